Background: an optimization exercise with open tools, aiming at small area, a short achievable clock period and few clock cycles per item. Do not read the settings as production practice.
Where RTL was checked, it was by simulation tests only, not by an equivalence proof against the original.
The runs stand in the order in which they began. Some may have run side by side, so a run need not build on the results above it, and the first need not be the original design.
The series may have gaps, and a smaller design here may also do less where the tests do not look.
For runs 2 to 9, 12, 14, 17 and 29, only the layout was checked, not whether the RTL still works.
Power is estimated from default activity; no workload was simulated.

**flow/design.v**
```verilog
module line_mem_engine #(
    parameter int WORDS_PER_LINE = 16,
    parameter int LINE_BITS      = 32 * WORDS_PER_LINE
) (
    input  logic                 clk,
    input  logic                 rst,
    input  logic                 req_valid,
    output logic                 req_ready,
    input  logic                 req_wr,
    input  logic [31:0]          req_addr,
    input  logic [LINE_BITS-1:0] req_wdata,
    output logic                 resp_valid,
    output logic [LINE_BITS-1:0] resp_rdata,
    output logic                 mem_valid,
    input  logic                 mem_ready,
    output logic                 mem_we,
    output logic [31:0]          mem_addr,
    output logic [31:0]          mem_wdata,
    input  logic                 mem_rvalid,
    input  logic [31:0]          mem_rdata,
    output logic                 err
);
    typedef enum logic [1:0] {
        IDLE,
        WR_BURST,
        RD_BURST,
        RESP
    } state_t;
    localparam logic [4:0] LAST_BEAT = 5'(WORDS_PER_LINE - 1);
    localparam logic [4:0] NUM_BEATS = 5'(WORDS_PER_LINE);
    state_t                 state_q, state_d;
    logic [31:0]            base_q, base_d;
    logic [LINE_BITS-1:0]   wline_q, wline_d;
    logic [LINE_BITS-1:0]   rline_q, rline_d;
    logic [4:0]             cmd_cnt_q, cmd_cnt_d;
    logic [4:0]             data_cnt_q, data_cnt_d;
    logic                   err_q, err_d;
    logic [31:0]            beat_addr;
    logic                   rd_ok;
    assign beat_addr = base_q + {25'd0, cmd_cnt_q, 2'b00};
    assign rd_ok = (state_q == RD_BURST) && (data_cnt_q < cmd_cnt_q);
    always_comb begin
        state_d    = state_q;
        base_d     = base_q;
        wline_d    = wline_q;
        rline_d    = rline_q;
        cmd_cnt_d  = cmd_cnt_q;
        data_cnt_d = data_cnt_q;
        err_d      = err_q;
        req_ready  = 1'b0;
        resp_valid = 1'b0;
        mem_valid  = 1'b0;
        mem_we     = 1'b0;
        mem_addr   = 32'd0;
        mem_wdata  = 32'd0;
        unique case (state_q)
            IDLE: begin
                req_ready = 1'b1;
                if (req_valid) begin
                    base_d     = req_addr & 32'hFFFF_FFC0;
                    wline_d    = req_wdata;
                    cmd_cnt_d  = 5'd0;
                    data_cnt_d = 5'd0;
                    state_d    = req_wr ? WR_BURST : RD_BURST;
                end
            end
            WR_BURST: begin
                mem_valid = 1'b1;
                mem_we    = 1'b1;
                mem_addr  = beat_addr;
                mem_wdata = wline_q[{cmd_cnt_q[3:0], 5'd0} +: 32];
                if (mem_ready) begin
                    cmd_cnt_d = cmd_cnt_q + 5'd1;
                    if (cmd_cnt_q == LAST_BEAT) begin
                        state_d = RESP;
                    end
                end
            end
            RD_BURST: begin
                if (cmd_cnt_q < NUM_BEATS) begin
                    mem_valid = 1'b1;
                    mem_addr  = beat_addr;
                    if (mem_ready) begin
                        cmd_cnt_d = cmd_cnt_q + 5'd1;
                    end
                end
                if (mem_rvalid && rd_ok) begin
                    rline_d[{data_cnt_q[3:0], 5'd0} +: 32] = mem_rdata;
                    data_cnt_d = data_cnt_q + 5'd1;
                    if (data_cnt_q == LAST_BEAT) begin
                        state_d = RESP;
                    end
                end
            end
            RESP: begin
                resp_valid = 1'b1;
                state_d    = IDLE;
            end
            default: state_d = IDLE;
        endcase
        if (mem_rvalid && !rd_ok) begin
            err_d = 1'b1;
        end
    end
    always_ff @(posedge clk or negedge rst) begin
        if (!rst) begin
            state_q    <= IDLE;
            base_q     <= 32'd0;
            wline_q    <= '0;
            rline_q    <= '0;
            cmd_cnt_q  <= 5'd0;
            data_cnt_q <= 5'd0;
            err_q      <= 1'b0;
        end else begin
            state_q    <= state_d;
            base_q     <= base_d;
            wline_q    <= wline_d;
            rline_q    <= rline_d;
            cmd_cnt_q  <= cmd_cnt_d;
            data_cnt_q <= data_cnt_d;
            err_q      <= err_d;
        end
    end
    assign resp_rdata = rline_q;
    assign err        = err_q;
endmodule
```
**flow/run.sh**
```bash
#!/bin/bash
# synth_recipe.tcl (not shown) runs the flow's synth.tcl, then flattens the netlist and writes it again
# the make line also repeats each setting of config.mk as NAME=value (left out here)
make -C /OpenROAD-flow-scripts/flow DESIGN_CONFIG=/design/flow/config.mk WORK_HOME=/design/flow/orfs CLKGATE_MAP_FILE= SYNTH_SCRIPT=/design/flow/synth_recipe.tcl finish
```
**flow/config.mk**
```make
export PLATFORM = sky130hd
export DESIGN_NAME = line_mem_engine
export DESIGN_NICKNAME = line_mem_engine
export VERILOG_FILES = /design/flow/design.v
export SDC_FILE = /design/flow/constraint.sdc
export NUM_CORES = 4
export LEC_CHECK = 0
export CAP_MARGIN = 20
export CORE_AREA = 6 6 414 414
export DIE_AREA = 0 0 420 420
export SLEW_MARGIN = 20
```
**flow/constraint.sdc**
```tcl
create_clock -name core_clock -period 5.5 [get_ports {clk}]
set_input_delay 1.1000 -clock core_clock [delete_from_list [all_inputs] [get_ports {clk}]]
set_output_delay 1.1000 -clock core_clock [all_outputs]
set_load 0.01 [all_outputs]
```
==> results of run 1 <==
## through the flow
stage / instance area, sq um / hold WS [ns] / power [uW] / util [%]
after floorplan: 44900 / 0.474 / 16600 / -
after global placement: 59100 / 0.468 / 20400 / 35.8
after detailed placement: 59100 / 0.474 / 20600 / 35.8
after CTS: 63000 / 0.312 / 28700 / 38.1
after global routing: 63000 / 0.351 / 29600 / 38.2
final: 63100 / 0.384 / 28200 / 38.2
## power breakdown
group	internal [uW]	leakage (uW)	switching, uW
Combinational	5000	0.0122	3670
Clock	4670	0.00191	3280
Sequential	10100	0.0136	1410
Total	19800	0.0278	8360
## final cells by class
type                            count  area share, %
Clock buffer                      175           5.50
Tap cell                         2189           4.34
Clock inverter                     32          0.740
Multi-Input combinational cell   1481           27.5
Inverter                           18          0.107
Sequential cell                  1063           42.2
Antenna cell                       26          0.103
Timing Repair Buffer             1235           19.5
## Yosys cell counts (16+ instances only)
library cell	count
dfrtp_1	1063
mux2_2	820
mux2_1	171
mux4_2	128
clkbuf_1	117
mux2i_1	67
mux2_4	60
buf_2	50
nor2_1	32
o22ai_1	32
nand2_1	23
ha_1	18
inv_1	16
xor2_1	16
## kinds of logic after synthesis
logic type | count (synthesis)
fa+ha+maj | 18
buf+inv | 213
compound gates | 64
mux | 1246
other cells | 1
flops | 1063
xor+xnor | 25
simple gates | 126
## path summary, 6_finish.rpt
| kind | from | endpoint | slack [ns] | cells after the start |
|---|---|---|---|---|
| max | cmd_cnt_q[0] | mem_wdata[25] | 0.47 | 6 |
| min | rst | wline_q[120] | 0.38 | 1 |
| max reg2reg | cmd_cnt_q[2] | rline_q[127] | 1.47 | 9 |
| min reg2reg | rline_q[370] | rline_q[370] | 0.48 | 1 |
| max in group asynchronous | rst | wline_q[498] | 3.72 | 2 |
| min in group core_clock | rline_q[370] | rline_q[370] | 0.48 | 1 |
## worst register-to-register path: cells and delay by family (launching register included)
family | cells | cell delay (ns)
buf+inv | 3 | 0.88
simple gates | 1 | 0.86
flops | 1 | 0.78
compound gates | 3 | 0.52
mux | 1 | 0.43
fa+ha+maj | 1 | 0.42
## routing by layer
layer  wire length (um)  GRT usage [%]  part of all wire (%)
met1              56400           18.9                    35
met2              87200           33.0                    54
met3              12600           5.87                   7.8
met4               5630           6.20                   3.5
met5                301              0                  0.19
## sequential cells by signal, indices dropped and copies added, names as in the netlist
signal,flops
rline_q,512
wline_q,512
base_q,26
cmd_cnt_q,5
data_cnt_q,5
state_q,2
err_q,1
## cells in the final DEF (no fill, tap or decap), types with 18 or more instances in the layout
cell	n
clkdlybuf4s50_1	1153
dfrtp_1	1060
mux2_2	820
mux2_1	171
mux4_2	128
clkbuf_16	118
buf_4	70
mux2i_1	67
mux2_4	60
nor2_1	32
o22ai_1	32
clkbuf_8	30
clkbuf_1	27
diode_2	26
nand2_1	20
ha_1	18
==> qor.yml, run 1 <==
synth_cell_types: 55
netlist_area_sq_mm: 0.0449
multi_input_area_sq_mm: 0.0174
num_vias: 28600
dp_cells: 5986
fmaxAchievable_mhz: 199
cts_sinks: 1063
yosysTopAreaCell: "dfrtp_1"
post-cts-setup-buffer-count: 0
ctsRootBufferMaster: "clkbuf_16"
synth-simple-area-share_pct: 1.82
critical_path_class: "flip-flop to output pin"
crit_required_ns: 4.40
cts_buffers: 116
synth_flop_cell: "dfrtp_1"
insertion_delay_ns: 0.73
synth_edf_count: 0
cts_tree: "built"
htree_levels: 3
path_clk_slew_ns: 0.06
leakagePower_uw: 0.0278
layout-drive-gt1-share_pct: 32.6
vias_per_cell: 4.59
antenna_found_initial: 61
crit_path_start_kind: "flip-flop"
dp_slack_ns: 1.09
avgSynthCellArea_sq_um: 16.3
fillCellCount: 15800
cp_cell_sequence: "buf_4, mux4_2, mux2i_1, buf_4, o22ai_1, clkdlybuf4s50_1"
ys_ff_latch: 1063
wire_per_inst_um: 26.1
drtIter0Drc: 1232
final_nets: 4515
synth_top_area_share_pct: 59.3
portBuffers: 1154
path_buf_inv: 3
irDropWorstVdd_mv: 0.294
synthArstFlopShare_pct: 100
grtUsageTotal_pct: 17.8
worstPathArrival_ns: 3.93
critPathMostFrequentCell: "buf_4"
maxCapViolCount: 0
end_kind: "output pin"
grt_overflow_total: 0
firstDrtPassIters: 4
fin_crit_ns: 5.03
cts_resized: 0
status: "complete, no violations"
hold_buffers: 0
synth_compound_area_share_pct: 0.962
synth.yosys.seq_area_share_pct: 59.3
yosys.area_share.adder_pct: 0.502
fin_cells: 6219
rows: 149
synthXorXnorAreaFrac_pct: 0.521
synth_mux_area_share_pct: 34.8
tightest_slew_ns: 1.13
grt_pass1_wl_mm: 228
slew_headroom_pct: 24.7
regArea_sq_mm: 0.0266
clockBufferDepth: 3
dieWidth_um: 420
tns_ns: 0
worst_path_largest_cell_delay_ns: 0.75
slowest_stage: "dfrtp_4"
slew_viol_final: 0
skew_ns: 0.0479
io-pin-count: 1163
gp_congestion: 0.811
power_density_mw_per_mm2: 447
path_max_fanout: 22
synthCells: 2756
setup_viol: 0
finalCritPeriodShare_pct: 91.4
grt_pass1_vias: 30700
ant_nets: 0
routed_wl_mm: 162
hpwl_mm: 122
die_area_sq_mm: 0.176
yosys_warnings: 1
start_util_pct: 27.2
chipHeight_um: 420
synthTopCellsByArea: "dfrtp_1, mux2_2, mux4_2, mux2_1, mux2_4"
worst_slack_ns: 0.474
area_growth_pct: 40.6
synth_comb_area_leader: "multiplexers"
hold_path.class: "primary input to asynchronous set/reset pin"
grt_max_degree: 136
core_sq_mm: 0.165
drt_drc_violations_left: 0
grt_setup_unrepaired: "false"
hold_viol: 0
crit_family: "buffers and inverters"
Testbench counts, summed over its fixed seeds: cycles 40,804, items 1,600.
==> run 2, diff against run 1 <==
==> flow/design.v (replaced) <==
module line_mem_engine #(
    parameter int WORDS_PER_LINE = 16,
    parameter int LINE_BITS      = 32 * WORDS_PER_LINE
) (
    input  logic                 clk,
    input  logic                 rst,
    input  logic                 req_valid,
    output logic                 req_ready,
    input  logic                 req_wr,
    input  logic [31:0]          req_addr,
    input  logic [LINE_BITS-1:0] req_wdata,
    output logic                 resp_valid,
    output logic [LINE_BITS-1:0] resp_rdata,
    output logic                 mem_valid,
    input  logic                 mem_ready,
    output logic                 mem_we,
    output logic [31:0]          mem_addr,
    output logic [31:0]          mem_wdata,
    input  logic                 mem_rvalid,
    input  logic [31:0]          mem_rdata,
    output logic                 err
);
    localparam int BUF_BITS = LINE_BITS - 32;
    logic        rdy_q;      
    logic        val_q;      
    logic        resp_q;
    logic        err_q;
    logic        pend_q;     
    logic [3:0]  cnt_q;      
    logic [4:0]  out_q;      
    logic        we_q;
    logic [25:0] base_q;
    logic [31:0]         w_q;
    logic [BUF_BITS-1:0] buf_q;
    logic xfer, rd_ok, last_cmd, last_beat;
    assign xfer      = val_q & mem_ready;
    assign rd_ok     = (out_q != 5'd0);
    assign last_cmd  = (cnt_q == 4'd15);
    assign last_beat = mem_rvalid & ~rdy_q & ~we_q & ~val_q & (out_q == 5'd1);
    always_ff @(posedge clk or negedge rst) begin
        if (!rst) begin
            rdy_q  <= 1'b1;
            val_q  <= 1'b0;
            resp_q <= 1'b0;
            err_q  <= 1'b0;
            pend_q <= 1'b0;
            cnt_q  <= 4'd0;
            out_q  <= 5'd0;
        end else begin
            resp_q <= 1'b0;
            if (rdy_q) begin
                if (req_valid) begin
                    rdy_q <= 1'b0;
                    val_q <= 1'b1;
                end
            end else begin
                if (xfer && last_cmd) begin
                    val_q <= 1'b0;
                    if (we_q) begin
                        resp_q <= 1'b1;
                        rdy_q  <= 1'b1;
                    end
                end
                if (last_beat) begin
                    resp_q <= 1'b1;
                    rdy_q  <= 1'b1;
                end
            end
            if (xfer) cnt_q <= cnt_q + 4'd1;
            if (xfer && !we_q && !(mem_rvalid && rd_ok))
                out_q <= out_q + 5'd1;
            else if (!(xfer && !we_q) && mem_rvalid && rd_ok)
                out_q <= out_q - 5'd1;
            if (mem_rvalid && !rd_ok) err_q <= 1'b1;
            pend_q <= we_q ? xfer : (mem_rvalid & rd_ok);
        end
    end
    always_ff @(posedge clk) begin
        if (rdy_q) begin
            we_q   <= req_wr;
            base_q <= req_addr[31:6];
        end
    end
    always_ff @(posedge clk) begin
        if (rdy_q)
            w_q <= req_wdata[31:0];
        else if (we_q) begin
            if (mem_ready)
                w_q <= pend_q ? buf_q[63:32] : buf_q[31:0];
        end else if (mem_rvalid)
            w_q <= mem_rdata;
    end
    always_ff @(posedge clk) begin
        if (rdy_q)
            buf_q <= req_wdata[LINE_BITS-1:32];
        else if (pend_q)
            buf_q <= {w_q, buf_q[BUF_BITS-1:32]};
    end
    assign req_ready  = rdy_q;
    assign resp_valid = resp_q;
    assign resp_rdata = {w_q, buf_q};
    assign mem_valid  = val_q;
    assign mem_we     = we_q;
    assign mem_addr   = {base_q, cnt_q, 2'b00};
    assign mem_wdata  = w_q;
    assign err        = err_q;
endmodule
==> qor.yml, run 2 <==
yosys.area_share.adder_pct: 0.262  # -0.24 points
slew_headroom_pct: 35.4  # +11 points
synth.yosys.seq_area_share_pct: 69.4  # +10 points
crit_path_start_kind: "flip-flop"
die_area_sq_mm: 0.176  # unchanged
dieWidth_um: 420  # unchanged
cts_tree: "built"
ant_nets: 0  # unchanged
crit_required_ns: 4.40  # about the same
cts_sinks: 553  # -48%
synth_cell_types: 33  # -40%
final_nets: 3082  # -32%
yosys_warnings: 1  # unchanged
yosysTopAreaCell: "edfxtp_1"
finalCritPeriodShare_pct: 64.0  # -27 points
path_buf_inv: 1  # -2
synthXorXnorAreaFrac_pct: 0.294  # -0.23 points
cts_buffers: 78  # -33%
routed_wl_mm: 177  # +8.9%
synth_edf_count: 539  # +539
hold_viol: 0  # unchanged
final_common_cell: "clkdlybuf4s50_1"
slew_viol_final: 0  # unchanged
synthTopCellsByArea: "edfxtp_1, mux2_2, o21ai_0, mux2i_1, dfrtp_1"
chipHeight_um: 420  # unchanged
vias_per_cell: 3.87  # -16%
fin_util_pct: 24.4  # -14 points
synth_mux_area_share_pct: 24.1  # -11 points
synth_flop_cell: "edfxtp_1"
fin_cells: 4754  # -24%
grt_pass1_vias: 18200  # -41%
grt_pass1_wl_mm: 213  # -6.6%
synth_common_cells: "edfxtp_1, mux2_2, o21ai_0"
num_vias: 18400  # -36%
end_kind: "output pin"
synth_top_area_share_pct: 67.9  # +8.6 points
irDropWorstVdd_mv: 0.220  # -25%
layout_common_cells: "clkdlybuf4s50_1, edfxtp_1, mux2_2, clkbuf_16, o21ai_0"
portBuffers: 1154  # unchanged
gp_congestion: 0.944  # +16%
io-pin-count: 1163  # unchanged
largestRegisters: "buf_q (480), w_q (32), base_q (26)"
avgSynthCellArea_sq_um: 17.6  # +8.0%
cp_cell_sequence: "clkdlybuf4s50_1"
area_growth_pct: 68.8
grt_setup_unrepaired: "false"
maxCapViolCount: 0  # unchanged
clockBufferDepth: 3  # unchanged
synthArstFlopShare_pct: 2.53  # -97 points
ctsRootBufferMaster: "clkbuf_16"
worstPathArrival_ns: 2.42  # -1.51 ns
drt_drc_violations_left: 0  # unchanged
tightest_slew_ns: 0.968  # -0.157 ns
netlist_area_sq_mm: 0.0238  # -47%
path_clk_slew_ns: 0.06  # about the same
cts_resized: 0  # unchanged
path_max_fanout: 49  # +120%
layout-drive-gt1-share_pct: 23.8  # -8.7 points
setup_viol: 0  # unchanged
synth_compound_area_share_pct: 1.74  # +0.78 points
tns_ns: 0  # unchanged
synthCells: 1355  # -51%
core_sq_mm: 0.165  # unchanged
crit_family: "flip-flops"
leakagePower_uw: 0.0133  # -52%
antenna_found_initial: 87  # +43%
hold_path.class: "flip-flop to flip-flop"
skew_ns: 0.0230  # -0.0249 ns
worst_path_largest_cell_delay_ns: 1.06  # +0.31 ns
htree_levels: 3  # unchanged
slowest_stage: "dfstp_4"
dp_cells: 4604  # -23%
insertion_delay_ns: 0.66  # -0.07 ns
rows: 149  # unchanged
synth_most_common_cell: "edfxtp_1"
hold_buffers: 0  # unchanged
post-cts-setup-buffer-count: 0  # unchanged
grt_overflow_total: 0  # unchanged
start_util_pct: 14.4  # -13 points
largest_reg_flops: 480
grtUsageTotal_pct: 18.9  # +1.1 points
hpwl_mm: 149  # +23%
wire_per_inst_um: 37.1  # +43%
status: "complete, no violations"
synth_comb_area_leader: "multiplexers"
critical_path_class: "flip-flop to output pin"
regMostFlops: "buf_q"
fin_crit_ns: 3.52  # -1.51 ns
fmaxAchievable_mhz: 284  # +43%
drtIter0Drc: 1746  # +42%
synth-simple-area-share_pct: 1.53  # -0.29 points
firstDrtPassIters: 5  # +1
grt_max_degree: 136  # unchanged
ys_ff_latch: 553  # -48%
power_density_mw_per_mm2: 446  # -0.18%
## run 2: worst paths after layout
kind | start | slack (ns) | to | cells after the start
min | err_q | 0.49 | err_q | 1
min reg2reg | err_q | 0.49 | err_q | 1
max in group asynchronous | rst | 4.00 | pend_q | 1
min in group asynchronous | rst | 0.92 | resp_q | 1
max | rdy_q | 1.98 | req_ready | 1
max reg2reg | rdy_q | 2.68 | buf_q[281] | 2
## run 2: kinds of logic (layout without fill, tap and decap cells)
| kind of cell | count (synthesis) | count (layout) |
|---|---|---|
| xor+xnor | 8 | 8 |
| compound gates | 78 | 78 |
| simple gates | 84 | 84 |
| flops | 553 | 553 |
| fa+ha+maj | 5 | 5 |
| buf+inv | 112 | 1311 |
| other cells | 1 | 12 |
| mux | 514 | 514 |
## run 2: metrics by stage
step / cell area [sq um] / setup slack, ns / hold WS (ns) / total power, uW
3_5_place_dp: 37700 / 2.56 / 0.465 / 13000
4_1_cts: 40200 / 1.86 / 0.494 / 18300
2_1_floorplan: 23800 / 0.0395 / 0.482 / 8740
5_1_grt: 40200 / 1.85 / 0.515 / 18700
6_report: 40300 / 1.98 / 0.494 / 17900
3_3_place_gp: 37700 / 2.56 / 0.477 / 13000
## run 2: metal layers
layer	global-route usage (%)	wire length, um	share of wire (%)	up-vias
met5	0	99	0.056	-
met4	3.82	4110	2.3	14
met3	7.51	18200	10	257
met2	32.7	87600	50	1083
met1	22.3	66600	38	9505
li1	-	-	-	7534
## run 2: power by group
part	internal [uW]	total, uW	switching [uW]
logic	2730	5450	2710
clock network	3000	5150	2160
registers	6090	7350	1260
total	11800	17900	6130
## run 2: final cells by class
cell class                      instances  area [sq um]
Inverter                                4          15.0
Clock inverter                         40           389
Antenna cell                           10          25.0
Timing Repair Buffer                 1167         11800
Tap cell                             2189          2740
Multi-Input combinational cell        691          6670
Clock buffer                          100          2110
Fill cell                           17300        125000
Sequential cell                       553         16500
==> run 3, diff against run 2 <==
--- a/flow/design.v
+++ b/flow/design.v
@@ -32,11 +32,15 @@
     logic [25:0] base_q;
     logic [31:0]         w_q;
     logic [BUF_BITS-1:0] buf_q;
-    logic xfer, rd_ok, last_cmd, last_beat;
+    logic xfer, rd_ok, beat, idle, wfin, last_beat, fin, pre;
     assign xfer      = val_q & mem_ready;
     assign rd_ok     = (out_q != 5'd0);
-    assign last_cmd  = (cnt_q == 4'd15);
-    assign last_beat = mem_rvalid & ~rdy_q & ~we_q & ~val_q & (out_q == 5'd1);
+    assign beat      = mem_rvalid & rd_ok;
+    assign idle      = rdy_q & ~val_q;
+    assign wfin      = xfer & we_q & (cnt_q == 4'd15);
+    assign last_beat = beat & ~val_q & (out_q == 5'd1);
+    assign fin       = wfin | last_beat;
+    assign pre       = req_valid & (wfin | (last_beat & ~req_wr));
     always_ff @(posedge clk or negedge rst) begin
         if (!rst) begin
             rdy_q  <= 1'b1;
@@ -47,54 +51,40 @@
             cnt_q  <= 4'd0;
             out_q  <= 5'd0;
         end else begin
-            resp_q <= 1'b0;
-            if (rdy_q) begin
-                if (req_valid) begin
-                    rdy_q <= 1'b0;
-                    val_q <= 1'b1;
-                end
-            end else begin
-                if (xfer && last_cmd) begin
-                    val_q <= 1'b0;
-                    if (we_q) begin
-                        resp_q <= 1'b1;
-                        rdy_q  <= 1'b1;
-                    end
-                end
-                if (last_beat) begin
-                    resp_q <= 1'b1;
-                    rdy_q  <= 1'b1;
-                end
-            end
+            rdy_q  <= fin | (rdy_q & ~req_valid);
+            val_q  <= pre | (idle & req_valid) | (val_q & ~(xfer & (cnt_q == 4'd15)));
+            resp_q <= fin;
             if (xfer) cnt_q <= cnt_q + 4'd1;
-            if (xfer && !we_q && !(mem_rvalid && rd_ok))
+            if (xfer && !we_q && !beat)
                 out_q <= out_q + 5'd1;
-            else if (!(xfer && !we_q) && mem_rvalid && rd_ok)
+            else if (!(xfer && !we_q) && beat)
                 out_q <= out_q - 5'd1;
             if (mem_rvalid && !rd_ok) err_q <= 1'b1;
-            pend_q <= we_q ? xfer : (mem_rvalid & rd_ok);
+            pend_q <= we_q ? xfer : beat;
         end
     end
     always_ff @(posedge clk) begin
-        if (rdy_q) begin
+        if (idle || fin) begin
             we_q   <= req_wr;
             base_q <= req_addr[31:6];
         end
     end
     always_ff @(posedge clk) begin
-        if (rdy_q)
+        if (idle || (wfin && req_valid))
             w_q <= req_wdata[31:0];
-        else if (we_q) begin
-            if (mem_ready)
-                w_q <= pend_q ? buf_q[63:32] : buf_q[31:0];
-        end else if (mem_rvalid)
+        else if (we_q && xfer)
+            w_q <= rdy_q ? req_wdata[63:32] : (pend_q ? buf_q[63:32] : buf_q[31:0]);
+        else if (!we_q && mem_rvalid)
             w_q <= mem_rdata;
     end
+    logic sel_ld, sel_sh, sel_hd;
+    assign sel_ld = rdy_q;
+    assign sel_sh = ~rdy_q & pend_q;
+    assign sel_hd = ~rdy_q & ~pend_q;
     always_ff @(posedge clk) begin
-        if (rdy_q)
-            buf_q <= req_wdata[LINE_BITS-1:32];
-        else if (pend_q)
-            buf_q <= {w_q, buf_q[BUF_BITS-1:32]};
+        buf_q <= ({BUF_BITS{sel_ld}} & req_wdata[LINE_BITS-1:32])
+               | ({BUF_BITS{sel_sh}} & {w_q, buf_q[BUF_BITS-1:32]})
+               | ({BUF_BITS{sel_hd}} & buf_q);
     end
     assign req_ready  = rdy_q;
     assign resp_valid = resp_q;
==> flow/flow/run.sh (new file) <==
#!/bin/bash
# Standard ORFS layout, but with the smallest buffer on every input and
# output port instead of the default port-buffer cell.
set -euo pipefail
export BUFFER_PORTS_ARGS="-buffer_cell sky130_fd_sc_hd__buf_1"
bash standard.sh > standard_flow.log 2>&1
==> flow/standard.sh (new file) <==
#!/bin/bash
# synth_recipe.tcl (not shown) runs the flow's synth.tcl, then flattens the netlist and writes it again
# the make line also repeats each setting of config.mk as NAME=value (left out here)
make -C /OpenROAD-flow-scripts/flow DESIGN_CONFIG=/design/flow/config.mk WORK_HOME=/design/flow/orfs CLKGATE_MAP_FILE= SYNTH_SCRIPT=/design/flow/synth_recipe.tcl "${@:-finish}"
removed: flow/run.sh
==> qor.yml, run 3 <==
yosys_warnings: 1  # unchanged
synthArstFlopShare_pct: 2.53  # unchanged
placed_area_sq_mm: 0.0292  # -23%
maxCapViolCount: 0  # unchanged
path_clk_slew_ns: 0.07  # about the same
critical_path_class: "flip-flop to output pin"
layout-drive-gt1-share_pct: 4.38  # -19 points
firstDrtPassIters: 5  # unchanged
grt_max_degree: 209  # +54%
netlist_area_sq_mm: 0.0232  # -2.5%
fin_crit_ns: 3.04  # -0.481 ns
start_util_pct: 14.1  # -0.37 points
stdcell_area_sq_mm: 0.0321  # -20%
wire_per_inst_um: 31.9  # -14%
cts_buffers: 78  # unchanged
drtIter0Drc: 1942  # +11%
core_sq_mm: 0.165  # unchanged
slew_viol_final: 0  # unchanged
clockBufferDepth: 3  # unchanged
path_max_fanout: 46  # -6.1%
num_vias: 23400  # +27%
tns_ns: 0  # unchanged
insertion_delay_ns: 0.68  # +0.02 ns
chipHeight_um: 420  # unchanged
io-pin-count: 1163  # unchanged
cts_resized: 0  # unchanged
dp_slack_ns: 1.87  # -0.684 ns
gp_congestion: 0.969  # +2.6%
grt_pass1_wl_mm: 227  # +6.7%
synth_cell_types: 39  # +18%
cp_cell_sequence: "buf_1"
fmaxAchievable_mhz: 329  # +16%
finalCritPeriodShare_pct: 55.2  # -8.7 points
regToRegSetupSlack_ns: 2.49  # -0.19 ns
worstPathArrival_ns: 1.94  # -0.48 ns
power_density_mw_per_mm2: 726  # +63%
rows: 149  # unchanged
crit_family: "flip-flops"
synthTopCellsByArea: "dfxtp_1, mux2i_1, o21ai_0, nand2_1, edfxtp_1"
dp_cells: 5542  # +20%
largestRegisters: "buf_q (480), w_q (32), base_q (26)"
fin_cells: 5697  # +20%
hpwl_mm: 153  # +3.0%
largest_reg_flops: 480  # unchanged
tightest_slew_ns: 1.10  # +0.132 ns
total_power_uw: 23300  # +30%
vias_per_cell: 4.10  # +5.9%
hold_viol: 0  # unchanged
routed_wl_mm: 182  # +2.9%
synth_flop_cell: "dfxtp_1"
area_growth_pct: 38.0
crit_path_start_kind: "flip-flop"
worst_path_largest_cell_delay_ns: 1.00  # -0.06 ns
drt_drc_violations_left: 0  # unchanged
synth_top_area_share_pct: 41.4  # -27 points
yosysTopAreaCell: "dfxtp_1"
regMostFlops: "buf_q"
slowest_stage: "dfstp_4"
synth_most_common_cell: "nand2_1"
ctsRootBufferMaster: "clkbuf_16"
skew_ns: 0.0434  # +0.0204 ns
die_area_sq_mm: 0.176  # unchanged
synth_edf_count: 59  # -89%
status: "complete, no violations"
irDropWorstVdd_mv: 0.269  # +23%
dieWidth_um: 420  # unchanged
final_nets: 4021  # +30%
cts_sinks: 553  # unchanged
post-cts-setup-buffer-count: 0  # unchanged
leakagePower_uw: 0.0111  # -16%
hold_buffers: 0  # unchanged
synth.yosys.seq_area_share_pct: 50.5  # -19 points
grt_overflow_total: 0  # unchanged
ys_ff_latch: 553  # unchanged
setup_viol: 0  # unchanged
portBuffers: 1154  # unchanged
antenna_found_initial: 76  # -13%
final_common_cell: "buf_1"
htree_levels: 3  # unchanged
layout_common_cells: "buf_1, nand2_1, dfxtp_1, o21ai_0, mux2i_1"
grtUsageTotal_pct: 19.4  # +0.45 points
worst_slack_ns: 2.46  # +0.481 ns
grt_setup_unrepaired: "false"
fillCellCount: 18800  # +8.6%
end_kind: "output pin"
ant_nets: 0  # unchanged
crit_required_ns: 4.40  # about the same
synthCells: 2389  # +76%
grt_pass1_vias: 22700  # +25%
avgSynthCellArea_sq_um: 9.73  # -45%
path_buf_inv: 1  # unchanged
cts_tree: "built"
synth_common_cells: "nand2_1, dfxtp_1, o21ai_0"
hold_path.class: "flip-flop to flip-flop"
slew_headroom_pct: 26.7  # -8.8 points
-- run 3: changes by cell type in the layout (fill, tap and decap cells not counted), sizes merged, moves of 419 or more --
cell / delta
buf: +1161
clkdlybuf4s50: -1154
dfxtp: +480
edfxtp: -480
mux2: -480
nand2: +419
-- run 3: logic make-up (layout without fill, tap and decap cells) --
| kind of cell | after synthesis | count (layout) | share of synthesized area (%) |
|---|---|---|---|
| compound gates | 553 | 553 | 13.2 |
| xor+xnor | 8 | 8 | 0.302 |
| fa+ha+maj | 6 | 6 | 0.323 |
| buf+inv | 216 | 1320 | 5.99 |
| flops | 553 | 553 | 50.5 |
| mux | 450 | 450 | 19.4 |
| other cells | 1 | 16 | 0.0161 |
| simple gates | 602 | 602 | 10.3 |
-- run 3: worst paths after layout --
check / depth (start not counted) / endpoint / startpoint
max: 1 / req_ready / rdy_q
min: 1 / out_q[4] / out_q[4]
max reg2reg: 4 / w_q[7] / cnt_q[0]
min reg2reg: 1 / out_q[4] / out_q[4]
max in group asynchronous: 1 / pend_q / rst
min in group asynchronous: 1 / out_q[4] / rst
-- run 3: per-stage QoR --
step	util, %	hold WS (ns)
after floorplan	-	0.443
after global placement	17.7	0.463
after detailed placement	17.7	0.460
after CTS	19.4	0.455
after global routing	19.4	0.492
final	19.4	0.470
-- run 3: power breakdown --
group          total (uW)  switching [uW]  internal (uW)
Combinational        7550            4950           2600
Clock                5620            2220           3400
Sequential          10100            3910           6180
-- run 3: layout make-up --
cell class                 count  area [sq um]  area share (%)
antenna                       14          35.0           0.109
sequential                   553         11700            36.6
clock buffer                 108          2280            7.12
tap                         2189          2740            8.54
timing repair buffer        1174          4570            14.3
multi-input combinational   1621         10100            31.6
inverter                       5          18.8          0.0585
clock inverter                33           543            1.69
-- run 3: metal layers --
| metal | track usage (%) | vias to the layer above | part of all wire [%] |
|---|---|---|---|
| met3 | 5.63 | 267 | 7.9 |
| met2 | 34.7 | 1138 | 50 |
| met5 | 0 | - | 0.025 |
| li1 | - | 10400 | - |
| met4 | 4.79 | 6 | 3.0 |
| met1 | 22.7 | 11500 | 39 |
==> run 4, diff against run 3 <==
--- a/flow/config.mk
+++ b/flow/config.mk
@@ -8,4 +8,5 @@
 export CAP_MARGIN = 20
 export CORE_AREA = 6 6 414 414
 export DIE_AREA = 0 0 420 420
+export SETUP_SLACK_MARGIN = 3
 export SLEW_MARGIN = 20
==> qor.yml, run 4 <==
irDropWorstVdd_mv: 0.292  # +8.4%
p_sw_uw: 11200  # +0.75%
worstPathArrival_ns: 3.09  # +1.15 ns
grt_pass1_wl_mm: 235  # +3.4%
portBuffers: 1154  # unchanged
routed_wl_mm: 189  # +3.8%
synth_cell_types: 39  # unchanged
seq_power_share_pct: 42.0  # -1.4 points
synthArstFlopShare_pct: 2.53  # unchanged
core_sq_mm: 0.165  # unchanged
drtIter0Drc: 1887  # -2.8%
insertion_delay_ns: 0.69  # about the same
drt_drc_violations_left: 0  # unchanged
cts_sinks: 553  # unchanged
status: "complete, no violations"
tightest_slew_ns: 1.08  # -0.0234 ns
p_int_uw: 13000  # +6.8%
largestRegisters: "buf_q (480), w_q (32), base_q (26)"
yosysTopAreaCell: "dfxtp_1"
final_nets: 4089  # +1.7%
layout_common_cells: "buf_1, nand2_1, o21ai_0, mux2i_1, dfxtp_1"
area_growth_pct: 46.9
dp_cells: 5541  # -0.018%
synthTopCellsByArea: "dfxtp_1, mux2i_1, o21ai_0, nand2_1, edfxtp_1"
synth_flop_cell: "dfxtp_1"
slew_headroom_pct: 28.2  # +1.6 points
synth_edf_count: 59  # unchanged
skew_ns: 0.0492  # +0.00575 ns
setup_viol: 0  # unchanged
cts_tree: "built"
grt_pass1_vias: 23400  # +2.9%
ys_ff_latch: 553  # unchanged
hold_viol: 0  # unchanged
antenna_found_initial: 86  # +13%
htree_levels: 3  # unchanged
largest_reg_flops: 480  # unchanged
netlist_area_sq_mm: 0.0232  # unchanged
avgSynthCellArea_sq_um: 9.73  # unchanged
combPwrFrac_pct: 35.1  # +2.6 points
crit_required_ns: 5.92  # +1.52 ns
maxCapViolCount: 0  # unchanged
leakagePower_uw: 0.0124  # +11%
swShare_pct: 46.2  # -1.4 points
layout-drive-gt1-share_pct: 18.6  # +14 points
power_density_mw_per_mm2: 708  # -2.4%
fin_cells: 5779  # +1.4%
synth_most_common_cell: "nand2_1"
critical_path_class: "flip-flop to flip-flop"
start_util_pct: 14.1  # unchanged
firstDrtPassIters: 6  # +1
hold_path.class: "flip-flop to flip-flop"
finalCritPeriodShare_pct: 48.5  # -6.7 points
slew_viol_final: 0  # unchanged
synthCells: 2389  # unchanged
clockBufferDepth: 3  # unchanged
chipHeight_um: 420  # unchanged
grt_overflow_total: 0  # unchanged
ant_nets: 0  # unchanged
clock_power_share_pct: 22.9  # -1.3 points
rows: 149  # unchanged
io-pin-count: 1163  # unchanged
synth.yosys.seq_area_share_pct: 50.5  # unchanged
wire_per_inst_um: 32.6  # +2.3%
cts_buffers: 78  # unchanged
synth_common_cells: "nand2_1, dfxtp_1, o21ai_0"
final_common_cell: "buf_1"
regMostFlops: "buf_q"
fin_crit_ns: 2.67  # -0.371 ns
tns_ns: 0  # unchanged
dieWidth_um: 420  # unchanged
gp_congestion: 0.969  # unchanged
hpwl_mm: 153  # -0.25%
ctsRootBufferMaster: "clkbuf_16"
total_power_uw: 24200  # +3.9%
die_area_sq_mm: 0.176  # unchanged
path_max_fanout: 33  # -28%
grtUsageTotal_pct: 20.1  # +0.72 points
synth_top_area_share_pct: 41.4  # unchanged
num_vias: 23900  # +2.2%
end_kind: "flip-flop"
grt_setup_unrepaired: "true"
grt_max_degree: 214  # +2.4%
path_clk_slew_ns: 0.06  # about the same
yosys_warnings: 1  # unchanged
vias_per_cell: 4.13  # +0.74%
fmaxAchievable_mhz: 375  # +14%
crit_path_start_kind: "flip-flop"
hold_buffers: 0  # unchanged
run 4: cell counts after synthesis:
Identical to the previous run, type by type.
run 4: area by class of cell:
class / count / area [sq um]
antenna: 26 / 65.1
clock buffer: 102 / 2150
clock inverter: 41 / 614
fill: 18600 / 131000
inverter: 5 / 21.3
multi-input combinational: 1622 / 10200
sequential: 553 / 12300
tap: 2189 / 2740
timing repair buffer: 1241 / 6120
run 4: worst max-delay path, stage by stage, from the launching register on:
cell      delay, ns
dfstp_4        0.67
buf_4          0.47
inv_4          0.34
nor2_1         0.42
o311ai_0       0.29
o21a_1         0.19
run 4: cells by family after synthesis:
| kind of cell | count (synthesis) | share of synthesized area (%) |
|---|---|---|
| mux | 450 | 19.4 |
| simple gates | 602 | 10.3 |
| compound gates | 553 | 13.2 |
| xor+xnor | 8 | 0.302 |
| fa+ha+maj | 6 | 0.323 |
| flops | 553 | 50.5 |
| buf+inv | 216 | 5.99 |
| other cells | 1 | 0.0161 |
run 4: path summary, 6_finish.rpt:
check,startpoint,to,slack (ns),depth (start not counted)
setup reg to reg,rdy_q,w_q[2],2.83,5
hold / removal,out_q[4],out_q[4],0.48,1
setup / recovery,rdy_q,w_q[2],2.83,5
min in group asynchronous,rst,resp_q,0.57,1
max in group asynchronous,rst,pend_q,4.14,1
hold reg to reg,out_q[4],out_q[4],0.48,1
run 4: metrics by stage:
step                      worst slack [ns]  hold slack, ns  cell area (sq um)  utilization [%]
after CTS                             2.75           0.474              33900             20.5
after global routing                  2.76           0.492              34100             20.6
final                                 2.83           0.483              34100             20.7
after floorplan                       3.03           0.443              23300                -
after detailed placement              2.01           0.458              29200             17.7
after global placement                2.06           0.461              29200             17.7
run 4: what timing repair did:
item	in CTS	in global routing
endpoints found under the setup margin	674	81
pin swaps	1	0
gates cloned	7	0
gates resized for setup	624	41
setup buffers	57	5
run 4: power by group through the flow:
| stage | Clock [uW] | Combinational [uW] | Sequential [uW] |
|---|---|---|---|
| detailed placement | 0 | 7590 | 10200 |
| CTS | 5710 | 8550 | 10300 |
| floorplan | 0 | 3310 | 8410 |
| finish | 5530 | 8490 | 10200 |
| global placement | 0 | 7540 | 10200 |
| global route | 5850 | 9200 | 10400 |
run 4: per-layer routing:
layer  up-vias  GRT usage, %  wire (um)
met1     11800          24.0      73900
met4         8          6.81       6640
met2      1150          34.8      93500
met3       292          5.38      14600
li1      10600             -          -
met5         -             0         44
==> run 5, diff against run 4 <==
==> flow/design.v (replaced) <==
module line_mem_engine #(
    parameter int WORDS_PER_LINE = 16,
    parameter int LINE_BITS      = 32 * WORDS_PER_LINE
) (
    input  logic                 clk,
    input  logic                 rst,
    input  logic                 req_valid,
    output logic                 req_ready,
    input  logic                 req_wr,
    input  logic [31:0]          req_addr,
    input  logic [LINE_BITS-1:0] req_wdata,
    output logic                 resp_valid,
    output logic [LINE_BITS-1:0] resp_rdata,
    output logic                 mem_valid,
    input  logic                 mem_ready,
    output logic                 mem_we,
    output logic [31:0]          mem_addr,
    output logic [31:0]          mem_wdata,
    input  logic                 mem_rvalid,
    input  logic [31:0]          mem_rdata,
    output logic                 err
);
    localparam int BUF_BITS = LINE_BITS - 32;
    logic        rdy_q;      
    logic        busy_q;     
    logic        val_q;      
    logic        resp_q;
    logic        err_q;
    logic        pend_q;     
    logic [3:0]  cnt_q;      
    logic [4:0]  out_q;      
    logic        bld_q, bsh_q, bhd_q;
    logic        m_idle_q;   
    logic        m_rd_q;     
    logic        m_wacc_q;   
    logic        m_wlast_q;  
    logic        m_wr_q;     
    logic        we_q;
    logic [25:0] base_q;
    logic [31:0]         w_q;
    logic [BUF_BITS-1:0] buf_q;
    logic xfer, rd_ok, beat, idle, last_cmd, wfin, last_beat, fin, pre;
    logic rdy_n, val_n, we_n, pend_n, idle_n;
    logic [3:0] cnt_n;
    assign xfer      = val_q & mem_ready;
    assign rd_ok     = (out_q != 5'd0);
    assign beat      = mem_rvalid & rd_ok;
    assign idle      = rdy_q & ~val_q;
    assign last_cmd  = (cnt_q == 4'd15);
    assign wfin      = xfer & we_q & last_cmd;
    assign last_beat = beat & ~val_q & (out_q == 5'd1);
    assign fin       = wfin | last_beat;
    assign pre       = req_valid & (wfin | (last_beat & ~req_wr));
    assign rdy_n  = fin | (rdy_q & ~req_valid);
    assign val_n  = pre | (idle & req_valid) | (val_q & ~(xfer & last_cmd));
    assign we_n   = (idle | fin) ? req_wr : we_q;
    assign cnt_n  = cnt_q + {3'd0, xfer};
    assign pend_n = we_q ? xfer : beat;
    assign idle_n = rdy_n & ~val_n;
    always_ff @(posedge clk or negedge rst) begin
        if (!rst) begin
            rdy_q     <= 1'b1;
            busy_q    <= 1'b0;
            val_q     <= 1'b0;
            resp_q    <= 1'b0;
            err_q     <= 1'b0;
            pend_q    <= 1'b0;
            cnt_q     <= 4'd0;
            out_q     <= 5'd0;
            bld_q     <= 1'b1;
            bsh_q     <= 1'b0;
            bhd_q     <= 1'b0;
            m_idle_q  <= 1'b1;
            m_rd_q    <= 1'b0;
            m_wacc_q  <= 1'b0;
            m_wlast_q <= 1'b0;
            m_wr_q    <= 1'b0;
        end else begin
            rdy_q     <= rdy_n;
            busy_q    <= ~rdy_n;
            val_q     <= val_n;
            resp_q    <= fin;
            cnt_q     <= cnt_n;
            if (xfer && !we_q && !beat)
                out_q <= out_q + 5'd1;
            else if (!(xfer && !we_q) && beat)
                out_q <= out_q - 5'd1;
            if (mem_rvalid && !rd_ok) err_q <= 1'b1;
            pend_q    <= pend_n;
            bld_q     <= rdy_n;
            bsh_q     <= ~rdy_n & pend_n;
            bhd_q     <= ~rdy_n & ~pend_n;
            m_idle_q  <= idle_n;
            m_rd_q    <= ~idle_n & ~we_n;
            m_wacc_q  <= rdy_n & val_n & we_n;
            m_wlast_q <= ~rdy_n & val_n & we_n & (cnt_n == 4'd15);
            m_wr_q    <= ~idle_n & we_n;
        end
    end
    always_ff @(posedge clk) begin
        if (idle || fin) begin
            we_q   <= req_wr;
            base_q <= req_addr[31:6];
        end
    end
    always_ff @(posedge clk) begin
        if (m_idle_q || m_rd_q || (m_wr_q && mem_ready)) begin
            if (m_idle_q || m_wlast_q)
                w_q <= req_wdata[31:0];
            else if (m_wacc_q)
                w_q <= req_wdata[63:32];
            else if (m_rd_q)
                w_q <= mem_rdata;
            else
                w_q <= pend_q ? buf_q[63:32] : buf_q[31:0];
        end
    end
    always_ff @(posedge clk) begin
        buf_q <= ({BUF_BITS{bld_q}} & req_wdata[LINE_BITS-1:32])
               | ({BUF_BITS{bsh_q}} & {w_q, buf_q[BUF_BITS-1:32]})
               | ({BUF_BITS{bhd_q}} & buf_q);
    end
    assign req_ready  = ~busy_q;
    assign resp_valid = resp_q;
    assign resp_rdata = {w_q, buf_q};
    assign mem_valid  = val_q;
    assign mem_we     = we_q;
    assign mem_addr   = {base_q, cnt_q, 2'b00};
    assign mem_wdata  = w_q;
    assign err        = err_q;
endmodule
--- a/flow/config.mk
+++ b/flow/config.mk
@@ -5,6 +5,7 @@
 export SDC_FILE = /design/flow/constraint.sdc
 export NUM_CORES = 4
 export LEC_CHECK = 0
+export ABC_AREA = 1
 export CAP_MARGIN = 20
 export CORE_AREA = 6 6 414 414
 export DIE_AREA = 0 0 420 420
==> qor.yml, run 5 <==
status: "complete, no violations"
tns_ns: 0  # unchanged
maxCapViolCount: 0  # unchanged
layout_common_cells: "nand2_1, buf_1, nand3_1, dfxtp_1, buf_2"
crit_family: "flip-flops"
placed_area_sq_mm: 0.0289  # -1.0%
setup_viol: 0  # unchanged
synth_flop_cell: "dfxtp_1"
p_sw_uw: 10500  # -5.5%
path_clk_slew_ns: 0.06  # about the same
grtUsageTotal_pct: 19.5  # -0.60 points
synth_top_area_share_pct: 42.9  # +1.5 points
netlist_area_sq_mm: 0.0224  # -3.5%
chipHeight_um: 420  # unchanged
yosysTopAreaCell: "dfxtp_1"
hpwl_mm: 150  # -2.3%
fillCellCount: 19000  # +1.7%
clock_power_share_pct: 22.2  # -0.7 points
seq_power_share_pct: 38.5  # -3.5 points
hold_buffers: 0  # unchanged
synth_edf_count: 59  # unchanged
area_growth_pct: 48.0
slew_viol_final: 0  # unchanged
slowest_stage: "edfxtp_1"
worstPathArrival_ns: 1.49  # -1.60 ns
crit_required_ns: 4.40  # -1.52 ns
cts_tree: "built"
antenna_found_initial: 49  # -43%
stdcell_area_sq_mm: 0.0332  # -2.8%
leakagePower_uw: 0.0135  # +8.9%
drt_drc_violations_left: 0  # unchanged
critical_path_class: "flip-flop to output pin"
portBuffers: 1154  # unchanged
cp_cell_sequence: "buf_2"
hold_viol: 0  # unchanged
insertion_delay_ns: 0.67  # -0.02 ns
grt_overflow_total: 0  # unchanged
start_util_pct: 13.6  # -0.49 points
core_sq_mm: 0.165  # unchanged
path_max_fanout: 3  # -91%
gp_congestion: 0.982  # +1.4%
hold_path.class: "primary input to asynchronous set/reset pin"
power_density_mw_per_mm2: 685  # -3.3%
vias_per_cell: 4.18  # +1.3%
fmaxAchievable_mhz: 387  # +3.1%
grt_max_degree: 160  # -25%
cts_sinks: 561  # +1.4%
fin_cells: 6386  # +11%
avgSynthCellArea_sq_um: 7.42  # -24%
layout-drive-gt1-share_pct: 14.7  # -3.9 points
synthArstFlopShare_pct: 3.92  # +1.4 points
cts_buffers: 74  # -5.1%
synthTopCellsByArea: "dfxtp_1, nand2_1, nand3_1, edfxtp_1, dfrtp_1"
combPwrFrac_pct: 39.3  # +4.2 points
largestRegisters: "buf_q (480), w_q (32), base_q (26)"
regMostFlops: "buf_q"
total_power_uw: 22700  # -6.0%
largest_reg_flops: 480  # unchanged
clockBufferDepth: 3  # unchanged
path_buf_inv: 1  # -1
drtIter0Drc: 2677  # +42%
rows: 149  # unchanged
htree_levels: 3  # unchanged
p_int_uw: 12200  # -6.4%
ys_ff_latch: 561  # +1.4%
finalCritPeriodShare_pct: 47.0  # -1.5 points
yosys_warnings: 1  # unchanged
worst_path_largest_cell_delay_ns: 0.60  # -0.07 ns
crit_path_start_kind: "flip-flop"
routed_wl_mm: 183  # -3.0%
dieWidth_um: 420  # unchanged
synth_common_cells: "nand2_1, nand3_1, dfxtp_1"
die_area_sq_mm: 0.176  # unchanged
num_vias: 26700  # +12%
synth_cell_types: 32  # -18%
slew_headroom_pct: 32.1  # +3.9 points
ant_nets: 0  # unchanged
synthCells: 3020  # +26%
synth_most_common_cell: "nand2_1"
ctsRootBufferMaster: "clkbuf_16"
end_kind: "output pin"
fin_crit_ns: 2.59  # -0.0801 ns
grt_pass1_vias: 24700  # +5.6%
grt_setup_unrepaired: "true"
dp_cells: 6188  # +12%
final_common_cell: "nand2_1"
final_nets: 4705  # +15%
wire_per_inst_um: 28.7  # -12%
grt_pass1_wl_mm: 232  # -1.4%
irDropWorstVdd_mv: 0.315  # +8.0%
tightest_slew_ns: 1.02  # -0.0585 ns
synth.yosys.seq_area_share_pct: 53.2  # +2.7 points
firstDrtPassIters: 6  # unchanged
skew_ns: 0.0308  # -0.0184 ns
swShare_pct: 46.4  # +0.25 points
io-pin-count: 1163  # unchanged
[run 5: changes by cell type after synthesis, moves of 34 or more]
cell and delta:
nand2_1 +1054, nand3_1 +513, mux2i_1 -449, o21ai_0 -443, clkbuf_1 +64, buf_6 -34
[run 5: area by class of cell]
| class | instances | area [sq um] | area share [%] |
|---|---|---|---|
| sequential | 561 | 12300 | 37.0 |
| multi-input combinational | 2214 | 9360 | 28.2 |
| inverter | 25 | 93.8 | 0.283 |
| timing repair buffer | 1240 | 6170 | 18.6 |
| clock buffer | 108 | 2260 | 6.80 |
| antenna | 23 | 57.6 | 0.173 |
| tap | 2189 | 2740 | 8.26 |
| clock inverter | 26 | 226 | 0.683 |
[run 5: repair_timing]
action                                  CTS  global route
gates resized for setup                 576            21
setup buffers                            41             0
endpoints found under the setup margin  317            68
pin swaps                                 0             0
[run 5: stage by stage]
stage               hold WS [ns]  setup WS, ns  utilization [%]
floorplan                  0.464          3.24                -
global placement           0.460          2.73             17.5
detailed placement         0.466          2.69             17.5
CTS                        0.308          2.89             20.0
global route               0.361          2.88             20.1
finish                     0.406          2.91             20.1
[run 5: power by group through the flow]
| stage | clock network, uW | logic, uW | registers, uW |
|---|---|---|---|
| after detailed placement | 0 | 7540 | 9060 |
| final | 5040 | 8930 | 8760 |
| after CTS | 5210 | 8970 | 8850 |
| after global placement | 0 | 7480 | 9020 |
| after global routing | 5360 | 9630 | 8970 |
| after floorplan | 0 | 3040 | 8040 |
[run 5: worst paths after layout]
path	from	to	slack (ns)	cells after the start
worst min register to register	buf_q[26]	buf_q[26]	0.47	2
worst max-delay path	w_q[28]	mem_wdata[28]	2.91	1
min in group core_clock	buf_q[26]	buf_q[26]	0.47	2
max in group asynchronous	rst	bld_q	4.81	2
worst max register to register	bld_q	buf_q[407]	3.09	3
worst min-delay path	rst	cnt_q[2]	0.41	2
[run 5: logic make-up (layout without fill, tap and decap cells)]
group           after synthesis  after routing  synth area share, %
compound gates               81             81                 2.46
xor+xnor                      7              7                0.273
fa+ha+maj                     7              7                0.391
buf+inv                     246           1399                 5.10
flops                       561            561                 53.2
other cells                   1             25               0.0167
simple gates               2117           2117                 38.5
[run 5: metal layers]
layer	global-route usage [%]	vias up	part of all wire, %
li1	-	11900	-
met2	31.8	1441	47
met3	7.69	265	11
met4	6.80	12	3.8
met1	23.3	13100	38
met5	0	-	0.042
==> run 6, diff against run 5 <==
--- a/flow/design.v
+++ b/flow/design.v
@@ -30,17 +30,18 @@
     logic [3:0]  cnt_q;      
     logic [4:0]  out_q;      
     logic        bld_q, bsh_q, bhd_q;
-    logic        m_idle_q;   
-    logic        m_rd_q;     
+    logic        m_free_q;   
     logic        m_wacc_q;   
     logic        m_wlast_q;  
-    logic        m_wr_q;     
+    logic        m_wb0_q;    
+    logic        m_wb1_q;    
     logic        we_q;
     logic [25:0] base_q;
-    logic [31:0]         w_q;
+    logic [31:0]         wd_q;
+    logic [31:0]         rd_q;
     logic [BUF_BITS-1:0] buf_q;
-    logic xfer, rd_ok, beat, idle, last_cmd, wfin, last_beat, fin, pre;
-    logic rdy_n, val_n, we_n, pend_n, idle_n;
+    logic xfer, rd_ok, beat, idle, last_cmd, wfin, last_beat, fin;
+    logic rdy_n, val_n, we_n, pend_n, wcmd_n;
     logic [3:0] cnt_n;
     assign xfer      = val_q & mem_ready;
     assign rd_ok     = (out_q != 5'd0);
@@ -50,13 +51,12 @@
     assign wfin      = xfer & we_q & last_cmd;
     assign last_beat = beat & ~val_q & (out_q == 5'd1);
     assign fin       = wfin | last_beat;
-    assign pre       = req_valid & (wfin | (last_beat & ~req_wr));
     assign rdy_n  = fin | (rdy_q & ~req_valid);
-    assign val_n  = pre | (idle & req_valid) | (val_q & ~(xfer & last_cmd));
+    assign val_n  = (fin & req_valid) | (idle & req_valid) | (val_q & ~(xfer & last_cmd));
     assign we_n   = (idle | fin) ? req_wr : we_q;
     assign cnt_n  = cnt_q + {3'd0, xfer};
     assign pend_n = we_q ? xfer : beat;
-    assign idle_n = rdy_n & ~val_n;
+    assign wcmd_n = val_n & we_n;
     always_ff @(posedge clk or negedge rst) begin
         if (!rst) begin
             rdy_q     <= 1'b1;
@@ -70,11 +70,11 @@
             bld_q     <= 1'b1;
             bsh_q     <= 1'b0;
             bhd_q     <= 1'b0;
-            m_idle_q  <= 1'b1;
-            m_rd_q    <= 1'b0;
+            m_free_q  <= 1'b1;
             m_wacc_q  <= 1'b0;
             m_wlast_q <= 1'b0;
-            m_wr_q    <= 1'b0;
+            m_wb0_q   <= 1'b0;
+            m_wb1_q   <= 1'b0;
         end else begin
             rdy_q     <= rdy_n;
             busy_q    <= ~rdy_n;
@@ -90,11 +90,11 @@
             bld_q     <= rdy_n;
             bsh_q     <= ~rdy_n & pend_n;
             bhd_q     <= ~rdy_n & ~pend_n;
-            m_idle_q  <= idle_n;
-            m_rd_q    <= ~idle_n & ~we_n;
-            m_wacc_q  <= rdy_n & val_n & we_n;
-            m_wlast_q <= ~rdy_n & val_n & we_n & (cnt_n == 4'd15);
-            m_wr_q    <= ~idle_n & we_n;
+            m_free_q  <= ~wcmd_n;
+            m_wacc_q  <= wcmd_n & rdy_n;
+            m_wlast_q <= wcmd_n & ~rdy_n & (cnt_n == 4'd15);
+            m_wb0_q   <= wcmd_n & ~rdy_n & (cnt_n != 4'd15) & ~pend_n;
+            m_wb1_q   <= wcmd_n & ~rdy_n & (cnt_n != 4'd15) & pend_n;
         end
     end
     always_ff @(posedge clk) begin
@@ -103,29 +103,33 @@
             base_q <= req_addr[31:6];
         end
     end
+    logic s_w0, s_w1, s_b0, s_b1, s_hd;
+    assign s_w0 = m_free_q | (m_wlast_q & mem_ready);
+    assign s_w1 = m_wacc_q & mem_ready;
+    assign s_b0 = m_wb0_q & mem_ready;
+    assign s_b1 = m_wb1_q & mem_ready;
+    assign s_hd = ~m_free_q & ~mem_ready;
     always_ff @(posedge clk) begin
-        if (m_idle_q || m_rd_q || (m_wr_q && mem_ready)) begin
-            if (m_idle_q || m_wlast_q)
-                w_q <= req_wdata[31:0];
-            else if (m_wacc_q)
-                w_q <= req_wdata[63:32];
-            else if (m_rd_q)
-                w_q <= mem_rdata;
-            else
-                w_q <= pend_q ? buf_q[63:32] : buf_q[31:0];
-        end
+        wd_q <= ({32{s_w0}} & req_wdata[31:0])
+              | ({32{s_w1}} & req_wdata[63:32])
+              | ({32{s_b0}} & buf_q[31:0])
+              | ({32{s_b1}} & buf_q[63:32])
+              | ({32{s_hd}} & wd_q);
+    end
+    always_ff @(posedge clk) begin
+        rd_q <= mem_rdata;
     end
     always_ff @(posedge clk) begin
         buf_q <= ({BUF_BITS{bld_q}} & req_wdata[LINE_BITS-1:32])
-               | ({BUF_BITS{bsh_q}} & {w_q, buf_q[BUF_BITS-1:32]})
+               | ({BUF_BITS{bsh_q}} & {rd_q, buf_q[BUF_BITS-1:32]})
                | ({BUF_BITS{bhd_q}} & buf_q);
     end
     assign req_ready  = ~busy_q;
     assign resp_valid = resp_q;
-    assign resp_rdata = {w_q, buf_q};
+    assign resp_rdata = {rd_q, buf_q};
     assign mem_valid  = val_q;
     assign mem_we     = we_q;
     assign mem_addr   = {base_q, cnt_q, 2'b00};
-    assign mem_wdata  = w_q;
+    assign mem_wdata  = wd_q;
     assign err        = err_q;
 endmodule
==> qor.yml, run 6 <==
synth_most_common_cell: "nand2_1"
grt_overflow_total: 0  # unchanged
busiest_layer: "met2"
rr_worst_depth: 3  # unchanged
power_density_mw_per_mm2: 657  # -4.1%
timing.rr.start: "bsh_q"
synth_common_cells: "nand2_1, dfxtp_1, nand3_1"
ant_nets: 0  # unchanged
final_nets: 4640  # -1.4%
grt_max_degree: 162  # +1.3%
routed_wl_mm: 149  # -19%
synth_cell_types: 30  # -6.3%
synth_top_area_share_pct: 49.3  # +6.5 points
synthTopCellsByArea: "dfxtp_1, nand2_1, nand3_1, edfxtp_1, clkbuf_1"
synth_edf_count: 27  # -54%
yosys_warnings: 1  # unchanged
clockBufferDepth: 3  # unchanged
htree_levels: 3  # unchanged
tightest_slew_ns: 1.24  # +0.224 ns
drt_drc_violations_left: 0  # unchanged
cts_sinks: 592  # +5.5%
met1_usage_pct: 16.9  # -6.4 points
hold_buffers: 0  # unchanged
largest_reg_flops: 480  # unchanged
hold_viol: 0  # unchanged
worst_path_largest_cell_delay_ns: 0.47  # -0.13 ns
hpwl_mm: 116  # -22%
crit_required_ns: 4.40  # about the same
path_clk_slew_ns: 0.06  # about the same
cp_cell_sequence: "buf_1"
worstPathArrival_ns: 1.32  # -0.17 ns
path_buf_inv: 1  # unchanged
antenna_found_initial: 23  # -53%
tns_ns: 0  # unchanged
status: "complete, no violations"
layout-drive-gt1-share_pct: 10.9  # -3.9 points
insertion_delay_ns: 0.69  # +0.02 ns
fmaxAchievable_mhz: 413  # +6.8%
core_sq_mm: 0.165  # unchanged
grtUsageTotal_pct: 15.9  # -3.6 points
hold_path.class: "primary input to asynchronous set/reset pin"
final_common_cell: "nand2_1"
cts_tree: "built"
num_vias: 25000  # -6.5%
crit_family: "flip-flops"
rows: 149  # unchanged
met2_usage_pct: 28.6  # -3.2 points
path_max_fanout: 1  # -2
portBuffers: 1154  # unchanged
fin_cells: 6312  # -1.2%
gp_congestion: 0.946  # -3.7%
skew_ns: 0.0234  # -0.00735 ns
grt_pass1_wl_mm: 196  # -16%
leakagePower_uw: 0.0129  # -3.8%
maxCapViolCount: 0  # unchanged
regToRegSetupSlack_ns: 3.18  # +0.09 ns
area_growth_pct: 46.5
slew_headroom_pct: 17.2  # -15 points
grt_use_met3_pct: 4.80  # -2.9 points
wire_per_inst_um: 23.6  # -18%
finalCritPeriodShare_pct: 44.0  # -3.0 points
end_kind: "output pin"
synthCells: 2940  # -2.6%
slew_viol_final: 0  # unchanged
grt_pass1_vias: 23900  # -3.3%
cts_buffers: 73  # -1.4%
setup_viol: 0  # unchanged
slowest_stage: "edfxtp_1"
synth.yosys.seq_area_share_pct: 55.4  # +2.2 points
synthArstFlopShare_pct: 3.55  # -0.37 points
io-pin-count: 1163  # unchanged
die_area_sq_mm: 0.176  # unchanged
start_util_pct: 13.4  # -0.21 points
vias_per_cell: 3.96  # -5.4%
regMostFlops: "buf_q"
drtIter0Drc: 1753  # -35%
dieWidth_um: 420  # unchanged
grt_setup_unrepaired: "true"
dp_cells: 6142  # -0.74%
chipHeight_um: 420  # unchanged
yosysTopAreaCell: "dfxtp_1"
reg2reg_to: "buf_q[446]"
layout_common_cells: "nand2_1, buf_1, nand3_1, dfxtp_1, buf_2"
synth_flop_cell: "dfxtp_1"
ys_ff_latch: 592  # +5.5%
largestRegisters: "buf_q (480), rd_q (32), wd_q (32)"
irDropWorstVdd_mv: 0.342  # +8.4%
critical_path_class: "flip-flop to output pin"
firstDrtPassIters: 5  # -1
avgSynthCellArea_sq_um: 7.51  # +1.1%
fin_crit_ns: 2.42  # -0.164 ns
ctsRootBufferMaster: "clkbuf_16"
crit_path_start_kind: "flip-flop"
netlist_area_sq_mm: 0.0221  # -1.6%
## run 6: cell count changes after synthesis, moves of 8 or more
cell	change
nand4_1	+33
nor2_1	-31
clkbuf_1	+34
o211ai_1	-32
buf_4	-34
buf_2	-46
a31oi_1	-29
a22oi_1	+32
dfxtp_1	+64
nand2_1	+8
edfxtp_1	-32
nand3_1	-31
## run 6: cell type report
type / instances / area (sq um)
Clock inverter: 30 / 403
Inverter: 19 / 71.3
Fill cell: 19000 / 133000
Antenna cell: 14 / 35.0
Multi-Input combinational cell: 2153 / 9100
Timing Repair Buffer: 1212 / 5460
Sequential cell: 592 / 12500
Clock buffer: 103 / 2080
Tap cell: 2189 / 2740
## run 6: timing repair
item / in CTS / in global routing
cloned: 0 / 0
setup buffers: 22 / 0
setup endpoints to repair: 210 / 7
gates resized for setup: 390 / 4
## run 6: power by group
| group | internal, uW | switching [uW] |
|---|---|---|
| registers | 6390 | 2150 |
| clock network | 2950 | 2110 |
| logic | 2530 | 5110 |
## run 6: how the worst max path moves through the flow
stage / cells past startpoint / from / end / slack (ns)
6_report: 1 / base_q[8] / mem_addr[14] / 3.08
5_1_grt: 1 / buf_q[251] / resp_rdata[251] / 3.00
4_1_cts: 1 / buf_q[251] / resp_rdata[251] / 2.85
3_5_place_dp: 6 / mem_ready / wd_q[2] / 2.33
3_3_place_gp: 6 / mem_ready / wd_q[20] / 2.38
2_1_floorplan: 8 / mem_ready / m_wacc_q / 3.23
## run 6: worst reg2reg max path, stage by stage, from the launching register on
cell	delay, ns
dfrtp_4	0.86
buf_12	0.54
nand2_1	0.61
nand3_1	0.24
## run 6: cells by family after synthesis
family,share of synthesized area (%)
and+or+nand+nor,39.0
AOI/OAI and AO/OA,1.36
DFF,55.4
other,0.0170
xor gates and xnor gates,0.278
adders and majority gates,0.397
buffers and inverters,3.49
## run 6: layer usage
layer	vias to the layer above	wire, um
met5	-	38
met4	6	7310
met3	222	11900
met2	1062	76600
met1	12000	53300
li1	11700	-
## run 6: per-stage QoR
| step | instance area, sq um | setup slack, ns | hold WS, ns | util, % | total power [uW] |
|---|---|---|---|---|---|
| finish | 32300 | 3.08 | 0.403 | 19.6 | 21200 |
| CTS | 32300 | 2.85 | 0.316 | 19.5 | 21700 |
| global placement | 28800 | 2.38 | 0.445 | 17.4 | 15500 |
| detailed placement | 28800 | 2.33 | 0.458 | 17.4 | 15600 |
| global route | 32300 | 3.00 | 0.383 | 19.6 | 22600 |
| floorplan | 22100 | 3.23 | 0.464 | - | 11100 |
==> run 7, diff against run 6 <==
--- a/flow/config.mk
+++ b/flow/config.mk
@@ -7,7 +7,7 @@
 export LEC_CHECK = 0
 export ABC_AREA = 1
 export CAP_MARGIN = 20
-export CORE_AREA = 6 6 414 414
-export DIE_AREA = 0 0 420 420
+export CORE_AREA = 6 6 254 254
+export DIE_AREA = 0 0 260 260
 export SETUP_SLACK_MARGIN = 3
 export SLEW_MARGIN = 20
==> qor.yml, run 7 <==
synthTopCellsByArea: "dfxtp_1, nand2_1, nand3_1, edfxtp_1, clkbuf_1"
yosysTopAreaCell: "dfxtp_1"
synthArstFlopShare_pct: 3.55  # unchanged
synth_edf_count: 27  # unchanged
dieWidth_um: 260  # -38%
error_line: "[ERROR PPL-0024] Number of IO pins (1163) exceeds maximum number of available positions (936). Increase the die perimeter from 1040.00um to 1581.68um."
synth_top_area_share_pct: 49.3  # unchanged
synth_cell_types: 30  # unchanged
synthCells: 2940  # unchanged
synth_common_cells: "nand2_1, dfxtp_1, nand3_1"
chipHeight_um: 260  # -38%
synth_most_common_cell: "nand2_1"
status: "did not finish"
ys_ff_latch: 592  # unchanged
avgSynthCellArea_sq_um: 7.51  # unchanged
yosys_warnings: 1  # unchanged
netlist_area_sq_mm: 0.0221  # unchanged
rows: 90  # -40%
synth_flop_cell: "dfxtp_1"
lastStage: "3_2_place_iop"
synth.yosys.seq_area_share_pct: 55.4  # unchanged
start_util_pct: 36.4  # +23 points
==> run 7: kinds of logic after synthesis <==
group / Yosys count / synth area share, %
simple gates: 2096 / 39.0
flops: 592 / 55.4
buf+inv: 196 / 3.49
compound gates: 41 / 1.36
xor+xnor: 7 / 0.278
fa+ha+maj: 7 / 0.397
other cells: 1 / 0.0170
==> run 8, diff against run 7 <==
--- a/flow/config.mk
+++ b/flow/config.mk
@@ -7,7 +7,9 @@
 export LEC_CHECK = 0
 export ABC_AREA = 1
 export CAP_MARGIN = 20
-export CORE_AREA = 6 6 254 254
-export DIE_AREA = 0 0 260 260
+export CORE_AREA = 6 6 414 414
+export CTS_CLUSTER_DIAMETER = 100
+export CTS_CLUSTER_SIZE = 22
+export DIE_AREA = 0 0 420 420
 export SETUP_SLACK_MARGIN = 3
 export SLEW_MARGIN = 20
==> qor.yml, run 8 <==
busiest_layer: "met2"
final_common_cell: "nand2_1"
fmaxAchievable_mhz: 406
drt_drc_violations_left: 0
chipHeight_um: 420  # +62%
cts_buffers: 36
crit_required_ns: 4.40
stdcell_area_sq_mm: 0.0304
synthTopCellsByArea: "dfxtp_1, nand2_1, nand3_1, edfxtp_1, clkbuf_1"
yosys_warnings: 1  # unchanged
cts_sinks: 592
insertion_delay_ns: 0.63
cts_tree: "built"
num_vias: 24500
synth_cell_types: 30  # unchanged
slowest_stage: "dfxtp_1"
rows: 149  # +66%
grt_setup_unrepaired: "false"
reg2reg_to: "buf_q[120]"
grt_pass1_vias: 23400
status: "complete, no violations"
core_sq_mm: 0.165
regMostFlops: "buf_q"
layout-drive-gt1-share_pct: 5.86
irDropWorstVdd_mv: 0.282
final_nets: 4584
skew_ns: 0.0434
setup_viol: 0
io-pin-count: 1163
routed_wl_mm: 143
synthArstFlopShare_pct: 3.55  # unchanged
met2_usage_pct: 27.2
path_max_fanout: 3
yosysTopAreaCell: "dfxtp_1"
gp_congestion: 0.946
ctsRootBufferMaster: "clkbuf_16"
grtUsageTotal_pct: 15.1
hpwl_mm: 116
synth_top_area_share_pct: 49.3  # unchanged
tns_ns: 0
maxCapViolCount: 0
hold_buffers: 0
largest_reg_flops: 480
leakagePower_uw: 0.0119
synth_most_common_cell: "nand2_1"
synth_edf_count: 27  # unchanged
netlist_area_sq_mm: 0.0221  # unchanged
slew_headroom_pct: 20.5
start_util_pct: 13.4  # -23 points
power_density_mw_per_mm2: 615
portBuffers: 1154
clockBufferDepth: 3
hold_viol: 0
worst_path_largest_cell_delay_ns: 0.56
grt_use_met3_pct: 4.59
end_kind: "output pin"
wire_per_inst_um: 23.0
timing.rr.start: "bld_q"
regArea_sq_mm: 0.0123
fin_crit_ns: 2.46
synth_flop_cell: "dfxtp_1"
grt_overflow_total: 0
placed_area_sq_mm: 0.0288
fillCellCount: 19200
path_buf_inv: 1
drtIter0Drc: 1794
slew_viol_final: 0
die_area_sq_mm: 0.176
htree_levels: 2
cp_cell_sequence: "buf_1"
ys_ff_latch: 592  # unchanged
critical_path_class: "flip-flop to output pin"
avgSynthCellArea_sq_um: 7.51  # unchanged
rr_worst_depth: 3
antenna_found_initial: 24
firstDrtPassIters: 5
synth.yosys.seq_area_share_pct: 55.4  # unchanged
met1_usage_pct: 16.5
tightest_slew_ns: 1.19
grt_pass1_wl_mm: 189
hold_path.class: "primary input to asynchronous set/reset pin"
vias_per_cell: 3.95
ant_nets: 0
crit_path_start_kind: "flip-flop"
crit_family: "flip-flops"
finalCritPeriodShare_pct: 44.8
dieWidth_um: 420  # +62%
synthCells: 2940  # unchanged
regToRegSetupSlack_ns: 3.23
layout_common_cells: "nand2_1, buf_1, dfxtp_1, nand3_1, buf_2"
largestRegisters: "buf_q (480), rd_q (32), wd_q (32)"
total_power_uw: 18700
path_clk_slew_ns: 0.10
area_growth_pct: 37.6
worstPathArrival_ns: 1.36
synth_common_cells: "nand2_1, dfxtp_1, nand3_1"
multi_input_area_sq_mm: 0.00910
grt_max_degree: 162
## run 8: cells by family after synthesis
group / count (synthesis) / synth area share [%]
AND/OR/NAND/NOR: 2096 / 39.0
flip-flops: 592 / 55.4
buffers and inverters: 196 / 3.49
AO/OA/AOI/OAI: 41 / 1.36
XOR/XNOR: 7 / 0.278
adder cells (fa/ha/maj): 7 / 0.397
other: 1 / 0.0170
## run 8: where the power goes
part	total, uW	internal [uW]	switching, uW
clock network	3110	1410	1700
logic	7080	2210	4880
registers	8480	6300	2170
total	18700	9920	8750
## run 8: area by class of cell
cell class              instances  share of cell area (%)
inverters                      19                   0.235
clock buffers                  42                    3.25
flip-flops and latches        592                    40.6
diodes                         11                  0.0906
repair buffers               1193                    16.3
clock inverters                13                   0.573
well taps                    2189                    9.02
multi-input cells            2153                    29.9
## run 8: per-stage QoR
stage               hold WS [ns]  setup WS (ns)  instances  utilization, %
global route               0.443           3.00       6211            18.4
detailed placement         0.458           2.33       6142            17.4
floorplan                  0.464           3.23       2941               -
CTS                        0.406           2.88       6200            18.3
finish                     0.456           3.04       6212            18.4
global placement           0.445           2.38       6142            17.4
## run 8: what timing repair did
| item | in CTS | in global routing |
|---|---|---|
| pin swaps | 1 | 0 |
| resized for setup | 159 | 10 |
| endpoints found under the setup margin | 116 | 12 |
| hold endpoints to repair | 0 | 0 |
| setup buffers | 3 | 0 |
## run 8: routing by layer
metal	part of all wire, %	vias to the layer above
met2	51	1034
met1	36	11800
met4	4.3	6
met3	8.5	197
li1	-	11500
met5	0.093	-
## run 8: worst max-delay path by stage
stage | start | to | depth (start not counted)
6_report | buf_q[152] | resp_rdata[152] | 1
2_1_floorplan | mem_ready | m_wacc_q | 8
5_1_grt | buf_q[409] | resp_rdata[409] | 1
3_3_place_gp | mem_ready | wd_q[20] | 6
4_1_cts | buf_q[251] | resp_rdata[251] | 1
3_5_place_dp | mem_ready | wd_q[2] | 6
==> run 9, diff against run 8 <==
==> flow/design.v (replaced) <==
module line_mem_engine #(
    parameter int WORDS_PER_LINE = 16,
    parameter int LINE_BITS      = 32 * WORDS_PER_LINE
) (
    input  logic                 clk,
    input  logic                 rst,
    input  logic                 req_valid,
    output logic                 req_ready,
    input  logic                 req_wr,
    input  logic [31:0]          req_addr,
    input  logic [LINE_BITS-1:0] req_wdata,
    output logic                 resp_valid,
    output logic [LINE_BITS-1:0] resp_rdata,
    output logic                 mem_valid,
    input  logic                 mem_ready,
    output logic                 mem_we,
    output logic [31:0]          mem_addr,
    output logic [31:0]          mem_wdata,
    input  logic                 mem_rvalid,
    input  logic [31:0]          mem_rdata,
    output logic                 err
);
    logic        rdy_q;      
    logic        busy_q;     
    logic        val_q;      
    logic        resp_q;
    logic        err_q;
    logic [3:0]  cnt_q;      
    logic [4:0]  out_q;      
    logic        m_idle_q;   
    logic        m_wlast_q;  
    logic        m_wb_q;     
    logic        m_rd_q;     
    logic        we_q;
    logic [25:0] base_q;
    logic [LINE_BITS-1:0] line_q;
    logic xfer, rd_ok, beat, idle, last_cmd, wfin, last_beat, fin, pre;
    logic rdy_n, val_n, we_n, idle_n;
    logic [3:0] cnt_n;
    assign xfer      = val_q & mem_ready;
    assign rd_ok     = (out_q != 5'd0);
    assign beat      = mem_rvalid & rd_ok;
    assign idle      = rdy_q & ~val_q;
    assign last_cmd  = (cnt_q == 4'd15);
    assign wfin      = xfer & we_q & last_cmd;
    assign last_beat = beat & ~val_q & (out_q == 5'd1);
    assign fin       = wfin | last_beat;
    assign pre       = req_valid & (wfin | (last_beat & ~req_wr));
    assign rdy_n  = fin | (rdy_q & ~req_valid);
    assign val_n  = pre | (idle & req_valid) | (val_q & ~(xfer & last_cmd));
    assign we_n   = (idle | fin) ? req_wr : we_q;
    assign cnt_n  = cnt_q + {3'd0, xfer};
    assign idle_n = rdy_n & ~val_n;
    always_ff @(posedge clk or negedge rst) begin
        if (!rst) begin
            rdy_q     <= 1'b1;
            busy_q    <= 1'b0;
            val_q     <= 1'b0;
            resp_q    <= 1'b0;
            err_q     <= 1'b0;
            cnt_q     <= 4'd0;
            out_q     <= 5'd0;
            m_idle_q  <= 1'b1;
            m_wlast_q <= 1'b0;
            m_wb_q    <= 1'b0;
            m_rd_q    <= 1'b0;
        end else begin
            rdy_q     <= rdy_n;
            busy_q    <= ~rdy_n;
            val_q     <= val_n;
            resp_q    <= fin;
            cnt_q     <= cnt_n;
            if (xfer && !we_q && !beat)
                out_q <= out_q + 5'd1;
            else if (!(xfer && !we_q) && beat)
                out_q <= out_q - 5'd1;
            if (mem_rvalid && !rd_ok) err_q <= 1'b1;
            m_idle_q  <= idle_n;
            m_wlast_q <= ~idle_n & we_n & (cnt_n == 4'd15);
            m_wb_q    <= ~idle_n & we_n & (cnt_n != 4'd15);
            m_rd_q    <= ~idle_n & ~we_n;
        end
    end
    always_ff @(posedge clk) begin
        if (idle || fin) begin
            we_q   <= req_wr;
            base_q <= req_addr[31:6];
        end
    end
    logic s_ld, s_sh, s_hd;
    assign s_ld = m_idle_q | (m_wlast_q & mem_ready);
    assign s_sh = (m_wb_q & mem_ready) | (m_rd_q & mem_rvalid & rd_ok);
    assign s_hd = ~s_ld & ~s_sh;
    always_ff @(posedge clk) begin
        line_q <= ({LINE_BITS{s_ld}} & req_wdata)
                | ({LINE_BITS{s_sh}} & {mem_rdata, line_q[LINE_BITS-1:32]})
                | ({LINE_BITS{s_hd}} & line_q);
    end
    assign req_ready  = ~busy_q;
    assign resp_valid = resp_q;
    assign resp_rdata = line_q;
    assign mem_valid  = val_q;
    assign mem_we     = we_q;
    assign mem_addr   = {base_q, cnt_q, 2'b00};
    assign mem_wdata  = line_q[31:0];
    assign err        = err_q;
endmodule
==> qor.yml, run 9 <==
status: "complete, no violations"
regToRegSetupSlack_ns: 3.05  # -0.18 ns
yosysTopAreaCell: "dfxtp_1"
placed_area_sq_mm: 0.0278  # -3.5%
leakagePower_uw: 0.0116  # -2.0%
largest_reg_flops: 512  # +6.7%
grtUsageTotal_pct: 13.7  # -1.4 points
slowest_stage: "dfrtp_2"
clockBufferDepth: 3  # unchanged
critical_path_class: "flip-flop to flip-flop"
avgSynthCellArea_sq_um: 7.38  # -1.6%
area_growth_pct: 38.4
core_sq_mm: 0.165  # unchanged
tns_ns: 0  # unchanged
path_max_fanout: 111  # +108
grt_pass1_vias: 22200  # -5.0%
hold_viol: 0  # unchanged
rr_worst_depth: 10  # +7
num_vias: 23600  # -3.9%
wire_per_inst_um: 21.4  # -6.8%
slew_viol_final: 0  # unchanged
hpwl_mm: 104  # -10%
maxCapViolCount: 0  # unchanged
synth.yosys.seq_area_share_pct: 53.8  # -1.6 points
cp_cell_sequence: "inv_1, ha_1, inv_1, nor2_2, a21oi_4, nand2_8, nand2_8, buf_16, nand2_1, nand3_1"
htree_levels: 2  # unchanged
synth_cell_types: 27  # -10%
cts_buffers: 36  # unchanged
regMostFlops: "line_q"
largestRegisters: "line_q (512), base_q (26), out_q (5)"
synth_top_area_share_pct: 47.9  # -1.5 points
ys_ff_latch: 557  # -5.9%
final_nets: 4527  # -1.2%
vias_per_cell: 3.83  # -3.0%
crit_start: "out_q[0]"
firstDrtPassIters: 5  # unchanged
hold_path.class: "primary input to asynchronous set/reset pin"
worstPathArrival_ns: 3.00  # +1.64 ns
crit_family: "simple AND/OR/NAND/NOR gates"
routed_wl_mm: 132  # -7.7%
synthArstFlopShare_pct: 3.23  # -0.32 points
chipHeight_um: 420  # unchanged
netlist_area_sq_mm: 0.0214  # -3.0%
antenna_found_initial: 15  # -38%
synth_flop_cell: "dfxtp_1"
regArea_sq_mm: 0.0116  # -5.8%
drtIter0Drc: 1523  # -15%
irDropWorstVdd_mv: 0.307  # +8.9%
worst_path_largest_cell_delay_ns: 0.43  # -0.13 ns
rows: 149  # unchanged
synth_most_common_cell: "nand2_1"
synthCells: 2900  # -1.4%
path_clk_slew_ns: 0.10  # about the same
synth_common_cells: "nand2_1, nand3_1, dfxtp_1"
grt_overflow_total: 0  # unchanged
crit_required_ns: 6.05  # +1.65 ns
gp_congestion: 0.930  # -1.6%
reg2reg_to: "line_q[433]"
grt_max_degree: 147  # -9.3%
end_kind: "flip-flop"
path_buf_inv: 3  # +2
die_area_sq_mm: 0.176  # unchanged
skew_ns: 0.0328  # -0.0106 ns
io-pin-count: 1163  # unchanged
fmaxAchievable_mhz: 408  # +0.61%
final_common_cell: "nand2_1"
grt_pass1_wl_mm: 173  # -8.4%
tightest_slew_ns: 0.866  # -0.326 ns
yosys_warnings: 1  # unchanged
slew_headroom_pct: 42.3  # +22 points
layout-drive-gt1-share_pct: 5.41  # -0.45 points
power_density_mw_per_mm2: 602  # -2.1%
multi_input_area_sq_mm: 0.00883  # -2.9%
fin_crit_ns: 2.45  # -0.0149 ns
cts_tree: "built"
setup_viol: 0  # unchanged
layout_common_cells: "nand2_1, buf_1, nand3_1, dfxtp_1, clkbuf_16"
finalCritPeriodShare_pct: 44.5  # -0.27 points
synthTopCellsByArea: "dfxtp_1, nand2_1, nand3_1, edfxtp_1, buf_2"
dieWidth_um: 420  # unchanged
ant_nets: 0  # unchanged
ctsRootBufferMaster: "clkbuf_16"
grt_setup_unrepaired: "true"
stdcell_area_sq_mm: 0.0296  # -2.5%
portBuffers: 1154  # unchanged
cts_sinks: 557  # -5.9%
synth_edf_count: 27  # unchanged
crit_path_start_kind: "flip-flop"
fillCellCount: 19300  # +0.56%
timing.rr.start: "out_q[0]"
hold_buffers: 0  # unchanged
start_util_pct: 13.0  # -0.40 points
drt_drc_violations_left: 0  # unchanged
insertion_delay_ns: 0.63  # about the same
## run 9: area by class of cell
type / instances / share of cell area (%)
sequential: 557 / 39.2
multi-input combinational: 2120 / 29.8
timing repair buffer: 1200 / 17.5
tap: 2189 / 9.25
clock buffer: 44 / 3.29
clock inverter: 12 / 0.549
inverter: 23 / 0.291
antenna: 13 / 0.110
## run 9: how the worst max path moves through the flow
stage	to	slack, ns	depth (start not counted)
4_1_cts	resp_rdata[185]	3.00	1
5_1_grt	line_q[65]	2.93	10
3_5_place_dp	line_q[397]	1.98	10
6_report	line_q[433]	3.05	10
2_1_floorplan	m_rd_q	3.01	11
3_3_place_gp	line_q[433]	2.01	10
## run 9: kinds of logic after synthesis
group                    synth area share (%)
flip-flops                               53.8
adder cells (fa/ha/maj)                 0.409
XOR/XNOR                                0.286
AO/OA/AOI/OAI                           0.280
buffers and inverters                    5.33
other                                  0.0175
AND/OR/NAND/NOR                          39.9
## run 9: stage by stage
step / std cells / total power [uW] / utilization (%) / setup WS, ns / hold slack [ns]
after floorplan: 2901 / 10700 / - / 3.01 / 0.501
after global placement: 6069 / 14500 / 16.8 / 2.01 / 0.459
after detailed placement: 6069 / 14700 / 16.8 / 1.98 / 0.458
after CTS: 6142 / 18100 / 17.9 / 3.00 / 0.475
after global routing: 6154 / 19000 / 17.9 / 2.93 / 0.393
final: 6158 / 17800 / 17.9 / 3.05 / 0.419
## run 9: per-layer routing
metal	wire (um)	share of wire (%)	track usage, %	up-vias
met5	26	0.020	0	-
met1	48000	36	14.9	11300
met4	5620	4.3	6.10	4
met3	10000	7.6	3.66	138
met2	68300	52	24.9	937
li1	-	-	-	11200
## run 9: what timing repair did
item                       CTS  global route
hold endpoints to repair     0             0
pin swaps                    3             0
cloned                       7             2
gates resized for setup    142            21
setup endpoints to repair  606           224
setup buffers               10             1
## run 9: where the power goes
part,switching (uW),internal (uW),total [uW]
registers,1960,5890,7840
logic,4720,2270,6990
clock network,1660,1320,2990
==> run 10, diff against run 9 <==
--- a/flow/design.v
+++ b/flow/design.v
@@ -27,6 +27,7 @@
     logic        err_q;
     logic [3:0]  cnt_q;      
     logic [4:0]  out_q;      
+    logic        rdok_q;     
     logic        m_idle_q;   
     logic        m_wlast_q;  
     logic        m_wb_q;     
@@ -36,9 +37,10 @@
     logic [LINE_BITS-1:0] line_q;
     logic xfer, rd_ok, beat, idle, last_cmd, wfin, last_beat, fin, pre;
     logic rdy_n, val_n, we_n, idle_n;
+    logic [4:0] out_n;
     logic [3:0] cnt_n;
     assign xfer      = val_q & mem_ready;
-    assign rd_ok     = (out_q != 5'd0);
+    assign rd_ok     = rdok_q;
     assign beat      = mem_rvalid & rd_ok;
     assign idle      = rdy_q & ~val_q;
     assign last_cmd  = (cnt_q == 4'd15);
@@ -51,6 +53,13 @@
     assign we_n   = (idle | fin) ? req_wr : we_q;
     assign cnt_n  = cnt_q + {3'd0, xfer};
     assign idle_n = rdy_n & ~val_n;
+    always_comb begin
+        out_n = out_q;
+        if (xfer && !we_q && !beat)
+            out_n = out_q + 5'd1;
+        else if (!(xfer && !we_q) && beat)
+            out_n = out_q - 5'd1;
+    end
     always_ff @(posedge clk or negedge rst) begin
         if (!rst) begin
             rdy_q     <= 1'b1;
@@ -60,6 +69,7 @@
             err_q     <= 1'b0;
             cnt_q     <= 4'd0;
             out_q     <= 5'd0;
+            rdok_q    <= 1'b0;
             m_idle_q  <= 1'b1;
             m_wlast_q <= 1'b0;
             m_wb_q    <= 1'b0;
@@ -70,10 +80,8 @@
             val_q     <= val_n;
             resp_q    <= fin;
             cnt_q     <= cnt_n;
-            if (xfer && !we_q && !beat)
-                out_q <= out_q + 5'd1;
-            else if (!(xfer && !we_q) && beat)
-                out_q <= out_q - 5'd1;
+            out_q     <= out_n;
+            rdok_q    <= (out_n != 5'd0);
             if (mem_rvalid && !rd_ok) err_q <= 1'b1;
             m_idle_q  <= idle_n;
             m_wlast_q <= ~idle_n & we_n & (cnt_n == 4'd15);
==> flow/flow/run.sh (replaced) <==
#!/bin/bash
# Standard ORFS layout with two changes: the smallest buffer on every input
# and output port instead of the default port-buffer cell, and the data
# pins of each bit column of the line register placed side by side, in
# shift order (flow/io.tcl), before the standard pin placement.
set -euo pipefail
export BUFFER_PORTS_ARGS="-buffer_cell sky130_fd_sc_hd__buf_1"
export PRE_IO_PLACEMENT_TCL="$(pwd)/flow/io.tcl"
bash standard.sh > standard_flow.log 2>&1
==> flow/flow/io.tcl (new file) <==
# Pin order: each of the 32 bit columns of the line shift register gets
# its pins side by side, in shift order: mem_rdata[c], then for words 15
# down to 0 the word's req_wdata and resp_rdata bits, then mem_wdata[c].
# Eight columns go on each edge; the other pins are placed freely.
set edges {bottom right top left}
for {set e 0} {$e < 4} {incr e} {
  set pins {}
  for {set c [expr {$e * 8}]} {$c < [expr {$e * 8 + 8}]} {incr c} {
    lappend pins "mem_rdata\[$c\]"
    for {set j 15} {$j >= 0} {incr j -1} {
      set k [expr {32 * $j + $c}]
      lappend pins "req_wdata\[$k\]" "resp_rdata\[$k\]"
    }
    lappend pins "mem_wdata\[$c\]"
  }
  set_io_pin_constraint -pin_names $pins -region [lindex $edges $e]:* -group -order
}
--- a/flow/config.mk
+++ b/flow/config.mk
@@ -11,5 +11,5 @@
 export CTS_CLUSTER_DIAMETER = 100
 export CTS_CLUSTER_SIZE = 22
 export DIE_AREA = 0 0 420 420
-export SETUP_SLACK_MARGIN = 3
+export SETUP_SLACK_MARGIN = 3.4
 export SLEW_MARGIN = 20
==> qor.yml, run 10 <==
status: "complete, no violations"
avgSynthCellArea_sq_um: 8.68  # +18%
fin_crit_ns: 2.31  # -0.136 ns
synth_top_area_share_pct: 49.1  # +1.2 points
cp_cell_sequence: "buf_6"
tightest_slew_ns: 0.688  # -0.178 ns
core_sq_mm: 0.165  # unchanged
insertion_delay_ns: 0.66  # +0.03 ns
portBuffers: 1154  # unchanged
rr_worst_depth: 10  # unchanged
skew_ns: 0.0195  # -0.0132 ns
irDropWorstVdd_mv: 0.416  # +35%
synth_cell_types: 26  # -3.7%
tns_ns: 0  # unchanged
maxCapViolCount: 0  # unchanged
drtIter0Drc: 1288  # -15%
die_area_sq_mm: 0.176  # unchanged
reg2reg_to: "line_q[4]"
critical_path_class: "flip-flop to output pin"
synth_comb_area_leader: "simple AND/OR/NAND/NOR gates"
grt_overflow_total: 0  # unchanged
yosysTopAreaCell: "dfxtp_1"
cts_sinks: 558  # +0.18%
hpwl_mm: 46.9  # -55%
layout-drive-gt1-share_pct: 42.7  # +37 points
worst_path_largest_cell_delay_ns: 0.43  # about the same
cp_num_cells: 1  # -9
crit_start: "val_q"
synth_most_common_cell: "nand2_1"
ys_ff_latch: 558  # +0.18%
ant_nets: 0  # unchanged
final_nets: 4511  # -0.35%
leakagePower_uw: 0.0169  # +45%
path_max_fanout: 2  # -98%
timing.hold.ws_ns: 0.388  # -0.0314 ns
endpoint: "mem_valid"
largestRegisters: "line_q (512), base_q (26), out_q (5)"
grt_pass1_vias: 24100  # +8.4%
synthCells: 2405  # -17%
slowest_stage: "dfrtp_2"
synth_flop_cell: "dfxtp_1"
clockBufferDepth: 3  # unchanged
layout_common_cells: "nand2_1, buf_1, buf_6, a22oi_1"
cts_tree: "built"
synth_compound_area_share_pct: 18.6  # +18 points
largest_reg_flops: 512  # unchanged
grt_setup_unrepaired: "true"
finalCritPeriodShare_pct: 42.1  # -2.5 points
grt_max_degree: 150  # +2.0%
yosys_warnings: 1  # unchanged
hold_viol: 0  # unchanged
synth-simple-area-share_pct: 19.9  # -20 points
hold_path.class: "primary input to asynchronous set/reset pin"
crit_required_ns: 4.40  # -1.65 ns
synthXorXnorAreaFrac_pct: 0.0839  # -0.20 points
num_antenna_cells: 0  # -13
hold_buffers: 0  # unchanged
dieWidth_um: 420  # unchanged
worstPathArrival_ns: 1.21  # -1.79 ns
num_vias: 23700  # +0.64%
firstDrtPassIters: 5  # unchanged
grtUsageTotal_pct: 8.32  # -5.4 points
io-pin-count: 1163  # unchanged
regToRegSetupSlack_ns: 3.57  # +0.52 ns
ctsRootBufferMaster: "clkbuf_16"
synth_edf_count: 27  # unchanged
synth_mux_area_share_pct: 0  # unchanged
slew_headroom_pct: 54.2  # +12 points
path_buf_inv: 1  # -2
crit_family: "flip-flops"
yosys.area_share.adder_pct: 0.300  # -0.11 points
synth_common_cells: "nand2_1, a22oi_1, dfxtp_1"
htree_levels: 1  # -1
drt_drc_violations_left: 0  # unchanged
end_kind: "output pin"
crit_path_start_kind: "flip-flop"
wire_per_inst_um: 13.7  # -36%
gp_congestion: 0.775  # -17%
power_density_mw_per_mm2: 595  # -1.0%
final_common_cell: "nand2_1"
netlist_area_sq_mm: 0.0209  # -2.5%
fmaxAchievable_mhz: 432  # +5.9%
grt_pass1_wl_mm: 123  # -29%
start_util_pct: 12.6  # -0.32 points
rows: 149  # unchanged
regMostFlops: "line_q"
synthTopCellsByArea: "dfxtp_1, nand2_1, a22oi_1, edfxtp_1, buf_4"
timing.rr.start: "rdok_q"
area_growth_pct: 77.6
setup_viol: 0  # unchanged
synth.yosys.seq_area_share_pct: 55.3  # +1.5 points
fillCellCount: 17600  # -8.9%
chipHeight_um: 420  # unchanged
slew_viol_final: 0  # unchanged
synthArstFlopShare_pct: 3.41  # +0.17 points
cts_buffers: 30  # -17%
vias_per_cell: 3.88  # +1.3%
routed_wl_mm: 84.0  # -36%
path_clk_slew_ns: 0.10  # about the same
antenna_found_initial: 4  # -11
run 10: changes by cell type after synthesis, sizes merged, moves of 2 or more:
cell | previous run | this run
a22oi | 0 | 512
buf | 148 | 145
ha | 7 | 5
nand2 | 1559 | 1064
nand3 | 522 | 13
nand3b | 0 | 2
nor2 | 11 | 14
xor2 | 5 | 1
run 10: kinds of logic (layout without fill, tap and decap cells):
logic type / after synthesis / count (layout)
and+or+nand+nor: 1093 / 1096
DFF: 558 / 558
AOI/OAI and AO/OA: 520 / 520
buffers and inverters: 226 / 1747
adders and majority gates: 5 / 5
xor gates and xnor gates: 2 / 2
other: 1 / 2
run 10: per-stage QoR:
step	setup WS [ns]	utilization (%)	power (uW)	instance area (sq um)	std cells
final	3.19	22.4	22100	37100	6119
after global routing	3.12	22.4	23400	37100	6119
after CTS	3.12	22.2	21700	36600	6076
after detailed placement	1.90	16.5	13600	27300	5583
after global placement	1.93	16.5	13400	27300	5583
after floorplan	2.93	-	11200	20900	2406
run 10: worst min-delay path by stage:
stage / from / endpoint / slack (ns) / cells past startpoint
5_1_grt: rst / resp_q / 0.39 / 1
6_report: rst / resp_q / 0.39 / 1
2_1_floorplan: line_q[481] / line_q[449] / 0.49 / 2
3_5_place_dp: line_q[489] / line_q[457] / 0.46 / 2
4_1_cts: line_q[489] / line_q[457] / 0.47 / 2
3_3_place_gp: line_q[505] / line_q[473] / 0.45 / 2
run 10: routing by layer:
layer,GRT usage (%),part of all wire [%],up-vias
li1,-,-,11200
met1,8.98,38,11300
met2,15.6,51,1081
met3,1.75,7.5,186
met4,3.54,4.1,4
met5,0,0.023,-
run 10: area by class of cell:
class                           count  area (sq um)  area share (%)
Timing Repair Buffer             1682         12900            34.7
Clock buffer                       34           787            2.12
Timing Repair inverter              3          26.3          0.0709
Multi-Input combinational cell   1625          8260            22.3
Clock inverter                      4          68.8           0.186
Sequential cell                   558         12200            32.9
Inverter                           24           116           0.314
Tap cell                         2189          2740            7.39
run 10: where the power goes:
part,internal [uW],switching [uW]
combinational,6720,5160
clock,1070,1390
sequential,6310,1430
run 10: repair_timing:
item,CTS,global route
setup buffers,442,42
gates resized for setup,1685,33
gates cloned,13,1
pin swaps,3,2
endpoints found under the setup margin,1091,663
Testbench counts for the RTL of run 10, summed over its fixed seeds: cycles 37,500, items 1,600.
==> run 11, diff against run 10 <==
--- a/flow/config.mk
+++ b/flow/config.mk
@@ -11,5 +11,5 @@
 export CTS_CLUSTER_DIAMETER = 100
 export CTS_CLUSTER_SIZE = 22
 export DIE_AREA = 0 0 420 420
-export SETUP_SLACK_MARGIN = 3.4
+export SETUP_SLACK_MARGIN = 3
 export SLEW_MARGIN = 20
==> qor.yml, run 11 <==
status: "complete, no violations"
rr_worst_depth: 9  # -1
io-pin-count: 1163  # unchanged
portBuffers: 1154  # unchanged
crit_family: "buffers and inverters"
num_antenna_cells: 0  # unchanged
setup_viol: 0  # unchanged
synth_mux_area_share_pct: 0  # unchanged
grt_max_degree: 175  # +17%
cts_buffers: 30  # unchanged
p_sw_uw: 6710  # -16%
layout_common_cells: "buf_1, nand2_1, a22oi_1, dfxtp_1, clkbuf_16"
path_max_fanout: 97  # +95
crit_path_start_kind: "primary input"
irDropWorstVdd_mv: 0.343  # -17%
hold_buffers: 0  # unchanged
cts_tree: "built"
worstPathArrival_ns: 3.02  # +1.81 ns
synth.yosys.seq_area_share_pct: 55.3  # unchanged
rows: 149  # unchanged
grt_pass1_vias: 19400  # -19%
synth_cell_types: 26  # unchanged
slew_headroom_pct: 53.8  # -0.35 points
insertion_delay_ns: 0.64  # -0.02 ns
vias_per_cell: 3.66  # -5.5%
synthTopCellsByArea: "dfxtp_1, nand2_1, a22oi_1, edfxtp_1, buf_4"
clockBufferDepth: 3  # unchanged
total_power_uw: 16100  # -27%
slowest_stage: "bufinv_16"
fin_crit_ns: 2.48  # +0.169 ns
dp_cells: 5583  # unchanged
core_sq_mm: 0.165  # unchanged
regArea_sq_mm: 0.0115  # -5.5%
worst_slack_ns: 3.02  # -0.169 ns
wire_per_inst_um: 12.2  # -11%
maxCapViolCount: 0  # unchanged
synthXorXnorAreaFrac_pct: 0.0839  # unchanged
antenna_found_initial: 1  # -3
clock_power_share_pct: 15.2  # +4.1 points
netlist_area_sq_mm: 0.0209  # unchanged
power_density_mw_per_mm2: 567  # -4.8%
path_buf_inv: 4  # +3
combPwrFrac_pct: 39.3  # -14 points
chipHeight_um: 420  # unchanged
grtUsageTotal_pct: 6.57  # -1.7 points
grt_pass1_wl_mm: 98.7  # -20%
synth_comb_area_leader: "simple AND/OR/NAND/NOR gates"
fmaxAchievable_mhz: 403  # -6.8%
dieWidth_um: 420  # unchanged
critical_path_class: "primary input to flip-flop"
synth_top_area_share_pct: 49.1  # unchanged
drt_drc_violations_left: 0  # unchanged
ctsRootBufferMaster: "clkbuf_16"
synth_edf_count: 27  # unchanged
fin_cells: 5632  # -8.0%
grt_setup_unrepaired: "false"
tns_ns: 0  # unchanged
final_nets: 4024  # -11%
swShare_pct: 41.8  # +5.7 points
layout-drive-gt1-share_pct: 2.88  # -40 points
ys_ff_latch: 558  # unchanged
ant_nets: 0  # unchanged
path_clk_slew_ns: 0.10  # about the same
grt_overflow_total: 0  # unchanged
timing.rr.start: "rdok_q"
die_area_sq_mm: 0.176  # unchanged
seq_power_share_pct: 45.6  # +10 points
num_vias: 20600  # -13%
yosysTopAreaCell: "dfxtp_1"
routed_wl_mm: 68.5  # -18%
endpoint: "line_q[104]"
p_int_uw: 9350  # -34%
hold_viol: 0  # unchanged
tightest_slew_ns: 0.693  # +0.00518 ns
firstDrtPassIters: 5  # unchanged
dp_slack_ns: 1.90  # unchanged
worst_path_largest_cell_delay_ns: 0.44  # about the same
drtIter0Drc: 918  # -29%
hpwl_mm: 46.9  # unchanged
end_kind: "flip-flop"
yosys_warnings: 1  # unchanged
synth-simple-area-share_pct: 19.9  # unchanged
slew_viol_final: 0  # unchanged
synth_most_common_cell: "nand2_1"
avgSynthCellArea_sq_um: 8.68  # unchanged
regToRegSetupSlack_ns: 3.28  # -0.29 ns
yosys.area_share.adder_pct: 0.300  # unchanged
area_growth_pct: 35.7
final_common_cell: "buf_1"
synthArstFlopShare_pct: 3.41  # unchanged
largest_reg_flops: 512  # unchanged
reg2reg_to: "line_q[488]"
leakagePower_uw: 0.0113  # -33%
synth_flop_cell: "dfxtp_1"
multi_input_area_sq_mm: 0.00823  # -0.38%
cts_sinks: 558  # unchanged
htree_levels: 1  # unchanged
cp_cell_sequence: "buf_1, a21oi_2, bufinv_16, nor2_8, buf_12, buf_12, a22oi_1, nand2_1"
fillCellCount: 18800  # +6.9%
cp_num_cells: 8  # +7
crit_required_ns: 6.03  # +1.63 ns
synth_compound_area_share_pct: 18.6  # unchanged
largestRegisters: "line_q (512), base_q (26), out_q (5)"
regMostFlops: "line_q"
crit_start: "mem_ready"
gp_congestion: 0.775  # unchanged
skew_ns: 0.0181  # -0.00140 ns
finalCritPeriodShare_pct: 45.1  # +3.1 points
fin_util_pct: 17.2  # -5.3 points
start_util_pct: 12.6  # unchanged
synthCells: 2405  # unchanged
hold_path.class: "primary input to asynchronous set/reset pin"
synth_common_cells: "nand2_1, a22oi_1, dfxtp_1"
critPathMostFrequentCell: "buf_12"
[run 11: changes by cell type in the layout (fill, tap and decap cells not counted), moves of 18 or more]
cell     before   now
buf_1       575  1153
dfxtp_1       0   512
buf_6       557     1
buf_4       500    31
buf_2        18     0
dfxtp_2     500     0
[run 11: worst min path at each step]
stage	endpoint	slack, ns
after floorplan	line_q[449]	0.49
after global placement	line_q[473]	0.45
after detailed placement	line_q[457]	0.46
after CTS	line_q[457]	0.47
after global routing	resp_q	0.39
final	resp_q	0.40
[run 11: cell families (layout without fill, tap and decap cells)]
group	count (synthesis)	after routing
AOI/OAI and AO/OA	520	520
xor gates and xnor gates	2	2
adders and majority gates	5	5
buffers and inverters	226	1260
DFF	558	558
other	1	2
and+or+nand+nor	1093	1096
[run 11: cell type report]
class / instances / share of cell area, %
inverter: 24 / 0.411
sequential: 558 / 40.7
clock inverter: 4 / 0.243
clock buffer: 34 / 2.78
timing repair buffer: 1198 / 17.2
tap: 2189 / 9.66
multi-input combinational: 1625 / 29.0
[run 11: worst register-to-register path: stages, from the launching register on]
cell and delay [ns]:
dfrtp_1 0.45, nand2_8 0.10, inv_2 0.05, nand2_2 0.28, nand2_8 0.18, nor2_8 0.20
buf_12 0.22, buf_12 0.40, a22oi_1 0.20, nand2_1 0.09
[run 11: timing repair]
item	in CTS	in global routing
cloned	3	3
setup buffers	3	2
pin swaps	2	1
setup endpoints to repair	458	350
resized for setup	7	3
endpoints found under the hold margin	0	0
[run 11: power by group through the flow]
stage | Sequential, uW | Combinational [uW] | Clock (uW)
final | 7320 | 6300 | 2430
after global routing | 7560 | 7060 | 2690
after CTS | 7300 | 6340 | 2570
after detailed placement | 7380 | 6200 | 0
after global placement | 7320 | 6100 | 0
after floorplan | 8000 | 3220 | 0
[run 11: routing by layer]
metal	up-vias	wire (um)	track usage, %
met1	9466	27500	7.72
met2	849	33400	11.7
met3	112	5380	1.41
met5	-	8	0
met4	2	2160	2.53
li1	10200	-	-
[run 11: stage by stage]
| step | instance area [sq um] | hold WS [ns] |
|---|---|---|
| after global placement | 27300 | 0.452 |
| after global routing | 28300 | 0.385 |
| final | 28300 | 0.397 |
| after floorplan | 20900 | 0.486 |
| after CTS | 28200 | 0.469 |
| after detailed placement | 27300 | 0.458 |
==> run 12, diff against run 11 <==
==> flow/design.v (replaced) <==
module line_mem_engine #(
    parameter int WORDS_PER_LINE = 16,
    parameter int LINE_BITS      = 32 * WORDS_PER_LINE
) (
    input  logic                 clk,
    input  logic                 rst,
    input  logic                 req_valid,
    output logic                 req_ready,
    input  logic                 req_wr,
    input  logic [31:0]          req_addr,
    input  logic [LINE_BITS-1:0] req_wdata,
    output logic                 resp_valid,
    output logic [LINE_BITS-1:0] resp_rdata,
    output logic                 mem_valid,
    input  logic                 mem_ready,
    output logic                 mem_we,
    output logic [31:0]          mem_addr,
    output logic [31:0]          mem_wdata,
    input  logic                 mem_rvalid,
    input  logic [31:0]          mem_rdata,
    output logic                 err
);
    localparam int BUF_BITS = LINE_BITS - 32;
    logic        rdy_q;      
    logic        busy_q;     
    logic        val_q;      
    logic        resp_q;
    logic        err_q;
    logic        pend_q;     
    logic [3:0]  cnt_q;      
    logic [4:0]  out_q;      
    logic        rdok_q;     
    logic        bld_q, bsh_q, bhd_q;
    logic        m_free_q;   
    logic        m_wacc_q;   
    logic        m_wlast_q;  
    logic        m_wb0_q;    
    logic        m_wb1_q;    
    logic        we_q;
    logic [25:0] base_q;
    logic [31:0]         wd_q;
    logic [31:0]         rd_q;
    logic [BUF_BITS-1:0] buf_q;
    logic xfer, rd_ok, beat, idle, last_cmd, wfin, last_beat, fin;
    logic rdy_n, val_n, we_n, pend_n, wcmd_n;
    logic [4:0] out_n;
    logic [3:0] cnt_n;
    assign xfer      = val_q & mem_ready;
    assign rd_ok     = rdok_q;
    assign beat      = mem_rvalid & rd_ok;
    assign idle      = rdy_q & ~val_q;
    assign last_cmd  = (cnt_q == 4'd15);
    assign wfin      = xfer & we_q & last_cmd;
    assign last_beat = beat & ~val_q & (out_q == 5'd1);
    assign fin       = wfin | last_beat;
    assign rdy_n  = fin | (rdy_q & ~req_valid);
    assign val_n  = (fin & req_valid) | (idle & req_valid) | (val_q & ~(xfer & last_cmd));
    assign we_n   = (idle | fin) ? req_wr : we_q;
    assign cnt_n  = cnt_q + {3'd0, xfer};
    assign pend_n = we_q ? xfer : beat;
    assign wcmd_n = val_n & we_n;
    always_comb begin
        out_n = out_q;
        if (xfer && !we_q && !beat)
            out_n = out_q + 5'd1;
        else if (!(xfer && !we_q) && beat)
            out_n = out_q - 5'd1;
    end
    always_ff @(posedge clk or negedge rst) begin
        if (!rst) begin
            rdy_q     <= 1'b1;
            busy_q    <= 1'b0;
            val_q     <= 1'b0;
            resp_q    <= 1'b0;
            err_q     <= 1'b0;
            pend_q    <= 1'b0;
            cnt_q     <= 4'd0;
            out_q     <= 5'd0;
            rdok_q    <= 1'b0;
            bld_q     <= 1'b1;
            bsh_q     <= 1'b0;
            bhd_q     <= 1'b0;
            m_free_q  <= 1'b1;
            m_wacc_q  <= 1'b0;
            m_wlast_q <= 1'b0;
            m_wb0_q   <= 1'b0;
            m_wb1_q   <= 1'b0;
        end else begin
            rdy_q     <= rdy_n;
            busy_q    <= ~rdy_n;
            val_q     <= val_n;
            resp_q    <= fin;
            cnt_q     <= cnt_n;
            out_q     <= out_n;
            rdok_q    <= (out_n != 5'd0);
            if (mem_rvalid && !rd_ok) err_q <= 1'b1;
            pend_q    <= pend_n;
            bld_q     <= rdy_n;
            bsh_q     <= ~rdy_n & pend_n;
            bhd_q     <= ~rdy_n & ~pend_n;
            m_free_q  <= ~wcmd_n;
            m_wacc_q  <= wcmd_n & rdy_n;
            m_wlast_q <= wcmd_n & ~rdy_n & (cnt_n == 4'd15);
            m_wb0_q   <= wcmd_n & ~rdy_n & (cnt_n != 4'd15) & ~pend_n;
            m_wb1_q   <= wcmd_n & ~rdy_n & (cnt_n != 4'd15) & pend_n;
        end
    end
    always_ff @(posedge clk) begin
        if (idle || fin) begin
            we_q   <= req_wr;
            base_q <= req_addr[31:6];
        end
    end
    logic s_w0, s_w1, s_b0, s_b1, s_hd;
    assign s_w0 = m_free_q | (m_wlast_q & mem_ready);
    assign s_w1 = m_wacc_q & mem_ready;
    assign s_b0 = m_wb0_q & mem_ready;
    assign s_b1 = m_wb1_q & mem_ready;
    assign s_hd = ~m_free_q & ~mem_ready;
    always_ff @(posedge clk) begin
        wd_q <= ({32{s_w0}} & req_wdata[31:0])
              | ({32{s_w1}} & req_wdata[63:32])
              | ({32{s_b0}} & buf_q[31:0])
              | ({32{s_b1}} & buf_q[63:32])
              | ({32{s_hd}} & wd_q);
    end
    always_ff @(posedge clk) begin
        rd_q <= mem_rdata;
    end
    always_ff @(posedge clk) begin
        buf_q <= ({BUF_BITS{bld_q}} & req_wdata[LINE_BITS-1:32])
               | ({BUF_BITS{bsh_q}} & {rd_q, buf_q[BUF_BITS-1:32]})
               | ({BUF_BITS{bhd_q}} & buf_q);
    end
    assign req_ready  = ~busy_q;
    assign resp_valid = resp_q;
    assign resp_rdata = {rd_q, buf_q};
    assign mem_valid  = val_q;
    assign mem_we     = we_q;
    assign mem_addr   = {base_q, cnt_q, 2'b00};
    assign mem_wdata  = wd_q;
    assign err        = err_q;
endmodule
==> flow/flow/run.sh (replaced) <==
#!/bin/bash
# Standard ORFS layout with two changes: the smallest buffer on every input
# and output port instead of the default port-buffer cell, and a pin plan
# (flow/io.tcl) applied before the standard pin placement.
set -euo pipefail
export BUFFER_PORTS_ARGS="-buffer_cell sky130_fd_sc_hd__buf_1"
export PRE_IO_PLACEMENT_TCL="$(pwd)/flow/io.tcl"
bash standard.sh > standard_flow.log 2>&1
==> flow/flow/io.tcl (replaced) <==
# Pin plan. The memory-port pins, the control pins, word 0 of req_wdata and
# word 15 of resp_rdata sit together in the middle of the bottom edge, next
# to the logic that answers mem_ready and mem_rvalid within the cycle. The
# rest of each of the 32 bit columns of the line buffer gets its pins side
# by side in shift order (word 15 down to word 1 of req_wdata, paired with
# the resp_rdata bit of the buffer word it loads), two columns on the
# bottom edge and ten on each of the others.
set ctl {req_valid req_ready req_wr resp_valid mem_valid mem_ready mem_we mem_rvalid err rst clk}
for {set b 6} {$b < 32} {incr b} { lappend ctl "req_addr\[$b\]" }
for {set b 0} {$b < 32} {incr b} { lappend ctl "mem_addr\[$b\]" }
set half [expr {[llength $ctl] / 2}]
set mid {}
for {set c 0} {$c < 16} {incr c} {
  set k [expr {480 + $c}]
  lappend mid "mem_rdata\[$c\]" "resp_rdata\[$k\]" "req_wdata\[$c\]" "mem_wdata\[$c\]"
}
set mid [concat $mid $ctl]
for {set c 16} {$c < 32} {incr c} {
  set k [expr {480 + $c}]
  lappend mid "mem_rdata\[$c\]" "resp_rdata\[$k\]" "req_wdata\[$c\]" "mem_wdata\[$c\]"
}
set_io_pin_constraint -pin_names $mid -region bottom:* -group -order

proc column_pins {c} {
  set pins {}
  for {set m 14} {$m >= 0} {incr m -1} {
    set k [expr {32 * ($m + 1) + $c}]
    set r [expr {32 * $m + $c}]
    lappend pins "req_wdata\[$k\]" "resp_rdata\[$r\]"
  }
  return $pins
}
set sides {bottom right top left}
set first {0 2 12 22}
set count {2 10 10 10}
for {set s 0} {$s < 4} {incr s} {
  set pins {}
  for {set i 0} {$i < [lindex $count $s]} {incr i} {
    set pins [concat $pins [column_pins [expr {[lindex $first $s] + $i}]]]
  }
  set_io_pin_constraint -pin_names $pins -region [lindex $sides $s]:* -group -order
}
==> qor.yml, run 12 <==
core_sq_mm: 0.165  # unchanged
gp_congestion: 0.887  # +14%
portBuffers: 1154  # unchanged
regMostFlops: "buf_q"
synth_top_area_share_pct: 49.3  # +0.25 points
grt_overflow_total: 0  # unchanged
status: "complete, no violations"
fin_crit_ns: 2.43  # -0.0482 ns
rr_worst_depth: 3  # -6
crit_path_start_kind: "flip-flop"
start_util_pct: 13.4  # +0.72 points
path_buf_inv: 1  # -3
synth.yosys.seq_area_share_pct: 55.5  # +0.26 points
grt_max_degree: 198  # +13%
fillCellCount: 18800  # +0.11%
largest_reg_flops: 480  # -6.3%
maxCapViolCount: 0  # unchanged
insertion_delay_ns: 0.61  # -0.03 ns
cts_sinks: 593  # +6.3%
regToRegSetupSlack_ns: 3.26  # -0.02 ns
netlist_area_sq_mm: 0.0221  # +5.7%
drtIter0Drc: 1242  # +35%
cts_tree: "built"
num_vias: 23100  # +12%
synth_common_cells: "nand2_1, dfxtp_1, nand3_1"
clockBufferDepth: 3  # unchanged
crit_required_ns: 4.40  # -1.63 ns
ys_ff_latch: 593  # +6.3%
hold_buffers: 0  # unchanged
regArea_sq_mm: 0.0124  # +7.2%
fin_cells: 6192  # +9.9%
final_nets: 4576  # +14%
worst_path_largest_cell_delay_ns: 0.54  # +0.10 ns
end_kind: "output pin"
hold_viol: 0  # unchanged
vias_per_cell: 3.74  # +2.1%
irDropWorstVdd_mv: 0.304  # -11%
clock_power_share_pct: 18.5  # +3.3 points
wire_per_inst_um: 18.4  # +51%
grt_setup_unrepaired: "false"
synthArstFlopShare_pct: 3.71  # +0.30 points
cp_cell_sequence: "buf_1"
hold_path.class: "primary input to asynchronous set/reset pin"
largestRegisters: "buf_q (480), rd_q (32), wd_q (32)"
synth_mux_area_share_pct: 0  # unchanged
layout_common_cells: "nand2_1, buf_1, dfxtp_1, nand3_1, clkbuf_16"
ant_nets: 0  # unchanged
final_common_cell: "nand2_1"
p_sw_uw: 6500  # -3.2%
tightest_slew_ns: 1.21  # +0.517 ns
crit_family: "flip-flops"
synth_compound_area_share_pct: 1.28  # -17 points
setup_viol: 0  # unchanged
fmaxAchievable_mhz: 411  # +2.0%
yosysTopAreaCell: "dfxtp_1"
routed_wl_mm: 114  # +66%
yosys_warnings: 1  # unchanged
synthTopCellsByArea: "dfxtp_1, nand2_1, nand3_1, edfxtp_1, clkbuf_1"
leakagePower_uw: 0.0116  # +2.4%
critical_path_class: "flip-flop to output pin"
synthXorXnorAreaFrac_pct: 0.159  # +0.075 points
dp_cells: 6138  # +9.9%
yosys.area_share.adder_pct: 0.283  # -0.016 points
path_max_fanout: 2  # -98%
synth-simple-area-share_pct: 39.2  # +19 points
placed_area_sq_mm: 0.0287  # +5.4%
swShare_pct: 42.2  # +0.38 points
ctsRootBufferMaster: "clkbuf_16"
stdcell_area_sq_mm: 0.0300  # +5.9%
slowest_stage: "dfxtp_1"
cts_buffers: 35  # +17%
layout-drive-gt1-share_pct: 3.88  # +1.0 points
io-pin-count: 1163  # unchanged
synth_flop_cell: "dfxtp_1"
p_int_uw: 8910  # -4.7%
firstDrtPassIters: 5  # unchanged
hpwl_mm: 91.7  # +96%
synth_comb_area_leader: "simple AND/OR/NAND/NOR gates"
area_growth_pct: 36.0
reg2reg_to: "buf_q[396]"
grt_pass1_vias: 21200  # +9.2%
synth_most_common_cell: "nand2_1"
drt_drc_violations_left: 0  # unchanged
multi_input_area_sq_mm: 0.00906  # +10%
chipHeight_um: 420  # unchanged
skew_ns: 0.0293  # +0.0111 ns
die_area_sq_mm: 0.176  # unchanged
synth_cell_types: 28  # +7.7%
slew_viol_final: 0  # unchanged
synthCells: 2950  # +23%
dieWidth_um: 420  # unchanged
worstPathArrival_ns: 1.33  # -1.69 ns
slew_headroom_pct: 19.4  # -34 points
path_clk_slew_ns: 0.09  # about the same
rows: 149  # unchanged
htree_levels: 2  # +1
grtUsageTotal_pct: 11.8  # +5.2 points
tns_ns: 0  # unchanged
power_density_mw_per_mm2: 513  # -9.4%
synth_edf_count: 27  # unchanged
finalCritPeriodShare_pct: 44.3  # -0.88 points
combPwrFrac_pct: 34.8  # -4.5 points
timing.rr.start: "bld_q"
avgSynthCellArea_sq_um: 7.48  # -14%
seq_power_share_pct: 46.7  # +1.1 points
grt_pass1_wl_mm: 151  # +53%
antenna_found_initial: 34  # +33
run 12: changes by cell type in the layout (fill, tap and decap cells not counted), sizes merged, moves of 5 or more:
cell	previous run	this run
nand3	13	486
buf	1194	1177
inv	26	21
nand2	1067	1569
nand4	0	35
a22oi	512	32
dfxtp	512	544
run 12: per-stage QoR:
step | hold slack (ns) | worst slack (ns) | utilization [%] | power, uW
after floorplan | 0.428 | 3.21 | - | 9900
after global placement | 0.461 | 2.29 | 17.4 | 12600
after detailed placement | 0.465 | 2.31 | 17.4 | 12700
after CTS | 0.388 | 2.83 | 18.1 | 15700
after global routing | 0.417 | 3.00 | 18.2 | 16600
final | 0.452 | 3.07 | 18.2 | 15400
run 12: worst max path at each step:
stage	startpoint	endpoint	slack, ns	depth (start not counted)
after floorplan	mem_rvalid	m_wacc_q	3.21	8
after global placement	mem_ready	wd_q[20]	2.29	7
after detailed placement	mem_ready	wd_q[14]	2.31	7
after CTS	wd_q[11]	mem_wdata[11]	2.83	1
after global routing	rd_q[29]	resp_rdata[509]	3.00	1
final	rd_q[29]	resp_rdata[509]	3.07	1
run 12: metal layers:
layer	routed length [um]	vias up	share of wire [%]	GRT usage (%)
li1	-	11500	-	-
met1	46300	10500	41	14.2
met2	56100	1009	49	21.2
met3	8680	147	7.6	2.62
met4	2880	2	2.5	2.95
met5	9	-	0.0079	0
run 12: cell type report:
type                    instances  area share (%)
repair buffers               1178            15.7
clock inverters                 8           0.384
clock buffers                  40            3.12
multi-input cells            2162            30.2
diodes                          3          0.0250
well taps                    2189            9.13
flip-flops and latches        593            41.2
inverters                      19           0.246
run 12: power groups by stage:
stage	clock network (uW)	logic, uW	registers (uW)
final	2860	5350	7200
after CTS	3020	5490	7240
after detailed placement	0	5430	7310
after global routing	3130	6010	7430
after floorplan	0	2330	7570
after global placement	0	5340	7250
run 12: what timing repair did:
item / 4_1_cts / 5_1_grt
setup endpoints to repair: 70 / 34
setup buffers: 1 / 2
pin swaps: 1 / 0
resized for setup: 132 / 6
run 12: worst reg2reg max path, delay by kind of cell (launching register included):
family,cells,cell delay (ns)
buf+inv,1,0.55
flops,1,0.94
simple gates,2,0.71
run 12: logic make-up (layout without fill, tap and decap cells):
family / count (synthesis) / in the layout
and+or+nand+nor: 2112 / 2112
DFF: 593 / 593
buffers and inverters: 196 / 1245
AOI/OAI and AO/OA: 39 / 39
adders and majority gates: 5 / 5
xor gates and xnor gates: 4 / 4
other: 1 / 5
==> run 13, diff against run 12 <==
==> flow/design.v: back to that of run 10 <==
==> flow/flow/run.sh (replaced) <==
#!/bin/bash
# Standard ORFS layout with two changes: the smallest buffer on every input
# and output port instead of the default port-buffer cell, and the data
# pins of each bit column of the line register placed side by side, in
# shift order (flow/io.tcl), before the standard pin placement.
set -euo pipefail
export BUFFER_PORTS_ARGS="-buffer_cell sky130_fd_sc_hd__buf_1"
export PRE_IO_PLACEMENT_TCL="$(pwd)/flow/io.tcl"
bash standard.sh > standard_flow.log 2>&1
==> flow/flow/io.tcl (replaced) <==
# Pin order: each of the 32 bit columns of the line shift register gets
# its pins side by side, in shift order: mem_rdata[c], then for words 15
# down to 0 the word's req_wdata and resp_rdata bits, then mem_wdata[c].
# Eight columns go on each edge; the other pins are placed freely.
set edges {bottom right top left}
for {set e 0} {$e < 4} {incr e} {
  set pins {}
  for {set c [expr {$e * 8}]} {$c < [expr {$e * 8 + 8}]} {incr c} {
    lappend pins "mem_rdata\[$c\]"
    for {set j 15} {$j >= 0} {incr j -1} {
      set k [expr {32 * $j + $c}]
      lappend pins "req_wdata\[$k\]" "resp_rdata\[$k\]"
    }
    lappend pins "mem_wdata\[$c\]"
  }
  set_io_pin_constraint -pin_names $pins -region [lindex $edges $e]:* -group -order
}
--- a/flow/config.mk
+++ b/flow/config.mk
@@ -11,5 +11,5 @@
 export CTS_CLUSTER_DIAMETER = 100
 export CTS_CLUSTER_SIZE = 22
 export DIE_AREA = 0 0 420 420
-export SETUP_SLACK_MARGIN = 3
+export SETUP_SLACK_MARGIN = 3.2
 export SLEW_MARGIN = 20
==> qor.yml, run 13 <==
slew_viol_final: 0  # unchanged
ys_ff_latch: 558  # -5.9%
num_antenna_cells: 0  # -3
slew_headroom_pct: 52.0  # +33 points
fillCellCount: 18400  # -2.2%
finalCritPeriodShare_pct: 41.9  # -2.3 points
cts_buffers: 30  # -14%
final_nets: 4233  # -7.5%
layout-drive-gt1-share_pct: 38.2  # +34 points
combPwrFrac_pct: 46.4  # +12 points
cts_tree: "built"
synth_edf_count: 27  # unchanged
clock_power_share_pct: 13.1  # -5.4 points
leakagePower_uw: 0.0149  # +28%
grt_max_degree: 150  # -24%
p_sw_uw: 7160  # +10%
cp_cell_sequence: "buf_6"
slowest_stage: "dfrtp_2"
final_common_cell: "nand2_1"
die_area_sq_mm: 0.176  # unchanged
seq_power_share_pct: 40.6  # -6.1 points
fin_cells: 5841  # -5.7%
skew_ns: 0.0194  # -0.00984 ns
path_buf_inv: 1  # unchanged
path_max_fanout: 2  # unchanged
grtUsageTotal_pct: 7.31  # -4.5 points
swShare_pct: 38.1  # -4.1 points
dieWidth_um: 420  # unchanged
portBuffers: 1154  # unchanged
hold_path.class: "primary input to asynchronous set/reset pin"
grt_pass1_vias: 21300  # +0.28%
grt_overflow_total: 0  # unchanged
start_util_pct: 12.6  # -0.72 points
power_density_mw_per_mm2: 580  # +13%
synthArstFlopShare_pct: 3.41  # -0.30 points
ctsRootBufferMaster: "clkbuf_16"
hold_viol: 0  # unchanged
irDropWorstVdd_mv: 0.354  # +17%
dp_cells: 5583  # -9.0%
netlist_area_sq_mm: 0.0209  # -5.4%
rows: 149  # unchanged
placed_area_sq_mm: 0.0273  # -5.2%
fin_util_pct: 19.6  # +1.4 points
end_kind: "output pin"
fin_crit_ns: 2.31  # -0.128 ns
worst_path_largest_cell_delay_ns: 0.43  # -0.11 ns
io-pin-count: 1163  # unchanged
htree_levels: 1  # -1
synthCells: 2405  # -18%
grt_setup_unrepaired: "true"
antenna_found_initial: 3  # -91%
yosysTopAreaCell: "dfxtp_1"
routed_wl_mm: 74.5  # -35%
drtIter0Drc: 1037  # -17%
worstPathArrival_ns: 1.21  # -0.12 ns
path_clk_slew_ns: 0.10  # about the same
critical_path_class: "flip-flop to output pin"
rr_worst_depth: 5  # +2
synth_top_area_share_pct: 49.1  # -0.25 points
synth_flop_cell: "dfxtp_1"
regMostFlops: "line_q"
synth_cell_types: 26  # -7.1%
yosys_warnings: 1  # unchanged
drt_drc_violations_left: 0  # unchanged
setup_viol: 0  # unchanged
core_sq_mm: 0.165  # unchanged
cts_sinks: 558  # -5.9%
ant_nets: 0  # unchanged
layout_common_cells: "nand2_1, buf_1, a22oi_1, dfxtp_2, buf_2"
vias_per_cell: 3.76  # +0.62%
crit_required_ns: 4.40  # about the same
clockBufferDepth: 3  # unchanged
cp_num_cells: 1  # unchanged
insertion_delay_ns: 0.65  # +0.04 ns
fmaxAchievable_mhz: 434  # +5.6%
wire_per_inst_um: 12.8  # -31%
area_growth_pct: 55.2
status: "complete, no violations"
crit_path_start_kind: "flip-flop"
chipHeight_um: 420  # unchanged
synth_most_common_cell: "nand2_1"
firstDrtPassIters: 6  # +1
maxCapViolCount: 0  # unchanged
avgSynthCellArea_sq_um: 8.68  # +16%
synthTopCellsByArea: "dfxtp_1, nand2_1, a22oi_1, edfxtp_1, buf_4"
p_int_uw: 11600  # +31%
num_vias: 22000  # -5.1%
crit_family: "flip-flops"
grt_pass1_wl_mm: 108  # -28%
synth_common_cells: "nand2_1, a22oi_1, dfxtp_1"
hold_buffers: 0  # unchanged
largest_reg_flops: 512  # +6.7%
hpwl_mm: 46.9  # -49%
largestRegisters: "line_q (512), base_q (26), out_q (5)"
gp_congestion: 0.775  # -13%
stdcell_area_sq_mm: 0.0324  # +8.0%
tns_ns: 0  # unchanged
tightest_slew_ns: 0.721  # -0.489 ns
synth.yosys.seq_area_share_pct: 55.3  # -0.26 points
## run 13: worst paths after layout
path                              from     endpoint  slack, ns
hold / removal                     rst       resp_q       0.39
setup / recovery                 val_q    mem_valid       3.19
hold reg to reg            line_q[508]  line_q[476]       0.46
min in group core_clock    line_q[508]  line_q[476]       0.46
setup reg to reg              m_idle_q  line_q[488]       3.47
max in group asynchronous          rst     m_idle_q       4.73
## run 13: cell type report
class,count,area [sq um],share of cell area [%]
sequential,558,12200,37.6
multi-input combinational,1625,8250,25.5
timing repair buffer,1406,8250,25.5
tap,2189,2740,8.45
clock buffer,34,787,2.43
inverter,24,116,0.359
clock inverter,4,68.8,0.212
timing repair inverter,1,8.76,0.0270
## run 13: repair_timing
item,CTS,global route
pin swaps,2,0
resized for setup,1264,34
setup buffers,200,12
gates cloned,7,1
endpoints found under the setup margin,1080,226
## run 13: power groups by stage
stage               clock network (uW)  registers [uW]  logic, uW
finish                            2450            7620       8710
global route                      2680            7840       9540
CTS                               2570            7550       8620
detailed placement                   0            7380       6200
global placement                     0            7320       6100
floorplan                            0            8000       3220
## run 13: per-layer routing
| layer | GRT usage (%) | up-vias | routed length [um] | share of wire [%] |
|---|---|---|---|---|
| met5 | 0 | - | 19 | 0.025 |
| met4 | 2.98 | 4 | 2640 | 3.5 |
| met3 | 1.45 | 121 | 5680 | 7.6 |
| met1 | 8.34 | 10300 | 28900 | 39 |
| met2 | 13.3 | 938 | 37300 | 50 |
| li1 | - | 10600 | - | - |
## run 13: kinds of logic (layout without fill, tap and decap cells)
family          after synthesis  after routing  share of synthesized area, %
buf+inv                     226           1469                          5.83
fa+ha+maj                     5              5                         0.300
compound gates              520            520                          18.6
flops                       558            558                          55.3
other cells                   1              2                        0.0180
xor+xnor                      2              2                        0.0839
simple gates               1093           1096                          19.9
## run 13: through the flow
step                total power (uW)  setup WS, ns  hold WS, ns
detailed placement             13600          1.90        0.458
CTS                            18700          3.12        0.459
floorplan                      11200          2.93        0.486
global placement               13400          1.93        0.452
finish                         18800          3.19        0.395
global route                   20100          3.11        0.385
Testbench counts for the RTL of run 13, summed over its fixed seeds: cycles 37,500, items 1,600.
==> run 14, diff against run 13 <==
==> flow/design.v: back to that of run 12 <==
==> flow/flow/run.sh (replaced) <==
#!/bin/bash
# Standard ORFS layout with two changes: the smallest buffer on every input
# and output port instead of the default port-buffer cell, and a pin plan
# (flow/io.tcl) applied before the standard pin placement.
set -euo pipefail
export BUFFER_PORTS_ARGS="-buffer_cell sky130_fd_sc_hd__buf_1"
export PRE_IO_PLACEMENT_TCL="$(pwd)/flow/io.tcl"
bash standard.sh > standard_flow.log 2>&1
==> flow/flow/io.tcl (replaced) <==
# Pin plan. The memory-port pins, the control pins, word 0 of req_wdata and
# word 15 of resp_rdata sit together in the middle of the bottom edge, next
# to the logic that answers mem_ready and mem_rvalid within the cycle. The
# rest of each of the 32 bit columns of the line buffer gets its pins side
# by side in shift order (word 15 down to word 1 of req_wdata, paired with
# the resp_rdata bit of the buffer word it loads), two columns on the
# bottom edge and ten on each of the others.
set ctl {req_valid req_ready req_wr resp_valid mem_valid mem_ready mem_we mem_rvalid err rst clk}
for {set b 6} {$b < 32} {incr b} { lappend ctl "req_addr\[$b\]" }
for {set b 0} {$b < 32} {incr b} { lappend ctl "mem_addr\[$b\]" }
set half [expr {[llength $ctl] / 2}]
set mid {}
for {set c 0} {$c < 16} {incr c} {
  set k [expr {480 + $c}]
  lappend mid "mem_rdata\[$c\]" "resp_rdata\[$k\]" "req_wdata\[$c\]" "mem_wdata\[$c\]"
}
set mid [concat $mid $ctl]
for {set c 16} {$c < 32} {incr c} {
  set k [expr {480 + $c}]
  lappend mid "mem_rdata\[$c\]" "resp_rdata\[$k\]" "req_wdata\[$c\]" "mem_wdata\[$c\]"
}
set_io_pin_constraint -pin_names $mid -region bottom:* -group -order

proc column_pins {c} {
  set pins {}
  for {set m 14} {$m >= 0} {incr m -1} {
    set k [expr {32 * ($m + 1) + $c}]
    set r [expr {32 * $m + $c}]
    lappend pins "req_wdata\[$k\]" "resp_rdata\[$r\]"
  }
  return $pins
}
set sides {bottom right top left}
set first {0 2 12 22}
set count {2 10 10 10}
for {set s 0} {$s < 4} {incr s} {
  set pins {}
  for {set i 0} {$i < [lindex $count $s]} {incr i} {
    set pins [concat $pins [column_pins [expr {[lindex $first $s] + $i}]]]
  }
  set_io_pin_constraint -pin_names $pins -region [lindex $sides $s]:* -group -order
}
==> qor.yml, run 14 <==
firstDrtPassIters: 5  # -1
ys_ff_latch: 593  # +6.3%
hold_viol: 0  # unchanged
yosysTopAreaCell: "dfxtp_1"
synth_most_common_cell: "nand2_1"
tightest_slew_ns: 1.18  # +0.461 ns
worstPathArrival_ns: 1.19  # -0.02 ns
path_clk_slew_ns: 0.10  # about the same
chipHeight_um: 420  # unchanged
die_area_sq_mm: 0.176  # unchanged
htree_levels: 2  # +1
largestRegisters: "buf_q (480), rd_q (32), wd_q (32)"
slew_headroom_pct: 21.2  # -31 points
rows: 149  # unchanged
portBuffers: 1154  # unchanged
synth_flop_cell: "dfxtp_1"
leakagePower_uw: 0.0140  # -6.3%
irDropWorstVdd_mv: 0.305  # -14%
synthArstFlopShare_pct: 3.71  # +0.30 points
fmaxAchievable_mhz: 437  # +0.71%
largest_reg_flops: 480  # -6.3%
critical_path_class: "flip-flop to output pin"
worst_path_largest_cell_delay_ns: 0.43  # about the same
antenna_found_initial: 35  # +32
regMostFlops: "buf_q"
cts_tree: "built"
grt_pass1_wl_mm: 154  # +42%
grt_max_degree: 198  # +32%
slowest_stage: "dfrtp_1"
synth_common_cells: "nand2_1, dfxtp_1, nand3_1"
insertion_delay_ns: 0.61  # -0.04 ns
grt_overflow_total: 0  # unchanged
fin_crit_ns: 2.29  # -0.0163 ns
crit_family: "flip-flops"
start_util_pct: 13.4  # +0.72 points
wire_per_inst_um: 18.5  # +45%
skew_ns: 0.0292  # +0.00980 ns
ant_nets: 0  # unchanged
cts_buffers: 35  # +17%
core_sq_mm: 0.165  # unchanged
routed_wl_mm: 116  # +55%
synth_cell_types: 28  # +7.7%
drtIter0Drc: 1272  # +23%
synth.yosys.seq_area_share_pct: 55.5  # +0.26 points
grt_pass1_vias: 21800  # +2.2%
path_buf_inv: 1  # unchanged
netlist_area_sq_mm: 0.0221  # +5.7%
ctsRootBufferMaster: "clkbuf_16"
fillCellCount: 18600  # +1.3%
yosys_warnings: 1  # unchanged
fin_util_pct: 19.4  # -0.21 points
hold_buffers: 0  # unchanged
hold_path.class: "primary input to asynchronous set/reset pin"
path_max_fanout: 4  # +2
cts_sinks: 593  # +6.3%
crit_path_start_kind: "flip-flop"
avgSynthCellArea_sq_um: 7.48  # -14%
maxCapViolCount: 0  # unchanged
grtUsageTotal_pct: 12.0  # +4.7 points
layout_common_cells: "nand2_1, buf_1, nand3_1, buf_2, dfxtp_2"
tns_ns: 0  # unchanged
setup_viol: 0  # unchanged
end_kind: "output pin"
vias_per_cell: 3.77  # +0.28%
fin_cells: 6251  # +7.0%
power_density_mw_per_mm2: 511  # -12%
clockBufferDepth: 3  # unchanged
layout-drive-gt1-share_pct: 25.8  # -12 points
crit_required_ns: 4.40  # about the same
finalCritPeriodShare_pct: 41.6  # -0.30 points
grt_setup_unrepaired: "true"
synthTopCellsByArea: "dfxtp_1, nand2_1, nand3_1, edfxtp_1, clkbuf_1"
synth_edf_count: 27  # unchanged
timing.hold.ws_ns: 0.457  # +0.0623 ns
synthCells: 2950  # +23%
cp_cell_sequence: "buf_6"
dp_cells: 6138  # +9.9%
final_common_cell: "nand2_1"
dieWidth_um: 420  # unchanged
num_vias: 23600  # +7.3%
status: "complete, no violations"
synth_top_area_share_pct: 49.3  # +0.25 points
final_nets: 4632  # +9.4%
slew_viol_final: 0  # unchanged
io-pin-count: 1163  # unchanged
drt_drc_violations_left: 0  # unchanged
hpwl_mm: 91.7  # +96%
area_growth_pct: 45.2
gp_congestion: 0.887  # +14%
run 14: layout make-up:
class	instances	area (sq um)	area share (%)
flip-flops and latches	593	12800	40.1
multi-input cells	2162	9060	28.3
repair buffers	1234	6270	19.6
well taps	2189	2740	8.54
clock buffers	40	937	2.92
clock inverters	8	115	0.359
inverters	19	73.8	0.230
diodes	6	15.0	0.0468
run 14: kinds of logic (layout without fill, tap and decap cells):
logic type / after synthesis / after routing / synth area share (%)
other: 1 / 8 / 0.0170
adder cells (fa/ha/maj): 5 / 5 / 0.283
XOR/XNOR: 4 / 4 / 0.159
flip-flops: 593 / 593 / 55.5
buffers and inverters: 196 / 1301 / 3.54
AO/OA/AOI/OAI: 39 / 39 / 1.28
AND/OR/NAND/NOR: 2112 / 2112 / 39.2
run 14: through the flow:
step                total power, uW  cell area [sq um]  worst slack [ns]
floorplan                      9900              22100              3.21
global placement              12600              28700              2.29
detailed placement            12700              28700              2.31
CTS                           16600              31800              3.08
global route                  17600              32000              3.14
finish                        16400              32100              3.21
run 14: worst paths after layout:
kind	start	end	slack (ns)	cells past startpoint
worst min-delay path	rst	err_q	0.46	2
worst min register to register	buf_q[301]	buf_q[269]	0.47	2
worst max register to register	bld_q	buf_q[396]	3.32	3
worst max-delay path	val_q	mem_valid	3.21	1
max in group asynchronous	rst	m_free_q	4.75	2
min in group core_clock	buf_q[301]	buf_q[269]	0.47	2
run 14: what timing repair did:
action / 4_1_cts / 5_1_grt
setup buffers: 56 / 3
setup endpoints to repair: 618 / 225
gates resized for setup: 958 / 171
pin swaps: 1 / 0
run 14: layer usage:
layer	global-route usage [%]	part of all wire, %
met1	14.4	40
met3	2.86	7.6
met4	2.95	2.5
met2	21.6	50
met5	0	0.022
run 14: report_power, final:
group	switching, uW	internal, uW
Combinational	3750	2470
Sequential	1230	6070
Clock	1570	1290
==> run 15, diff against run 14 <==
==> flow/design.v: back to that of run 10 <==
==> flow/flow/run.sh (replaced) <==
#!/bin/bash
# Standard ORFS layout with two changes: the smallest buffer on every input
# and output port instead of the default port-buffer cell, and the data
# pins of each bit column of the line register placed side by side, in
# shift order (flow/io.tcl), before the standard pin placement.
set -euo pipefail
export BUFFER_PORTS_ARGS="-buffer_cell sky130_fd_sc_hd__buf_1"
export PRE_IO_PLACEMENT_TCL="$(pwd)/flow/io.tcl"
bash standard.sh > standard_flow.log 2>&1
==> flow/flow/io.tcl (replaced) <==
# Pin order: each of the 32 bit columns of the line shift register gets
# its pins side by side, in shift order: mem_rdata[c], then for words 15
# down to 0 the word's req_wdata and resp_rdata bits, then mem_wdata[c].
# Eight columns go on each edge; the other pins are placed freely.
set edges {bottom right top left}
for {set e 0} {$e < 4} {incr e} {
  set pins {}
  for {set c [expr {$e * 8}]} {$c < [expr {$e * 8 + 8}]} {incr c} {
    lappend pins "mem_rdata\[$c\]"
    for {set j 15} {$j >= 0} {incr j -1} {
      set k [expr {32 * $j + $c}]
      lappend pins "req_wdata\[$k\]" "resp_rdata\[$k\]"
    }
    lappend pins "mem_wdata\[$c\]"
  }
  set_io_pin_constraint -pin_names $pins -region [lindex $edges $e]:* -group -order
}
--- a/flow/config.mk
+++ b/flow/config.mk
@@ -11,5 +11,5 @@
 export CTS_CLUSTER_DIAMETER = 100
 export CTS_CLUSTER_SIZE = 22
 export DIE_AREA = 0 0 420 420
-export SETUP_SLACK_MARGIN = 3.2
+export SETUP_SLACK_MARGIN = 3.1
 export SLEW_MARGIN = 20
==> qor.yml, run 15 <==
power_density_mw_per_mm2: 567  # +11%
synthArstFlopShare_pct: 3.41  # -0.30 points
hold_buffers: 0  # unchanged
core_sq_mm: 0.165  # unchanged
path_clk_slew_ns: 0.10  # about the same
fin_crit_ns: 2.35  # +0.0619 ns
insertion_delay_ns: 0.65  # +0.04 ns
synth_edf_count: 27  # unchanged
synthTopCellsByArea: "dfxtp_1, nand2_1, a22oi_1, edfxtp_1, buf_4"
finalCritPeriodShare_pct: 42.8  # +1.1 points
grt_setup_unrepaired: "false"
worst_slack_ns: 3.15  # -0.0619 ns
tightest_slew_ns: 0.701  # -0.481 ns
num_vias: 20800  # -12%
grtUsageTotal_pct: 6.70  # -5.3 points
num_antenna_cells: 0  # -6
ctsRootBufferMaster: "clkbuf_16"
end_kind: "flip-flop"
grt_pass1_vias: 19500  # -10%
drtIter0Drc: 934  # -27%
final_common_cell: "buf_1"
largest_reg_flops: 512  # +6.7%
grt_max_degree: 175  # -12%
slew_viol_final: 0  # unchanged
area_growth_pct: 36.6
start_util_pct: 12.6  # -0.72 points
die_area_sq_mm: 0.176  # unchanged
timing.rr.start: "m_wlast_q"
cts_tree: "built"
leakagePower_uw: 0.0115  # -18%
htree_levels: 1  # -1
io-pin-count: 1163  # unchanged
path_max_fanout: 49  # +45
irDropWorstVdd_mv: 0.341  # +12%
hold_viol: 0  # unchanged
wire_per_inst_um: 12.3  # -33%
chipHeight_um: 420  # unchanged
grt_pass1_wl_mm: 100  # -35%
layout-drive-gt1-share_pct: 4.05  # -22 points
ant_nets: 0  # unchanged
final_nets: 4034  # -13%
slew_headroom_pct: 53.3  # +32 points
skew_ns: 0.0197  # -0.00955 ns
route.met3.wl_mm: 5.74  # -35%
firstDrtPassIters: 6  # +1
status: "complete, no violations"
dp_slack_ns: 1.90  # -0.412 ns
regToRegSetupSlack_ns: 3.45  # +0.13 ns
drt_drc_violations_left: 0  # unchanged
synth_top_area_share_pct: 49.1  # -0.25 points
yosys_warnings: 1  # unchanged
grt_overflow_total: 0  # unchanged
portBuffers: 1154  # unchanged
gp_congestion: 0.775  # -13%
ys_ff_latch: 558  # -5.9%
total_power_uw: 16200  # -1.2%
worstPathArrival_ns: 2.94  # +1.75 ns
critical_path_class: "primary input to flip-flop"
synth_flop_cell: "dfxtp_1"
maxCapViolCount: 0  # unchanged
tns_ns: 0  # unchanged
largestRegisters: "line_q (512), base_q (26), out_q (5)"
synth.yosys.seq_area_share_pct: 55.3  # -0.26 points
crit_required_ns: 6.08  # +1.68 ns
rows: 149  # unchanged
timing.hold.ws_ns: 0.394  # -0.0632 ns
routed_wl_mm: 69.5  # -40%
rr_worst_depth: 7  # +4
layout_common_cells: "buf_1, nand2_1, a22oi_1, dfxtp_1, buf_4"
clockBufferDepth: 3  # unchanged
synth_most_common_cell: "nand2_1"
synth_cell_types: 26  # -7.1%
yosysTopAreaCell: "dfxtp_1"
met2_length_mm: 34.0  # -41%
cts_buffers: 30  # -14%
hpwl_mm: 46.9  # -49%
wl_met1_mm: 27.6  # -41%
synth_common_cells: "nand2_1, a22oi_1, dfxtp_1"
dieWidth_um: 420  # unchanged
avgSynthCellArea_sq_um: 8.68  # +16%
synthCells: 2405  # -18%
highest-signal-layer: "met5"
reg2reg_to: "line_q[76]"
crit_path_start_kind: "primary input"
antenna_found_initial: 2  # -94%
setup_viol: 0  # unchanged
cts_sinks: 558  # -5.9%
vias_per_cell: 3.68  # -2.5%
regMostFlops: "line_q"
fmaxAchievable_mhz: 425  # -2.6%
netlist_area_sq_mm: 0.0209  # -5.4%
hold_path.class: "primary input to asynchronous set/reset pin"
run 15: cell types whose count changed in the layout (fill, tap and decap cells not counted), sizes merged, moves of 3 or more:
cell    before   now
dfxtp      544   512
nor2        18    14
clkbuf      89    49
a22oi       32   512
xor2         4     1
dfrtp       20    17
buf       1185  1191
diode        6     0
nand3      486    13
nand2     1569  1067
nand4       35     0
inv         21    27
run 15: where the power goes:
part	internal [uW]	switching (uW)	leakage, uW
sequential	5930	1390	0.00472
clock	1070	1370	0.000419
combinational	2420	4000	0.00637
run 15: repair_timing:
| item | 4_1_cts | 5_1_grt |
|---|---|---|
| setup endpoints to repair | 495 | 356 |
| resized for setup | 32 | 18 |
| setup buffers | 11 | 2 |
| pin swaps | 2 | 1 |
| gates cloned | 5 | 3 |
run 15: worst max-delay path: stages:
cell	delay (ns)
clkbuf_2	0.19
a21oi_4	0.37
clkinv_16	0.24
nor2_8	0.19
buf_12	0.21
clkbuf_16	0.31
a22oi_1	0.09
nand2_1	0.08
run 15: worst max path at each step:
stage | start | end | slack, ns | cells past startpoint
floorplan | mem_ready | m_rd_q | 2.93 | 8
global placement | mem_rvalid | line_q[496] | 1.93 | 10
detailed placement | mem_rvalid | line_q[240] | 1.90 | 10
CTS | line_q[338] | resp_rdata[338] | 3.10 | 1
global route | line_q[153] | resp_rdata[153] | 3.10 | 1
finish | mem_ready | line_q[76] | 3.15 | 8
run 15: kinds of logic (layout without fill, tap and decap cells):
group	Yosys count	count (layout)	synth area share, %
xor+xnor	2	2	0.0839
simple gates	1093	1096	19.9
other cells	1	2	0.0180
compound gates	520	520	18.6
fa+ha+maj	5	5	0.300
flops	558	558	55.3
buf+inv	226	1270	5.83
run 15: per-stage QoR:
stage | area, sq um | utilization (%) | cells
6_report | 28500 | 17.3 | 5642
3_5_place_dp | 27300 | 16.5 | 5583
2_1_floorplan | 20900 | - | 2406
5_1_grt | 28500 | 17.3 | 5642
3_3_place_gp | 27300 | 16.5 | 5583
4_1_cts | 28400 | 17.2 | 5637
run 15: area by class of cell:
class,count,area [sq um]
Fill cell,18700,137000
Sequential cell,558,11500
Multi-Input combinational cell,1625,8250
Timing Repair Buffer,1207,5000
Tap cell,2189,2740
Clock buffer,34,787
Inverter,24,116
Clock inverter,4,68.8
Timing Repair inverter,1,11.3
run 15: routing by layer:
layer  up-vias  GRT usage (%)
met5         -              0
met4         2           2.59
met3       108           1.41
met2       864           11.9
met1      9571           7.90
li1      10200              -
Testbench counts for the RTL of run 15, summed over its fixed seeds: cycles 37,500, items 1,600.
==> run 16, diff against run 15 <==
--- a/flow/config.mk
+++ b/flow/config.mk
@@ -11,5 +11,5 @@
 export CTS_CLUSTER_DIAMETER = 100
 export CTS_CLUSTER_SIZE = 22
 export DIE_AREA = 0 0 420 420
-export SETUP_SLACK_MARGIN = 3.1
+export SETUP_SLACK_MARGIN = 3.15
 export SLEW_MARGIN = 20
==> qor.yml, run 16 <==
grt_pass1_vias: 19700  # +0.62%
netlist_area_sq_mm: 0.0209  # unchanged
path_max_fanout: 2  # -96%
synth.yosys.seq_area_share_pct: 55.3  # unchanged
num_antenna_cells: 0  # unchanged
worstPathArrival_ns: 1.21  # -1.73 ns
hold_viol: 0  # unchanged
synth_most_common_cell: "nand2_1"
ys_ff_latch: 558  # unchanged
io-pin-count: 1163  # unchanged
chipHeight_um: 420  # unchanged
grt_setup_unrepaired: "true"
leakagePower_uw: 0.0132  # +15%
synth_common_cells: "nand2_1, a22oi_1, dfxtp_1"
crit_start: "val_q"
crit_path_start_kind: "flip-flop"
regMostFlops: "line_q"
synthTopCellsByArea: "dfxtp_1, nand2_1, a22oi_1, edfxtp_1, buf_4"
area_growth_pct: 40.2
grtUsageTotal_pct: 6.84  # +0.14 points
start_util_pct: 12.6  # unchanged
timing.rr.start: "rdok_q"
num_vias: 20800  # +0.27%
wire_per_inst_um: 12.4  # +0.34%
regToRegSetupSlack_ns: 3.44  # about the same
yosys_warnings: 1  # unchanged
rows: 149  # unchanged
largestRegisters: "line_q (512), base_q (26), out_q (5)"
portBuffers: 1154  # unchanged
drt_drc_violations_left: 0  # unchanged
synth_flop_cell: "dfxtp_1"
grt_overflow_total: 0  # unchanged
finalCritPeriodShare_pct: 41.9  # -0.85 points
reg2reg_to: "line_q[472]"
synthArstFlopShare_pct: 3.41  # unchanged
hpwl_mm: 46.9  # unchanged
grt_pass1_wl_mm: 102  # +1.6%
irDropWorstVdd_mv: 0.345  # +1.2%
ctsRootBufferMaster: "clkbuf_16"
status: "complete, no violations"
crit_required_ns: 4.40  # -1.68 ns
slew_viol_final: 0  # unchanged
hold_path.class: "primary input to asynchronous set/reset pin"
grt_max_degree: 150  # -14%
end_kind: "output pin"
antenna_found_initial: 3  # +1
vias_per_cell: 3.69  # +0.25%
synthCells: 2405  # unchanged
setup_viol: 0  # unchanged
synth_edf_count: 27  # unchanged
tns_ns: 0  # unchanged
slowest_stage: "dfrtp_2"
layout_common_cells: "nand2_1, buf_1, a22oi_1, buf_2, dfxtp_1"
insertion_delay_ns: 0.65  # about the same
routed_wl_mm: 69.7  # +0.35%
crit_family: "flip-flops"
drtIter0Drc: 928  # -0.64%
largest_reg_flops: 512  # unchanged
synth_cell_types: 26  # unchanged
rr_worst_depth: 9  # +2
cts_tree: "built"
synth_top_area_share_pct: 49.1  # unchanged
cp_cell_sequence: "buf_6"
skew_ns: 0.0191  # -0.000625 ns
critical_path_class: "flip-flop to output pin"
layout-drive-gt1-share_pct: 20.2  # +16 points
fmaxAchievable_mhz: 434  # +2.0%
stdcell_area_sq_mm: 0.0293  # +2.6%
cts_sinks: 558  # unchanged
fillCellCount: 18600  # -0.49%
path_buf_inv: 1  # -3
slew_headroom_pct: 52.4  # -0.84 points
final_nets: 4035  # +0.025%
core_sq_mm: 0.165  # unchanged
ant_nets: 0  # unchanged
fin_crit_ns: 2.31  # -0.0469 ns
avgSynthCellArea_sq_um: 8.68  # unchanged
maxCapViolCount: 0  # unchanged
firstDrtPassIters: 8  # +2
path_clk_slew_ns: 0.10  # about the same
tightest_slew_ns: 0.713  # +0.0126 ns
final_common_cell: "nand2_1"
power_density_mw_per_mm2: 569  # +0.27%
die_area_sq_mm: 0.176  # unchanged
gp_congestion: 0.775  # unchanged
cts_buffers: 30  # unchanged
htree_levels: 1  # unchanged
dieWidth_um: 420  # unchanged
placed_area_sq_mm: 0.0273  # unchanged
yosysTopAreaCell: "dfxtp_1"
worst_path_largest_cell_delay_ns: 0.43  # +0.06 ns
clockBufferDepth: 3  # unchanged
==> run 16: cell counts after synthesis <==
No cell type changed its count.
==> run 16: what timing repair did <==
action	in CTS	in global routing
cloned	7	1
pin swaps	2	0
gates resized for setup	487	120
endpoints found under the setup margin	908	410
hold buffers	0	0
setup buffers	13	1
==> run 16: where the power goes <==
| group | internal (uW) | switching, uW |
|---|---|---|
| logic | 2850 | 4000 |
| clock network | 1070 | 1370 |
| registers | 6000 | 1350 |
==> run 16: final cells by class <==
cell class | instances | area [sq um] | area share [%]
well taps | 2189 | 2740 | 9.36
flip-flops and latches | 558 | 11700 | 39.8
repair buffers | 1208 | 5640 | 19.3
repair inverters | 1 | 8.76 | 0.0299
clock inverters | 4 | 68.8 | 0.235
clock buffers | 34 | 787 | 2.69
inverters | 24 | 116 | 0.398
multi-input cells | 1625 | 8250 | 28.2
==> run 16: cell families after synthesis <==
logic type / after synthesis / share of synthesized area (%)
AOI/OAI and AO/OA: 520 / 18.6
xor gates and xnor gates: 2 / 0.0839
adders and majority gates: 5 / 0.300
buffers and inverters: 226 / 5.83
DFF: 558 / 55.3
other: 1 / 0.0180
and+or+nand+nor: 1093 / 19.9
==> run 16: per-stage QoR <==
stage          cells  util (%)  total power (uW)  hold WS [ns]  worst slack, ns
5_1_grt         5643      17.7             17900         0.385             3.12
4_1_cts         5641      17.6             16800         0.469             3.12
6_report        5643      17.7             16600         0.397             3.19
3_3_place_gp    5583      16.5             13400         0.452             1.93
3_5_place_dp    5583      16.5             13600         0.458             1.90
2_1_floorplan   2406         -             11200         0.486             2.93
==> run 16: worst max path at each step <==
stage                  end  slack [ns]  cells past startpoint
4_1_cts          mem_valid        3.12                      1
6_report         mem_valid        3.19                      1
3_5_place_dp   line_q[240]        1.90                     10
3_3_place_gp   line_q[496]        1.93                     10
5_1_grt             mem_we        3.12                      1
2_1_floorplan       m_rd_q        2.93                      8
==> run 16: routing by layer <==
layer	up-vias	wire length, um	global-route usage (%)
li1	10200	-	-
met1	9632	27900	8.11
met2	837	34200	12.1
met3	110	5310	1.42
met4	4	2270	2.61
met5	-	19	0
==> run 17, diff against run 16 <==
==> flow/design.v: back to that of run 12 <==
==> flow/flow/run.sh (replaced) <==
#!/bin/bash
# Standard ORFS layout with two changes: the smallest buffer on every input
# and output port instead of the default port-buffer cell, and a pin plan
# (flow/io.tcl) applied before the standard pin placement.
set -euo pipefail
export BUFFER_PORTS_ARGS="-buffer_cell sky130_fd_sc_hd__buf_1"
export PRE_IO_PLACEMENT_TCL="$(pwd)/flow/io.tcl"
bash standard.sh > standard_flow.log 2>&1
==> flow/flow/io.tcl (replaced) <==
# Pin plan. The memory-port pins, the control pins, word 0 of req_wdata and
# word 15 of resp_rdata sit together in the middle of the bottom edge, next
# to the logic that answers mem_ready and mem_rvalid within the cycle. The
# rest of each of the 32 bit columns of the line buffer gets its pins side
# by side in shift order (word 15 down to word 1 of req_wdata, paired with
# the resp_rdata bit of the buffer word it loads), two columns on the
# bottom edge and ten on each of the others.
set ctl {req_valid req_ready req_wr resp_valid mem_valid mem_ready mem_we mem_rvalid err rst clk}
for {set b 6} {$b < 32} {incr b} { lappend ctl "req_addr\[$b\]" }
for {set b 0} {$b < 32} {incr b} { lappend ctl "mem_addr\[$b\]" }
set half [expr {[llength $ctl] / 2}]
set mid {}
for {set c 0} {$c < 16} {incr c} {
  set k [expr {480 + $c}]
  lappend mid "mem_rdata\[$c\]" "resp_rdata\[$k\]" "req_wdata\[$c\]" "mem_wdata\[$c\]"
}
set mid [concat $mid $ctl]
for {set c 16} {$c < 32} {incr c} {
  set k [expr {480 + $c}]
  lappend mid "mem_rdata\[$c\]" "resp_rdata\[$k\]" "req_wdata\[$c\]" "mem_wdata\[$c\]"
}
set_io_pin_constraint -pin_names $mid -region bottom:* -group -order

proc column_pins {c} {
  set pins {}
  for {set m 14} {$m >= 0} {incr m -1} {
    set k [expr {32 * ($m + 1) + $c}]
    set r [expr {32 * $m + $c}]
    lappend pins "req_wdata\[$k\]" "resp_rdata\[$r\]"
  }
  return $pins
}
set sides {bottom right top left}
set first {0 2 12 22}
set count {2 10 10 10}
for {set s 0} {$s < 4} {incr s} {
  set pins {}
  for {set i 0} {$i < [lindex $count $s]} {incr i} {
    set pins [concat $pins [column_pins [expr {[lindex $first $s] + $i}]]]
  }
  set_io_pin_constraint -pin_names $pins -region [lindex $sides $s]:* -group -order
}
--- a/flow/config.mk
+++ b/flow/config.mk
@@ -11,5 +11,5 @@
 export CTS_CLUSTER_DIAMETER = 100
 export CTS_CLUSTER_SIZE = 22
 export DIE_AREA = 0 0 420 420
-export SETUP_SLACK_MARGIN = 3.15
+export SETUP_SLACK_MARGIN = 3.1
 export SLEW_MARGIN = 20
==> qor.yml, run 17 <==
status: "complete, no violations"
io-pin-count: 1163  # unchanged
cts_sinks: 593  # +6.3%
fillCellCount: 18800  # +0.65%
synth_cell_types: 28  # +7.7%
synth_most_common_cell: "nand2_1"
dp_slack_ns: 2.31  # +0.412 ns
hpwl_mm: 91.7  # +96%
synth.yosys.seq_area_share_pct: 55.5  # +0.26 points
slew_viol_final: 0  # unchanged
tightest_slew_ns: 1.24  # +0.531 ns
rows: 149  # unchanged
drtIter0Drc: 1368  # +47%
avgSynthCellArea_sq_um: 7.48  # -14%
synth_common_cells: "nand2_1, dfxtp_1, nand3_1"
crit_family: "flip-flops"
firstDrtPassIters: 4  # -4
yosys_warnings: 1  # unchanged
ctsRootBufferMaster: "clkbuf_16"
dieWidth_um: 420  # unchanged
synth_flop_cell: "dfxtp_1"
layout_common_cells: "nand2_1, buf_1, dfxtp_1, nand3_1, buf_4"
routed_wl_mm: 114  # +64%
route.met3.wl_mm: 8.61  # +62%
fin_crit_ns: 2.33  # +0.0220 ns
grt_pass1_vias: 21400  # +8.6%
crit_required_ns: 4.40  # about the same
finalCritPeriodShare_pct: 42.3  # +0.40 points
cp_cell_sequence: "buf_1"
area_growth_pct: 37.6
timing.rr.start: "bld_q"
wire_per_inst_um: 18.4  # +49%
skew_ns: 0.0314  # +0.0123 ns
yosysTopAreaCell: "dfxtp_1"
num_vias: 23400  # +12%
maxCapViolCount: 0  # unchanged
grtUsageTotal_pct: 11.8  # +5.0 points
insertion_delay_ns: 0.61  # -0.04 ns
core_sq_mm: 0.165  # unchanged
worstPathArrival_ns: 1.23  # +0.02 ns
vias_per_cell: 3.76  # +1.9%
path_clk_slew_ns: 0.10  # about the same
layout-drive-gt1-share_pct: 5.42  # -15 points
leakagePower_uw: 0.0119  # -10%
antenna_found_initial: 37  # +34
final_common_cell: "nand2_1"
regToRegSetupSlack_ns: 3.25  # -0.19 ns
synthArstFlopShare_pct: 3.71  # +0.30 points
grt_overflow_total: 0  # unchanged
ant_nets: 0  # unchanged
synthCells: 2950  # +23%
critical_path_class: "flip-flop to output pin"
slowest_stage: "dfxtp_2"
crit_path_start_kind: "flip-flop"
rr_worst_depth: 3  # -6
fin_cells: 6218  # +10%
clockBufferDepth: 3  # unchanged
path_max_fanout: 2  # unchanged
ys_ff_latch: 593  # +6.3%
met2_length_mm: 56.0  # +64%
synthTopCellsByArea: "dfxtp_1, nand2_1, nand3_1, edfxtp_1, clkbuf_1"
netlist_area_sq_mm: 0.0221  # +5.7%
die_area_sq_mm: 0.176  # unchanged
start_util_pct: 13.4  # +0.72 points
cts_tree: "built"
regMostFlops: "buf_q"
final_nets: 4600  # +14%
power_density_mw_per_mm2: 510  # -10%
fmaxAchievable_mhz: 430  # -0.94%
reg2reg_to: "buf_q[461]"
timing.hold.ws_ns: 0.458  # +0.0608 ns
slew_headroom_pct: 17.0  # -35 points
setup_viol: 0  # unchanged
gp_congestion: 0.887  # +14%
synth_edf_count: 27  # unchanged
end_kind: "output pin"
htree_levels: 2  # +1
hold_viol: 0  # unchanged
synth_top_area_share_pct: 49.3  # +0.25 points
worst_slack_ns: 3.17  # -0.0220 ns
dp_cells: 6138  # +9.9%
grt_max_degree: 198  # +32%
drt_drc_violations_left: 0  # unchanged
worst_path_largest_cell_delay_ns: 0.45  # +0.02 ns
wl_met1_mm: 46.6  # +67%
largest_reg_flops: 480  # -6.3%
hold_path.class: "primary input to asynchronous set/reset pin"
largestRegisters: "buf_q (480), rd_q (32), wd_q (32)"
cts_buffers: 35  # +17%
cp_num_cells: 1  # unchanged
tns_ns: 0  # unchanged
chipHeight_um: 420  # unchanged
path_buf_inv: 1  # unchanged
highest-signal-layer: "met4"
grt_pass1_wl_mm: 151  # +49%
portBuffers: 1154  # unchanged
grt_setup_unrepaired: "false"
irDropWorstVdd_mv: 0.304  # -12%
==> run 17: layout make-up <==
cell class,instances,area (sq um),area share (%)
flip-flops and latches,593,12400,40.9
multi-input cells,2162,9060,29.8
repair buffers,1202,5010,16.5
well taps,2189,2740,9.02
clock buffers,40,937,3.09
clock inverters,8,115,0.379
inverters,19,73.8,0.243
diodes,5,12.5,0.0412
==> run 17: worst max-delay path by stage <==
stage | startpoint | to | slack, ns
2_1_floorplan | mem_rvalid | m_wacc_q | 3.21
3_3_place_gp | mem_ready | wd_q[20] | 2.29
3_5_place_dp | mem_ready | wd_q[14] | 2.31
4_1_cts | wd_q[11] | mem_wdata[11] | 2.96
5_1_grt | bld_q | m_wb1_q | 3.08
6_report | rd_q[31] | resp_rdata[511] | 3.17
==> run 17: per-layer routing <==
layer  vias up  track usage (%)
li1      11500                -
met1     10700             14.3
met2      1031             21.3
met3       151             2.55
met4         0             2.88
met5         -                0
==> run 17: kinds of logic (layout without fill, tap and decap cells) <==
| logic type | Yosys count | in the layout | synth area share [%] |
|---|---|---|---|
| adder cells (fa/ha/maj) | 5 | 5 | 0.283 |
| buffers and inverters | 196 | 1269 | 3.54 |
| AO/OA/AOI/OAI | 39 | 39 | 1.28 |
| XOR/XNOR | 4 | 4 | 0.159 |
| flip-flops | 593 | 593 | 55.5 |
| other | 1 | 7 | 0.0170 |
| AND/OR/NAND/NOR | 2112 | 2112 | 39.2 |
==> run 17: per-stage QoR <==
step,power [uW],utilization [%],area [sq um]
CTS,15900,18.3,30300
global placement,12600,17.4,28700
floorplan,9900,-,22100
detailed placement,12700,17.4,28700
global route,16700,18.4,30400
finish,15500,18.4,30400
==> run 17: timing repair <==
item	in CTS	in global routing
pin swaps	1	0
endpoints found under the setup margin	101	148
gates resized for setup	206	12
gates cloned	0	0
setup buffers	25	2
hold buffers	0	0
==> run 17: power breakdown <==
part           total [uW]  switching (uW)  internal (uW)
combinational        5500            3660           1840
clock                2850            1560           1290
sequential           7140            1260           5880
total               15500            6480           9010
==> run 18, diff against run 17 <==
==> flow/design.v: back to that of run 10 <==
==> flow/flow/run.sh (replaced) <==
#!/bin/bash
# Standard ORFS layout with two changes: the smallest buffer on every input
# and output port instead of the default port-buffer cell, and the data
# pins of each bit column of the line register placed side by side, in
# shift order (flow/io.tcl), before the standard pin placement.
set -euo pipefail
export BUFFER_PORTS_ARGS="-buffer_cell sky130_fd_sc_hd__buf_1"
export PRE_IO_PLACEMENT_TCL="$(pwd)/flow/io.tcl"
bash standard.sh > standard_flow.log 2>&1
==> flow/flow/io.tcl (replaced) <==
# Pin order: each of the 32 bit columns of the line shift register gets
# its pins side by side, in shift order: mem_rdata[c], then for words 15
# down to 0 the word's req_wdata and resp_rdata bits, then mem_wdata[c].
# Eight columns go on each edge; the other pins are placed freely.
set edges {bottom right top left}
for {set e 0} {$e < 4} {incr e} {
  set pins {}
  for {set c [expr {$e * 8}]} {$c < [expr {$e * 8 + 8}]} {incr c} {
    lappend pins "mem_rdata\[$c\]"
    for {set j 15} {$j >= 0} {incr j -1} {
      set k [expr {32 * $j + $c}]
      lappend pins "req_wdata\[$k\]" "resp_rdata\[$k\]"
    }
    lappend pins "mem_wdata\[$c\]"
  }
  set_io_pin_constraint -pin_names $pins -region [lindex $edges $e]:* -group -order
}
--- a/flow/config.mk
+++ b/flow/config.mk
@@ -9,7 +9,7 @@
 export CAP_MARGIN = 20
 export CORE_AREA = 6 6 414 414
 export CTS_CLUSTER_DIAMETER = 100
-export CTS_CLUSTER_SIZE = 22
+export CTS_CLUSTER_SIZE = 26
 export DIE_AREA = 0 0 420 420
-export SETUP_SLACK_MARGIN = 3.1
+export SETUP_SLACK_MARGIN = 3.15
 export SLEW_MARGIN = 20
==> qor.yml, run 18 <==
status: "complete, no violations"
synth_most_common_cell: "nand2_1"
final_common_cell: "nand2_1"
start_util_pct: 12.6  # -0.72 points
met1_usage_pct: 8.05  # -6.2 points
hold_viol: 0  # unchanged
grt_pass1_wl_mm: 102  # -32%
gp_congestion: 0.775  # -13%
clockBufferDepth: 3  # unchanged
ant_nets: 0  # unchanged
insertion_delay_ns: 0.65  # +0.04 ns
crit_path_start_kind: "flip-flop"
avgSynthCellArea_sq_um: 8.68  # +16%
grt_pass1_vias: 19700  # -7.7%
synthArstFlopShare_pct: 3.41  # -0.30 points
irDropWorstVdd_mv: 0.320  # +5.4%
busiest_layer: "met2"
crit_required_ns: 4.40  # about the same
grtUsageTotal_pct: 6.87  # -4.9 points
hold_path.class: "primary input to asynchronous set/reset pin"
num_antenna_cells: 0  # -5
ys_ff_latch: 558  # -5.9%
ctsRootBufferMaster: "clkbuf_16"
cp_cell_sequence: "clkbuf_2"
area_growth_pct: 41.3
cts_sinks: 558  # -5.9%
htree_levels: 1  # -1
synth_edf_count: 27  # unchanged
largestRegisters: "line_q (512), base_q (26), out_q (5)"
synth.yosys.seq_area_share_pct: 55.3  # -0.26 points
leakagePower_uw: 0.0135  # +14%
firstDrtPassIters: 5  # +1
timing.rr.start: "rdok_q"
final_nets: 4030  # -12%
path_clk_slew_ns: 0.10  # about the same
path_max_fanout: 2  # unchanged
synthTopCellsByArea: "dfxtp_1, nand2_1, a22oi_1, edfxtp_1, buf_4"
fin_crit_ns: 2.32  # -0.0105 ns
fmaxAchievable_mhz: 432  # +0.45%
vias_per_cell: 3.68  # -2.1%
path_buf_inv: 1  # unchanged
cts_tree: "built"
yosys_warnings: 1  # unchanged
portBuffers: 1154  # unchanged
synth_common_cells: "nand2_1, a22oi_1, dfxtp_1"
drt_drc_violations_left: 0  # unchanged
cts_buffers: 26  # -26%
skew_ns: 0.0330  # +0.00161 ns
timing.hold.ws_ns: 0.391  # -0.0664 ns
synth_cell_types: 26  # -7.1%
yosysTopAreaCell: "dfxtp_1"
drtIter0Drc: 1046  # -24%
reg2reg_to: "line_q[488]"
grt_overflow_total: 0  # unchanged
regToRegSetupSlack_ns: 3.40  # +0.15 ns
rows: 149  # unchanged
chipHeight_um: 420  # unchanged
grt_setup_unrepaired: "true"
synth_top_area_share_pct: 49.1  # -0.25 points
power_density_mw_per_mm2: 565  # +11%
tns_ns: 0  # unchanged
core_sq_mm: 0.165  # unchanged
layout-drive-gt1-share_pct: 28.1  # +23 points
end_kind: "output pin"
crit_family: "flip-flops"
maxCapViolCount: 0  # unchanged
synthCells: 2405  # -18%
routed_wl_mm: 70.0  # -39%
tightest_slew_ns: 0.698  # -0.547 ns
die_area_sq_mm: 0.176  # unchanged
synth_flop_cell: "dfxtp_1"
slew_headroom_pct: 53.5  # +36 points
largest_reg_flops: 512  # +6.7%
io-pin-count: 1163  # unchanged
grt_use_met3_pct: 1.69  # -0.86 points
slew_viol_final: 0  # unchanged
rr_worst_depth: 9  # +6
met2_usage_pct: 12.2  # -9.1 points
dieWidth_um: 420  # unchanged
antenna_found_initial: 3  # -92%
total_power_uw: 16700  # +7.7%
grt_max_degree: 150  # -24%
hpwl_mm: 46.9  # -49%
slowest_stage: "edfxtp_1"
regMostFlops: "line_q"
num_vias: 20700  # -11%
netlist_area_sq_mm: 0.0209  # -5.4%
worstPathArrival_ns: 1.22  # about the same
wire_per_inst_um: 12.4  # -32%
fin_util_pct: 17.9  # -0.52 points
setup_viol: 0  # unchanged
layout_common_cells: "nand2_1, buf_1, buf_2, a22oi_1, dfxtp_2"
worst_path_largest_cell_delay_ns: 0.41  # -0.04 ns
fillCellCount: 18600  # -0.74%
critical_path_class: "flip-flop to output pin"
finalCritPeriodShare_pct: 42.1  # -0.19 points
## run 18: worst max path at each step
stage          startpoint          end  slack (ns)  cells past startpoint
6_report             we_q       mem_we        3.18                      1
4_1_cts             val_q    mem_valid        3.11                      1
2_1_floorplan   mem_ready       m_rd_q        2.93                      8
5_1_grt              we_q       mem_we        3.09                      1
3_5_place_dp   mem_rvalid  line_q[240]        1.90                     10
3_3_place_gp   mem_rvalid  line_q[496]        1.93                     10
## run 18: where the power goes
part           switching [uW]  internal, uW  total [uW]
Sequential               1340          6150        7490
Combinational            4000          2900        6900
Clock                    1360           929        2290
Total                    6700          9980       16700
## run 18: kinds of logic (layout without fill, tap and decap cells)
kind of cell | count (synthesis) | in the layout | share of synthesized area (%)
and+or+nand+nor | 1093 | 1096 | 19.9
DFF | 558 | 558 | 55.3
AOI/OAI and AO/OA | 520 | 520 | 18.6
buffers and inverters | 226 | 1269 | 5.83
adders and majority gates | 5 | 5 | 0.300
xor gates and xnor gates | 2 | 2 | 0.0839
other | 1 | 2 | 0.0180
## run 18: final cells by class
type,count,area (sq um),area share [%]
inverters,24,116,0.394
multi-input cells,1625,8250,28.0
flip-flops and latches,558,11900,40.4
repair buffers,1207,5700,19.3
clock inverters,5,47.5,0.161
well taps,2189,2740,9.29
repair inverters,1,8.76,0.0297
clock buffers,32,716,2.43
## run 18: stage by stage
stage | std cells | area, sq um | worst slack, ns
5_1_grt | 5641 | 29500 | 3.09
3_5_place_dp | 5583 | 27300 | 1.90
2_1_floorplan | 2406 | 20900 | 2.93
3_3_place_gp | 5583 | 27300 | 1.93
4_1_cts | 5639 | 29200 | 3.11
6_report | 5641 | 29500 | 3.18
## run 18: timing repair
action,in CTS,in global routing
setup buffers,12,2
gates cloned,7,0
hold buffers,0,0
gates resized for setup,704,178
pin swaps,2,0
endpoints found under the setup margin,1012,399
## run 18: routing by layer
| layer | part of all wire (%) | wire (um) | vias up |
|---|---|---|---|
| met1 | 40 | 27800 | 9585 |
| met4 | 3.4 | 2390 | 4 |
| li1 | - | - | 10200 |
| met5 | 0.033 | 23 | - |
| met2 | 49 | 34200 | 850 |
| met3 | 8.0 | 5630 | 103 |
Testbench counts for the RTL of run 18, summed over its fixed seeds: cycles 37,500, items 1,600.
==> run 19, diff against run 18 <==
--- a/flow/config.mk
+++ b/flow/config.mk
@@ -9,7 +9,8 @@
 export CAP_MARGIN = 20
 export CORE_AREA = 6 6 414 414
 export CTS_CLUSTER_DIAMETER = 100
-export CTS_CLUSTER_SIZE = 26
+export CTS_CLUSTER_SIZE = 22
 export DIE_AREA = 0 0 420 420
+export PLACE_DENSITY = 0.8
 export SETUP_SLACK_MARGIN = 3.15
 export SLEW_MARGIN = 20
==> qor.yml, run 19 <==
irDropWorstVdd_mv: 0.323  # +0.67%
insertion_delay_ns: 0.66  # about the same
dp_cells: 5578  # -0.090%
synth_flop_cell: "dfxtp_1"
timing.rr.start: "rdok_q"
worst_path_largest_cell_delay_ns: 0.45  # +0.04 ns
synthArstFlopShare_pct: 3.41  # unchanged
fin_cells: 5642  # +0.018%
fin_crit_ns: 2.38  # +0.0649 ns
leakagePower_uw: 0.0136  # +0.62%
crit_family: "flip-flops"
status: "complete, no violations"
hold_viol: 0  # unchanged
grt_pass1_vias: 19100  # -3.4%
grt_setup_unrepaired: "true"
synth.yosys.seq_area_share_pct: 55.3  # unchanged
path_clk_slew_ns: 0.09  # about the same
slew_headroom_pct: 41.1  # -12 points
area_growth_pct: 42.0
synth_top_area_share_pct: 49.1  # unchanged
antenna_found_initial: 0  # -3
tns_ns: 0  # unchanged
clockBufferDepth: 3  # unchanged
grt_pass1_wl_mm: 94.2  # -7.6%
setup_viol: 0  # unchanged
fmaxAchievable_mhz: 420  # -2.7%
largestRegisters: "line_q (512), base_q (26), out_q (5)"
path_buf_inv: 1  # unchanged
hold_buffers: 0  # unchanged
layout_common_cells: "nand2_1, buf_1, buf_2, a22oi_1, dfxtp_2"
ctsRootBufferMaster: "clkbuf_16"
maxCapViolCount: 0  # unchanged
netlist_area_sq_mm: 0.0209  # unchanged
critical_path_class: "flip-flop to output pin"
path_max_fanout: 3  # +1
gp_congestion: 0.758  # -2.2%
finalCritPeriodShare_pct: 43.3  # +1.2 points
routed_wl_mm: 65.6  # -6.4%
vias_per_cell: 3.64  # -0.96%
end_kind: "output pin"
hold_path.class: "primary input to asynchronous set/reset pin"
drt_drc_violations_left: 0  # unchanged
dieWidth_um: 420  # unchanged
layout-drive-gt1-share_pct: 29.4  # +1.3 points
yosys_warnings: 1  # unchanged
avgSynthCellArea_sq_um: 8.68  # unchanged
num_vias: 20600  # -0.94%
yosysTopAreaCell: "dfxtp_1"
largest_reg_flops: 512  # unchanged
ant_nets: 0  # unchanged
io-pin-count: 1163  # unchanged
power_density_mw_per_mm2: 564  # -0.26%
final_common_cell: "nand2_1"
crit_path_start_kind: "flip-flop"
die_area_sq_mm: 0.176  # unchanged
cts_sinks: 558  # unchanged
cts_tree: "built"
grt_max_degree: 176  # +17%
synth_common_cells: "nand2_1, a22oi_1, dfxtp_1"
core_sq_mm: 0.165  # unchanged
synthCells: 2405  # unchanged
crit_required_ns: 4.40  # about the same
grtUsageTotal_pct: 6.24  # -0.62 points
drtIter0Drc: 1027  # -1.8%
synth_edf_count: 27  # unchanged
firstDrtPassIters: 5  # unchanged
ys_ff_latch: 558  # unchanged
htree_levels: 1  # unchanged
start_util_pct: 12.6  # unchanged
slowest_stage: "edfxtp_1"
wire_per_inst_um: 11.6  # -6.4%
cts_buffers: 29  # +12%
hpwl_mm: 42.6  # -9.0%
crit_start: "we_q"
cp_cell_sequence: "buf_6"
chipHeight_um: 420  # unchanged
skew_ns: 0.0388  # +0.00585 ns
worstPathArrival_ns: 1.28  # +0.06 ns
regMostFlops: "line_q"
slew_viol_final: 0  # unchanged
final_nets: 4034  # +0.099%
tightest_slew_ns: 0.884  # +0.186 ns
rows: 149  # unchanged
synth_most_common_cell: "nand2_1"
portBuffers: 1154  # unchanged
synthTopCellsByArea: "dfxtp_1, nand2_1, a22oi_1, edfxtp_1, buf_4"
synth_cell_types: 26  # unchanged
grt_overflow_total: 0  # unchanged
-- run 19: stage by stage --
step	area [sq um]	hold slack [ns]	util (%)	setup WS, ns	power [uW]
final	29700	0.376	18.0	3.12	16700
after global routing	29700	0.339	18.0	3.02	18000
after CTS	29400	0.463	17.8	3.04	16800
after detailed placement	27200	0.456	16.5	1.88	13400
after global placement	27200	0.456	16.5	1.88	13300
after floorplan	20900	0.486	-	2.93	11200
-- run 19: report_power, final --
part | switching [uW] | internal (uW)
combinational | 3940 | 2930
clock | 1330 | 1030
sequential | 1330 | 6170
total | 6590 | 10100
-- run 19: final cells by class --
| cell class | count | area [sq um] |
|---|---|---|
| Fill cell | 18400 | 136000 |
| Sequential cell | 558 | 12000 |
| Multi-Input combinational cell | 1626 | 8260 |
| Timing Repair Buffer | 1207 | 5760 |
| Tap cell | 2189 | 2740 |
| Clock buffer | 32 | 747 |
| Inverter | 24 | 116 |
| Clock inverter | 4 | 65.1 |
| Timing Repair inverter | 1 | 8.76 |
| Antenna cell | 1 | 2.50 |
-- run 19: repair_timing --
action | 4_1_cts | 5_1_grt
pin swaps | 2 | 1
setup buffers | 16 | 3
endpoints found under the setup margin | 1068 | 224
endpoints found under the hold margin | 0 | 0
gates cloned | 6 | 2
gates resized for setup | 829 | 104
-- run 19: path summary, 6_finish.rpt --
| path | to | slack, ns | cells after the start |
|---|---|---|---|
| setup / recovery | mem_we | 3.12 | 1 |
| hold / removal | busy_q | 0.38 | 1 |
| setup reg to reg | line_q[377] | 3.35 | 12 |
| hold reg to reg | line_q[472] | 0.46 | 2 |
| max in group asynchronous | m_idle_q | 4.77 | 1 |
| min in group core_clock | line_q[472] | 0.46 | 2 |
-- run 19: layer usage --
layer	vias up	part of all wire (%)	track usage (%)
met2	891	49	11.3
li1	10200	-	-
met4	0	3.5	2.35
met5	-	0	0
met3	124	8.3	1.59
met1	9308	39	7.01
-- run 19: kinds of logic (layout without fill, tap and decap cells) --
kind of cell    Yosys count  in the layout  share of synthesized area [%]
fa+ha+maj                 5              5                          0.300
simple gates           1093           1097                           19.9
xor+xnor                  2              2                         0.0839
other cells               1              3                         0.0180
flops                   558            558                           55.3
compound gates          520            520                           18.6
buf+inv                 226           1268                           5.83
==> run 20, diff against run 19 <==
==> flow/flow/io.tcl (replaced) <==
# Pin plan. Each of the 32 bit columns of the line shift register gets its
# pins side by side, in shift order: mem_rdata[c], then for words 15 down to
# 0 the word's req_wdata and resp_rdata bits, then mem_wdata[c]. Nine
# columns go on each of the bottom, right and top edges and five on the
# left, where the handshake, clock and reset pins sit between the second
# and third column, so that the select lines they drive reach every part of
# the line register about equally fast. The other pins are placed freely.
set ctl {req_valid req_ready req_wr resp_valid mem_valid mem_we err rst mem_ready clk mem_rvalid}

proc column_pins {c} {
  set pins [list "mem_rdata\[$c\]"]
  for {set j 15} {$j >= 0} {incr j -1} {
    set k [expr {32 * $j + $c}]
    lappend pins "req_wdata\[$k\]" "resp_rdata\[$k\]"
  }
  lappend pins "mem_wdata\[$c\]"
  return $pins
}
set c 0
foreach {side n} {bottom 9 right 9 top 9 left 5} {
  set pins {}
  for {set i 0} {$i < $n} {incr i} {
    if {$side eq "left" && $i == 2} { set pins [concat $pins $ctl] }
    set pins [concat $pins [column_pins $c]]
    incr c
  }
  set region $side:*
  if {$side eq "left"} { set region left:80-340 }
  set_io_pin_constraint -pin_names $pins -region $region -group -order
}
--- a/flow/config.mk
+++ b/flow/config.mk
@@ -11,6 +11,5 @@
 export CTS_CLUSTER_DIAMETER = 100
 export CTS_CLUSTER_SIZE = 22
 export DIE_AREA = 0 0 420 420
-export PLACE_DENSITY = 0.8
 export SETUP_SLACK_MARGIN = 3.15
 export SLEW_MARGIN = 20
==> qor.yml, run 20 <==
firstDrtPassIters: 5  # unchanged
wire_per_inst_um: 12.7  # +9.7%
largest_reg_flops: 512  # unchanged
io-pin-count: 1163  # unchanged
finalCritPeriodShare_pct: 45.0  # +1.7 points
total_power_uw: 16900  # +1.0%
chipHeight_um: 420  # unchanged
path_clk_slew_ns: 0.09  # about the same
final_nets: 4037  # +0.074%
slowest_stage: "a22oi_1"
synthArstFlopShare_pct: 3.41  # unchanged
worst_path_largest_cell_delay_ns: 0.41  # -0.04 ns
netlist_area_sq_mm: 0.0209  # unchanged
drt_drc_violations_left: 0  # unchanged
grt_pass1_vias: 19600  # +2.8%
synth_edf_count: 27  # unchanged
met1_usage_pct: 7.44  # +0.43 points
routed_wl_mm: 71.9  # +9.7%
synth_mux_area_share_pct: 0  # unchanged
drtIter0Drc: 1117  # +8.8%
insertion_delay_ns: 0.65  # about the same
critical_path_class: "primary input to flip-flop"
timing.rr.start: "m_wlast_q"
cts_buffers: 29  # unchanged
power_density_mw_per_mm2: 568  # +0.76%
slew_viol_final: 0  # unchanged
grt_pass1_wl_mm: 102  # +8.2%
dp_slack_ns: 1.85  # -0.0389 ns
p_int_uw: 10100  # +0.17%
worst_slack_ns: 3.02  # -0.0948 ns
die_area_sq_mm: 0.176  # unchanged
area_growth_pct: 42.4
busiest_layer: "met2"
yosys_warnings: 1  # unchanged
irDropWorstVdd_mv: 0.314  # -2.7%
layout_common_cells: "nand2_1, buf_1, buf_2, a22oi_1, dfxtp_2"
synth-simple-area-share_pct: 19.9  # unchanged
regToRegSetupSlack_ns: 3.26  # -0.09 ns
synthTopCellsByArea: "dfxtp_1, nand2_1, a22oi_1, edfxtp_1, buf_4"
clockBufferDepth: 3  # unchanged
p_sw_uw: 6750  # +2.4%
grt_max_degree: 163  # -7.4%
antenna_found_initial: 0  # unchanged
avgSynthCellArea_sq_um: 8.68  # unchanged
skew_ns: 0.0143  # -0.0245 ns
synth_common_cells: "nand2_1, a22oi_1, dfxtp_1"
cts_tree: "built"
start_util_pct: 12.6  # unchanged
htree_levels: 1  # unchanged
cp_cell_sequence: "buf_2, a21oi_4, bufinv_16, buf_16, a22oi_1, nand2_1"
hold_viol: 0  # unchanged
crit_start: "mem_ready"
clock_power_share_pct: 13.6  # -0.5 points
grt_overflow_total: 0  # unchanged
ctsRootBufferMaster: "clkbuf_16"
dieWidth_um: 420  # unchanged
tns_ns: 0  # unchanged
grt_use_met3_pct: 1.55  # -0.033 points
synth_compound_area_share_pct: 18.6  # unchanged
hold_path.class: "primary input to asynchronous set/reset pin"
seq_power_share_pct: 44.7  # about the same
core_sq_mm: 0.165  # unchanged
synthCells: 2405  # unchanged
crit_family: "buffers and inverters"
synth_top_area_share_pct: 49.1  # unchanged
synth_most_common_cell: "nand2_1"
fin_cells: 5645  # +0.053%
met2_usage_pct: 13.1  # +1.7 points
status: "complete, no violations"
yosysTopAreaCell: "dfxtp_1"
crit_required_ns: 6.03  # +1.63 ns
ys_ff_latch: 558  # unchanged
setup_viol: 0  # unchanged
endpoint: "line_q[461]"
yosys.area_share.adder_pct: 0.300  # unchanged
num_vias: 20900  # +1.8%
final_common_cell: "nand2_1"
fin_crit_ns: 2.48  # +0.0948 ns
layout-drive-gt1-share_pct: 30.6  # +1.2 points
fillCellCount: 18500  # +0.93%
regMostFlops: "line_q"
worstPathArrival_ns: 3.01  # +1.73 ns
gp_congestion: 0.773  # +2.0%
vias_per_cell: 3.70  # +1.7%
portBuffers: 1154  # unchanged
cp_num_cells: 6  # +5
grtUsageTotal_pct: 6.87  # +0.62 points
end_kind: "flip-flop"
rows: 149  # unchanged
dp_cells: 5580  # +0.036%
swShare_pct: 40.0  # +0.53 points
fmaxAchievable_mhz: 404  # -3.8%
maxCapViolCount: 0  # unchanged
hold_buffers: 0  # unchanged
crit_path_start_kind: "primary input"
tightest_slew_ns: 1.05  # +0.164 ns
reg2reg_to: "line_q[461]"
grt_setup_unrepaired: "true"
path_buf_inv: 3  # +2
synth.yosys.seq_area_share_pct: 55.3  # unchanged
leakagePower_uw: 0.0136  # about the same
path_max_fanout: 162  # +159
rr_worst_depth: 5  # -7
placed_area_sq_mm: 0.0272  # about the same
cts_sinks: 558  # unchanged
synth_cell_types: 26  # unchanged
hpwl_mm: 48.1  # +13%
stdcell_area_sq_mm: 0.0297  # +0.29%
synth_comb_area_leader: "simple AND/OR/NAND/NOR gates"
slew_headroom_pct: 30.2  # -11 points
ant_nets: 0  # unchanged
combPwrFrac_pct: 41.6  # +0.6 points
synthXorXnorAreaFrac_pct: 0.0839  # unchanged
synth_flop_cell: "dfxtp_1"
largestRegisters: "line_q (512), base_q (26), out_q (5)"
==> run 20: cell counts after synthesis <==
Identical to the previous run, type by type.
==> run 20: per-layer routing <==
metal,part of all wire (%),vias to the layer above
li1,-,10200
met1,37,9757
met2,52,807
met3,7.4,113
met4,3.7,0
met5,0,-
==> run 20: power by group through the flow <==
| stage | Sequential (uW) | Combinational, uW | Clock (uW) |
|---|---|---|---|
| 2_1_floorplan | 8000 | 3220 | 0 |
| 3_3_place_gp | 7320 | 6140 | 0 |
| 3_5_place_dp | 7380 | 6240 | 0 |
| 4_1_cts | 7480 | 7080 | 2460 |
| 5_1_grt | 7790 | 7790 | 2550 |
| 6_report | 7560 | 7040 | 2300 |
==> run 20: kinds of logic (layout without fill, tap and decap cells) <==
kind of cell | Yosys count | after routing
compound gates | 520 | 520
simple gates | 1093 | 1097
flops | 558 | 558
fa+ha+maj | 5 | 5
xor+xnor | 2 | 2
other cells | 1 | 3
buf+inv | 226 | 1271
==> run 20: worst register-to-register path, delay by kind of cell (launching register included) <==
family,cells,cell delay [ns]
AOI/OAI and AO/OA,2,1.06
buffers and inverters,2,0.58
DFF,1,0.40
and+or+nand+nor,1,0.08
==> run 20: final cells by class <==
class                      count  area, sq um  share of cell area [%]
multi-input combinational   1626         8260                    27.8
sequential                   558        12000                    40.4
clock buffer                  34          744                    2.50
inverter                      24          116                   0.391
timing repair inverter         1         8.76                  0.0294
clock inverter                 2         15.0                  0.0505
antenna                        1         2.50                 0.00841
tap                         2189         2740                    9.21
timing repair buffer        1210         5840                    19.6
==> run 20: worst min-delay path by stage <==
stage	startpoint	endpoint
final	rst	resp_q
after global routing	rst	resp_q
after CTS	line_q[502]	line_q[470]
after detailed placement	line_q[481]	line_q[449]
after global placement	line_q[498]	line_q[466]
after floorplan	line_q[481]	line_q[449]
==> run 20: through the flow <==
stage / hold WS [ns] / utilization, %
after floorplan: 0.486 / -
after global placement: 0.453 / 16.5
after detailed placement: 0.462 / 16.5
after CTS: 0.454 / 17.9
after global routing: 0.369 / 18.0
final: 0.413 / 18.0
==> run 20: timing repair <==
item | in CTS | in global routing
gates cloned | 7 | 2
pin swaps | 2 | 1
gates resized for setup | 906 | 80
setup buffers | 19 | 0
endpoints found under the setup margin | 1065 | 233
==> run 21, diff against run 20 <==
==> flow/flow/io.tcl (replaced) <==
# Pin order: each of the 32 bit columns of the line shift register gets
# its pins side by side, in shift order: mem_rdata[c], then for words 15
# down to 0 the word's req_wdata and resp_rdata bits, then mem_wdata[c].
# Eight columns go on each edge; the other pins are placed freely.
set edges {bottom right top left}
for {set e 0} {$e < 4} {incr e} {
  set pins {}
  for {set c [expr {$e * 8}]} {$c < [expr {$e * 8 + 8}]} {incr c} {
    lappend pins "mem_rdata\[$c\]"
    for {set j 15} {$j >= 0} {incr j -1} {
      set k [expr {32 * $j + $c}]
      lappend pins "req_wdata\[$k\]" "resp_rdata\[$k\]"
    }
    lappend pins "mem_wdata\[$c\]"
  }
  set_io_pin_constraint -pin_names $pins -region [lindex $edges $e]:* -group -order
}
--- a/flow/config.mk
+++ b/flow/config.mk
@@ -6,10 +6,10 @@
 export NUM_CORES = 4
 export LEC_CHECK = 0
 export ABC_AREA = 1
-export CAP_MARGIN = 20
+export CAP_MARGIN = 0
 export CORE_AREA = 6 6 414 414
 export CTS_CLUSTER_DIAMETER = 100
 export CTS_CLUSTER_SIZE = 22
 export DIE_AREA = 0 0 420 420
 export SETUP_SLACK_MARGIN = 3.15
-export SLEW_MARGIN = 20
+export SLEW_MARGIN = 0
==> qor.yml, run 21 <==
met2_usage_pct: 12.1  # -0.95 points
dieWidth_um: 420  # unchanged
fmaxAchievable_mhz: 434  # +7.4%
grt_pass1_vias: 19700  # +0.34%
synthTopCellsByArea: "dfxtp_1, nand2_1, a22oi_1, edfxtp_1, buf_4"
hold_viol: 0  # unchanged
crit_path_start_kind: "flip-flop"
yosys_warnings: 1  # unchanged
worstPathArrival_ns: 1.21  # -1.80 ns
synth_cell_types: 26  # unchanged
grt_max_degree: 150  # -8.0%
ctsRootBufferMaster: "clkbuf_16"
leakagePower_uw: 0.0132  # -2.6%
num_vias: 20800  # -0.41%
chipHeight_um: 420  # unchanged
layout_common_cells: "nand2_1, buf_1, a22oi_1, buf_2, dfxtp_1"
drt_drc_violations_left: 0  # unchanged
fin_util_pct: 17.7  # -0.29 points
gp_congestion: 0.775  # +0.21%
crit_family: "flip-flops"
crit_start: "val_q"
busiest_layer: "met2"
rows: 149  # unchanged
io-pin-count: 1163  # unchanged
final_common_cell: "nand2_1"
worst_path_largest_cell_delay_ns: 0.43  # +0.02 ns
grt_overflow_total: 0  # unchanged
regMostFlops: "line_q"
firstDrtPassIters: 8  # +3
netlist_area_sq_mm: 0.0209  # unchanged
antenna_found_initial: 3  # +3
routed_wl_mm: 69.7  # -3.0%
endpoint: "mem_valid"
critical_path_class: "flip-flop to output pin"
yosysTopAreaCell: "dfxtp_1"
wire_per_inst_um: 12.4  # -3.0%
synth_edf_count: 27  # unchanged
grt_setup_unrepaired: "true"
hold_buffers: 0  # unchanged
synth_most_common_cell: "nand2_1"
setup_viol: 0  # unchanged
largest_reg_flops: 512  # unchanged
path_max_fanout: 2  # -99%
cp_cell_sequence: "buf_6"
slowest_stage: "dfrtp_2"
final_nets: 4035  # -0.050%
clockBufferDepth: 3  # unchanged
htree_levels: 1  # unchanged
regToRegSetupSlack_ns: 3.44  # +0.18 ns
timing.rr.start: "rdok_q"
cp_num_cells: 1  # -5
synth_top_area_share_pct: 49.1  # unchanged
skew_ns: 0.0191  # +0.00476 ns
finalCritPeriodShare_pct: 41.9  # -3.1 points
grtUsageTotal_pct: 6.84  # -0.028 points
avgSynthCellArea_sq_um: 8.68  # unchanged
min_path_cells: 2
synth.yosys.seq_area_share_pct: 55.3  # unchanged
hold_path.class: "flip-flop to flip-flop"
status: "complete, no violations"
maxCapViolCount: 0  # unchanged
num_antenna_cells: 0  # -1
drtIter0Drc: 928  # -17%
cts_buffers: 30  # +3.4%
insertion_delay_ns: 0.65  # about the same
start_util_pct: 12.6  # unchanged
rr_worst_depth: 9  # +4
end_kind: "output pin"
layout-drive-gt1-share_pct: 20.1  # -10 points
ant_nets: 0  # unchanged
tns_ns: 0  # unchanged
slew_headroom_pct: 28.7  # -1.5 points
grt_use_met3_pct: 1.42  # -0.14 points
synthArstFlopShare_pct: 3.41  # unchanged
path_clk_slew_ns: 0.10  # about the same
area_growth_pct: 40.2
ys_ff_latch: 558  # unchanged
reg2reg_to: "line_q[472]"
hpwl_mm: 46.9  # -2.4%
slew_viol_final: 0  # unchanged
irDropWorstVdd_mv: 0.345  # +9.8%
cts_sinks: 558  # unchanged
vias_per_cell: 3.69  # -0.38%
met1_usage_pct: 8.11  # +0.66 points
synth_common_cells: "nand2_1, a22oi_1, dfxtp_1"
cts_tree: "built"
grt_pass1_wl_mm: 102  # -0.41%
synth_flop_cell: "dfxtp_1"
path_buf_inv: 1  # -2
fin_crit_ns: 2.31  # -0.171 ns
tightest_slew_ns: 1.07  # +0.0219 ns
crit_required_ns: 4.40  # -1.63 ns
synthCells: 2405  # unchanged
core_sq_mm: 0.165  # unchanged
die_area_sq_mm: 0.176  # unchanged
largestRegisters: "line_q (512), base_q (26), out_q (5)"
portBuffers: 1154  # unchanged
power_density_mw_per_mm2: 569  # about the same
-- run 21: cell types whose count changed in the layout (fill, tap and decap cells not counted), moves of 5 or more --
cell / delta
buf_4: -5
dfxtp_1: +283
buf_2: -114
dfxtp_2: -283
buf_1: +78
clkbuf_2: +51
buf_6: -12
-- run 21: through the flow --
step / total power [uW] / hold WS (ns) / cells / area, sq um / setup WS, ns
2_1_floorplan: 11200 / 0.486 / 2406 / 20900 / 2.93
3_3_place_gp: 13400 / 0.452 / 5583 / 27300 / 1.93
3_5_place_dp: 13600 / 0.458 / 5583 / 27300 / 1.90
4_1_cts: 16800 / 0.469 / 5641 / 29100 / 3.12
5_1_grt: 17900 / 0.489 / 5643 / 29300 / 3.12
6_report: 16600 / 0.468 / 5643 / 29300 / 3.19
-- run 21: how the worst min path moves through the flow --
| stage | startpoint | endpoint | slack (ns) |
|---|---|---|---|
| 5_1_grt | line_q[485] | line_q[453] | 0.49 |
| 3_5_place_dp | line_q[489] | line_q[457] | 0.46 |
| 2_1_floorplan | line_q[481] | line_q[449] | 0.49 |
| 4_1_cts | line_q[489] | line_q[457] | 0.47 |
| 3_3_place_gp | line_q[505] | line_q[473] | 0.45 |
| 6_report | line_q[485] | line_q[453] | 0.47 |
-- run 21: final cells by class --
cell class,count,area [sq um]
clock buffers,34,787
clock inverters,4,68.8
fillers,18600,136000
inverters,24,116
multi-input cells,1625,8250
flip-flops and latches,558,11700
well taps,2189,2740
repair buffers,1208,5640
repair inverters,1,8.76
-- run 21: metal layers --
metal | vias to the layer above | wire length (um)
li1 | 10200 | -
met1 | 9647 | 27900
met2 | 846 | 34200
met3 | 110 | 5320
met4 | 4 | 2270
met5 | - | 19
-- run 21: timing repair --
action | in CTS | in global routing
gates resized for setup | 487 | 120
gates cloned | 7 | 1
endpoints found under the hold margin | 0 | 0
setup endpoints to repair | 908 | 410
setup buffers | 13 | 1
pin swaps | 2 | 0
-- run 21: cell families after synthesis --
family / Yosys count / share of synthesized area, %
flip-flops: 558 / 55.3
AO/OA/AOI/OAI: 520 / 18.6
AND/OR/NAND/NOR: 1093 / 19.9
XOR/XNOR: 2 / 0.0839
other: 1 / 0.0180
adder cells (fa/ha/maj): 5 / 0.300
buffers and inverters: 226 / 5.83
-- run 21: power by group --
part	internal [uW]	leakage, uW	switching (uW)
combinational	2850	0.00807	4000
clock	1070	0.000419	1370
sequential	6000	0.00474	1350
==> run 22, diff against run 21 <==
--- a/flow/config.mk
+++ b/flow/config.mk
@@ -6,10 +6,11 @@
 export NUM_CORES = 4
 export LEC_CHECK = 0
 export ABC_AREA = 1
-export CAP_MARGIN = 0
+export CAP_MARGIN = 20
 export CORE_AREA = 6 6 414 414
 export CTS_CLUSTER_DIAMETER = 100
 export CTS_CLUSTER_SIZE = 22
 export DIE_AREA = 0 0 420 420
+export GPL_ROUTABILITY_DRIVEN = 0
 export SETUP_SLACK_MARGIN = 3.15
-export SLEW_MARGIN = 0
+export SLEW_MARGIN = 20
==> qor.yml, run 22 <==
synth_top_area_share_pct: 49.1  # unchanged
met2_usage_pct: 12.1  # unchanged
die_area_sq_mm: 0.176  # unchanged
setup_viol: 0  # unchanged
hold_buffers: 0  # unchanged
end_kind: "output pin"
path_clk_slew_ns: 0.10  # about the same
hold_viol: 0  # unchanged
synth_most_common_cell: "nand2_1"
slew_headroom_pct: 52.4  # +24 points
fmaxAchievable_mhz: 434  # about the same
final_nets: 4035  # unchanged
synthTopCellsByArea: "dfxtp_1, nand2_1, a22oi_1, edfxtp_1, buf_4"
regMostFlops: "line_q"
synth_common_cells: "nand2_1, a22oi_1, dfxtp_1"
hold_path.class: "primary input to asynchronous set/reset pin"
fillCellCount: 18600  # +0.0054%
grt_pass1_vias: 19700  # unchanged
largest_reg_flops: 512  # unchanged
synth.yosys.seq_area_share_pct: 55.3  # unchanged
firstDrtPassIters: 8  # unchanged
finalCritPeriodShare_pct: 41.9  # unchanged
grtUsageTotal_pct: 6.84  # unchanged
cts_tree: "built"
worst_path_largest_cell_delay_ns: 0.43  # about the same
reg2reg_to: "line_q[472]"
rr_worst_depth: 9  # unchanged
path_buf_inv: 1  # unchanged
io-pin-count: 1163  # unchanged
insertion_delay_ns: 0.65  # about the same
chipHeight_um: 420  # unchanged
met1_usage_pct: 8.11  # unchanged
fin_crit_ns: 2.31  # unchanged
regToRegSetupSlack_ns: 3.44  # about the same
grt_max_degree: 150  # unchanged
synth_edf_count: 27  # unchanged
yosysTopAreaCell: "dfxtp_1"
status: "complete, no violations"
largestRegisters: "line_q (512), base_q (26), out_q (5)"
slew_viol_final: 0  # unchanged
antenna_found_initial: 3  # unchanged
ys_ff_latch: 558  # unchanged
grt_pass1_wl_mm: 102  # unchanged
grt_use_met3_pct: 1.42  # unchanged
cts_sinks: 558  # unchanged
crit_path_start_kind: "flip-flop"
drt_drc_violations_left: 0  # unchanged
rows: 149  # unchanged
num_vias: 20800  # -0.11%
tightest_slew_ns: 0.713  # -0.356 ns
busiest_layer: "met2"
yosys_warnings: 1  # unchanged
synthArstFlopShare_pct: 3.41  # unchanged
timing.hold.ws_ns: 0.397  # -0.0710 ns
total_power_uw: 16600  # about the same
worstPathArrival_ns: 1.21  # about the same
cts_buffers: 30  # unchanged
grt_setup_unrepaired: "true"
grt_overflow_total: 0  # unchanged
tns_ns: 0  # unchanged
drtIter0Drc: 928  # unchanged
crit_family: "flip-flops"
start_util_pct: 12.6  # unchanged
core_sq_mm: 0.165  # unchanged
synth_cell_types: 26  # unchanged
layout_common_cells: "nand2_1, buf_1, a22oi_1, buf_2, dfxtp_1"
synthCells: 2405  # unchanged
timing.rr.start: "rdok_q"
path_max_fanout: 2  # unchanged
maxCapViolCount: 0  # unchanged
clockBufferDepth: 3  # unchanged
wire_per_inst_um: 12.4  # about the same
cp_cell_sequence: "buf_6"
hpwl_mm: 46.9  # unchanged
num_antenna_cells: 0  # unchanged
htree_levels: 1  # unchanged
leakagePower_uw: 0.0132  # about the same
power_density_mw_per_mm2: 569  # about the same
final_common_cell: "nand2_1"
ant_nets: 0  # unchanged
ctsRootBufferMaster: "clkbuf_16"
area_growth_pct: 40.2  # about the same
netlist_area_sq_mm: 0.0209  # unchanged
layout-drive-gt1-share_pct: 20.2  # +0.029 points
vias_per_cell: 3.69  # -0.11%
dieWidth_um: 420  # unchanged
irDropWorstVdd_mv: 0.345  # unchanged
critical_path_class: "flip-flop to output pin"
skew_ns: 0.0191  # unchanged
synth_flop_cell: "dfxtp_1"
crit_required_ns: 4.40  # about the same
routed_wl_mm: 69.7  # about the same
avgSynthCellArea_sq_um: 8.68  # unchanged
portBuffers: 1154  # unchanged
slowest_stage: "dfrtp_2"
[run 22: cell counts after synthesis]
No cell type changed its count.
[run 22: worst max-delay path by stage]
| stage | start | end | slack (ns) | cells after the start |
|---|---|---|---|---|
| final | val_q | mem_valid | 3.19 | 1 |
| after CTS | val_q | mem_valid | 3.12 | 1 |
| after global routing | we_q | mem_we | 3.12 | 1 |
| after detailed placement | mem_rvalid | line_q[240] | 1.90 | 10 |
| after global placement | mem_rvalid | line_q[496] | 1.93 | 10 |
| after floorplan | mem_ready | m_rd_q | 2.93 | 8 |
[run 22: area by class of cell]
| class | instances | area [sq um] | area share, % |
|---|---|---|---|
| sequential | 558 | 11700 | 39.8 |
| inverter | 24 | 116 | 0.398 |
| tap | 2189 | 2740 | 9.36 |
| clock inverter | 4 | 68.8 | 0.235 |
| timing repair inverter | 1 | 8.76 | 0.0299 |
| clock buffer | 34 | 787 | 2.69 |
| multi-input combinational | 1625 | 8250 | 28.2 |
| timing repair buffer | 1208 | 5640 | 19.3 |
[run 22: kinds of logic (layout without fill, tap and decap cells)]
family / count (synthesis) / after routing / share of synthesized area (%)
AO/OA/AOI/OAI: 520 / 520 / 18.6
XOR/XNOR: 2 / 2 / 0.0839
adder cells (fa/ha/maj): 5 / 5 / 0.300
buffers and inverters: 226 / 1271 / 5.83
flip-flops: 558 / 558 / 55.3
other: 1 / 2 / 0.0180
AND/OR/NAND/NOR: 1093 / 1096 / 19.9
[run 22: power breakdown]
part           internal [uW]  total [uW]  switching (uW)
registers               6000        7360            1350
logic                   2850        6850            4000
clock network           1070        2440            1370
total                   9920       16600            6720
[run 22: through the flow]
| step | utilization, % | cells | cell area, sq um | setup slack (ns) |
|---|---|---|---|---|
| 2_1_floorplan | - | 2406 | 20900 | 2.93 |
| 3_5_place_dp | 16.5 | 5583 | 27300 | 1.90 |
| 4_1_cts | 17.6 | 5641 | 29100 | 3.12 |
| 5_1_grt | 17.7 | 5643 | 29300 | 3.12 |
| 6_report | 17.7 | 5643 | 29300 | 3.19 |
| 3_3_place_gp | 16.5 | 5583 | 27300 | 1.93 |
[run 22: routing by layer]
| layer | part of all wire, % | vias up | routed length [um] |
|---|---|---|---|
| li1 | - | 10200 | - |
| met1 | 40 | 9632 | 27900 |
| met2 | 49 | 837 | 34200 |
| met3 | 7.6 | 110 | 5310 |
| met4 | 3.2 | 4 | 2270 |
| met5 | 0.027 | - | 19 |
[run 22: what timing repair did]
item | 4_1_cts | 5_1_grt
gates resized for setup | 487 | 120
setup buffers | 13 | 1
pin swaps | 2 | 0
setup endpoints to repair | 908 | 410
cloned | 7 | 1
==> run 23, diff against run 22 <==
--- a/flow/config.mk
+++ b/flow/config.mk
@@ -11,6 +11,5 @@
 export CTS_CLUSTER_DIAMETER = 100
 export CTS_CLUSTER_SIZE = 22
 export DIE_AREA = 0 0 420 420
-export GPL_ROUTABILITY_DRIVEN = 0
-export SETUP_SLACK_MARGIN = 3.15
+export SETUP_SLACK_MARGIN = 3.17
 export SLEW_MARGIN = 20
==> qor.yml, run 23 <==
p_sw_uw: 6750  # +0.38%
hold_viol: 0  # unchanged
synthTopCellsByArea: "dfxtp_1, nand2_1, a22oi_1, edfxtp_1, buf_4"
synth_top_area_share_pct: 49.1  # unchanged
drtIter0Drc: 995  # +7.2%
dieWidth_um: 420  # unchanged
synth.yosys.seq_area_share_pct: 55.3  # unchanged
yosysTopAreaCell: "dfxtp_1"
grt_pass1_vias: 19800  # +0.79%
tns_ns: 0  # unchanged
fillCellCount: 18600  # -0.39%
crit_required_ns: 4.40  # about the same
fmaxAchievable_mhz: 434  # about the same
stdcell_area_sq_mm: 0.0298  # +1.8%
io-pin-count: 1163  # unchanged
insertion_delay_ns: 0.65  # about the same
slowest_stage: "dfrtp_2"
slew_headroom_pct: 52.5  # +0.10 points
irDropWorstVdd_mv: 0.345  # +0.24%
hold_path.class: "primary input to asynchronous set/reset pin"
slew_viol_final: 0  # unchanged
antenna_found_initial: 3  # unchanged
synth_common_cells: "nand2_1, a22oi_1, dfxtp_1"
seq_power_share_pct: 44.4  # +0.2 points
crit_path_start_kind: "flip-flop"
chipHeight_um: 420  # unchanged
core_sq_mm: 0.165  # unchanged
yosys_warnings: 1  # unchanged
status: "complete, no violations"
ant_nets: 0  # unchanged
worst_path_largest_cell_delay_ns: 0.43  # about the same
hpwl_mm: 46.9  # unchanged
htree_levels: 1  # unchanged
num_vias: 20900  # +0.57%
grt_setup_unrepaired: "true"
leakagePower_uw: 0.0136  # +3.1%
setup_viol: 0  # unchanged
netlist_area_sq_mm: 0.0209  # unchanged
crit_family: "flip-flops"
tightest_slew_ns: 0.712  # -0.00151 ns
clockBufferDepth: 3  # unchanged
fin_crit_ns: 2.31  # +0.000210 ns
cts_sinks: 558  # unchanged
p_int_uw: 10200  # +3.1%
start_util_pct: 12.6  # unchanged
synth_most_common_cell: "nand2_1"
largest_reg_flops: 512  # unchanged
ctsRootBufferMaster: "clkbuf_16"
synth_flop_cell: "dfxtp_1"
layout-drive-gt1-share_pct: 30.0  # +9.9 points
ys_ff_latch: 558  # unchanged
path_max_fanout: 2  # unchanged
critical_path_class: "flip-flop to output pin"
routed_wl_mm: 70.6  # +1.2%
clock_power_share_pct: 14.3  # -0.3 points
regMostFlops: "line_q"
worstPathArrival_ns: 1.21  # about the same
multi_input_area_sq_mm: 0.00825  # unchanged
rows: 149  # unchanged
cts_tree: "built"
avgSynthCellArea_sq_um: 8.68  # unchanged
area_growth_pct: 42.6
maxCapViolCount: 0  # unchanged
path_buf_inv: 1  # unchanged
synthArstFlopShare_pct: 3.41  # unchanged
grt_max_degree: 150  # unchanged
hold_buffers: 0  # unchanged
synthCells: 2405  # unchanged
num_antenna_cells: 0  # unchanged
firstDrtPassIters: 5  # -3
drt_drc_violations_left: 0  # unchanged
placed_area_sq_mm: 0.0273  # unchanged
layout_common_cells: "nand2_1, buf_1, buf_2, a22oi_1, dfxtp_2"
gp_congestion: 0.775
swShare_pct: 39.7  # -0.64 points
final_common_cell: "nand2_1"
cp_cell_sequence: "buf_6"
path_clk_slew_ns: 0.10  # about the same
synth_cell_types: 26  # unchanged
finalCritPeriodShare_pct: 41.9  # about the same
regArea_sq_mm: 0.0120  # +2.8%
cts_buffers: 30  # unchanged
grt_pass1_wl_mm: 102  # +0.72%
vias_per_cell: 3.71  # +0.52%
end_kind: "output pin"
portBuffers: 1154  # unchanged
power_density_mw_per_mm2: 570  # +0.23%
largestRegisters: "line_q (512), base_q (26), out_q (5)"
combPwrFrac_pct: 41.2  # about the same
synth_edf_count: 27  # unchanged
wire_per_inst_um: 12.5  # +1.1%
die_area_sq_mm: 0.176  # unchanged
skew_ns: 0.0200  # +0.000951 ns
final_nets: 4038  # +0.074%
grtUsageTotal_pct: 6.89  # +0.051 points
grt_overflow_total: 0  # unchanged
## run 23: cell count changes in the layout (fill, tap and decap cells not counted), sizes merged
| cell | change |
|---|---|
| clkbuf | -55 |
| bufbuf | -1 |
| buf | +59 |
## run 23: stage by stage
| stage | setup WS [ns] | hold WS [ns] | util, % | instances | power (uW) |
|---|---|---|---|---|---|
| 2_1_floorplan | 2.93 | 0.486 | - | 2406 | 11200 |
| 3_3_place_gp | 1.93 | 0.452 | 16.5 | 5583 | 13400 |
| 3_5_place_dp | 1.90 | 0.458 | 16.5 | 5583 | 13600 |
| 4_1_cts | 3.12 | 0.466 | 17.9 | 5644 | 17100 |
| 5_1_grt | 3.12 | 0.385 | 18.0 | 5646 | 18200 |
| 6_report | 3.19 | 0.396 | 18.0 | 5646 | 17000 |
## run 23: area by class of cell
type,instances,share of cell area [%]
clock buffer,34,2.64
clock inverter,4,0.231
inverter,24,0.391
multi-input combinational,1625,27.7
sequential,558,40.2
tap,2189,9.20
timing repair buffer,1211,19.6
timing repair inverter,1,0.0294
## run 23: kinds of logic after synthesis
logic type               after synthesis  synth area share, %
AND/OR/NAND/NOR                     1093                 19.9
flip-flops                           558                 55.3
AO/OA/AOI/OAI                        520                 18.6
buffers and inverters                226                 5.83
adder cells (fa/ha/maj)                5                0.300
XOR/XNOR                               2               0.0839
other                                  1               0.0180
## run 23: worst paths after layout
| path | start | end | slack [ns] | cells past startpoint |
|---|---|---|---|---|
| worst max register to register | m_idle_q | line_q[488] | 3.49 | 5 |
| min in group core_clock | line_q[508] | line_q[476] | 0.46 | 2 |
| worst min register to register | line_q[508] | line_q[476] | 0.46 | 2 |
| max in group asynchronous | rst | m_idle_q | 4.73 | 1 |
| worst max-delay path | val_q | mem_valid | 3.19 | 1 |
| worst min-delay path | rst | resp_q | 0.40 | 1 |
## run 23: repair_timing
item | CTS | global route
setup buffers | 16 | 1
setup endpoints to repair | 1045 | 444
resized for setup | 872 | 89
cloned | 7 | 1
pin swaps | 2 | 0
## run 23: routing by layer
| layer | vias up | part of all wire [%] | track usage, % |
|---|---|---|---|
| met5 | - | 0.027 | 0 |
| met4 | 4 | 3.2 | 2.60 |
| met3 | 111 | 7.9 | 1.41 |
| met2 | 869 | 50 | 12.3 |
| met1 | 9702 | 39 | 8.10 |
| li1 | 10200 | - | - |
## run 23: power groups by stage
stage	clock network, uW	registers [uW]	logic [uW]
floorplan	0	8000	3220
global placement	0	7320	6100
detailed placement	0	7380	6200
CTS	2570	7460	7070
global route	2680	7780	7760
finish	2440	7540	7000
==> run 24, diff against run 23 <==
--- a/flow/config.mk
+++ b/flow/config.mk
@@ -11,5 +11,5 @@
 export CTS_CLUSTER_DIAMETER = 100
 export CTS_CLUSTER_SIZE = 22
 export DIE_AREA = 0 0 420 420
-export SETUP_SLACK_MARGIN = 3.17
+export SETUP_SLACK_MARGIN = 3.13
 export SLEW_MARGIN = 20
==> qor.yml, run 24 <==
finalCritPeriodShare_pct: 41.9  # about the same
path_max_fanout: 2  # unchanged
chipHeight_um: 420  # unchanged
avgSynthCellArea_sq_um: 8.68  # unchanged
drtIter0Drc: 960  # -3.5%
hold_path.class: "primary input to asynchronous set/reset pin"
synthTopCellsByArea: "dfxtp_1, nand2_1, a22oi_1, edfxtp_1, buf_4"
end_kind: "output pin"
worst_path_largest_cell_delay_ns: 0.43  # about the same
power_density_mw_per_mm2: 568  # -0.33%
cp_cell_sequence: "buf_6"
hold_viol: 0  # unchanged
synth_cell_types: 26  # unchanged
largest_reg_flops: 512  # unchanged
path_clk_slew_ns: 0.10  # about the same
area_growth_pct: 38.1
final_common_cell: "nand2_1"
met1_usage_pct: 8.10  # about the same
htree_levels: 1  # unchanged
busiest_layer: "met2"
fin_util_pct: 17.5  # -0.57 points
num_vias: 20700  # -0.92%
irDropWorstVdd_mv: 0.348  # +0.70%
fmaxAchievable_mhz: 434  # about the same
portBuffers: 1154  # unchanged
drt_drc_violations_left: 0  # unchanged
die_area_sq_mm: 0.176  # unchanged
layout_common_cells: "nand2_1, buf_1, a22oi_1, dfxtp_1, buf_2"
slew_headroom_pct: 51.8  # -0.76 points
timing.hold.ws_ns: 0.396  # -0.000374 ns
yosys_warnings: 1  # unchanged
io-pin-count: 1163  # unchanged
skew_ns: 0.0193  # -0.000709 ns
fin_crit_ns: 2.31  # +0.000190 ns
rows: 149  # unchanged
worstPathArrival_ns: 1.21  # about the same
layout-drive-gt1-share_pct: 11.4  # -19 points
firstDrtPassIters: 5  # unchanged
synth_flop_cell: "dfxtp_1"
cp_num_cells: 1  # unchanged
slowest_stage: "dfrtp_2"
vias_per_cell: 3.68  # -0.83%
num_antenna_cells: 0  # unchanged
cts_sinks: 558  # unchanged
seq_power_share_pct: 44.7  # +0.3 points
clockBufferDepth: 3  # unchanged
crit_required_ns: 4.40  # about the same
grtUsageTotal_pct: 6.82  # -0.068 points
routed_wl_mm: 69.4  # -1.7%
synth_top_area_share_pct: 49.1  # unchanged
insertion_delay_ns: 0.65  # about the same
cts_buffers: 30  # unchanged
ys_ff_latch: 558  # unchanged
path_buf_inv: 1  # unchanged
grt_setup_unrepaired: "true"
tightest_slew_ns: 0.723  # +0.0113 ns
antenna_found_initial: 3  # unchanged
yosysTopAreaCell: "dfxtp_1"
setup_viol: 0  # unchanged
grt_overflow_total: 0  # unchanged
met2_usage_pct: 12.1  # -0.24 points
dieWidth_um: 420  # unchanged
maxCapViolCount: 0  # unchanged
fillCellCount: 18700  # +0.80%
synth_most_common_cell: "nand2_1"
critical_path_class: "flip-flop to output pin"
largestRegisters: "line_q (512), base_q (26), out_q (5)"
status: "complete, no violations"
slew_viol_final: 0  # unchanged
regMostFlops: "line_q"
grt_max_degree: 150  # unchanged
crit_family: "flip-flops"
swShare_pct: 41.1  # +1.3 points
placed_area_sq_mm: 0.0273  # unchanged
grt_use_met3_pct: 1.41  # +0.0073 points
leakagePower_uw: 0.0124  # -9.3%
synth_common_cells: "nand2_1, a22oi_1, dfxtp_1"
tns_ns: 0  # unchanged
ctsRootBufferMaster: "clkbuf_16"
synth.yosys.seq_area_share_pct: 55.3  # unchanged
crit_path_start_kind: "flip-flop"
clock_power_share_pct: 14.9  # +0.6 points
synthArstFlopShare_pct: 3.41  # unchanged
p_int_uw: 9650  # -5.6%
stdcell_area_sq_mm: 0.0288  # -3.2%
wire_per_inst_um: 12.3  # -1.6%
grt_pass1_wl_mm: 101  # -0.98%
grt_pass1_vias: 19600  # -1.0%
rr_worst_depth: 9  # +4
ant_nets: 0  # unchanged
final_nets: 4033  # -0.12%
netlist_area_sq_mm: 0.0209  # unchanged
start_util_pct: 12.6  # unchanged
synth_edf_count: 27  # unchanged
hpwl_mm: 46.9  # unchanged
combPwrFrac_pct: 40.5  # -0.7 points
core_sq_mm: 0.165  # unchanged
p_sw_uw: 6730  # -0.21%
cts_tree: "built"
gp_congestion: 0.775  # unchanged
synthCells: 2405  # unchanged
run 24: final cells by class:
class,instances,area [sq um],share of cell area (%)
Sequential cell,558,11600,40.1
Timing Repair inverter,1,8.76,0.0304
Tap cell,2189,2740,9.50
Inverter,24,116,0.403
Clock inverter,4,68.8,0.239
Multi-Input combinational cell,1625,8250,28.6
Timing Repair Buffer,1206,5310,18.4
Clock buffer,34,787,2.73
run 24: cells by family after synthesis:
| family | count (synthesis) | share of synthesized area (%) |
|---|---|---|
| AND/OR/NAND/NOR | 1093 | 19.9 |
| XOR/XNOR | 2 | 0.0839 |
| AO/OA/AOI/OAI | 520 | 18.6 |
| flip-flops | 558 | 55.3 |
| other | 1 | 0.0180 |
| adder cells (fa/ha/maj) | 5 | 0.300 |
| buffers and inverters | 226 | 5.83 |
run 24: through the flow:
step                total power, uW  setup WS, ns  std cells
detailed placement            13600          1.90       5583
global route                  17600          3.12       5641
global placement              13400          1.93       5583
floorplan                     11200          2.93       2406
finish                        16400          3.19       5641
CTS                           16500          3.12       5640
run 24: repair_timing:
item | 4_1_cts | 5_1_grt
setup buffers | 12 | 1
pin swaps | 2 | 0
cloned | 7 | 0
hold buffers | 0 | 0
setup endpoints to repair | 671 | 305
gates resized for setup | 218 | 86
run 24: path summary, 6_finish.rpt:
check	from	endpoint	slack, ns
hold reg to reg	line_q[498]	line_q[466]	0.47
min in group core_clock	line_q[498]	line_q[466]	0.47
setup / recovery	val_q	mem_valid	3.19
max in group asynchronous	rst	m_idle_q	4.73
hold / removal	rst	resp_q	0.40
setup reg to reg	rdok_q	line_q[488]	3.42
run 24: power groups by stage:
stage          clock, uW  combinational, uW  sequential (uW)
5_1_grt             2690               7390             7550
3_3_place_gp           0               6100             7320
6_report            2440               6630             7320
3_5_place_dp           0               6200             7380
4_1_cts             2570               6680             7280
2_1_floorplan          0               3220             8000
run 24: metal layers:
metal  up-vias  part of all wire, %
met4         4                  3.1
met3       109                  7.8
met2       848                   49
li1      10200                    -
met5         -                0.027
met1      9551                   40
==> run 25, diff against run 24 <==
==> flow/flow/io.tcl (replaced) <==
# Pin plan. Each of the 32 bit columns of the line shift register gets its
# pins side by side, in shift order: mem_rdata[c], then for words 15 down to
# 0 the word's req_wdata and resp_rdata bits, then mem_wdata[c]. Eight
# columns go on each edge; the clock pin sits in the middle of the bottom
# edge's columns, so the clock tree's root is near the middle of an edge.
# The other pins are placed freely.
proc column_pins {c} {
  set pins [list "mem_rdata\[$c\]"]
  for {set j 15} {$j >= 0} {incr j -1} {
    set k [expr {32 * $j + $c}]
    lappend pins "req_wdata\[$k\]" "resp_rdata\[$k\]"
  }
  lappend pins "mem_wdata\[$c\]"
  return $pins
}
set edges {bottom right top left}
for {set e 0} {$e < 4} {incr e} {
  set pins {}
  for {set i 0} {$i < 8} {incr i} {
    if {$e == 0 && $i == 4} { lappend pins clk }
    set pins [concat $pins [column_pins [expr {$e * 8 + $i}]]]
  }
  set_io_pin_constraint -pin_names $pins -region [lindex $edges $e]:* -group -order
}
==> qor.yml, run 25 <==
status: "complete, no violations"
hold_buffers: 0  # unchanged
timing.hold.ws_ns: 0.375  # -0.0207 ns
num_vias: 20800  # +0.24%
regArea_sq_mm: 0.0117  # +1.6%
final_common_cell: "nand2_1"
routed_wl_mm: 70.6  # +1.7%
synthXorXnorAreaFrac_pct: 0.0839  # unchanged
layout-drive-gt1-share_pct: 21.9  # +10 points
crit_path_start_kind: "primary input"
reg2reg_to: "line_q[198]"
synthArstFlopShare_pct: 3.41  # unchanged
worst_path_largest_cell_delay_ns: 0.34  # -0.09 ns
grt_overflow_total: 0  # unchanged
regToRegSetupSlack_ns: 3.34  # -0.08 ns
chipHeight_um: 420  # unchanged
rr_worst_depth: 7  # -2
avgSynthCellArea_sq_um: 8.68  # unchanged
die_area_sq_mm: 0.176  # unchanged
leakagePower_uw: 0.0132  # +6.4%
synthTopCellsByArea: "dfxtp_1, nand2_1, a22oi_1, edfxtp_1, buf_4"
largest_reg_flops: 512  # unchanged
critical_path_class: "primary input to flip-flop"
tns_ns: 0  # unchanged
irDropWorstVdd_mv: 0.300  # -14%
start_util_pct: 12.6  # unchanged
synth_compound_area_share_pct: 18.6  # unchanged
synth_cell_types: 26  # unchanged
finalCritPeriodShare_pct: 43.0  # +1.0 points
vias_per_cell: 3.67  # about the same
synth_mux_area_share_pct: 0  # unchanged
synth_flop_cell: "dfxtp_1"
clockBufferDepth: 3  # unchanged
synth.yosys.seq_area_share_pct: 55.3  # unchanged
fillCellCount: 18600  # -0.43%
synth_comb_area_leader: "simple AND/OR/NAND/NOR gates"
synth-simple-area-share_pct: 19.9  # unchanged
cts_sinks: 558  # unchanged
insertion_delay_ns: 0.67  # +0.02 ns
synth_most_common_cell: "nand2_1"
synthCells: 2405  # unchanged
layout_common_cells: "nand2_1, buf_1, a22oi_1, dfxtp_1, buf_2"
largestRegisters: "line_q (512), base_q (26), out_q (5)"
num_antenna_cells: 0  # unchanged
portBuffers: 1154  # unchanged
total_power_uw: 16800  # +2.5%
slew_headroom_pct: 51.7  # -0.069 points
drtIter0Drc: 1007  # +4.9%
final_nets: 4048  # +0.37%
crit_required_ns: 6.08  # +1.68 ns
ys_ff_latch: 558  # unchanged
ctsRootBufferMaster: "clkbuf_16"
cp_cell_sequence: "buf_2, a21oi_4, bufinv_16, nor2_8, buf_12, buf_12, a22oi_1, nand2_1"
synth_edf_count: 27  # unchanged
drt_drc_violations_left: 0  # unchanged
worstPathArrival_ns: 2.95  # +1.74 ns
skew_ns: 0.0433  # +0.0240 ns
grt_max_degree: 138  # -8.0%
path_buf_inv: 4  # +3
hpwl_mm: 46.8  # -0.11%
area_growth_pct: 41.1
grt_pass1_vias: 19800  # +0.94%
dieWidth_um: 420  # unchanged
slowest_stage: "buf_12"
power_density_mw_per_mm2: 570  # +0.31%
regMostFlops: "line_q"
timing.rr.start: "m_wlast_q"
io-pin-count: 1163  # unchanged
synth_top_area_share_pct: 49.1  # unchanged
cts_buffers: 30  # unchanged
slew_viol_final: 0  # unchanged
maxCapViolCount: 0  # unchanged
hold_viol: 0  # unchanged
multi_input_area_sq_mm: 0.00827  # +0.27%
setup_viol: 0  # unchanged
rows: 149  # unchanged
core_sq_mm: 0.165  # unchanged
grt_pass1_wl_mm: 101  # +0.23%
ant_nets: 0  # unchanged
yosys.area_share.adder_pct: 0.300  # unchanged
grt_setup_unrepaired: "true"
gp_congestion: 0.775  # about the same
grtUsageTotal_pct: 6.81  # -0.014 points
yosys_warnings: 1  # unchanged
netlist_area_sq_mm: 0.0209  # unchanged
hold_path.class: "primary input to asynchronous set/reset pin"
synth_common_cells: "nand2_1, a22oi_1, dfxtp_1"
path_max_fanout: 82  # +80
crit_family: "buffers and inverters"
cts_tree: "built"
antenna_found_initial: 1  # -2
tightest_slew_ns: 0.724  # +0.00103 ns
yosysTopAreaCell: "dfxtp_1"
firstDrtPassIters: 7  # +2
path_clk_slew_ns: 0.10  # about the same
wire_per_inst_um: 12.5  # +1.4%
htree_levels: 1  # unchanged
end_kind: "flip-flop"
fmaxAchievable_mhz: 423  # -2.4%
critPathMostFrequentCell: "buf_12"
fin_crit_ns: 2.36  # +0.0575 ns
-- run 25: power by group --
group / leakage [uW] / total, uW / switching, uW / internal (uW)
clock network: 0.000427 / 2490 / 1400 / 1090
registers: 0.00476 / 7430 / 1380 / 6050
logic: 0.00798 / 6870 / 4020 / 2850
-- run 25: kinds of logic (layout without fill, tap and decap cells) --
| kind of cell | Yosys count | in the layout |
|---|---|---|
| flip-flops | 558 | 558 |
| buffers and inverters | 226 | 1283 |
| other | 1 | 2 |
| AO/OA/AOI/OAI | 520 | 520 |
| adder cells (fa/ha/maj) | 5 | 5 |
| XOR/XNOR | 2 | 2 |
| AND/OR/NAND/NOR | 1093 | 1098 |
-- run 25: area by class of cell --
type / instances / share of cell area (%)
sequential: 558 / 39.9
clock buffer: 33 / 2.59
inverter: 24 / 0.395
clock inverter: 6 / 0.374
multi-input combinational: 1627 / 28.1
tap: 2189 / 9.30
timing repair buffer: 1219 / 19.4
timing repair inverter: 1 / 0.0297
-- run 25: how the worst max path moves through the flow --
stage          cells after the start  slack [ns]  startpoint     endpoint
3_5_place_dp                      10        1.68  mem_rvalid  line_q[391]
4_1_cts                            1        3.09        we_q       mem_we
2_1_floorplan                      8        2.93   mem_ready       m_rd_q
3_3_place_gp                      10        1.69  mem_rvalid  line_q[230]
6_report                           8        3.14   mem_ready  line_q[198]
5_1_grt                            1        3.07        we_q       mem_we
-- run 25: timing repair --
| item | CTS | global route |
|---|---|---|
| setup endpoints to repair | 750 | 516 |
| pin swaps | 2 | 0 |
| gates resized for setup | 283 | 371 |
| gates cloned | 9 | 1 |
| setup buffers | 14 | 2 |
-- run 25: metal layers --
metal  vias up  track usage (%)  share of wire (%)
li1      10300                -                  -
met1      9629             7.92                 40
met2       815             12.4                 50
met3        86             1.54                8.0
met4         2             2.08                2.7
met5         -                0              0.018
-- run 25: per-stage QoR --
step | setup slack, ns | area [sq um] | cells | utilization (%)
after floorplan | 2.93 | 20900 | 2406 | -
after global placement | 1.69 | 27300 | 5592 | 16.5
after detailed placement | 1.68 | 27300 | 5592 | 16.5
after CTS | 3.09 | 28900 | 5654 | 17.5
after global routing | 3.07 | 29500 | 5657 | 17.8
final | 3.14 | 29500 | 5657 | 17.8
==> run 26, diff against run 25 <==
==> flow/flow/io.tcl (replaced) <==
# Pin order: each of the 32 bit columns of the line shift register gets
# its pins side by side, in shift order: mem_rdata[c], then for words 15
# down to 0 the word's req_wdata and resp_rdata bits, then mem_wdata[c].
# Eight columns go on each edge; the other pins are placed freely.
set edges {bottom right top left}
for {set e 0} {$e < 4} {incr e} {
  set pins {}
  for {set c [expr {$e * 8}]} {$c < [expr {$e * 8 + 8}]} {incr c} {
    lappend pins "mem_rdata\[$c\]"
    for {set j 15} {$j >= 0} {incr j -1} {
      set k [expr {32 * $j + $c}]
      lappend pins "req_wdata\[$k\]" "resp_rdata\[$k\]"
    }
    lappend pins "mem_wdata\[$c\]"
  }
  set_io_pin_constraint -pin_names $pins -region [lindex $edges $e]:* -group -order
}
--- a/flow/config.mk
+++ b/flow/config.mk
@@ -8,8 +8,8 @@
 export ABC_AREA = 1
 export CAP_MARGIN = 20
 export CORE_AREA = 6 6 414 414
-export CTS_CLUSTER_DIAMETER = 100
-export CTS_CLUSTER_SIZE = 22
+export CTS_CLUSTER_DIAMETER = 80
+export CTS_CLUSTER_SIZE = 18
 export DIE_AREA = 0 0 420 420
 export SETUP_SLACK_MARGIN = 3.13
 export SLEW_MARGIN = 20
==> qor.yml, run 26 <==
layout_common_cells: "buf_1, nand2_1, a22oi_1, dfxtp_1, clkbuf_16"
avgSynthCellArea_sq_um: 8.68  # unchanged
met2_length_mm: 33.8  # -3.5%
core_sq_mm: 0.165  # unchanged
skew_ns: 0.0237  # -0.0195 ns
cts_buffers: 39  # +30%
grt_max_degree: 175  # +27%
final_common_cell: "buf_1"
worstPathArrival_ns: 2.91  # -0.04 ns
routed_wl_mm: 69.3  # -1.7%
grt_pass1_vias: 19700  # -0.54%
synthCells: 2405  # unchanged
grt_overflow_total: 0  # unchanged
end_kind: "flip-flop"
ys_ff_latch: 558  # unchanged
num_vias: 20800  # +0.024%
portBuffers: 1154  # unchanged
insertion_delay_ns: 0.60  # -0.07 ns
dieWidth_um: 420  # unchanged
hpwl_mm: 46.9  # +0.11%
regMostFlops: "line_q"
largest_reg_flops: 512  # unchanged
netlist_area_sq_mm: 0.0209  # unchanged
drt_drc_violations_left: 0  # unchanged
htree_levels: 2  # +1
synth.yosys.seq_area_share_pct: 55.3  # unchanged
drtIter0Drc: 943  # -6.4%
io-pin-count: 1163  # unchanged
layout-drive-gt1-share_pct: 4.27  # -18 points
synth_edf_count: 27  # unchanged
status: "complete, no violations"
tightest_slew_ns: 1.07  # +0.345 ns
yosys_warnings: 1  # unchanged
area_growth_pct: 37.6
final_nets: 4038  # -0.25%
chipHeight_um: 420  # unchanged
synth_cell_types: 26  # unchanged
synthTopCellsByArea: "dfxtp_1, nand2_1, a22oi_1, edfxtp_1, buf_4"
wire_per_inst_um: 12.3  # -1.7%
ant_nets: 0  # unchanged
antenna_found_initial: 2  # +1
start_util_pct: 12.6  # unchanged
clockBufferDepth: 3  # unchanged
fmaxAchievable_mhz: 421  # -0.58%
power_density_mw_per_mm2: 575  # +0.88%
wl_met1_mm: 27.5  # -1.8%
tns_ns: 0  # unchanged
fin_crit_ns: 2.38  # +0.0138 ns
fin_cells: 5655  # -0.035%
synth_flop_cell: "dfxtp_1"
grt_setup_unrepaired: "true"
ctsRootBufferMaster: "clkbuf_16"
critical_path_class: "primary input to flip-flop"
firstDrtPassIters: 6  # -1
hold_viol: 0  # unchanged
crit_path_start_kind: "primary input"
path_max_fanout: 174  # +110%
largestRegisters: "line_q (512), base_q (26), out_q (5)"
synth_most_common_cell: "nand2_1"
synthArstFlopShare_pct: 3.41  # unchanged
cts_sinks: 558  # unchanged
crit_required_ns: 6.03  # -0.05 ns
vias_per_cell: 3.68  # about the same
slew_viol_final: 0  # unchanged
rows: 149  # unchanged
maxCapViolCount: 0  # unchanged
hold_path.class: "primary input to asynchronous set/reset pin"
irDropWorstVdd_mv: 0.323  # +7.8%
synth_top_area_share_pct: 49.1  # unchanged
die_area_sq_mm: 0.176  # unchanged
yosysTopAreaCell: "dfxtp_1"
grt_pass1_wl_mm: 101  # -0.34%
slew_headroom_pct: 28.7  # -23 points
fillCellCount: 18700  # +0.41%
path_clk_slew_ns: 0.08  # -0.02 ns
highest-signal-layer: "met5"
route.met3.wl_mm: 5.83  # +3.4%
dp_cells: 5583  # -0.16%
leakagePower_uw: 0.0116  # -12%
gp_congestion: 0.775  # about the same
grtUsageTotal_pct: 6.88  # +0.072 points
setup_viol: 0  # unchanged
synth_common_cells: "nand2_1, a22oi_1, dfxtp_1"
finalCritPeriodShare_pct: 43.2  # +0.25 points
cts_tree: "built"
[run 26: kinds of logic (layout without fill, tap and decap cells)]
group,after synthesis,after routing,synth area share (%)
buf+inv,226,1282,5.83
fa+ha+maj,5,5,0.300
simple gates,1093,1096,19.9
xor+xnor,2,2,0.0839
other cells,1,3,0.0180
compound gates,520,520,18.6
flops,558,558,55.3
[run 26: power by group]
part / switching [uW] / internal (uW)
Clock: 1460 / 1370
Combinational: 3970 / 2400
Sequential: 1390 / 5940
Total: 6810 / 9710
[run 26: path summary, 6_finish.rpt]
check	startpoint	slack, ns	endpoint	depth (start not counted)
max	mem_rvalid	3.12	line_q[103]	8
min	rst	0.44	out_q[4]	1
max reg2reg	rdok_q	3.33	line_q[103]	7
min reg2reg	line_q[502]	0.47	line_q[470]	2
max in group asynchronous	rst	4.69	m_idle_q	1
min in group core_clock	line_q[502]	0.47	line_q[470]	2
[run 26: layout make-up]
type | count | area, sq um | area share (%)
flip-flops and latches | 558 | 11500 | 40.2
multi-input cells | 1625 | 8250 | 28.7
repair buffers | 1202 | 4940 | 17.2
well taps | 2189 | 2740 | 9.53
clock buffers | 46 | 1050 | 3.67
inverters | 24 | 116 | 0.405
clock inverters | 9 | 72.6 | 0.253
repair inverters | 1 | 8.76 | 0.0305
diodes | 1 | 2.50 | 0.00871
[run 26: per-stage QoR]
step | total power, uW | hold WS (ns) | utilization, % | instance area (sq um) | worst slack, ns
global placement | 13400 | 0.452 | 16.5 | 27300 | 1.93
detailed placement | 13600 | 0.458 | 16.5 | 27300 | 1.90
global route | 17800 | 0.416 | 17.4 | 28700 | 3.11
CTS | 16700 | 0.472 | 17.4 | 28700 | 3.13
finish | 16500 | 0.443 | 17.4 | 28700 | 3.12
floorplan | 11200 | 0.486 | - | 20900 | 2.93
[run 26: critical path, cell delays in order]
cell and delay (ns):
buf_1 0.21, nand2_8 0.09, inv_2 0.09, nand2_4 0.13
nand2_8 0.19, buf_16 0.32, a22oi_1 0.21, nand2_1 0.10
[run 26: repair_timing]
action,CTS,global route
setup buffers,8,1
gates resized for setup,19,22
hold buffers,0,0
gates cloned,6,1
setup endpoints to repair,484,34
pin swaps,2,0
[run 26: routing by layer]
metal | track usage (%) | vias up
li1 | - | 10200
met2 | 12.0 | 880
met4 | 2.70 | 4
met1 | 7.93 | 9538
met5 | 0 | -
met3 | 1.95 | 117
==> run 27, diff against run 26 <==
--- a/flow/config.mk
+++ b/flow/config.mk
@@ -8,8 +8,8 @@
 export ABC_AREA = 1
 export CAP_MARGIN = 20
 export CORE_AREA = 6 6 414 414
-export CTS_CLUSTER_DIAMETER = 80
-export CTS_CLUSTER_SIZE = 18
+export CTS_CLUSTER_DIAMETER = 120
+export CTS_CLUSTER_SIZE = 24
 export DIE_AREA = 0 0 420 420
 export SETUP_SLACK_MARGIN = 3.13
 export SLEW_MARGIN = 20
==> qor.yml, run 27 <==
end_kind: "output pin"
path_clk_slew_ns: 0.10  # +0.02 ns
synth_mux_area_share_pct: 0  # unchanged
synth_compound_area_share_pct: 18.6  # unchanged
avgSynthCellArea_sq_um: 8.68  # unchanged
finalCritPeriodShare_pct: 42.2  # -1.1 points
core_sq_mm: 0.165  # unchanged
largest_reg_flops: 512  # unchanged
dieWidth_um: 420  # unchanged
setup_viol: 0  # unchanged
tns_ns: 0  # unchanged
synth_most_common_cell: "nand2_1"
crit_family: "flip-flops"
hold_viol: 0  # unchanged
num_vias: 20700  # -0.26%
crit_path_start_kind: "flip-flop"
start_util_pct: 12.6  # unchanged
rr_worst_depth: 9  # +2
grt_setup_unrepaired: "true"
cts_buffers: 27  # -31%
io-pin-count: 1163  # unchanged
regToRegSetupSlack_ns: 3.37  # +0.04 ns
chipHeight_um: 420  # unchanged
slew_headroom_pct: 53.0  # +24 points
multi_input_area_sq_mm: 0.00825  # unchanged
yosys_warnings: 1  # unchanged
worstPathArrival_ns: 1.22  # -1.69 ns
drt_drc_violations_left: 0  # unchanged
antenna_found_initial: 3  # +1
synth_flop_cell: "dfxtp_1"
synth.yosys.seq_area_share_pct: 55.3  # unchanged
routed_wl_mm: 70.0  # +0.96%
cts_sinks: 558  # unchanged
num_antenna_cells: 0  # -1
cp_num_cells: 1  # -7
netlist_area_sq_mm: 0.0209  # unchanged
portBuffers: 1154  # unchanged
slew_viol_final: 0  # unchanged
layout-drive-gt1-share_pct: 21.5  # +17 points
area_growth_pct: 39.9
largestRegisters: "line_q (512), base_q (26), out_q (5)"
status: "complete, no violations"
maxCapViolCount: 0  # unchanged
ant_nets: 0  # unchanged
firstDrtPassIters: 5  # -1
fillCellCount: 18700  # -0.15%
ctsRootBufferMaster: "clkbuf_16"
ys_ff_latch: 558  # unchanged
final_nets: 4035  # -0.074%
final_common_cell: "nand2_1"
dp_slack_ns: 1.90  # unchanged
insertion_delay_ns: 0.66  # +0.06 ns
tightest_slew_ns: 0.705  # -0.365 ns
fmaxAchievable_mhz: 431  # +2.5%
regMostFlops: "line_q"
synthCells: 2405  # unchanged
regArea_sq_mm: 0.0118  # +1.9%
vias_per_cell: 3.67  # about the same
synthTopCellsByArea: "dfxtp_1, nand2_1, a22oi_1, edfxtp_1, buf_4"
synth_top_area_share_pct: 49.1  # unchanged
hpwl_mm: 46.9  # unchanged
irDropWorstVdd_mv: 0.330  # +2.1%
htree_levels: 1  # -1
crit_required_ns: 4.40  # -1.63 ns
leakagePower_uw: 0.0130  # +12%
stdcell_area_sq_mm: 0.0292  # +1.7%
fin_crit_ns: 2.32  # -0.0585 ns
power_density_mw_per_mm2: 565  # -1.7%
clockBufferDepth: 3  # unchanged
grt_pass1_vias: 19600  # -0.40%
rows: 149  # unchanged
yosys.area_share.adder_pct: 0.300  # unchanged
synth_common_cells: "nand2_1, a22oi_1, dfxtp_1"
hold_path.class: "primary input to asynchronous set/reset pin"
gp_congestion: 0.775  # unchanged
path_buf_inv: 1  # -2
path_max_fanout: 2  # -99%
grt_max_degree: 150  # -14%
wire_per_inst_um: 12.4  # +1.2%
grtUsageTotal_pct: 6.82  # -0.057 points
placed_area_sq_mm: 0.0273  # unchanged
drtIter0Drc: 1018  # +8.0%
grt_overflow_total: 0  # unchanged
synth_cell_types: 26  # unchanged
synth-simple-area-share_pct: 19.9  # unchanged
die_area_sq_mm: 0.176  # unchanged
cp_cell_sequence: "buf_6"
synth_edf_count: 27  # unchanged
layout_common_cells: "nand2_1, buf_1, a22oi_1, dfxtp_1, buf_2"
worst_slack_ns: 3.18  # +0.0585 ns
grt_pass1_wl_mm: 101  # +0.20%
synthXorXnorAreaFrac_pct: 0.0839  # unchanged
worst_path_largest_cell_delay_ns: 0.43  # +0.11 ns
cts_tree: "built"
yosysTopAreaCell: "dfxtp_1"
synth_comb_area_leader: "simple AND/OR/NAND/NOR gates"
slowest_stage: "dfrtp_2"
critical_path_class: "flip-flop to output pin"
synthArstFlopShare_pct: 3.41  # unchanged
skew_ns: 0.0334  # +0.00970 ns
-- run 27: cell count changes in the layout (fill, tap and decap cells not counted), sizes merged --
| cell | delta |
|---|---|
| buf | -130 |
| bufbuf | +1 |
| clkbuf | +122 |
| clkinv | -4 |
| clkinvlp | -2 |
| diode | -1 |
| inv | +1 |
-- run 27: cell families after synthesis --
family / Yosys count
buf+inv: 226
xor+xnor: 2
other cells: 1
simple gates: 1093
fa+ha+maj: 5
compound gates: 520
flops: 558
-- run 27: layer usage --
layer	vias up	GRT usage, %	share of wire, %
met3	108	1.65	8.0
met5	-	0	0.027
met1	9533	8.10	40
met2	865	12.0	49
met4	4	2.36	3.4
li1	10200	-	-
-- run 27: what timing repair did --
| action | CTS | global route |
|---|---|---|
| pin swaps | 2 | 0 |
| setup buffers | 14 | 3 |
| hold buffers | 0 | 0 |
| setup endpoints to repair | 780 | 307 |
| cloned | 7 | 1 |
| gates resized for setup | 356 | 296 |
-- run 27: where the power goes --
group	total, uW	internal (uW)	switching (uW)
registers	7430	6060	1370
clock network	2250	894	1350
logic	6820	2820	4000
-- run 27: worst paths after layout --
| kind | start | endpoint |
|---|---|---|
| max reg2reg | rdok_q | line_q[449] |
| max | val_q | mem_valid |
| min in group core_clock | line_q[508] | line_q[476] |
| min | rst | busy_q |
| min reg2reg | line_q[508] | line_q[476] |
| max in group asynchronous | rst | m_idle_q |
-- run 27: area by class of cell --
type                    count  area share, %
inverters                  24          0.398
repair inverters            1         0.0300
repair buffers           1211           19.2
clock inverters             4          0.107
multi-input cells        1625           28.2
clock buffers              30           2.35
flip-flops and latches    558           40.3
well taps                2189           9.38
-- run 27: per-stage QoR --
step	instances	total power, uW	hold WS, ns	utilization, %
after floorplan	2406	11200	0.486	-
after global placement	5583	13400	0.452	16.5
after detailed placement	5583	13600	0.458	16.5
after CTS	5638	16500	0.476	17.4
after global routing	5642	17800	0.344	17.7
final	5642	16500	0.379	17.7
==> run 28, diff against run 27 <==
==> flow/flow/io.tcl (replaced) <==
# Pin plan. Each of the 32 bit columns of the line shift register gets its
# pins side by side, in shift order: mem_rdata[c], then for words 15 down to
# 0 the word's req_wdata and resp_rdata bits, then mem_wdata[c]. Eight
# columns go on each edge; the clock pin sits in the middle of the bottom
# edge's columns, so the clock tree's root is near the middle of an edge,
# and mem_ready, mem_rvalid and req_valid sit in the middle of the left
# edge's columns, so the select lines they drive reach every part of the
# line register about equally fast. The other pins are placed freely.
proc column_pins {c} {
  set pins [list "mem_rdata\[$c\]"]
  for {set j 15} {$j >= 0} {incr j -1} {
    set k [expr {32 * $j + $c}]
    lappend pins "req_wdata\[$k\]" "resp_rdata\[$k\]"
  }
  lappend pins "mem_wdata\[$c\]"
  return $pins
}
set edges {bottom right top left}
for {set e 0} {$e < 4} {incr e} {
  set pins {}
  for {set i 0} {$i < 8} {incr i} {
    if {$e == 0 && $i == 4} { lappend pins clk }
    if {$e == 3 && $i == 4} { lappend pins mem_ready mem_rvalid req_valid }
    set pins [concat $pins [column_pins [expr {$e * 8 + $i}]]]
  }
  set_io_pin_constraint -pin_names $pins -region [lindex $edges $e]:* -group -order
}
--- a/flow/config.mk
+++ b/flow/config.mk
@@ -8,8 +8,8 @@
 export ABC_AREA = 1
 export CAP_MARGIN = 20
 export CORE_AREA = 6 6 414 414
-export CTS_CLUSTER_DIAMETER = 120
-export CTS_CLUSTER_SIZE = 24
+export CTS_CLUSTER_DIAMETER = 100
+export CTS_CLUSTER_SIZE = 22
 export DIE_AREA = 0 0 420 420
 export SETUP_SLACK_MARGIN = 3.13
 export SLEW_MARGIN = 20
==> qor.yml, run 28 <==
synthArstFlopShare_pct: 3.41  # unchanged
largest_reg_flops: 512  # unchanged
htree_levels: 1  # unchanged
combPwrFrac_pct: 40.5  # -0.9 points
skew_ns: 0.0199  # -0.0135 ns
synthXorXnorAreaFrac_pct: 0.0839  # unchanged
avgSynthCellArea_sq_um: 8.68  # unchanged
ctsRootBufferMaster: "clkbuf_16"
synth_most_common_cell: "nand2_1"
hold_viol: 0  # unchanged
path_clk_slew_ns: 0.09  # about the same
fin_crit_ns: 2.38  # +0.0664 ns
largestRegisters: "line_q (512), base_q (26), out_q (5)"
regMostFlops: "line_q"
path_max_fanout: 121  # +119
die_area_sq_mm: 0.176  # unchanged
grt_pass1_vias: 19100  # -2.7%
synth.yosys.seq_area_share_pct: 55.3  # unchanged
swShare_pct: 40.5  # -0.29 points
synth_cell_types: 26  # unchanged
p_int_uw: 9840  # +0.61%
drtIter0Drc: 895  # -12%
setup_viol: 0  # unchanged
routed_wl_mm: 68.3  # -2.5%
insertion_delay_ns: 0.64  # -0.02 ns
tns_ns: 0  # unchanged
firstDrtPassIters: 5  # unchanged
tightest_slew_ns: 0.783  # +0.0784 ns
regArea_sq_mm: 0.0117  # -0.78%
worstPathArrival_ns: 2.91  # +1.69 ns
worst_path_largest_cell_delay_ns: 0.31  # -0.12 ns
layout-drive-gt1-share_pct: 19.4  # -2.1 points
drt_drc_violations_left: 0  # unchanged
finalCritPeriodShare_pct: 43.4  # +1.2 points
irDropWorstVdd_mv: 0.381  # +15%
synth_flop_cell: "dfxtp_1"
slew_viol_final: 0  # unchanged
critical_path_class: "primary input to flip-flop"
netlist_area_sq_mm: 0.0209  # unchanged
fmaxAchievable_mhz: 419  # -2.8%
synth_compound_area_share_pct: 18.6  # unchanged
chipHeight_um: 420  # unchanged
portBuffers: 1154  # unchanged
crit_path_start_kind: "primary input"
grtUsageTotal_pct: 6.58  # -0.24 points
gp_congestion: 0.787  # +1.6%
io-pin-count: 1163  # unchanged
grt_overflow_total: 0  # unchanged
ant_nets: 0  # unchanged
fillCellCount: 18600  # -0.33%
yosys_warnings: 1  # unchanged
path_buf_inv: 5  # +4
area_growth_pct: 39.5
cp_cell_sequence: "clkbuf_2, nand2_8, inv_2, nand2_4, nand2_8, buf_12, nor2_8, buf_12, buf_16, a22oi_1, nand2_1"
leakagePower_uw: 0.0130  # -0.41%
slew_headroom_pct: 47.8  # -5.2 points
hpwl_mm: 47.0  # +0.15%
cts_sinks: 558  # unchanged
final_common_cell: "nand2_1"
final_nets: 4038  # +0.074%
wire_per_inst_um: 12.1  # -2.6%
synth_common_cells: "nand2_1, a22oi_1, dfxtp_1"
grt_max_degree: 173  # +15%
timing.hold.ws_ns: 0.400  # +0.0217 ns
start_util_pct: 12.6  # unchanged
multi_input_area_sq_mm: 0.00826  # +0.14%
dieWidth_um: 420  # unchanged
hold_path.class: "primary input to asynchronous set/reset pin"
synth-simple-area-share_pct: 19.9  # unchanged
p_sw_uw: 6690  # -0.58%
clock_power_share_pct: 14.8  # +1.2 points
regToRegSetupSlack_ns: 3.27  # -0.10 ns
synth_mux_area_share_pct: 0  # unchanged
cts_buffers: 30  # +11%
vias_per_cell: 3.66  # -0.33%
crit_required_ns: 6.02  # +1.62 ns
slowest_stage: "a22oi_1"
synth_edf_count: 27  # unchanged
placed_area_sq_mm: 0.0273  # +0.14%
power_density_mw_per_mm2: 567  # +0.37%
layout_common_cells: "nand2_1, buf_1, a22oi_1, dfxtp_1, clkbuf_2"
end_kind: "flip-flop"
cts_tree: "built"
status: "complete, no violations"
num_antenna_cells: 0  # unchanged
antenna_found_initial: 3  # unchanged
grt_setup_unrepaired: "true"
yosys.area_share.adder_pct: 0.300  # unchanged
stdcell_area_sq_mm: 0.0291  # -0.24%
synthTopCellsByArea: "dfxtp_1, nand2_1, a22oi_1, edfxtp_1, buf_4"
synth_top_area_share_pct: 49.1  # unchanged
rows: 149  # unchanged
core_sq_mm: 0.165  # unchanged
grt_pass1_wl_mm: 98.4  # -2.9%
clockBufferDepth: 3  # unchanged
maxCapViolCount: 0  # unchanged
ys_ff_latch: 558  # unchanged
seq_power_share_pct: 44.7  # -0.3 points
synth_comb_area_leader: "simple AND/OR/NAND/NOR gates"
crit_family: "buffers and inverters"
num_vias: 20700  # -0.23%
yosysTopAreaCell: "dfxtp_1"
synthCells: 2405  # unchanged
[run 28: cell counts after synthesis]
Identical to the previous run, type by type.
[run 28: power groups by stage]
stage          registers (uW)  logic, uW  clock network (uW)
6_report                 7380       6700                2450
5_1_grt                  7610       7460                2720
4_1_cts                  7280       6620                2600
3_5_place_dp             7370       6230                   0
3_3_place_gp             7320       6140                   0
2_1_floorplan            8000       3220                   0
[run 28: final timing paths]
kind | startpoint | to | depth (start not counted)
setup / recovery | mem_rvalid | line_q[329] | 11
hold / removal | rst | out_q[4] | 1
setup reg to reg | rdok_q | line_q[329] | 10
hold reg to reg | line_q[492] | line_q[460] | 2
max in group asynchronous | rst | val_q | 1
min in group core_clock | line_q[492] | line_q[460] | 2
[run 28: kinds of logic after synthesis]
kind of cell | Yosys count
xor+xnor | 2
compound gates | 520
fa+ha+maj | 5
other cells | 1
buf+inv | 226
flops | 558
simple gates | 1093
[run 28: metrics by stage]
| step | setup WS, ns | cells | power (uW) | utilization, % |
|---|---|---|---|---|
| 2_1_floorplan | 2.93 | 2406 | 11200 | - |
| 3_3_place_gp | 1.87 | 5588 | 13500 | 16.5 |
| 3_5_place_dp | 1.81 | 5588 | 13600 | 16.5 |
| 4_1_cts | 3.12 | 5647 | 16500 | 17.4 |
| 5_1_grt | 3.10 | 5648 | 17800 | 17.6 |
| 6_report | 3.12 | 5648 | 16500 | 17.6 |
[run 28: metal layers]
| metal | share of wire [%] | track usage (%) |
|---|---|---|
| met1 | 40 | 7.88 |
| met2 | 50 | 11.7 |
| met3 | 8.0 | 1.57 |
| met4 | 2.6 | 1.90 |
| met5 | 0 | 0 |
[run 28: cell type report]
class	instances	area share, %
Timing Repair inverter	1	0.0301
Clock inverter	4	0.236
Sequential cell	558	40.1
Inverter	24	0.399
Multi-Input combinational cell	1626	28.4
Tap cell	2189	9.40
Timing Repair Buffer	1210	18.8
Clock buffer	36	2.73
[run 28: timing repair]
item                       4_1_cts  5_1_grt
gates resized for setup        236      340
cloned                           5        0
setup endpoints to repair      724      512
setup buffers                   14        1
pin swaps                        2        1
hold buffers                     0        0
==> run 29, diff against run 28 <==
--- a/flow/design.v
+++ b/flow/design.v
@@ -95,14 +95,19 @@
             base_q <= req_addr[31:6];
         end
     end
-    logic s_ld, s_sh, s_hd;
-    assign s_ld = m_idle_q | (m_wlast_q & mem_ready);
-    assign s_sh = (m_wb_q & mem_ready) | (m_rd_q & mem_rvalid & rd_ok);
-    assign s_hd = ~s_ld & ~s_sh;
+    logic s_ld_lo, s_ld_hi, s_sh, s_hd_lo, s_hd_hi;
+    assign s_ld_lo = m_idle_q | (m_wlast_q & mem_ready);
+    assign s_ld_hi = m_idle_q | m_wlast_q;
+    assign s_sh    = (m_wb_q & mem_ready) | (m_rd_q & mem_rvalid & rd_ok);
+    assign s_hd_lo = ~s_ld_lo & ~s_sh;
+    assign s_hd_hi = ~s_ld_hi & ~s_sh;
     always_ff @(posedge clk) begin
-        line_q <= ({LINE_BITS{s_ld}} & req_wdata)
-                | ({LINE_BITS{s_sh}} & {mem_rdata, line_q[LINE_BITS-1:32]})
-                | ({LINE_BITS{s_hd}} & line_q);
+        line_q[31:0] <= ({32{s_ld_lo}} & req_wdata[31:0])
+                      | ({32{s_sh}}    & line_q[63:32])
+                      | ({32{s_hd_lo}} & line_q[31:0]);
+        line_q[LINE_BITS-1:32] <= ({(LINE_BITS-32){s_ld_hi}} & req_wdata[LINE_BITS-1:32])
+                                | ({(LINE_BITS-32){s_sh}}    & {mem_rdata, line_q[LINE_BITS-1:64]})
+                                | ({(LINE_BITS-32){s_hd_hi}} & line_q[LINE_BITS-1:32]);
     end
     assign req_ready  = ~busy_q;
     assign resp_valid = resp_q;
==> flow/flow/io.tcl (replaced) <==
# Pin order: each of the 32 bit columns of the line shift register gets
# its pins side by side, in shift order: mem_rdata[c], then for words 15
# down to 0 the word's req_wdata and resp_rdata bits, then mem_wdata[c].
# Eight columns go on each edge; the other pins are placed freely.
set edges {bottom right top left}
for {set e 0} {$e < 4} {incr e} {
  set pins {}
  for {set c [expr {$e * 8}]} {$c < [expr {$e * 8 + 8}]} {incr c} {
    lappend pins "mem_rdata\[$c\]"
    for {set j 15} {$j >= 0} {incr j -1} {
      set k [expr {32 * $j + $c}]
      lappend pins "req_wdata\[$k\]" "resp_rdata\[$k\]"
    }
    lappend pins "mem_wdata\[$c\]"
  }
  set_io_pin_constraint -pin_names $pins -region [lindex $edges $e]:* -group -order
}
==> qor.yml, run 29 <==
status: "complete, no violations"
insertion_delay_ns: 0.65  # about the same
crit_required_ns: 6.09  # +0.07 ns
skew_ns: 0.0145  # -0.00540 ns
critical_path_class: "primary input to flip-flop"
layout_common_cells: "nand2_1, buf_1, dfxtp_1, nand3_1, o21ai_0"
clockBufferDepth: 3  # unchanged
worst_path_largest_cell_delay_ns: 0.36  # +0.05 ns
cts_tree: "built"
start_util_pct: 13.5  # +0.84 points
synthArstFlopShare_pct: 3.41  # unchanged
firstDrtPassIters: 6  # +1
num_vias: 24000  # +16%
final_common_cell: "nand2_1"
fillCellCount: 18700  # +0.54%
ys_ff_latch: 558  # unchanged
dieWidth_um: 420  # unchanged
hold_path.class: "primary input to asynchronous set/reset pin"
grt_pass1_vias: 21900  # +15%
cp_cell_sequence: "buf_1, nand2_8, inv_2, nand2_8, nand2_8, buf_12, a22oi_1, nand2_1"
slew_viol_final: 0  # unchanged
worst_slack_ns: 3.17  # +0.0568 ns
core_sq_mm: 0.165  # unchanged
synthTopCellsByArea: "dfxtp_1, nand2_1, nand3_1, o21ai_0, edfxtp_1"
routed_wl_mm: 83.6  # +22%
power_density_mw_per_mm2: 561  # -1.0%
finalCritPeriodShare_pct: 42.3  # -1.0 points
avgSynthCellArea_sq_um: 7.56  # -13%
tightest_slew_ns: 1.06  # +0.278 ns
area_growth_pct: 36.4
synth.yosys.seq_area_share_pct: 51.8  # -3.4 points
crit_family: "buffers and inverters"
layout-drive-gt1-share_pct: 11.0  # -8.4 points
leakagePower_uw: 0.0126  # -3.3%
wire_per_inst_um: 13.6  # +13%
synth_edf_count: 27  # unchanged
path_clk_slew_ns: 0.09  # about the same
crit_path_start_kind: "primary input"
antenna_found_initial: 2  # -1
irDropWorstVdd_mv: 0.314  # -18%
portBuffers: 1154  # unchanged
netlist_area_sq_mm: 0.0223  # +6.6%
rows: 149  # unchanged
fin_crit_ns: 2.33  # -0.0568 ns
regMostFlops: "line_q"
tns_ns: 0  # unchanged
yosys_warnings: 1  # unchanged
drt_drc_violations_left: 0  # unchanged
critPathMostFrequentCell: "nand2_8"
cts_sinks: 558  # unchanged
grtUsageTotal_pct: 8.06  # +1.5 points
largest_reg_flops: 512  # unchanged
rr_worst_depth: 4  # -6
gp_congestion: 0.785  # -0.36%
cp_num_cells: 8  # -3
dp_slack_ns: 1.77  # -0.0370 ns
end_kind: "flip-flop"
yosysTopAreaCell: "dfxtp_1"
synth_most_common_cell: "nand2_1"
ant_nets: 0  # unchanged
chipHeight_um: 420  # unchanged
grt_setup_unrepaired: "true"
ctsRootBufferMaster: "clkbuf_16"
fmaxAchievable_mhz: 430  # +2.4%
htree_levels: 1  # unchanged
hold_viol: 0  # unchanged
synth_cell_types: 27  # +3.8%
synthCells: 2944  # +22%
largestRegisters: "line_q (512), base_q (26), out_q (5)"
worstPathArrival_ns: 2.92  # about the same
synth_top_area_share_pct: 46.0  # -3.1 points
grt_overflow_total: 0  # unchanged
grt_pass1_wl_mm: 118  # +20%
setup_viol: 0  # unchanged
cts_buffers: 30  # unchanged
vias_per_cell: 3.90  # +6.5%
hold_buffers: 0  # unchanged
maxCapViolCount: 0  # unchanged
path_buf_inv: 3  # -2
path_max_fanout: 167  # +38%
final_nets: 4528  # +12%
synth_common_cells: "nand2_1, dfxtp_1, nand3_1"
die_area_sq_mm: 0.176  # unchanged
slowest_stage: "buf_12"
grt_max_degree: 191  # +10%
slew_headroom_pct: 29.2  # -19 points
drtIter0Drc: 1415  # +58%
synth_flop_cell: "dfxtp_1"
io-pin-count: 1163  # unchanged
hpwl_mm: 54.3  # +16%
-- run 29: changes by cell type after synthesis, moves of 2 or more --
cell and change:
clkbuf_1 +100, buf_4 -41, buf_2 -23, a22oi_1 -480
nor2_1 +4, nand2_1 +6, buf_1 -3, nand3_1 +475
buf_6 +21, xor2_1 +2, o21ai_0 +479
-- run 29: area by class of cell --
| type | count | area [sq um] | share of cell area (%) |
|---|---|---|---|
| antenna | 4 | 10.0 | 0.0330 |
| clock buffer | 36 | 795 | 2.62 |
| clock inverter | 4 | 48.8 | 0.161 |
| inverter | 22 | 83.8 | 0.276 |
| multi-input combinational | 2112 | 9480 | 31.2 |
| sequential | 558 | 11600 | 38.1 |
| tap | 2189 | 2740 | 9.02 |
| timing repair buffer | 1217 | 5650 | 18.6 |
-- run 29: final timing paths --
check	startpoint	slack [ns]	end
max in group asynchronous	rst	4.73	rdy_q
setup / recovery	mem_rvalid	3.17	line_q[30]
hold / removal	rst	0.45	resp_q
hold reg to reg	line_q[47]	0.48	line_q[15]
min in group core_clock	line_q[47]	0.48	line_q[15]
setup reg to reg	m_wlast_q	3.25	line_q[223]
-- run 29: through the flow --
step	power [uW]	util [%]	area, sq um	instances	hold slack (ns)
floorplan	11500	-	22300	2945	0.488
global placement	13900	17.3	28500	6068	0.456
detailed placement	14100	17.3	28500	6068	0.463
CTS	17000	18.1	30000	6126	0.376
global route	18300	18.4	30400	6138	0.401
finish	17000	18.4	30400	6142	0.452
-- run 29: cell families after synthesis --
group | synth area share [%]
simple gates | 29.5
flops | 51.8
compound gates | 12.0
buf+inv | 6.23
fa+ha+maj | 0.281
xor+xnor | 0.157
other cells | 0.0168
-- run 29: what timing repair did --
| action | CTS | global route |
|---|---|---|
| cloned | 8 | 4 |
| endpoints found under the hold margin | 0 | 0 |
| setup buffers | 10 | 8 |
| gates resized for setup | 180 | 161 |
| pin swaps | 2 | 1 |
| endpoints found under the setup margin | 662 | 462 |
-- run 29: power by group --
| group | leakage, uW | internal [uW] | switching [uW] |
|---|---|---|---|
| Combinational | 0.00743 | 2750 | 4430 |
| Clock | 0.000406 | 1030 | 1410 |
| Sequential | 0.00472 | 6020 | 1420 |
| Total | 0.0126 | 9790 | 7250 |
-- run 29: routing by layer --
metal	global-route usage (%)	up-vias	share of wire, %
met5	0	-	0
met4	2.74	0	3.0
met3	1.65	127	8.9
met2	13.5	1044	47
met1	10.4	11100	41
li1	-	11700	-

-- separate check: timing with driven ports --
The results above use ideal ports. As a check the final layouts listed here were re-extracted and re-timed, cells and wires unchanged. Step 1, drivers: a clkbuf_16 drives clk and a buf_2 each remaining input, both assumed. Step 2 moves the port delays by t, midway between the first and last clock arrival at a register: inputs arrive t later, outputs are due t later. That takes back most of the time a late clock gives input paths. a / b / c = no drivers / after step 1 / after step 2; a / b = the first two.
| run | shift t [ns] | setup slack, ns | hold slack, ns | worst register clock-pin slew, ns | worst data-port slew with drivers (ns) |
|---|---|---|---|---|---|
| run 1 | 0.796 | 0.474 / 0.387 / 1.184 | 0.384 / 0.387 / 0.480 | 0.07 / 0.07 | 0.21 |
| run 2 | 0.721 | 1.981 / 1.910 / 2.449 | 0.494 / 0.494 / 0.494 | 0.07 / 0.07 | 0.19 |
| run 3 | 0.724 | 2.462 / 2.399 / 1.717 | 0.470 / 0.454 / 0.470 | 0.07 / 0.07 | 0.19 |
| run 4 | 0.730 | 2.833 / 2.778 / 2.289 | 0.483 / 0.483 / 0.483 | 0.07 / 0.07 | 0.23 |
| run 5 | 0.724 | 2.914 / 2.844 / 2.644 | 0.406 / 0.394 / 0.472 | 0.07 / 0.07 | 0.28 |
| run 6 | 0.760 | 3.078 / 2.996 / 2.623 | 0.403 / 0.432 / 0.463 | 0.06 / 0.06 | 0.22 |
| run 8 | 0.691 | 3.035 / 2.954 / 2.615 | 0.456 / 0.474 / 0.474 | 0.10 / 0.10 | 0.23 |
| run 9 | 0.681 | 3.050 / 2.986 / 2.418 | 0.419 / 0.413 / 0.468 | 0.11 / 0.11 | 0.28 |
| run 10 | 0.712 | 3.186 / 3.121 / 2.724 | 0.388 / 0.349 / 0.471 | 0.10 / 0.10 | 0.07 |
| run 11 | 0.705 | 3.017 / 3.034 / 2.329 | 0.397 / 0.356 / 0.471 | 0.10 / 0.10 | 0.07 |
| run 12 | 0.663 | 3.065 / 3.002 / 2.662 | 0.452 / 0.426 / 0.484 | 0.10 / 0.10 | 0.37 |
| run 13 | 0.710 | 3.193 / 3.124 / 2.573 | 0.395 / 0.353 / 0.461 | 0.10 / 0.10 | 0.07 |
| run 14 | 0.663 | 3.210 / 3.143 / 2.731 | 0.457 / 0.425 / 0.465 | 0.10 / 0.10 | 0.35 |
| run 15 | 0.708 | 3.148 / 3.108 / 2.468 | 0.394 / 0.352 / 0.472 | 0.10 / 0.10 | 0.07 |
| run 16 | 0.704 | 3.195 / 3.127 / 2.545 | 0.397 / 0.357 / 0.468 | 0.10 / 0.10 | 0.07 |
| run 17 | 0.661 | 3.173 / 3.111 / 2.591 | 0.458 / 0.432 / 0.484 | 0.10 / 0.10 | 0.41 |
| run 18 | 0.704 | 3.183 / 3.114 / 2.524 | 0.391 / 0.350 / 0.462 | 0.11 / 0.11 | 0.07 |
| run 19 | 0.712 | 3.118 / 3.053 / 2.546 | 0.376 / 0.350 / 0.461 | 0.09 / 0.09 | 0.05 |
| run 20 | 0.698 | 3.024 / 3.047 / 2.350 | 0.413 / 0.390 / 0.465 | 0.09 / 0.09 | 0.06 |
| run 21 | 0.705 | 3.195 / 3.127 / 2.544 | 0.468 / 0.468 / 0.468 | 0.10 / 0.10 | 0.07 |
| run 22 | 0.704 | 3.195 / 3.127 / 2.545 | 0.397 / 0.357 / 0.468 | 0.10 / 0.10 | 0.07 |
| run 23 | 0.704 | 3.195 / 3.127 / 2.588 | 0.396 / 0.356 / 0.464 | 0.10 / 0.10 | 0.08 |
| run 24 | 0.706 | 3.194 / 3.127 / 2.528 | 0.396 / 0.356 / 0.469 | 0.10 / 0.10 | 0.07 |
| run 25 | 0.701 | 3.137 / 3.098 / 2.457 | 0.375 / 0.353 / 0.466 | 0.10 / 0.10 | 0.07 |
| run 26 | 0.661 | 3.123 / 3.114 / 2.453 | 0.443 / 0.403 / 0.465 | 0.08 / 0.08 | 0.07 |
| run 27 | 0.712 | 3.181 / 3.112 / 2.503 | 0.379 / 0.337 / 0.464 | 0.10 / 0.10 | 0.07 |
| run 28 | 0.685 | 3.115 / 3.021 / 2.336 | 0.400 / 0.379 / 0.468 | 0.09 / 0.09 | 0.14 |
| run 29 | 0.716 | 3.172 / 3.105 / 2.486 | 0.452 / 0.427 / 0.476 | 0.10 / 0.10 | 0.27 |
After both steps setup and hold are still met in every run listed. For run 28, which loses most, drivers alone change the setup slack by -0.094 ns; drivers and shift together by -0.779 ns.
